This is an optimization exercise on Yosys and OpenROAD, whose aim is small area, a short achievable clock period and few clock cycles per item, not a production implementation.
RTL that was checked went through simulation tests only; none was proved equivalent to the original.
Runs are listed by start time; runs that overlapped did not see each other's results, and the first one shown may already differ from the original design.
The series may have gaps, and a smaller design here may also do less where the tests do not look.
No functional check of the RTL was part of runs 1 and 2.

$ cat design/flow/design.v
module rmq_root_pipe #(
  parameter int SIDE_W = 54
) (
  input  logic               clk,
  input  logic               rst,
  input  logic               in_valid,
  output logic               in_ready,
  input  logic [4*32-1:0]    in_rem,
  input  logic [4*16-1:0]    in_root,
  input  logic [SIDE_W-1:0]  in_side,
  output logic               out_valid,
  input  logic               out_ready,
  output logic [4*32-1:0]    out_rem,
  output logic [4*16-1:0]    out_root,
  output logic [SIDE_W-1:0]  out_side
);
  localparam int ROOT_W      = 16;
  localparam int SQ_W        = 32;
  localparam int ROOT_STAGES = 4;
  localparam int ROOT_PER    = 4;
  logic [ROOT_STAGES:0]   vsrc;
  logic [ROOT_STAGES:0]   rdy;
  logic [4*SQ_W-1:0]      src_rem  [ROOT_STAGES+1];
  logic [4*ROOT_W-1:0]    src_root [ROOT_STAGES+1];
  logic [SIDE_W-1:0]      src_side [ROOT_STAGES+1];
  logic [ROOT_STAGES-1:0] vld;
  assign vsrc[0]          = in_valid;
  assign src_rem[0]       = in_rem;
  assign src_root[0]      = in_root;
  assign src_side[0]      = in_side;
  assign rdy[ROOT_STAGES] = out_ready;
  for (genvar s = 0; s < ROOT_STAGES; s++) begin : g_stage
    logic [4*SQ_W-1:0]   nxt_rem,  dat_rem;
    logic [4*ROOT_W-1:0] nxt_root, dat_root;
    logic [SIDE_W-1:0]   dat_side;
    assign vsrc[s+1]     = vld[s];
    assign src_rem[s+1]  = dat_rem;
    assign src_root[s+1] = dat_root;
    assign src_side[s+1] = dat_side;
    assign rdy[s]        = ~vld[s] | rdy[s+1];
    always_comb begin : c_step
      logic [SQ_W-1:0]   r, cand;
      logic [ROOT_W-1:0] q;
      nxt_rem  = src_rem[s];
      nxt_root = src_root[s];
      for (int l = 0; l < 4; l++) begin
        r = src_rem[s][l*SQ_W +: SQ_W];
        q = src_root[s][l*ROOT_W +: ROOT_W];
        for (int j = 0; j < ROOT_PER; j++) begin
          cand = (SQ_W'(q) << (ROOT_W - s * ROOT_PER - j))
               | (SQ_W'(1) << (2 * (ROOT_W - 1 - s * ROOT_PER - j)));
          if (r >= cand) begin
            r = r - cand;
            q = q | (ROOT_W'(1) << (ROOT_W - 1 - s * ROOT_PER - j));
          end
        end
        nxt_rem[l*SQ_W +: SQ_W]       = r;
        nxt_root[l*ROOT_W +: ROOT_W]  = q;
      end
    end
    always_ff @(posedge clk) begin
      if (rst) begin
        vld[s] <= 1'b0;
      end else if (rdy[s]) begin
        vld[s] <= vsrc[s];
      end
    end
    always_ff @(posedge clk) begin
      if (rdy[s]) begin
        dat_rem  <= nxt_rem;
        dat_root <= nxt_root;
        dat_side <= src_side[s];
      end
    end
  end
  assign in_ready  = rdy[0];
  assign out_valid = vld[ROOT_STAGES-1];
  assign out_rem   = src_rem[ROOT_STAGES];
  assign out_root  = src_root[ROOT_STAGES];
  assign out_side  = src_side[ROOT_STAGES];
endmodule
module rmq_div_pipe #(
  parameter int SIDE_W = 17
) (
  input  logic               clk,
  input  logic               rst,
  input  logic               in_valid,
  output logic               in_ready,
  input  logic [3*34-1:0]    in_rem,
  input  logic [3*17-1:0]    in_quo,
  input  logic [SIDE_W-1:0]  in_side,
  output logic               out_valid,
  input  logic               out_ready,
  output logic [3*34-1:0]    out_rem,
  output logic [3*17-1:0]    out_quo,
  output logic [SIDE_W-1:0]  out_side
);
  localparam int DV_W       = 17;
  localparam int QUO_W      = 17;
  localparam int DIV_W      = 34;
  localparam int DIV_STEPS  = 17;
  localparam int DIV_STAGES = 3;
  localparam int DIV_PER    = 6;
  logic [DIV_STAGES:0]   vsrc;
  logic [DIV_STAGES:0]   rdy;
  logic [3*DIV_W-1:0]    src_rem  [DIV_STAGES+1];
  logic [3*QUO_W-1:0]    src_quo  [DIV_STAGES+1];
  logic [SIDE_W-1:0]     src_side [DIV_STAGES+1];
  logic [DIV_STAGES-1:0] vld;
  assign vsrc[0]         = in_valid;
  assign src_rem[0]      = in_rem;
  assign src_quo[0]      = in_quo;
  assign src_side[0]     = in_side;
  assign rdy[DIV_STAGES] = out_ready;
  for (genvar s = 0; s < DIV_STAGES; s++) begin : g_stage
    logic [3*DIV_W-1:0] nxt_rem, dat_rem;
    logic [3*QUO_W-1:0] nxt_quo, dat_quo;
    logic [SIDE_W-1:0]  dat_side;
    assign vsrc[s+1]     = vld[s];
    assign src_rem[s+1]  = dat_rem;
    assign src_quo[s+1]  = dat_quo;
    assign src_side[s+1] = dat_side;
    assign rdy[s]        = ~vld[s] | rdy[s+1];
    always_comb begin : c_step
      logic [DIV_W-1:0] r, cand;
      logic [QUO_W-1:0] q;
      nxt_rem = src_rem[s];
      nxt_quo = src_quo[s];
      for (int l = 0; l < 3; l++) begin
        r = src_rem[s][l*DIV_W +: DIV_W];
        q = src_quo[s][l*QUO_W +: QUO_W];
        for (int j = 0; j < DIV_PER; j++) begin
          if (DIV_STEPS - 1 - s * DIV_PER - j >= 0) begin
            cand = DIV_W'(src_side[s][DV_W-1:0]) << (DIV_STEPS - 1 - s * DIV_PER - j);
            if (r >= cand) begin
              r = r - cand;
              q = q | (QUO_W'(1) << (DIV_STEPS - 1 - s * DIV_PER - j));
            end
          end
        end
        nxt_rem[l*DIV_W +: DIV_W] = r;
        nxt_quo[l*QUO_W +: QUO_W] = q;
      end
    end
    always_ff @(posedge clk) begin
      if (rst) begin
        vld[s] <= 1'b0;
      end else if (rdy[s]) begin
        vld[s] <= vsrc[s];
      end
    end
    always_ff @(posedge clk) begin
      if (rdy[s]) begin
        dat_rem  <= nxt_rem;
        dat_quo  <= nxt_quo;
        dat_side <= src_side[s];
      end
    end
  end
  assign in_ready  = rdy[0];
  assign out_valid = vld[DIV_STAGES-1];
  assign out_rem   = src_rem[DIV_STAGES];
  assign out_quo   = src_quo[DIV_STAGES];
  assign out_side  = src_side[DIV_STAGES];
endmodule
module rotation_matrix_to_quaternion_unit (
  input  logic               clk,
  input  logic               rst,
  input  logic               in_valid,
  output logic               in_ready,
  input  logic signed [15:0] m00, m01, m02,
  input  logic signed [15:0] m10, m11, m12,
  input  logic signed [15:0] m20, m21, m22,
  output logic               out_valid,
  input  logic               out_ready,
  output logic [14:0]        qw,
  output logic signed [15:0] qx, qy, qz
);
  localparam int FRACTION_BITS = 14;
  localparam int IN_W          = 16;
  localparam int QW_W          = 15;
  localparam int Q_W           = 16;
  localparam int SUM_W         = IN_W + 4;
  localparam int ABS_W         = SUM_W - 1;
  localparam int DIAG_W        = IN_W + 2;
  localparam int ROOT_W        = 16;
  localparam int SQ_W          = 2 * ROOT_W;
  localparam int DIFF_W        = IN_W + 1;
  localparam int DV_W          = QW_W + 2;
  localparam int QUO_W         = Q_W + 1;
  localparam int DIV_W         = DV_W + QUO_W;
  localparam int W_MIN         = (1 << FRACTION_BITS) / 1000 + 1;
  localparam int SIGN_MIN      = (1 << FRACTION_BITS) / 10000 + 1;
  localparam int QPOS_MAX      = 32767;
  localparam int QNEG_MAX      = 32768;
  localparam int RSIDE_W       = 3 * DIFF_W + 3;
  localparam int DSIDE_W       = 6 + 4 * QW_W + 4 + DV_W;
  function automatic logic signed [Q_W-1:0] sat_quo(input logic [QUO_W-1:0] quo,
                                                     input logic neg,
                                                     input logic ovf);
    logic signed [Q_W-1:0] r;
    if (!neg) begin
      if (ovf || quo > QUO_W'(QPOS_MAX)) r = Q_W'(QPOS_MAX);
      else r = Q_W'(quo);
    end else begin
      if (ovf || quo > QUO_W'(QNEG_MAX)) r = Q_W'(QNEG_MAX);
      else r = -(Q_W'(quo));
    end
    sat_quo = r;
  endfunction
  function automatic logic signed [Q_W-1:0] apply_sign(input logic [QW_W-1:0] mag,
                                                        input logic neg);
    logic signed [Q_W-1:0] r;
    r = neg ? -$signed({1'b0, mag}) : $signed({1'b0, mag});
    apply_sign = r;
  endfunction
  logic                 vf, rdy_f;
  logic [4*SQ_W-1:0]    f_rem, f_rem_next;
  logic [RSIDE_W-1:0]   f_side, f_side_next;
  logic                 root_in_ready, root_out_valid;
  logic [4*SQ_W-1:0]    root_rem;
  logic [4*ROOT_W-1:0]  root_root;
  logic [RSIDE_W-1:0]   root_side;
  logic                 vp, rdy_p;
  logic [3*DIV_W-1:0]   p_rem, p_rem_next;
  logic [DSIDE_W-1:0]   p_side, p_side_next;
  logic                 div_in_ready, div_out_valid;
  logic [3*DIV_W-1:0]   div_rem;
  logic [3*QUO_W-1:0]   div_quo;
  logic [DSIDE_W-1:0]   div_side;
  logic                  vo, rdy_o;
  logic [QW_W-1:0]       qw_r;
  logic signed [Q_W-1:0] qx_r, qy_r, qz_r, qx_next, qy_next, qz_next;
  logic signed [SUM_W-1:0]  sum;
  logic [ABS_W-1:0]         sum_abs;
  logic signed [DIAG_W-1:0] t0, t1, t2;
  logic signed [DIFF_W-1:0] dx, dy, dz;
  assign rdy_o    = ~vo | out_ready;
  assign rdy_p    = ~vp | div_in_ready;
  assign rdy_f    = ~vf | root_in_ready;
  assign in_ready = rdy_f;
  always_comb begin
    sum = SUM_W'(m00) + SUM_W'(m11) + SUM_W'(m22) + SUM_W'(1 << FRACTION_BITS);
    sum_abs = sum[SUM_W-1] ? ABS_W'(-sum) : ABS_W'(sum);
    t0 = DIAG_W'(m00) + DIAG_W'(1 << FRACTION_BITS);
    t1 = DIAG_W'(m11) + DIAG_W'(1 << FRACTION_BITS);
    t2 = DIAG_W'(m22) + DIAG_W'(1 << FRACTION_BITS);
    dx = DIFF_W'(m21) - DIFF_W'(m12);
    dy = DIFF_W'(m02) - DIFF_W'(m20);
    dz = DIFF_W'(m10) - DIFF_W'(m01);
    f_rem_next[0*SQ_W +: SQ_W] = SQ_W'(sum_abs) << FRACTION_BITS;
    f_rem_next[1*SQ_W +: SQ_W] = (t0 > 0) ? SQ_W'(t0) << (FRACTION_BITS - 1) : '0;
    f_rem_next[2*SQ_W +: SQ_W] = (t1 > 0) ? SQ_W'(t1) << (FRACTION_BITS - 1) : '0;
    f_rem_next[3*SQ_W +: SQ_W] = (t2 > 0) ? SQ_W'(t2) << (FRACTION_BITS - 1) : '0;
    f_side_next = {dx, dy, dz, m01[IN_W-1], m02[IN_W-1], m12[IN_W-1]};
  end
  always_ff @(posedge clk) begin
    if (rst) begin
      vf <= 1'b0;
    end else if (rdy_f) begin
      vf <= in_valid;
    end
  end
  always_ff @(posedge clk) begin
    if (rdy_f) begin
      f_rem  <= f_rem_next;
      f_side <= f_side_next;
    end
  end
  rmq_root_pipe #(.SIDE_W(RSIDE_W)) u_root (
    .clk       (clk),
    .rst       (rst),
    .in_valid  (vf),
    .in_ready  (root_in_ready),
    .in_rem    (f_rem),
    .in_root   ('0),
    .in_side   (f_side),
    .out_valid (root_out_valid),
    .out_ready (rdy_p),
    .out_rem   (root_rem),
    .out_root  (root_root),
    .out_side  (root_side)
  );
  logic [QW_W-1:0]          w;
  logic signed [DIFF_W-1:0] rdx, rdy_, rdz;
  logic [DIFF_W-1:0]        mag0, mag1, mag2;
  logic [DV_W-1:0]          dv;
  logic [2:0]               neg, ovf;
  always_comb begin
    w = QW_W'(root_root[0 +: ROOT_W] >> 1);
    {rdx, rdy_, rdz} = root_side[RSIDE_W-1:3];
    mag0 = rdx[DIFF_W-1] ? -rdx : rdx;
    mag1 = rdy_[DIFF_W-1] ? -rdy_ : rdy_;
    mag2 = rdz[DIFF_W-1] ? -rdz : rdz;
    dv   = {w, 2'b00};
    neg  = {rdz[DIFF_W-1], rdy_[DIFF_W-1], rdx[DIFF_W-1]};
    p_rem_next[0*DIV_W +: DIV_W] = DIV_W'(mag0) << FRACTION_BITS;
    p_rem_next[1*DIV_W +: DIV_W] = DIV_W'(mag1) << FRACTION_BITS;
    p_rem_next[2*DIV_W +: DIV_W] = DIV_W'(mag2) << FRACTION_BITS;
    ovf[0] = (DIV_W'(mag0) << FRACTION_BITS) >= (DIV_W'(dv) << QUO_W);
    ovf[1] = (DIV_W'(mag1) << FRACTION_BITS) >= (DIV_W'(dv) << QUO_W);
    ovf[2] = (DIV_W'(mag2) << FRACTION_BITS) >= (DIV_W'(dv) << QUO_W);
    p_side_next = {neg, ovf, w,
                   QW_W'(root_root[1*ROOT_W +: ROOT_W]),
                   QW_W'(root_root[2*ROOT_W +: ROOT_W]),
                   QW_W'(root_root[3*ROOT_W +: ROOT_W]),
                   (w >= QW_W'(W_MIN)),
                   root_side[2:0], dv};
  end
  always_ff @(posedge clk) begin
    if (rst) begin
      vp <= 1'b0;
    end else if (rdy_p) begin
      vp <= root_out_valid;
    end
  end
  always_ff @(posedge clk) begin
    if (rdy_p) begin
      p_rem  <= p_rem_next;
      p_side <= p_side_next;
    end
  end
  rmq_div_pipe #(.SIDE_W(DSIDE_W)) u_div (
    .clk       (clk),
    .rst       (rst),
    .in_valid  (vp),
    .in_ready  (div_in_ready),
    .in_rem    (p_rem),
    .in_quo    ('0),
    .in_side   (p_side),
    .out_valid (div_out_valid),
    .out_ready (rdy_o),
    .out_rem   (div_rem),
    .out_quo   (div_quo),
    .out_side  (div_side)
  );
  logic [2:0]      o_neg, o_ovf;
  logic [QW_W-1:0] o_qw, dgx, dgy, dgz;
  logic            divp, n01, n02, n12;
  always_comb begin
    {o_neg, o_ovf, o_qw, dgx, dgy, dgz, divp, n01, n02, n12} = div_side[DSIDE_W-1:DV_W];
    if (divp) begin
      qx_next = sat_quo(div_quo[0*QUO_W +: QUO_W], o_neg[0], o_ovf[0]);
      qy_next = sat_quo(div_quo[1*QUO_W +: QUO_W], o_neg[1], o_ovf[1]);
      qz_next = sat_quo(div_quo[2*QUO_W +: QUO_W], o_neg[2], o_ovf[2]);
    end else if (dgx >= QW_W'(SIGN_MIN)) begin
      qx_next = apply_sign(dgx, 1'b0);
      qy_next = apply_sign(dgy, n01);
      qz_next = apply_sign(dgz, n02);
    end else if (dgy >= QW_W'(SIGN_MIN)) begin
      qx_next = apply_sign(dgx, n01);
      qy_next = apply_sign(dgy, 1'b0);
      qz_next = apply_sign(dgz, n12);
    end else if (dgz >= QW_W'(SIGN_MIN)) begin
      qx_next = apply_sign(dgx, n02);
      qy_next = apply_sign(dgy, n12);
      qz_next = apply_sign(dgz, 1'b0);
    end else begin
      qx_next = apply_sign(dgx, 1'b0);
      qy_next = apply_sign(dgy, 1'b0);
      qz_next = apply_sign(dgz, 1'b0);
    end
  end
  always_ff @(posedge clk) begin
    if (rst) begin
      vo <= 1'b0;
    end else if (rdy_o) begin
      vo <= div_out_valid;
    end
  end
  always_ff @(posedge clk) begin
    if (rdy_o) begin
      qw_r <= o_qw;
      qx_r <= qx_next;
      qy_r <= qy_next;
      qz_r <= qz_next;
    end
  end
  assign out_valid = vo;
  assign qw        = qw_r;
  assign qx        = qx_r;
  assign qy        = qy_r;
  assign qz        = qz_r;
endmodule
$ cat design/flow/run.sh
#!/bin/bash
# synth_recipe.tcl (not shown) runs the flow's synth.tcl, then flattens the netlist and writes it again
# the make line also repeats each setting of config.mk as NAME=value (left out here)
make -C /OpenROAD-flow-scripts/flow DESIGN_CONFIG=/design/flow/config.mk WORK_HOME=/design/flow/orfs CLKGATE_MAP_FILE= SYNTH_SCRIPT=/design/flow/synth_recipe.tcl finish
$ cat design/flow/config.mk
export PLATFORM = sky130hd
export DESIGN_NAME = rotation_matrix_to_quaternion_unit
export DESIGN_NICKNAME = rotation_matrix_to_quaternion_unit
export VERILOG_FILES = /design/flow/design.v
export SDC_FILE = /design/flow/constraint.sdc
export NUM_CORES = 4
export LEC_CHECK = 0
export CAP_MARGIN = 20
export CORE_MARGIN = 2
export CORE_UTILIZATION = 40
export SLEW_MARGIN = 20
$ cat design/flow/constraint.sdc
create_clock -name core_clock -period 19.0 [get_ports {clk}]
set_input_delay 3.8000 -clock core_clock [delete_from_list [all_inputs] [get_ports {clk}]]
set_output_delay 3.8000 -clock core_clock [all_outputs]
set_load 0.01 [all_outputs]
==> results of run 1 <==
==> logic make-up (layout without fill, tap and decap cells) <==
family	count (synthesis)	after routing
xor gates and xnor gates	1264	1264
buffers and inverters	1346	1935
muxes	303	303
and+or+nand+nor	5187	5188
other	1	12
adders and majority gates	1434	1434
DFF	1390	1390
AOI/OAI and AO/OA	4543	4543
==> layer usage <==
layer,track usage [%],routed length (um),share of wire [%]
met5,0,0,0
met4,6.84,12600,3.3
met3,1.78,15200,4.0
met2,38.0,183000,48
met1,28.6,173000,45
==> through the flow <==
step	TNS (ns)	instance area (sq um)
finish	0	151000
CTS	-0.0217	150000
global route	-2.27	151000
detailed placement	-5.20	144000
floorplan	-0.0299	135000
global placement	-2.12	144000
==> worst max-delay path: cells and delay by family (launching register included) <==
| kind | cells | cell delay [ns] |
|---|---|---|
| mux | 5 | 1.35 |
| compound gates | 66 | 10.23 |
| simple gates | 15 | 2.42 |
| buf+inv | 11 | 1.47 |
| fa+ha+maj | 7 | 1.84 |
| flops | 1 | 0.41 |
==> registers in the layout, indices dropped and copies added, names as in the netlist, 69 cells and up <==
signal                   count
u_div.g_stage.dat_side     210
f_rem                       69
u_div.g_stage.dat_rem      144
u_div.g_stage.dat_quo      105
u_root.g_stage.dat_side    216
p_side                      70
u_root.g_stage.dat_root    156
u_root.g_stage.dat_rem     242
==> worst paths after layout <==
path,cells after the start,endpoint,from
setup / recovery,104,u_div.g_stage[0].dat_rem[19],p_side[66]
hold / removal,0,u_root.g_stage[2].dat_side[8],u_root.g_stage[1].dat_side[8]
hold reg to reg,0,u_root.g_stage[2].dat_side[8],u_root.g_stage[1].dat_side[8]
setup reg to reg,104,u_div.g_stage[0].dat_rem[19],p_side[66]
==> area by class of cell <==
class | count | area [sq um]
sequential | 1390 | 41600
antenna | 9 | 22.5
clock buffer | 192 | 4270
multi-input combinational | 12735 | 89100
timing repair buffer | 640 | 5540
clock inverter | 102 | 1250
inverter | 1001 | 3820
tap | 4387 | 5490
fill | 32372 | 183000
==> timing repair <==
action / CTS / global route
setup buffers: 3 / 71
cloned: 1 / 2
setup endpoints to repair: 40 / 151
pin swaps: 1 / 112
gates resized for setup: 7 / 255
==> cells in the final DEF (no fill, tap or decap), drive strengths merged, types with 52 or more instances in the layout <==
cell type,netlist,routed
nor3,411,411
fa,55,55
buf,61,426
ha,1379,1379
a21o,445,445
nand3,377,377
or3,174,174
mux2i,127,127
o21ai,1014,1014
o211ai,98,98
a21oi,1261,1261
and3,126,126
o31ai,270,270
or2,92,92
clkbuf,284,194
nor4,207,207
nand2b,218,218
nor2b,224,224
a21boi,161,161
o21bai,168,168
or4,83,83
o21a,256,256
nor2,1391,1392
mux2,176,176
edfxtp,1380,1380
inv,988,999
a211oi,132,132
a31oi,137,137
clkinv,13,73
and2,148,148
xnor2,853,853
clkdlybuf4s50,0,212
a2111oi,55,55
nor3b,52,52
nand2,1241,1241
nand4,237,237
xor2,410,410
==> key figures, run 1 <==
Run status
  – Outcome: complete, no violations

Yosys
  – Post-synth top cells: nor2_1 (1390), edfxtp_1 (1380), ha_1 (1379)
  – Combinational family with the most area after synthesis: compound AO/OA/AOI/OAI gates
  – Mux contribution to synthesized area: 2.42%
  – Compound-cell area share of the yosys netlist: 21.8%
  – Most common cell in the netlist: nor2_1
  – Simple-Gate Fraction of Synth Area: 19.2%
  – Synth top area share: 30.8%
  – Fraction of registers with async set/reset: 0%
  – Syn Inst Count: 15468
  – Number of enable flip-flop cells after synthesis: 1380
  – Avg Cell Area, Syn: 8.69 sq um
  – Synth warn: 9
  – Leading area contributor after synthesis: edfxtp_1
  – Adder-Cell Fraction of Synth Area: 13.7%
  – Top_reg_cell synth: edfxtp_1
  – Xor/xnor share of the synthesized area: 8.24%
  – Seq/Total Area, Yosys: 31.0%
  – Flops & latches, synth: 1390
  – Cell Area, Synth: 0.134 sq mm
  – Largest cells by area after synthesis: edfxtp_1 (31%), ha_1 (13%), xnor2_1 (5.6%), a21oi_1 (4.7%), nor2_1 (3.9%)
  – Cell variety after synth: 117

Worst setup path
  – CP startpoint kind: flip-flop
  – Crit path capture type: flip-flop
  – Crit path max fanout: 26
  – Worst reg-to-reg setup slack: 0.92 ns
  – CP Data Arrival Time: 18.64 ns
  – Setup CP Type: flip-flop to flip-flop
  – CP required: 19.56 ns
  – Crit-path slowest cell: edfxtp_1
  – Largest stage delay, worst path: 0.41 ns
  – Most common cell on crit path: a21o_1

Timing
  – Highest Clock Rate: 55.3 MHz
  – Hold Fails Final Rpt: 0
  – Worst Tran Pin Value: 1.03 ns
  – RSZ-0062 raised after global routing: yes
  – Finish-stage setup viols: 0
  – Final worst path period share: 95.1%
  – Fin. max-slew vios: 0
  – Worst Skew: 0.108 ns
  – Setup ws final: 0.923 ns
  – Period minus WS final: 18.08 ns
  – Worst Hold Slack: 0.356 ns
  – Worst slew margin: 31.4%

Floorplan
  – Placement Rows: 212
  – Die ar.: 0.341 sq mm
  – IO Count: 213
  – Die Ht: 584 um
  – Die X: 584 um
  – Starting Density: 40.3%
  – Area of the core: 0.334 sq mm

Routing
  – Routed WL: 384 mm
  – Routed Antenna Nets: 0
  – WL/cell: 18.8 um
  – Vias per cell: 5.69
  – DRT Pass-1 Iters: 8
  – Via Count: 116303
  – Initial drt markers: 7311
  – DRC: 0

Final layout
  – Non-Filler Instances: 20456
  – Layout cell share with drive strength beyond 1: 7.98%
  – Net count, final: 17515
  – Post-Route Utilization: 45.3%
  – Area growth syn-to-layout: 12.4%

Global routing
  – GRT overflow: 0
  – Largest net degree at the start of global routing: 73
  – First-pass GRT wire length: 605 mm
  – Initial antenna violation count: 7
  – Number of global-route vias before repair: 110099
  – Gr usage total: 21.8%

Clock network
  – Clk Tree Root Cell: clkbuf_16
  – CTS tree: done
  – Clock transition at path regs: 0.06 ns
  – CTS H-Tree Depth: 4
  – Hold-fix buffers, CTS: 0
  – Clock latency (worst-skew pair): 0.90 ns
  – Clock Sinks: 1390
  – TritonCTS buffer count: 165
  – Clock tree buffer depth: 4

Min path
  – Hold Path Class: flip-flop to flip-flop

Run
  – Maxcap violations: 0

Placement
  – PortBufs: 212
  – DP HPWL: 303 mm
  – DP Cell Count: 20076
  – Setup WS pre-CTS: -0.463 ns
  – Final RePlAce weighted congestion: 0.936
Power of run 1 is left out: the tool's default activity adds up to more than one toggle a clock period on the data nets, which glitch-free logic cannot reach.
==> run 2, diff against run 1 <==
==> design/flow/design.v (replaced) <==
module rotation_matrix_to_quaternion_unit (
  input  logic               clk,
  input  logic               rst,
  input  logic               in_valid,
  output logic               in_ready,
  input  logic signed [15:0] m00, m01, m02,
  input  logic signed [15:0] m10, m11, m12,
  input  logic signed [15:0] m20, m21, m22,
  output logic               out_valid,
  input  logic               out_ready,
  output logic [14:0]        qw,
  output logic signed [15:0] qx, qy, qz
);
  logic               v_m, in_rdy, adv;
  logic signed [15:0] r00, r01, r02, r10, r11, r12, r20, r21, r22;
  logic        vF;
  logic [16:0] f_rad;
  logic [15:0] f_D0, f_D1, f_D2;
  logic        f_dn0, f_dn1, f_dn2, f_diag, f_neg;
  logic [1:0]  f_k;
  logic        f_hold;
  logic [3:0] sqd1_1;
  logic [0:0] sqq1_2;
  logic [1:0] sqr1_3;
  logic [2:0] X_1;
  logic [15:0] rad1_4;
  logic [4:0] sqd2_5;
  logic [1:0] sqq2_6;
  logic [2:0] sqr2_7;
  logic [3:0] X_2;
  logic [13:0] rad2_8;
  logic [5:0] sqd3_9;
  logic [2:0] sqq3_10;
  logic [3:0] sqr3_11;
  logic [4:0] X_3;
  logic [11:0] rad3_12;
  logic [6:0] sqd4_13;
  logic [3:0] sqq4_14;
  logic [4:0] sqr4_15;
  logic [5:0] X_4;
  logic [9:0] rad4_16;
  logic [7:0] sqd5_17;
  logic [4:0] sqq5_18;
  logic [5:0] sqr5_19;
  logic [6:0] X_5;
  logic [7:0] rad5_20;
  logic [8:0] sqd6_21;
  logic [5:0] sqq6_22;
  logic [6:0] sqr6_23;
  logic [7:0] X_6;
  logic [5:0] rad6_24;
  logic [9:0] sqd7_25;
  logic [6:0] sqq7_26;
  logic [7:0] sqr7_27;
  logic [8:0] X_7;
  logic [3:0] rad7_28;
  logic [15:0] s1_D0;
  logic [15:0] s1_D1;
  logic [15:0] s1_D2;
  logic [6:0] s1_Q;
  logic [7:0] s1_R;
  logic [0:0] s1_diag;
  logic [0:0] s1_dn0;
  logic [0:0] s1_dn1;
  logic [0:0] s1_dn2;
  logic [1:0] s1_k;
  logic [0:0] s1_neg;
  logic [3:0] s1_rad;
  logic [10:0] sqd8_29;
  logic [7:0] sqq8_30;
  logic [8:0] sqr8_31;
  logic [9:0] X_8;
  logic [1:0] rad8_32;
  logic [11:0] sqd9_33;
  logic [8:0] sqq9_34;
  logic [9:0] sqr9_35;
  logic [10:0] X_9;
  logic [12:0] sqd10_36;
  logic [9:0] sqq10_37;
  logic [10:0] sqr10_38;
  logic [11:0] X_10;
  logic [15:0] s2_D0;
  logic [15:0] s2_D1;
  logic [15:0] s2_D2;
  logic [9:0] s2_Q;
  logic [10:0] s2_R;
  logic [0:0] s2_diag;
  logic [0:0] s2_dn0;
  logic [0:0] s2_dn1;
  logic [0:0] s2_dn2;
  logic [1:0] s2_k;
  logic [0:0] s2_neg;
  logic [13:0] sqd11_39;
  logic [10:0] sqq11_40;
  logic [11:0] sqr11_41;
  logic [12:0] X_11;
  logic [14:0] sqd12_42;
  logic [11:0] sqq12_43;
  logic [12:0] sqr12_44;
  logic [13:0] X_12;
  logic [15:0] s3_D0;
  logic [15:0] s3_D1;
  logic [15:0] s3_D2;
  logic [11:0] s3_Q;
  logic [12:0] s3_R;
  logic [0:0] s3_diag;
  logic [0:0] s3_dn0;
  logic [0:0] s3_dn1;
  logic [0:0] s3_dn2;
  logic [1:0] s3_k;
  logic [0:0] s3_neg;
  logic [15:0] sqd13_45;
  logic [12:0] sqq13_46;
  logic [13:0] sqr13_47;
  logic [14:0] X_13;
  logic [16:0] sqd14_48;
  logic [13:0] sqq14_49;
  logic [14:0] sqr14_50;
  logic [15:0] X_14;
  logic [17:0] sqd15_51;
  logic [14:0] sqq15_52;
  logic [15:0] s4_D0;
  logic [15:0] s4_D1;
  logic [15:0] s4_D2;
  logic [0:0] s4_diag;
  logic [0:0] s4_dn0;
  logic [0:0] s4_dn1;
  logic [0:0] s4_dn2;
  logic [1:0] s4_k;
  logic [0:0] s4_neg;
  logic [14:0] s4_w;
  logic [12:0] p0_0_53;
  logic [0:0] ovf0_54;
  logic [2:0] dl0_55;
  logic [1:0] dl0_1_56;
  logic [13:0] dx0_1_57;
  logic [16:0] dd0_1_58;
  logic [0:0] q0_1_59;
  logic [14:0] pp0_1_60;
  logic [12:0] p0_1_61;
  logic [0:0] ovf1_62;
  logic [2:0] dl1_63;
  logic [1:0] dl1_1_64;
  logic [13:0] dx1_1_65;
  logic [16:0] dd1_1_66;
  logic [0:0] q1_1_67;
  logic [14:0] pp1_1_68;
  logic [12:0] p0_2_69;
  logic [0:0] ovf2_70;
  logic [2:0] dl2_71;
  logic [1:0] dl2_1_72;
  logic [13:0] dx2_1_73;
  logic [16:0] dd2_1_74;
  logic [0:0] q2_1_75;
  logic [14:0] pp2_1_76;
  logic [0:0] dl0_2_77;
  logic [15:0] dx0_2_78;
  logic [16:0] dd0_2_79;
  logic [1:0] q0_2_80;
  logic [14:0] pp0_2_81;
  logic [0:0] dl1_2_82;
  logic [15:0] dx1_2_83;
  logic [16:0] dd1_2_84;
  logic [1:0] q1_2_85;
  logic [14:0] pp1_2_86;
  logic [0:0] dl2_2_87;
  logic [15:0] dx2_2_88;
  logic [16:0] dd2_2_89;
  logic [1:0] q2_2_90;
  logic [14:0] pp2_2_91;
  logic [14:0] s5_P0;
  logic [14:0] s5_P1;
  logic [14:0] s5_P2;
  logic [0:0] s5_diag;
  logic [0:0] s5_dl0;
  logic [0:0] s5_dl1;
  logic [0:0] s5_dl2;
  logic [0:0] s5_dn0;
  logic [0:0] s5_dn1;
  logic [0:0] s5_dn2;
  logic [1:0] s5_k;
  logic [0:0] s5_neg;
  logic [0:0] s5_ovf0;
  logic [0:0] s5_ovf1;
  logic [0:0] s5_ovf2;
  logic [1:0] s5_q0;
  logic [1:0] s5_q1;
  logic [1:0] s5_q2;
  logic [14:0] s5_w;
  logic [15:0] dx0_3_92;
  logic [16:0] dd0_3_93;
  logic [2:0] q0_3_94;
  logic [14:0] pp0_3_95;
  logic [15:0] dx1_3_96;
  logic [16:0] dd1_3_97;
  logic [2:0] q1_3_98;
  logic [14:0] pp1_3_99;
  logic [15:0] dx2_3_100;
  logic [16:0] dd2_3_101;
  logic [2:0] q2_3_102;
  logic [14:0] pp2_3_103;
  logic [15:0] dx0_4_104;
  logic [16:0] dd0_4_105;
  logic [3:0] q0_4_106;
  logic [14:0] pp0_4_107;
  logic [15:0] dx1_4_108;
  logic [16:0] dd1_4_109;
  logic [3:0] q1_4_110;
  logic [14:0] pp1_4_111;
  logic [15:0] dx2_4_112;
  logic [16:0] dd2_4_113;
  logic [3:0] q2_4_114;
  logic [14:0] pp2_4_115;
  logic [14:0] s6_P0;
  logic [14:0] s6_P1;
  logic [14:0] s6_P2;
  logic [0:0] s6_diag;
  logic [0:0] s6_dn0;
  logic [0:0] s6_dn1;
  logic [0:0] s6_dn2;
  logic [1:0] s6_k;
  logic [0:0] s6_neg;
  logic [0:0] s6_ovf0;
  logic [0:0] s6_ovf1;
  logic [0:0] s6_ovf2;
  logic [3:0] s6_q0;
  logic [3:0] s6_q1;
  logic [3:0] s6_q2;
  logic [14:0] s6_w;
  logic [15:0] dx0_5_116;
  logic [16:0] dd0_5_117;
  logic [4:0] q0_5_118;
  logic [14:0] pp0_5_119;
  logic [15:0] dx1_5_120;
  logic [16:0] dd1_5_121;
  logic [4:0] q1_5_122;
  logic [14:0] pp1_5_123;
  logic [15:0] dx2_5_124;
  logic [16:0] dd2_5_125;
  logic [4:0] q2_5_126;
  logic [14:0] pp2_5_127;
  logic [15:0] dx0_6_128;
  logic [16:0] dd0_6_129;
  logic [5:0] q0_6_130;
  logic [14:0] pp0_6_131;
  logic [15:0] dx1_6_132;
  logic [16:0] dd1_6_133;
  logic [5:0] q1_6_134;
  logic [14:0] pp1_6_135;
  logic [15:0] dx2_6_136;
  logic [16:0] dd2_6_137;
  logic [5:0] q2_6_138;
  logic [14:0] pp2_6_139;
  logic [14:0] s7_P0;
  logic [14:0] s7_P1;
  logic [14:0] s7_P2;
  logic [0:0] s7_diag;
  logic [0:0] s7_dn0;
  logic [0:0] s7_dn1;
  logic [0:0] s7_dn2;
  logic [1:0] s7_k;
  logic [0:0] s7_neg;
  logic [0:0] s7_ovf0;
  logic [0:0] s7_ovf1;
  logic [0:0] s7_ovf2;
  logic [5:0] s7_q0;
  logic [5:0] s7_q1;
  logic [5:0] s7_q2;
  logic [14:0] s7_w;
  logic [15:0] dx0_7_140;
  logic [16:0] dd0_7_141;
  logic [6:0] q0_7_142;
  logic [14:0] pp0_7_143;
  logic [15:0] dx1_7_144;
  logic [16:0] dd1_7_145;
  logic [6:0] q1_7_146;
  logic [14:0] pp1_7_147;
  logic [15:0] dx2_7_148;
  logic [16:0] dd2_7_149;
  logic [6:0] q2_7_150;
  logic [14:0] pp2_7_151;
  logic [15:0] dx0_8_152;
  logic [16:0] dd0_8_153;
  logic [7:0] q0_8_154;
  logic [14:0] pp0_8_155;
  logic [15:0] dx1_8_156;
  logic [16:0] dd1_8_157;
  logic [7:0] q1_8_158;
  logic [14:0] pp1_8_159;
  logic [15:0] dx2_8_160;
  logic [16:0] dd2_8_161;
  logic [7:0] q2_8_162;
  logic [14:0] pp2_8_163;
  logic [14:0] s8_P0;
  logic [14:0] s8_P1;
  logic [14:0] s8_P2;
  logic [0:0] s8_diag;
  logic [0:0] s8_dn0;
  logic [0:0] s8_dn1;
  logic [0:0] s8_dn2;
  logic [1:0] s8_k;
  logic [0:0] s8_neg;
  logic [0:0] s8_ovf0;
  logic [0:0] s8_ovf1;
  logic [0:0] s8_ovf2;
  logic [7:0] s8_q0;
  logic [7:0] s8_q1;
  logic [7:0] s8_q2;
  logic [14:0] s8_w;
  logic [15:0] dx0_9_164;
  logic [16:0] dd0_9_165;
  logic [8:0] q0_9_166;
  logic [14:0] pp0_9_167;
  logic [15:0] dx1_9_168;
  logic [16:0] dd1_9_169;
  logic [8:0] q1_9_170;
  logic [14:0] pp1_9_171;
  logic [15:0] dx2_9_172;
  logic [16:0] dd2_9_173;
  logic [8:0] q2_9_174;
  logic [14:0] pp2_9_175;
  logic [15:0] dx0_10_176;
  logic [16:0] dd0_10_177;
  logic [9:0] q0_10_178;
  logic [14:0] pp0_10_179;
  logic [15:0] dx1_10_180;
  logic [16:0] dd1_10_181;
  logic [9:0] q1_10_182;
  logic [14:0] pp1_10_183;
  logic [15:0] dx2_10_184;
  logic [16:0] dd2_10_185;
  logic [9:0] q2_10_186;
  logic [14:0] pp2_10_187;
  logic [14:0] s9_P0;
  logic [14:0] s9_P1;
  logic [14:0] s9_P2;
  logic [0:0] s9_diag;
  logic [0:0] s9_dn0;
  logic [0:0] s9_dn1;
  logic [0:0] s9_dn2;
  logic [1:0] s9_k;
  logic [0:0] s9_neg;
  logic [0:0] s9_ovf0;
  logic [0:0] s9_ovf1;
  logic [0:0] s9_ovf2;
  logic [9:0] s9_q0;
  logic [9:0] s9_q1;
  logic [9:0] s9_q2;
  logic [14:0] s9_w;
  logic [15:0] dx0_11_188;
  logic [16:0] dd0_11_189;
  logic [10:0] q0_11_190;
  logic [14:0] pp0_11_191;
  logic [15:0] dx1_11_192;
  logic [16:0] dd1_11_193;
  logic [10:0] q1_11_194;
  logic [14:0] pp1_11_195;
  logic [15:0] dx2_11_196;
  logic [16:0] dd2_11_197;
  logic [10:0] q2_11_198;
  logic [14:0] pp2_11_199;
  logic [15:0] dx0_12_200;
  logic [16:0] dd0_12_201;
  logic [11:0] q0_12_202;
  logic [14:0] pp0_12_203;
  logic [15:0] dx1_12_204;
  logic [16:0] dd1_12_205;
  logic [11:0] q1_12_206;
  logic [14:0] pp1_12_207;
  logic [15:0] dx2_12_208;
  logic [16:0] dd2_12_209;
  logic [11:0] q2_12_210;
  logic [14:0] pp2_12_211;
  logic [14:0] s10_P0;
  logic [14:0] s10_P1;
  logic [14:0] s10_P2;
  logic [0:0] s10_diag;
  logic [0:0] s10_dn0;
  logic [0:0] s10_dn1;
  logic [0:0] s10_dn2;
  logic [1:0] s10_k;
  logic [0:0] s10_neg;
  logic [0:0] s10_ovf0;
  logic [0:0] s10_ovf1;
  logic [0:0] s10_ovf2;
  logic [11:0] s10_q0;
  logic [11:0] s10_q1;
  logic [11:0] s10_q2;
  logic [14:0] s10_w;
  logic [15:0] dx0_13_212;
  logic [16:0] dd0_13_213;
  logic [12:0] q0_13_214;
  logic [14:0] pp0_13_215;
  logic [15:0] dx1_13_216;
  logic [16:0] dd1_13_217;
  logic [12:0] q1_13_218;
  logic [14:0] pp1_13_219;
  logic [15:0] dx2_13_220;
  logic [16:0] dd2_13_221;
  logic [12:0] q2_13_222;
  logic [14:0] pp2_13_223;
  logic [15:0] dx0_14_224;
  logic [16:0] dd0_14_225;
  logic [13:0] q0_14_226;
  logic [14:0] pp0_14_227;
  logic [15:0] dx1_14_228;
  logic [16:0] dd1_14_229;
  logic [13:0] q1_14_230;
  logic [14:0] pp1_14_231;
  logic [15:0] dx2_14_232;
  logic [16:0] dd2_14_233;
  logic [13:0] q2_14_234;
  logic [14:0] pp2_14_235;
  logic [14:0] s11_P0;
  logic [14:0] s11_P1;
  logic [14:0] s11_P2;
  logic [0:0] s11_diag;
  logic [0:0] s11_dn0;
  logic [0:0] s11_dn1;
  logic [0:0] s11_dn2;
  logic [1:0] s11_k;
  logic [0:0] s11_neg;
  logic [0:0] s11_ovf0;
  logic [0:0] s11_ovf1;
  logic [0:0] s11_ovf2;
  logic [13:0] s11_q0;
  logic [13:0] s11_q1;
  logic [13:0] s11_q2;
  logic [14:0] s11_w;
  logic [15:0] dx0_15_236;
  logic [16:0] dd0_15_237;
  logic [14:0] q0_15_238;
  logic [15:0] dx1_15_239;
  logic [16:0] dd1_15_240;
  logic [14:0] q1_15_241;
  logic [15:0] dx2_15_242;
  logic [16:0] dd2_15_243;
  logic [14:0] q2_15_244;
  logic [14:0] fq0_245;
  logic [0:0] fo0_246;
  logic [0:0] fn0_247;
  logic [15:0] fs0_248;
  logic [14:0] fq1_249;
  logic [0:0] fo1_250;
  logic [0:0] fn1_251;
  logic [15:0] fs1_252;
  logic [14:0] fq2_253;
  logic [0:0] fo2_254;
  logic [0:0] fn2_255;
  logic [15:0] fs2_256;
  logic v1, v2, v3, v4, v5, v6, v7, v8, v9, v10, v11;
  assign in_ready = in_rdy;
  assign f_hold   = vF & f_diag & (f_k != 2'd2);
  always_ff @(posedge clk) begin
    if (in_rdy) begin
      r00 <= m00; r01 <= m01; r02 <= m02;
      r10 <= m10; r11 <= m11; r12 <= m12;
      r20 <= m20; r21 <= m21; r22 <= m22;
    end
  end
  logic signed [18:0] sum;
  logic [16:0]        a;
  logic               dg;
  logic signed [16:0] t0, t1, t2, d0, d1, d2;
  logic               tp0, tp1, tp2;
  logic [15:0]        tc0, tc1, tc2, e0, e1, e2;
  logic               nx, ny, nz;
  always_comb begin
    sum = 19'(r00) + 19'(r11) + 19'(r22) + 19'sd16384;
    a   = sum[18] ? 17'(-sum) : 17'(sum);
    dg  = (sum == 19'sd0);
    t0  = 17'(r00) + 17'sd16384;
    t1  = 17'(r11) + 17'sd16384;
    t2  = 17'(r22) + 17'sd16384;
    tp0 = ~t0[16] & (t0 != 17'sd0);
    tp1 = ~t1[16] & (t1 != 17'sd0);
    tp2 = ~t2[16] & (t2 != 17'sd0);
    tc0 = tp0 ? t0[15:0] : 16'd0;
    tc1 = tp1 ? t1[15:0] : 16'd0;
    tc2 = tp2 ? t2[15:0] : 16'd0;
    d0  = 17'(r21) - 17'(r12);
    d1  = 17'(r02) - 17'(r20);
    d2  = 17'(r10) - 17'(r01);
    e0  = d0[16] ? 16'(-d0) : d0[15:0];
    e1  = d1[16] ? 16'(-d1) : d1[15:0];
    e2  = d2[16] ? 16'(-d2) : d2[15:0];
    nx  = ~tp0 & ((tp1 & r01[15]) | (~tp1 & tp2 & r02[15]));
    ny  = (tp0 & r01[15]) | (~tp0 & ~tp1 & tp2 & r12[15]);
    nz  = (tp0 & r02[15]) | (~tp0 & tp1 & r12[15]);
  end
  always_ff @(posedge clk) begin
    if (adv) begin
      if (f_hold) begin
        f_rad <= {f_D0, 1'b0};
        f_D0  <= f_D1;
        f_neg <= f_dn1;
        f_dn1 <= f_dn2;
        f_k   <= f_k + 2'd1;
      end else begin
        f_rad  <= dg ? {tc0, 1'b0} : a;
        f_D0   <= dg ? tc1 : e0;
        f_D1   <= dg ? tc2 : e1;
        f_D2   <= e2;
        f_dn0  <= d0[16];
        f_dn1  <= dg ? ny : d1[16];
        f_dn2  <= dg ? nz : d2[16];
        f_neg  <= nx;
        f_diag <= dg;
        f_k    <= 2'd0;
      end
    end
  end
  assign sqd1_1 = {1'b0, {1'b0, f_rad[16]}} - {2'd0, 2'b01};
  assign sqq1_2 = ~sqd1_1[3];
  assign sqr1_3 = ~sqd1_1[3] ? sqd1_1[1:0] : X_1[1:0];
  assign X_1 = {1'b0, f_rad[16]};
  assign rad1_4 = f_rad[15:0];
  assign sqd2_5 = {1'b0, {sqr1_3, rad1_4[15:14]}} - {2'd0, {sqq1_2, 2'b01}};
  assign sqq2_6 = {sqq1_2, ~sqd2_5[4]};
  assign sqr2_7 = ~sqd2_5[4] ? sqd2_5[2:0] : X_2[2:0];
  assign X_2 = {sqr1_3, rad1_4[15:14]};
  assign rad2_8 = rad1_4[13:0];
  assign sqd3_9 = {1'b0, {sqr2_7, rad2_8[13:12]}} - {2'd0, {sqq2_6, 2'b01}};
  assign sqq3_10 = {sqq2_6, ~sqd3_9[5]};
  assign sqr3_11 = ~sqd3_9[5] ? sqd3_9[3:0] : X_3[3:0];
  assign X_3 = {sqr2_7, rad2_8[13:12]};
  assign rad3_12 = rad2_8[11:0];
  assign sqd4_13 = {1'b0, {sqr3_11, rad3_12[11:10]}} - {2'd0, {sqq3_10, 2'b01}};
  assign sqq4_14 = {sqq3_10, ~sqd4_13[6]};
  assign sqr4_15 = ~sqd4_13[6] ? sqd4_13[4:0] : X_4[4:0];
  assign X_4 = {sqr3_11, rad3_12[11:10]};
  assign rad4_16 = rad3_12[9:0];
  assign sqd5_17 = {1'b0, {sqr4_15, rad4_16[9:8]}} - {2'd0, {sqq4_14, 2'b01}};
  assign sqq5_18 = {sqq4_14, ~sqd5_17[7]};
  assign sqr5_19 = ~sqd5_17[7] ? sqd5_17[5:0] : X_5[5:0];
  assign X_5 = {sqr4_15, rad4_16[9:8]};
  assign rad5_20 = rad4_16[7:0];
  assign sqd6_21 = {1'b0, {sqr5_19, rad5_20[7:6]}} - {2'd0, {sqq5_18, 2'b01}};
  assign sqq6_22 = {sqq5_18, ~sqd6_21[8]};
  assign sqr6_23 = ~sqd6_21[8] ? sqd6_21[6:0] : X_6[6:0];
  assign X_6 = {sqr5_19, rad5_20[7:6]};
  assign rad6_24 = rad5_20[5:0];
  assign sqd7_25 = {1'b0, {sqr6_23, rad6_24[5:4]}} - {2'd0, {sqq6_22, 2'b01}};
  assign sqq7_26 = {sqq6_22, ~sqd7_25[9]};
  assign sqr7_27 = ~sqd7_25[9] ? sqd7_25[7:0] : X_7[7:0];
  assign X_7 = {sqr6_23, rad6_24[5:4]};
  assign rad7_28 = rad6_24[3:0];
  assign sqd8_29 = {1'b0, {s1_R, s1_rad[3:2]}} - {2'd0, {s1_Q, 2'b01}};
  assign sqq8_30 = {s1_Q, ~sqd8_29[10]};
  assign sqr8_31 = ~sqd8_29[10] ? sqd8_29[8:0] : X_8[8:0];
  assign X_8 = {s1_R, s1_rad[3:2]};
  assign rad8_32 = s1_rad[1:0];
  assign sqd9_33 = {1'b0, {sqr8_31, rad8_32[1:0]}} - {2'd0, {sqq8_30, 2'b01}};
  assign sqq9_34 = {sqq8_30, ~sqd9_33[11]};
  assign sqr9_35 = ~sqd9_33[11] ? sqd9_33[9:0] : X_9[9:0];
  assign X_9 = {sqr8_31, rad8_32[1:0]};
  assign sqd10_36 = {1'b0, {sqr9_35, 2'b00}} - {2'd0, {sqq9_34, 2'b01}};
  assign sqq10_37 = {sqq9_34, ~sqd10_36[12]};
  assign sqr10_38 = ~sqd10_36[12] ? sqd10_36[10:0] : X_10[10:0];
  assign X_10 = {sqr9_35, 2'b00};
  assign sqd11_39 = {1'b0, {s2_R, 2'b00}} - {2'd0, {s2_Q, 2'b01}};
  assign sqq11_40 = {s2_Q, ~sqd11_39[13]};
  assign sqr11_41 = ~sqd11_39[13] ? sqd11_39[11:0] : X_11[11:0];
  assign X_11 = {s2_R, 2'b00};
  assign sqd12_42 = {1'b0, {sqr11_41, 2'b00}} - {2'd0, {sqq11_40, 2'b01}};
  assign sqq12_43 = {sqq11_40, ~sqd12_42[14]};
  assign sqr12_44 = ~sqd12_42[14] ? sqd12_42[12:0] : X_12[12:0];
  assign X_12 = {sqr11_41, 2'b00};
  assign sqd13_45 = {1'b0, {s3_R, 2'b00}} - {2'd0, {s3_Q, 2'b01}};
  assign sqq13_46 = {s3_Q, ~sqd13_45[15]};
  assign sqr13_47 = ~sqd13_45[15] ? sqd13_45[13:0] : X_13[13:0];
  assign X_13 = {s3_R, 2'b00};
  assign sqd14_48 = {1'b0, {sqr13_47, 2'b00}} - {2'd0, {sqq13_46, 2'b01}};
  assign sqq14_49 = {sqq13_46, ~sqd14_48[16]};
  assign sqr14_50 = ~sqd14_48[16] ? sqd14_48[14:0] : X_14[14:0];
  assign X_14 = {sqr13_47, 2'b00};
  assign sqd15_51 = {1'b0, {sqr14_50, 2'b00}} - {2'd0, {sqq14_49, 2'b01}};
  assign sqq15_52 = {sqq14_49, ~sqd15_51[17]};
  assign p0_0_53 = s4_D0[15:3];
  assign ovf0_54 = ({2'b00, p0_0_53} >= s4_w);
  assign dl0_55 = s4_D0[2:0];
  assign dl0_1_56 = dl0_55[1:0];
  assign dx0_1_57 = {p0_0_53, dl0_55[2]};
  assign dd0_1_58 = {3'd0, dx0_1_57} - {2'b00, s4_w};
  assign q0_1_59 = ~dd0_1_58[16];
  assign pp0_1_60 = ~dd0_1_58[16] ? dd0_1_58[14:0] : {1'd0, dx0_1_57};
  assign p0_1_61 = s4_D1[15:3];
  assign ovf1_62 = ({2'b00, p0_1_61} >= s4_w);
  assign dl1_63 = s4_D1[2:0];
  assign dl1_1_64 = dl1_63[1:0];
  assign dx1_1_65 = {p0_1_61, dl1_63[2]};
  assign dd1_1_66 = {3'd0, dx1_1_65} - {2'b00, s4_w};
  assign q1_1_67 = ~dd1_1_66[16];
  assign pp1_1_68 = ~dd1_1_66[16] ? dd1_1_66[14:0] : {1'd0, dx1_1_65};
  assign p0_2_69 = s4_D2[15:3];
  assign ovf2_70 = ({2'b00, p0_2_69} >= s4_w);
  assign dl2_71 = s4_D2[2:0];
  assign dl2_1_72 = dl2_71[1:0];
  assign dx2_1_73 = {p0_2_69, dl2_71[2]};
  assign dd2_1_74 = {3'd0, dx2_1_73} - {2'b00, s4_w};
  assign q2_1_75 = ~dd2_1_74[16];
  assign pp2_1_76 = ~dd2_1_74[16] ? dd2_1_74[14:0] : {1'd0, dx2_1_73};
  assign dl0_2_77 = dl0_1_56[0:0];
  assign dx0_2_78 = {pp0_1_60, dl0_1_56[1]};
  assign dd0_2_79 = {1'd0, dx0_2_78} - {2'b00, s4_w};
  assign q0_2_80 = {q0_1_59, ~dd0_2_79[16]};
  assign pp0_2_81 = ~dd0_2_79[16] ? dd0_2_79[14:0] : dx0_2_78[14:0];
  assign dl1_2_82 = dl1_1_64[0:0];
  assign dx1_2_83 = {pp1_1_68, dl1_1_64[1]};
  assign dd1_2_84 = {1'd0, dx1_2_83} - {2'b00, s4_w};
  assign q1_2_85 = {q1_1_67, ~dd1_2_84[16]};
  assign pp1_2_86 = ~dd1_2_84[16] ? dd1_2_84[14:0] : dx1_2_83[14:0];
  assign dl2_2_87 = dl2_1_72[0:0];
  assign dx2_2_88 = {pp2_1_76, dl2_1_72[1]};
  assign dd2_2_89 = {1'd0, dx2_2_88} - {2'b00, s4_w};
  assign q2_2_90 = {q2_1_75, ~dd2_2_89[16]};
  assign pp2_2_91 = ~dd2_2_89[16] ? dd2_2_89[14:0] : dx2_2_88[14:0];
  assign dx0_3_92 = {s5_P0, s5_dl0[0]};
  assign dd0_3_93 = {1'd0, dx0_3_92} - {2'b00, s5_w};
  assign q0_3_94 = {s5_q0, ~dd0_3_93[16]};
  assign pp0_3_95 = ~dd0_3_93[16] ? dd0_3_93[14:0] : dx0_3_92[14:0];
  assign dx1_3_96 = {s5_P1, s5_dl1[0]};
  assign dd1_3_97 = {1'd0, dx1_3_96} - {2'b00, s5_w};
  assign q1_3_98 = {s5_q1, ~dd1_3_97[16]};
  assign pp1_3_99 = ~dd1_3_97[16] ? dd1_3_97[14:0] : dx1_3_96[14:0];
  assign dx2_3_100 = {s5_P2, s5_dl2[0]};
  assign dd2_3_101 = {1'd0, dx2_3_100} - {2'b00, s5_w};
  assign q2_3_102 = {s5_q2, ~dd2_3_101[16]};
  assign pp2_3_103 = ~dd2_3_101[16] ? dd2_3_101[14:0] : dx2_3_100[14:0];
  assign dx0_4_104 = {pp0_3_95, 1'b0};
  assign dd0_4_105 = {1'd0, dx0_4_104} - {2'b00, s5_w};
  assign q0_4_106 = {q0_3_94, ~dd0_4_105[16]};
  assign pp0_4_107 = ~dd0_4_105[16] ? dd0_4_105[14:0] : dx0_4_104[14:0];
  assign dx1_4_108 = {pp1_3_99, 1'b0};
  assign dd1_4_109 = {1'd0, dx1_4_108} - {2'b00, s5_w};
  assign q1_4_110 = {q1_3_98, ~dd1_4_109[16]};
  assign pp1_4_111 = ~dd1_4_109[16] ? dd1_4_109[14:0] : dx1_4_108[14:0];
  assign dx2_4_112 = {pp2_3_103, 1'b0};
  assign dd2_4_113 = {1'd0, dx2_4_112} - {2'b00, s5_w};
  assign q2_4_114 = {q2_3_102, ~dd2_4_113[16]};
  assign pp2_4_115 = ~dd2_4_113[16] ? dd2_4_113[14:0] : dx2_4_112[14:0];
  assign dx0_5_116 = {s6_P0, 1'b0};
  assign dd0_5_117 = {1'd0, dx0_5_116} - {2'b00, s6_w};
  assign q0_5_118 = {s6_q0, ~dd0_5_117[16]};
  assign pp0_5_119 = ~dd0_5_117[16] ? dd0_5_117[14:0] : dx0_5_116[14:0];
  assign dx1_5_120 = {s6_P1, 1'b0};
  assign dd1_5_121 = {1'd0, dx1_5_120} - {2'b00, s6_w};
  assign q1_5_122 = {s6_q1, ~dd1_5_121[16]};
  assign pp1_5_123 = ~dd1_5_121[16] ? dd1_5_121[14:0] : dx1_5_120[14:0];
  assign dx2_5_124 = {s6_P2, 1'b0};
  assign dd2_5_125 = {1'd0, dx2_5_124} - {2'b00, s6_w};
  assign q2_5_126 = {s6_q2, ~dd2_5_125[16]};
  assign pp2_5_127 = ~dd2_5_125[16] ? dd2_5_125[14:0] : dx2_5_124[14:0];
  assign dx0_6_128 = {pp0_5_119, 1'b0};
  assign dd0_6_129 = {1'd0, dx0_6_128} - {2'b00, s6_w};
  assign q0_6_130 = {q0_5_118, ~dd0_6_129[16]};
  assign pp0_6_131 = ~dd0_6_129[16] ? dd0_6_129[14:0] : dx0_6_128[14:0];
  assign dx1_6_132 = {pp1_5_123, 1'b0};
  assign dd1_6_133 = {1'd0, dx1_6_132} - {2'b00, s6_w};
  assign q1_6_134 = {q1_5_122, ~dd1_6_133[16]};
  assign pp1_6_135 = ~dd1_6_133[16] ? dd1_6_133[14:0] : dx1_6_132[14:0];
  assign dx2_6_136 = {pp2_5_127, 1'b0};
  assign dd2_6_137 = {1'd0, dx2_6_136} - {2'b00, s6_w};
  assign q2_6_138 = {q2_5_126, ~dd2_6_137[16]};
  assign pp2_6_139 = ~dd2_6_137[16] ? dd2_6_137[14:0] : dx2_6_136[14:0];
  assign dx0_7_140 = {s7_P0, 1'b0};
  assign dd0_7_141 = {1'd0, dx0_7_140} - {2'b00, s7_w};
  assign q0_7_142 = {s7_q0, ~dd0_7_141[16]};
  assign pp0_7_143 = ~dd0_7_141[16] ? dd0_7_141[14:0] : dx0_7_140[14:0];
  assign dx1_7_144 = {s7_P1, 1'b0};
  assign dd1_7_145 = {1'd0, dx1_7_144} - {2'b00, s7_w};
  assign q1_7_146 = {s7_q1, ~dd1_7_145[16]};
  assign pp1_7_147 = ~dd1_7_145[16] ? dd1_7_145[14:0] : dx1_7_144[14:0];
  assign dx2_7_148 = {s7_P2, 1'b0};
  assign dd2_7_149 = {1'd0, dx2_7_148} - {2'b00, s7_w};
  assign q2_7_150 = {s7_q2, ~dd2_7_149[16]};
  assign pp2_7_151 = ~dd2_7_149[16] ? dd2_7_149[14:0] : dx2_7_148[14:0];
  assign dx0_8_152 = {pp0_7_143, 1'b0};
  assign dd0_8_153 = {1'd0, dx0_8_152} - {2'b00, s7_w};
  assign q0_8_154 = {q0_7_142, ~dd0_8_153[16]};
  assign pp0_8_155 = ~dd0_8_153[16] ? dd0_8_153[14:0] : dx0_8_152[14:0];
  assign dx1_8_156 = {pp1_7_147, 1'b0};
  assign dd1_8_157 = {1'd0, dx1_8_156} - {2'b00, s7_w};
  assign q1_8_158 = {q1_7_146, ~dd1_8_157[16]};
  assign pp1_8_159 = ~dd1_8_157[16] ? dd1_8_157[14:0] : dx1_8_156[14:0];
  assign dx2_8_160 = {pp2_7_151, 1'b0};
  assign dd2_8_161 = {1'd0, dx2_8_160} - {2'b00, s7_w};
  assign q2_8_162 = {q2_7_150, ~dd2_8_161[16]};
  assign pp2_8_163 = ~dd2_8_161[16] ? dd2_8_161[14:0] : dx2_8_160[14:0];
  assign dx0_9_164 = {s8_P0, 1'b0};
  assign dd0_9_165 = {1'd0, dx0_9_164} - {2'b00, s8_w};
  assign q0_9_166 = {s8_q0, ~dd0_9_165[16]};
  assign pp0_9_167 = ~dd0_9_165[16] ? dd0_9_165[14:0] : dx0_9_164[14:0];
  assign dx1_9_168 = {s8_P1, 1'b0};
  assign dd1_9_169 = {1'd0, dx1_9_168} - {2'b00, s8_w};
  assign q1_9_170 = {s8_q1, ~dd1_9_169[16]};
  assign pp1_9_171 = ~dd1_9_169[16] ? dd1_9_169[14:0] : dx1_9_168[14:0];
  assign dx2_9_172 = {s8_P2, 1'b0};
  assign dd2_9_173 = {1'd0, dx2_9_172} - {2'b00, s8_w};
  assign q2_9_174 = {s8_q2, ~dd2_9_173[16]};
  assign pp2_9_175 = ~dd2_9_173[16] ? dd2_9_173[14:0] : dx2_9_172[14:0];
  assign dx0_10_176 = {pp0_9_167, 1'b0};
  assign dd0_10_177 = {1'd0, dx0_10_176} - {2'b00, s8_w};
  assign q0_10_178 = {q0_9_166, ~dd0_10_177[16]};
  assign pp0_10_179 = ~dd0_10_177[16] ? dd0_10_177[14:0] : dx0_10_176[14:0];
  assign dx1_10_180 = {pp1_9_171, 1'b0};
  assign dd1_10_181 = {1'd0, dx1_10_180} - {2'b00, s8_w};
  assign q1_10_182 = {q1_9_170, ~dd1_10_181[16]};
  assign pp1_10_183 = ~dd1_10_181[16] ? dd1_10_181[14:0] : dx1_10_180[14:0];
  assign dx2_10_184 = {pp2_9_175, 1'b0};
  assign dd2_10_185 = {1'd0, dx2_10_184} - {2'b00, s8_w};
  assign q2_10_186 = {q2_9_174, ~dd2_10_185[16]};
  assign pp2_10_187 = ~dd2_10_185[16] ? dd2_10_185[14:0] : dx2_10_184[14:0];
  assign dx0_11_188 = {s9_P0, 1'b0};
  assign dd0_11_189 = {1'd0, dx0_11_188} - {2'b00, s9_w};
  assign q0_11_190 = {s9_q0, ~dd0_11_189[16]};
  assign pp0_11_191 = ~dd0_11_189[16] ? dd0_11_189[14:0] : dx0_11_188[14:0];
  assign dx1_11_192 = {s9_P1, 1'b0};
  assign dd1_11_193 = {1'd0, dx1_11_192} - {2'b00, s9_w};
  assign q1_11_194 = {s9_q1, ~dd1_11_193[16]};
  assign pp1_11_195 = ~dd1_11_193[16] ? dd1_11_193[14:0] : dx1_11_192[14:0];
  assign dx2_11_196 = {s9_P2, 1'b0};
  assign dd2_11_197 = {1'd0, dx2_11_196} - {2'b00, s9_w};
  assign q2_11_198 = {s9_q2, ~dd2_11_197[16]};
  assign pp2_11_199 = ~dd2_11_197[16] ? dd2_11_197[14:0] : dx2_11_196[14:0];
  assign dx0_12_200 = {pp0_11_191, 1'b0};
  assign dd0_12_201 = {1'd0, dx0_12_200} - {2'b00, s9_w};
  assign q0_12_202 = {q0_11_190, ~dd0_12_201[16]};
  assign pp0_12_203 = ~dd0_12_201[16] ? dd0_12_201[14:0] : dx0_12_200[14:0];
  assign dx1_12_204 = {pp1_11_195, 1'b0};
  assign dd1_12_205 = {1'd0, dx1_12_204} - {2'b00, s9_w};
  assign q1_12_206 = {q1_11_194, ~dd1_12_205[16]};
  assign pp1_12_207 = ~dd1_12_205[16] ? dd1_12_205[14:0] : dx1_12_204[14:0];
  assign dx2_12_208 = {pp2_11_199, 1'b0};
  assign dd2_12_209 = {1'd0, dx2_12_208} - {2'b00, s9_w};
  assign q2_12_210 = {q2_11_198, ~dd2_12_209[16]};
  assign pp2_12_211 = ~dd2_12_209[16] ? dd2_12_209[14:0] : dx2_12_208[14:0];
  assign dx0_13_212 = {s10_P0, 1'b0};
  assign dd0_13_213 = {1'd0, dx0_13_212} - {2'b00, s10_w};
  assign q0_13_214 = {s10_q0, ~dd0_13_213[16]};
  assign pp0_13_215 = ~dd0_13_213[16] ? dd0_13_213[14:0] : dx0_13_212[14:0];
  assign dx1_13_216 = {s10_P1, 1'b0};
  assign dd1_13_217 = {1'd0, dx1_13_216} - {2'b00, s10_w};
  assign q1_13_218 = {s10_q1, ~dd1_13_217[16]};
  assign pp1_13_219 = ~dd1_13_217[16] ? dd1_13_217[14:0] : dx1_13_216[14:0];
  assign dx2_13_220 = {s10_P2, 1'b0};
  assign dd2_13_221 = {1'd0, dx2_13_220} - {2'b00, s10_w};
  assign q2_13_222 = {s10_q2, ~dd2_13_221[16]};
  assign pp2_13_223 = ~dd2_13_221[16] ? dd2_13_221[14:0] : dx2_13_220[14:0];
  assign dx0_14_224 = {pp0_13_215, 1'b0};
  assign dd0_14_225 = {1'd0, dx0_14_224} - {2'b00, s10_w};
  assign q0_14_226 = {q0_13_214, ~dd0_14_225[16]};
  assign pp0_14_227 = ~dd0_14_225[16] ? dd0_14_225[14:0] : dx0_14_224[14:0];
  assign dx1_14_228 = {pp1_13_219, 1'b0};
  assign dd1_14_229 = {1'd0, dx1_14_228} - {2'b00, s10_w};
  assign q1_14_230 = {q1_13_218, ~dd1_14_229[16]};
  assign pp1_14_231 = ~dd1_14_229[16] ? dd1_14_229[14:0] : dx1_14_228[14:0];
  assign dx2_14_232 = {pp2_13_223, 1'b0};
  assign dd2_14_233 = {1'd0, dx2_14_232} - {2'b00, s10_w};
  assign q2_14_234 = {q2_13_222, ~dd2_14_233[16]};
  assign pp2_14_235 = ~dd2_14_233[16] ? dd2_14_233[14:0] : dx2_14_232[14:0];
  assign dx0_15_236 = {s11_P0, 1'b0};
  assign dd0_15_237 = {1'd0, dx0_15_236} - {2'b00, s11_w};
  assign q0_15_238 = {s11_q0, ~dd0_15_237[16]};
  assign dx1_15_239 = {s11_P1, 1'b0};
  assign dd1_15_240 = {1'd0, dx1_15_239} - {2'b00, s11_w};
  assign q1_15_241 = {s11_q1, ~dd1_15_240[16]};
  assign dx2_15_242 = {s11_P2, 1'b0};
  assign dd2_15_243 = {1'd0, dx2_15_242} - {2'b00, s11_w};
  assign q2_15_244 = {s11_q2, ~dd2_15_243[16]};
  assign fq0_245 = s11_diag ? s11_w : q0_15_238;
  assign fo0_246 = ~s11_diag & s11_ovf0;
  assign fn0_247 = s11_diag ? s11_neg : s11_dn0;
  assign fs0_248 = fn0_247 ? (fo0_246 ? 16'h8000 : (16'd0 - {1'b0, fq0_245})) : (fo0_246 ? 16'h7fff : {1'b0, fq0_245});
  assign fq1_249 = s11_diag ? s11_w : q1_15_241;
  assign fo1_250 = ~s11_diag & s11_ovf1;
  assign fn1_251 = s11_diag ? s11_neg : s11_dn1;
  assign fs1_252 = fn1_251 ? (fo1_250 ? 16'h8000 : (16'd0 - {1'b0, fq1_249})) : (fo1_250 ? 16'h7fff : {1'b0, fq1_249});
  assign fq2_253 = s11_diag ? s11_w : q2_15_244;
  assign fo2_254 = ~s11_diag & s11_ovf2;
  assign fn2_255 = s11_diag ? s11_neg : s11_dn2;
  assign fs2_256 = fn2_255 ? (fo2_254 ? 16'h8000 : (16'd0 - {1'b0, fq2_253})) : (fo2_254 ? 16'h7fff : {1'b0, fq2_253});
  always_ff @(posedge clk) begin
    if (adv) begin
      s1_D0 <= f_D0;
      s1_D1 <= f_D1;
      s1_D2 <= f_D2;
      s1_Q <= sqq7_26;
      s1_R <= sqr7_27;
      s1_diag <= f_diag;
      s1_dn0 <= f_dn0;
      s1_dn1 <= f_dn1;
      s1_dn2 <= f_dn2;
      s1_k <= f_k;
      s1_neg <= f_neg;
      s1_rad <= rad7_28;
      s2_D0 <= s1_D0;
      s2_D1 <= s1_D1;
      s2_D2 <= s1_D2;
      s2_Q <= sqq10_37;
      s2_R <= sqr10_38;
      s2_diag <= s1_diag;
      s2_dn0 <= s1_dn0;
      s2_dn1 <= s1_dn1;
      s2_dn2 <= s1_dn2;
      s2_k <= s1_k;
      s2_neg <= s1_neg;
      s3_D0 <= s2_D0;
      s3_D1 <= s2_D1;
      s3_D2 <= s2_D2;
      s3_Q <= sqq12_43;
      s3_R <= sqr12_44;
      s3_diag <= s2_diag;
      s3_dn0 <= s2_dn0;
      s3_dn1 <= s2_dn1;
      s3_dn2 <= s2_dn2;
      s3_k <= s2_k;
      s3_neg <= s2_neg;
      s4_D0 <= s3_D0;
      s4_D1 <= s3_D1;
      s4_D2 <= s3_D2;
      s4_diag <= s3_diag;
      s4_dn0 <= s3_dn0;
      s4_dn1 <= s3_dn1;
      s4_dn2 <= s3_dn2;
      s4_k <= s3_k;
      s4_neg <= s3_neg;
      s4_w <= sqq15_52;
      s5_P0 <= pp0_2_81;
      s5_P1 <= pp1_2_86;
      s5_P2 <= pp2_2_91;
      s5_diag <= s4_diag;
      s5_dl0 <= dl0_2_77;
      s5_dl1 <= dl1_2_82;
      s5_dl2 <= dl2_2_87;
      s5_dn0 <= s4_dn0;
      s5_dn1 <= s4_dn1;
      s5_dn2 <= s4_dn2;
      s5_k <= s4_k;
      s5_neg <= s4_neg;
      s5_ovf0 <= ovf0_54;
      s5_ovf1 <= ovf1_62;
      s5_ovf2 <= ovf2_70;
      s5_q0 <= q0_2_80;
      s5_q1 <= q1_2_85;
      s5_q2 <= q2_2_90;
      s5_w <= s4_w;
      s6_P0 <= pp0_4_107;
      s6_P1 <= pp1_4_111;
      s6_P2 <= pp2_4_115;
      s6_diag <= s5_diag;
      s6_dn0 <= s5_dn0;
      s6_dn1 <= s5_dn1;
      s6_dn2 <= s5_dn2;
      s6_k <= s5_k;
      s6_neg <= s5_neg;
      s6_ovf0 <= s5_ovf0;
      s6_ovf1 <= s5_ovf1;
      s6_ovf2 <= s5_ovf2;
      s6_q0 <= q0_4_106;
      s6_q1 <= q1_4_110;
      s6_q2 <= q2_4_114;
      s6_w <= s5_w;
      s7_P0 <= pp0_6_131;
      s7_P1 <= pp1_6_135;
      s7_P2 <= pp2_6_139;
      s7_diag <= s6_diag;
      s7_dn0 <= s6_dn0;
      s7_dn1 <= s6_dn1;
      s7_dn2 <= s6_dn2;
      s7_k <= s6_k;
      s7_neg <= s6_neg;
      s7_ovf0 <= s6_ovf0;
      s7_ovf1 <= s6_ovf1;
      s7_ovf2 <= s6_ovf2;
      s7_q0 <= q0_6_130;
      s7_q1 <= q1_6_134;
      s7_q2 <= q2_6_138;
      s7_w <= s6_w;
      s8_P0 <= pp0_8_155;
      s8_P1 <= pp1_8_159;
      s8_P2 <= pp2_8_163;
      s8_diag <= s7_diag;
      s8_dn0 <= s7_dn0;
      s8_dn1 <= s7_dn1;
      s8_dn2 <= s7_dn2;
      s8_k <= s7_k;
      s8_neg <= s7_neg;
      s8_ovf0 <= s7_ovf0;
      s8_ovf1 <= s7_ovf1;
      s8_ovf2 <= s7_ovf2;
      s8_q0 <= q0_8_154;
      s8_q1 <= q1_8_158;
      s8_q2 <= q2_8_162;
      s8_w <= s7_w;
      s9_P0 <= pp0_10_179;
      s9_P1 <= pp1_10_183;
      s9_P2 <= pp2_10_187;
      s9_diag <= s8_diag;
      s9_dn0 <= s8_dn0;
      s9_dn1 <= s8_dn1;
      s9_dn2 <= s8_dn2;
      s9_k <= s8_k;
      s9_neg <= s8_neg;
      s9_ovf0 <= s8_ovf0;
      s9_ovf1 <= s8_ovf1;
      s9_ovf2 <= s8_ovf2;
      s9_q0 <= q0_10_178;
      s9_q1 <= q1_10_182;
      s9_q2 <= q2_10_186;
      s9_w <= s8_w;
      s10_P0 <= pp0_12_203;
      s10_P1 <= pp1_12_207;
      s10_P2 <= pp2_12_211;
      s10_diag <= s9_diag;
      s10_dn0 <= s9_dn0;
      s10_dn1 <= s9_dn1;
      s10_dn2 <= s9_dn2;
      s10_k <= s9_k;
      s10_neg <= s9_neg;
      s10_ovf0 <= s9_ovf0;
      s10_ovf1 <= s9_ovf1;
      s10_ovf2 <= s9_ovf2;
      s10_q0 <= q0_12_202;
      s10_q1 <= q1_12_206;
      s10_q2 <= q2_12_210;
      s10_w <= s9_w;
      s11_P0 <= pp0_14_227;
      s11_P1 <= pp1_14_231;
      s11_P2 <= pp2_14_235;
      s11_diag <= s10_diag;
      s11_dn0 <= s10_dn0;
      s11_dn1 <= s10_dn1;
      s11_dn2 <= s10_dn2;
      s11_k <= s10_k;
      s11_neg <= s10_neg;
      s11_ovf0 <= s10_ovf0;
      s11_ovf1 <= s10_ovf1;
      s11_ovf2 <= s10_ovf2;
      s11_q0 <= q0_14_226;
      s11_q1 <= q1_14_230;
      s11_q2 <= q2_14_234;
      s11_w <= s10_w;
    end
  end
  always_ff @(posedge clk) begin
    if (rst) begin
      v_m <= 1'b0;
      vF <= 1'b0;
      v1 <= 1'b0;
      v2 <= 1'b0;
      v3 <= 1'b0;
      v4 <= 1'b0;
      v5 <= 1'b0;
      v6 <= 1'b0;
      v7 <= 1'b0;
      v8 <= 1'b0;
      v9 <= 1'b0;
      v10 <= 1'b0;
      v11 <= 1'b0;
    end else begin
      v_m <= in_rdy ? in_valid : v_m;
      if (adv) begin
        vF <= f_hold | v_m;
        v1 <= vF;
        v2 <= v1;
        v3 <= v2;
        v4 <= v3;
        v5 <= v4;
        v6 <= v5;
        v7 <= v6;
        v8 <= v7;
        v9 <= v8;
        v10 <= v9;
        v11 <= v10;
      end
    end
  end
  logic        ov, sv, arr, take;
  logic [14:0] o_w, k_w;
  logic [15:0] o_x, o_y, o_z, k_x, k_y, k_z, hx, hy;
  logic [14:0] a_w;
  logic [15:0] a_x, a_y, a_z;
  logic        ov_n, sv_n, last_diag;
  logic [1:0]  last_k;
  assign last_diag = s11_diag;
  assign last_k    = s11_k;
  assign arr  = adv & v11 & (~last_diag | (last_k == 2'd2));
  assign take = ov & out_ready;
  assign a_w  = last_diag ? 15'd0 : s11_w;
  assign a_x  = last_diag ? hx : fs0_248;
  assign a_y  = last_diag ? hy : fs1_252;
  assign a_z  = fs2_256;
  always_ff @(posedge clk) begin
    if (adv & v11 & last_diag & (last_k == 2'd0)) hx <= fs0_248;
    if (adv & v11 & last_diag & (last_k == 2'd1)) hy <= fs1_252;
  end
  always_comb begin
    if (~ov | take) begin
      ov_n = sv | arr;
      sv_n = sv & arr;
    end else begin
      ov_n = 1'b1;
      sv_n = sv | arr;
    end
  end
  always_ff @(posedge clk) begin
    if (~ov | take) begin
      if (sv) begin
        o_w <= k_w; o_x <= k_x; o_y <= k_y; o_z <= k_z;
      end else begin
        o_w <= a_w; o_x <= a_x; o_y <= a_y; o_z <= a_z;
      end
    end
    if (arr & ~(~ov | take) | arr & sv) begin
      k_w <= a_w; k_x <= a_x; k_y <= a_y; k_z <= a_z;
    end
  end
  logic v_m_n, vF_n, fh_n;
  always_comb begin
    v_m_n = in_rdy ? in_valid : v_m;
    if (adv) begin
      vF_n = f_hold | v_m;
      fh_n = f_hold ? (f_k != 2'd1) : (v_m & dg);
    end else begin
      vF_n = vF;
      fh_n = f_hold;
    end
  end
  always_ff @(posedge clk) begin
    if (rst) begin
      ov     <= 1'b0;
      sv     <= 1'b0;
      adv    <= 1'b1;
      in_rdy <= 1'b1;
    end else begin
      ov     <= ov_n;
      sv     <= sv_n;
      adv    <= ~(ov_n & sv_n);
      in_rdy <= ~v_m_n | (~(ov_n & sv_n) & ~fh_n);
    end
  end
  assign out_valid = ov;
  assign qw = o_w;
  assign qx = o_x;
  assign qy = o_y;
  assign qz = o_z;
endmodule
==> key figures, run 2 <==
Yosys
  – Top_reg_cell synth: edfxtp_1
  – Most common cell in the netlist: edfxtp_1
  – Post-synth top cells: edfxtp_1 (1333), ha_1 (871), inv_1 (660)
  – Leading area contributor after synthesis: edfxtp_1
  – Synth top area share: 45.3% (+14 points)
  – Seq/Total Area, Yosys: 45.7% (+15 points)
  – Number of enable flip-flop cells after synthesis: 1333 (-3.4%)
  – Flops & latches, synth: 1350 (-2.9%)
  – Fraction of registers with async set/reset: 0% (unchanged)
  – Largest cells by area after synthesis: edfxtp_1 (45%), ha_1 (12%), mux2_2 (4.9%), xnor2_1 (3.2%), o21ai_0 (3.1%)
  – Avg Cell Area, Syn: 10.7 sq um (+23%)
  – Synth warn: 1 (-8)
  – Cell Area, Synth: 0.0883 sq mm (-34%)
  – Syn Inst Count: 8259 (-47%)
  – Cell variety after synth: 92 (-21%)

Clock network
  – # Post-CTS Setup Buffers: 0 (-3)
  – Clock latency (worst-skew pair): 0.85 ns (-0.05 ns)
  – Clock Sinks: 1350 (-2.9%)
  – Hold-fix buffers, CTS: 0 (unchanged)
  – Clk Tree Root Cell: clkbuf_16
  – Clock tree buffer depth: 3 (-1)
  – Clock transition at path regs: 0.06 ns (about the same)
  – CTS tree: done
  – CTS H-Tree Depth: 4 (unchanged)
  – TritonCTS buffer count: 152 (-7.9%)
  – # resized after CTS: 0 (-7)

Routing
  – WL/cell: 19.3 um (+2.7%)
  – DRC: 0 (unchanged)
  – Routed WL: 222 mm (-42%)
  – Vias per cell: 5.52 (-2.9%)
  – DRT Pass-1 Iters: 6 (-2)
  – Top Metal Used: met5
  – Routed met1 length: 94.2 mm (-46%)
  – Via Count: 63584 (-45%)
  – Routed Antenna Nets: 0 (unchanged)
  – Initial drt markers: 4530 (-38%)
  – Routed wl met2: 109 mm (-40%)
  – Met3 wire length: 8.54 mm (-44%)

Worst setup path
  – Crit path capture type: flip-flop
  – Setup CP Type: flip-flop to flip-flop
  – CP Data Arrival Time: 10.76 ns (-7.88 ns)
  – Largest stage delay, worst path: 0.53 ns (+0.12 ns)
  – Crit-path slowest cell: a311oi_1
  – CP startpoint kind: flip-flop
  – Crit path max fanout: 12 (-54%)
  – Most common cell on crit path: ha_1
  – CP required: 19.48 ns (-0.08 ns)

Placement
  – Post-placement cell area: 0.0939 sq mm (-35%)
  – Final RePlAce weighted congestion: 0.893 (-4.6%)
  – DP HPWL: 170 mm (-44%)
  – PortBufs: 212 (unchanged)

Global routing
  – Number of global-route vias before repair: 63000 (-43%)
  – Gr usage total: 19.5% (-2.3 points)
  – Initial antenna violation count: 7 (unchanged)
  – GRT overflow: 0 (unchanged)
  – Largest net degree at the start of global routing: 175 (+140%)
  – First-pass GRT wire length: 347 mm (-43%)

Final layout
  – Most frequent cells in the layout: edfxtp_1 (1333), ha_1 (871), inv_1 (659)
  – Top reg by flops: f_rad
  – FF+latch area: 0.0404 sq mm (-3.0%)
  – Design area: 0.0991 sq mm (-34%)
  – Layout fillers: 20210 (-38%)
  – Largest register FFs: 17 (-93%)
  – Area growth syn-to-layout: 12.2%
  – Layout cell share with drive strength beyond 1: 8.80% (+0.82 points)
  – Net count, final: 9575 (-45%)
  – Commonest non-fill, non-tap cell in the layout: edfxtp_1
  – Area of the multi-input gates: 0.0448 sq mm (-50%)

Timing
  – Final worst path period share: 54.1% (-41 points)
  – Worst slew margin: 24.3% (-7.1 points)
  – Setup TNS: 0 ns (unchanged)
  – RSZ-0062 raised after global routing: no
  – Worst Skew: 0.0845 ns (-0.0231 ns)
  – Highest Clock Rate: 97.3 MHz (+76%)
  – Fin. max-slew vios: 0 (unchanged)
  – Period minus WS final: 10.28 ns (-7.80 ns)
  – Worst Tran Pin Value: 1.14 ns (+0.107 ns)
  – Finish-stage setup viols: 0 (unchanged)
  – Hold Fails Final Rpt: 0 (unchanged)

Floorplan
  – Placement Rows: 172 (-19%)
  – Die Ht: 474 um (-19%)
  – Starting Density: 40.2% (about the same)
  – Die X: 474 um (-19%)
  – Die ar.: 0.225 sq mm (-34%)
  – Area of the core: 0.220 sq mm (-34%)
  – IO Count: 213 (unchanged)

Run status
  – Outcome: complete, no violations

Min path
  – Hold Path Class: flip-flop to flip-flop

Run
  – Maxcap violations: 0 (unchanged)
run 2: cell types whose count changed after synthesis, sizes merged, moves of 207 or more:
cell   before  now
a21oi    1261  463
nor2     1391  594
nand2    1241  495
xnor2     853  327
ha       1379  871
o21ai    1014  566
inv       988  663
a21o      445  179
nand4     237   15
mux2      176  384
xor2      410  203
run 2: worst paths after layout:
check	from	end	slack [ns]	cells past startpoint
worst max register to register	f_rad[14]	s1_R[4]	8.72	44
worst min-delay path	s3_D1[10]	s4_D1[10]	0.37	0
worst min register to register	s3_D1[10]	s4_D1[10]	0.37	0
worst max-delay path	f_rad[14]	s1_R[4]	8.72	44
run 2: per-stage QoR:
step / hold WS, ns / util [%] / std cells / setup slack (ns)
floorplan: 0.400 / - / 8259 / 2.95
global placement: 0.400 / 42.8 / 11223 / 8.58
detailed placement: 0.405 / 42.8 / 11223 / 8.63
CTS: 0.361 / 45.1 / 11504 / 8.57
global route: 0.357 / 45.1 / 11507 / 7.76
finish: 0.368 / 45.1 / 11512 / 8.72
run 2: logic make-up after synthesis:
family	after synthesis	synth area share (%)
and+or+nand+nor	2099	11.3
buffers and inverters	849	3.64
muxes	447	5.61
xor gates and xnor gates	530	5.25
adders and majority gates	921	13.5
DFF	1350	45.7
AOI/OAI and AO/OA	2063	15.1
run 2: layout make-up:
| cell class | count | area share, % |
|---|---|---|
| multi-input combinational | 6060 | 45.2 |
| sequential | 1350 | 40.8 |
| clock buffer | 183 | 3.96 |
| tap | 2871 | 3.63 |
| timing repair buffer | 277 | 2.68 |
| inverter | 665 | 2.52 |
| clock inverter | 98 | 1.22 |
| antenna | 8 | 0.0202 |
run 2: critical path, delay by kind of cell (launching register included):
family,cells,cell delay [ns]
AOI/OAI and AO/OA,12,3.06
xor gates and xnor gates,2,0.44
adders and majority gates,7,2.05
buffers and inverters,6,0.70
DFF,1,0.47
and+or+nand+nor,17,3.24
run 2: routing by layer:
metal  up-vias  track usage (%)
met3       441             2.39
met2      1461             34.4
met4         2             8.33
li1      31222                -
met5         -                0
met1     30458             23.8
Power of run 2 is left out for the same reason.
==> run 3, diff against run 2 <==
==> design/flow/design.v (replaced) <==
module rotation_matrix_to_quaternion_unit (
  input  logic               clk,
  input  logic               rst,
  input  logic               in_valid,
  output logic               in_ready,
  input  logic signed [15:0] m00, m01, m02,
  input  logic signed [15:0] m10, m11, m12,
  input  logic signed [15:0] m20, m21, m22,
  output logic               out_valid,
  input  logic               out_ready,
  output logic [14:0]        qw,
  output logic signed [15:0] qx, qy, qz
);
  logic               v_m, in_rdy, adv;
  logic signed [15:0] r00, r01, r02, r10, r11, r12, r20, r21, r22;
  logic        vF;
  logic [16:0] f_rad;
  logic [15:0] f_D0, f_D1, f_D2;
  logic        f_dn0, f_dn1, f_dn2, f_diag, f_neg;
  logic [1:0]  f_k;
  logic        f_hold;
  logic [3:0] sqd1_1;
  logic [0:0] sqq1_2;
  logic [1:0] sqr1_3;
  logic [2:0] X_1;
  logic [15:0] rad1_4;
  logic [4:0] sqd2_5;
  logic [1:0] sqq2_6;
  logic [2:0] sqr2_7;
  logic [3:0] X_2;
  logic [13:0] rad2_8;
  logic [5:0] sqd3_9;
  logic [2:0] sqq3_10;
  logic [3:0] sqr3_11;
  logic [4:0] X_3;
  logic [11:0] rad3_12;
  logic [6:0] sqd4_13;
  logic [3:0] sqq4_14;
  logic [4:0] sqr4_15;
  logic [5:0] X_4;
  logic [9:0] rad4_16;
  logic [7:0] sqd5_17;
  logic [4:0] sqq5_18;
  logic [5:0] sqr5_19;
  logic [6:0] X_5;
  logic [7:0] rad5_20;
  logic [8:0] sqd6_21;
  logic [5:0] sqq6_22;
  logic [6:0] sqr6_23;
  logic [7:0] X_6;
  logic [5:0] rad6_24;
  logic [15:0] s1_D0;
  logic [15:0] s1_D1;
  logic [15:0] s1_D2;
  logic [5:0] s1_Q;
  logic [6:0] s1_R;
  logic [0:0] s1_diag;
  logic [0:0] s1_dn0;
  logic [0:0] s1_dn1;
  logic [0:0] s1_dn2;
  logic [1:0] s1_k;
  logic [0:0] s1_neg;
  logic [5:0] s1_rad;
  logic [9:0] sqd7_25;
  logic [6:0] sqq7_26;
  logic [7:0] sqr7_27;
  logic [8:0] X_7;
  logic [3:0] rad7_28;
  logic [10:0] sqd8_29;
  logic [7:0] sqq8_30;
  logic [8:0] sqr8_31;
  logic [9:0] X_8;
  logic [1:0] rad8_32;
  logic [11:0] sqd9_33;
  logic [8:0] sqq9_34;
  logic [9:0] sqr9_35;
  logic [10:0] X_9;
  logic [12:0] sqd10_36;
  logic [9:0] sqq10_37;
  logic [10:0] sqr10_38;
  logic [11:0] X_10;
  logic [15:0] s2_D0;
  logic [15:0] s2_D1;
  logic [15:0] s2_D2;
  logic [9:0] s2_Q;
  logic [10:0] s2_R;
  logic [0:0] s2_diag;
  logic [0:0] s2_dn0;
  logic [0:0] s2_dn1;
  logic [0:0] s2_dn2;
  logic [1:0] s2_k;
  logic [0:0] s2_neg;
  logic [13:0] sqd11_39;
  logic [10:0] sqq11_40;
  logic [11:0] sqr11_41;
  logic [12:0] X_11;
  logic [14:0] sqd12_42;
  logic [11:0] sqq12_43;
  logic [12:0] sqr12_44;
  logic [13:0] X_12;
  logic [15:0] sqd13_45;
  logic [12:0] sqq13_46;
  logic [13:0] sqr13_47;
  logic [14:0] X_13;
  logic [15:0] s3_D0;
  logic [15:0] s3_D1;
  logic [15:0] s3_D2;
  logic [12:0] s3_Q;
  logic [13:0] s3_R;
  logic [0:0] s3_diag;
  logic [0:0] s3_dn0;
  logic [0:0] s3_dn1;
  logic [0:0] s3_dn2;
  logic [1:0] s3_k;
  logic [0:0] s3_neg;
  logic [16:0] sqd14_48;
  logic [13:0] sqq14_49;
  logic [14:0] sqr14_50;
  logic [15:0] X_14;
  logic [17:0] sqd15_51;
  logic [14:0] sqq15_52;
  logic [12:0] p0_0_53;
  logic [0:0] ovf0_54;
  logic [2:0] dl0_55;
  logic [1:0] dl0_1_56;
  logic [13:0] dx0_1_57;
  logic [16:0] dd0_1_58;
  logic [0:0] q0_1_59;
  logic [14:0] pp0_1_60;
  logic [12:0] p0_1_61;
  logic [0:0] ovf1_62;
  logic [2:0] dl1_63;
  logic [1:0] dl1_1_64;
  logic [13:0] dx1_1_65;
  logic [16:0] dd1_1_66;
  logic [0:0] q1_1_67;
  logic [14:0] pp1_1_68;
  logic [12:0] p0_2_69;
  logic [0:0] ovf2_70;
  logic [2:0] dl2_71;
  logic [1:0] dl2_1_72;
  logic [13:0] dx2_1_73;
  logic [16:0] dd2_1_74;
  logic [0:0] q2_1_75;
  logic [14:0] pp2_1_76;
  logic [14:0] s4_P0;
  logic [14:0] s4_P1;
  logic [14:0] s4_P2;
  logic [0:0] s4_diag;
  logic [1:0] s4_dl0;
  logic [1:0] s4_dl1;
  logic [1:0] s4_dl2;
  logic [0:0] s4_dn0;
  logic [0:0] s4_dn1;
  logic [0:0] s4_dn2;
  logic [1:0] s4_k;
  logic [0:0] s4_neg;
  logic [0:0] s4_ovf0;
  logic [0:0] s4_ovf1;
  logic [0:0] s4_ovf2;
  logic [0:0] s4_q0;
  logic [0:0] s4_q1;
  logic [0:0] s4_q2;
  logic [14:0] s4_w;
  logic [0:0] dl0_2_77;
  logic [15:0] dx0_2_78;
  logic [16:0] dd0_2_79;
  logic [1:0] q0_2_80;
  logic [14:0] pp0_2_81;
  logic [0:0] dl1_2_82;
  logic [15:0] dx1_2_83;
  logic [16:0] dd1_2_84;
  logic [1:0] q1_2_85;
  logic [14:0] pp1_2_86;
  logic [0:0] dl2_2_87;
  logic [15:0] dx2_2_88;
  logic [16:0] dd2_2_89;
  logic [1:0] q2_2_90;
  logic [14:0] pp2_2_91;
  logic [15:0] dx0_3_92;
  logic [16:0] dd0_3_93;
  logic [2:0] q0_3_94;
  logic [14:0] pp0_3_95;
  logic [15:0] dx1_3_96;
  logic [16:0] dd1_3_97;
  logic [2:0] q1_3_98;
  logic [14:0] pp1_3_99;
  logic [15:0] dx2_3_100;
  logic [16:0] dd2_3_101;
  logic [2:0] q2_3_102;
  logic [14:0] pp2_3_103;
  logic [14:0] s5_P0;
  logic [14:0] s5_P1;
  logic [14:0] s5_P2;
  logic [0:0] s5_diag;
  logic [0:0] s5_dn0;
  logic [0:0] s5_dn1;
  logic [0:0] s5_dn2;
  logic [1:0] s5_k;
  logic [0:0] s5_neg;
  logic [0:0] s5_ovf0;
  logic [0:0] s5_ovf1;
  logic [0:0] s5_ovf2;
  logic [2:0] s5_q0;
  logic [2:0] s5_q1;
  logic [2:0] s5_q2;
  logic [14:0] s5_w;
  logic [15:0] dx0_4_104;
  logic [16:0] dd0_4_105;
  logic [3:0] q0_4_106;
  logic [14:0] pp0_4_107;
  logic [15:0] dx1_4_108;
  logic [16:0] dd1_4_109;
  logic [3:0] q1_4_110;
  logic [14:0] pp1_4_111;
  logic [15:0] dx2_4_112;
  logic [16:0] dd2_4_113;
  logic [3:0] q2_4_114;
  logic [14:0] pp2_4_115;
  logic [15:0] dx0_5_116;
  logic [16:0] dd0_5_117;
  logic [4:0] q0_5_118;
  logic [14:0] pp0_5_119;
  logic [15:0] dx1_5_120;
  logic [16:0] dd1_5_121;
  logic [4:0] q1_5_122;
  logic [14:0] pp1_5_123;
  logic [15:0] dx2_5_124;
  logic [16:0] dd2_5_125;
  logic [4:0] q2_5_126;
  logic [14:0] pp2_5_127;
  logic [14:0] s6_P0;
  logic [14:0] s6_P1;
  logic [14:0] s6_P2;
  logic [0:0] s6_diag;
  logic [0:0] s6_dn0;
  logic [0:0] s6_dn1;
  logic [0:0] s6_dn2;
  logic [1:0] s6_k;
  logic [0:0] s6_neg;
  logic [0:0] s6_ovf0;
  logic [0:0] s6_ovf1;
  logic [0:0] s6_ovf2;
  logic [4:0] s6_q0;
  logic [4:0] s6_q1;
  logic [4:0] s6_q2;
  logic [14:0] s6_w;
  logic [15:0] dx0_6_128;
  logic [16:0] dd0_6_129;
  logic [5:0] q0_6_130;
  logic [14:0] pp0_6_131;
  logic [15:0] dx1_6_132;
  logic [16:0] dd1_6_133;
  logic [5:0] q1_6_134;
  logic [14:0] pp1_6_135;
  logic [15:0] dx2_6_136;
  logic [16:0] dd2_6_137;
  logic [5:0] q2_6_138;
  logic [14:0] pp2_6_139;
  logic [15:0] dx0_7_140;
  logic [16:0] dd0_7_141;
  logic [6:0] q0_7_142;
  logic [14:0] pp0_7_143;
  logic [15:0] dx1_7_144;
  logic [16:0] dd1_7_145;
  logic [6:0] q1_7_146;
  logic [14:0] pp1_7_147;
  logic [15:0] dx2_7_148;
  logic [16:0] dd2_7_149;
  logic [6:0] q2_7_150;
  logic [14:0] pp2_7_151;
  logic [14:0] s7_P0;
  logic [14:0] s7_P1;
  logic [14:0] s7_P2;
  logic [0:0] s7_diag;
  logic [0:0] s7_dn0;
  logic [0:0] s7_dn1;
  logic [0:0] s7_dn2;
  logic [1:0] s7_k;
  logic [0:0] s7_neg;
  logic [0:0] s7_ovf0;
  logic [0:0] s7_ovf1;
  logic [0:0] s7_ovf2;
  logic [6:0] s7_q0;
  logic [6:0] s7_q1;
  logic [6:0] s7_q2;
  logic [14:0] s7_w;
  logic [15:0] dx0_8_152;
  logic [16:0] dd0_8_153;
  logic [7:0] q0_8_154;
  logic [14:0] pp0_8_155;
  logic [15:0] dx1_8_156;
  logic [16:0] dd1_8_157;
  logic [7:0] q1_8_158;
  logic [14:0] pp1_8_159;
  logic [15:0] dx2_8_160;
  logic [16:0] dd2_8_161;
  logic [7:0] q2_8_162;
  logic [14:0] pp2_8_163;
  logic [15:0] dx0_9_164;
  logic [16:0] dd0_9_165;
  logic [8:0] q0_9_166;
  logic [14:0] pp0_9_167;
  logic [15:0] dx1_9_168;
  logic [16:0] dd1_9_169;
  logic [8:0] q1_9_170;
  logic [14:0] pp1_9_171;
  logic [15:0] dx2_9_172;
  logic [16:0] dd2_9_173;
  logic [8:0] q2_9_174;
  logic [14:0] pp2_9_175;
  logic [14:0] s8_P0;
  logic [14:0] s8_P1;
  logic [14:0] s8_P2;
  logic [0:0] s8_diag;
  logic [0:0] s8_dn0;
  logic [0:0] s8_dn1;
  logic [0:0] s8_dn2;
  logic [1:0] s8_k;
  logic [0:0] s8_neg;
  logic [0:0] s8_ovf0;
  logic [0:0] s8_ovf1;
  logic [0:0] s8_ovf2;
  logic [8:0] s8_q0;
  logic [8:0] s8_q1;
  logic [8:0] s8_q2;
  logic [14:0] s8_w;
  logic [15:0] dx0_10_176;
  logic [16:0] dd0_10_177;
  logic [9:0] q0_10_178;
  logic [14:0] pp0_10_179;
  logic [15:0] dx1_10_180;
  logic [16:0] dd1_10_181;
  logic [9:0] q1_10_182;
  logic [14:0] pp1_10_183;
  logic [15:0] dx2_10_184;
  logic [16:0] dd2_10_185;
  logic [9:0] q2_10_186;
  logic [14:0] pp2_10_187;
  logic [15:0] dx0_11_188;
  logic [16:0] dd0_11_189;
  logic [10:0] q0_11_190;
  logic [14:0] pp0_11_191;
  logic [15:0] dx1_11_192;
  logic [16:0] dd1_11_193;
  logic [10:0] q1_11_194;
  logic [14:0] pp1_11_195;
  logic [15:0] dx2_11_196;
  logic [16:0] dd2_11_197;
  logic [10:0] q2_11_198;
  logic [14:0] pp2_11_199;
  logic [14:0] s9_P0;
  logic [14:0] s9_P1;
  logic [14:0] s9_P2;
  logic [0:0] s9_diag;
  logic [0:0] s9_dn0;
  logic [0:0] s9_dn1;
  logic [0:0] s9_dn2;
  logic [1:0] s9_k;
  logic [0:0] s9_neg;
  logic [0:0] s9_ovf0;
  logic [0:0] s9_ovf1;
  logic [0:0] s9_ovf2;
  logic [10:0] s9_q0;
  logic [10:0] s9_q1;
  logic [10:0] s9_q2;
  logic [14:0] s9_w;
  logic [15:0] dx0_12_200;
  logic [16:0] dd0_12_201;
  logic [11:0] q0_12_202;
  logic [14:0] pp0_12_203;
  logic [15:0] dx1_12_204;
  logic [16:0] dd1_12_205;
  logic [11:0] q1_12_206;
  logic [14:0] pp1_12_207;
  logic [15:0] dx2_12_208;
  logic [16:0] dd2_12_209;
  logic [11:0] q2_12_210;
  logic [14:0] pp2_12_211;
  logic [15:0] dx0_13_212;
  logic [16:0] dd0_13_213;
  logic [12:0] q0_13_214;
  logic [14:0] pp0_13_215;
  logic [15:0] dx1_13_216;
  logic [16:0] dd1_13_217;
  logic [12:0] q1_13_218;
  logic [14:0] pp1_13_219;
  logic [15:0] dx2_13_220;
  logic [16:0] dd2_13_221;
  logic [12:0] q2_13_222;
  logic [14:0] pp2_13_223;
  logic [14:0] s10_P0;
  logic [14:0] s10_P1;
  logic [14:0] s10_P2;
  logic [0:0] s10_diag;
  logic [0:0] s10_dn0;
  logic [0:0] s10_dn1;
  logic [0:0] s10_dn2;
  logic [1:0] s10_k;
  logic [0:0] s10_neg;
  logic [0:0] s10_ovf0;
  logic [0:0] s10_ovf1;
  logic [0:0] s10_ovf2;
  logic [12:0] s10_q0;
  logic [12:0] s10_q1;
  logic [12:0] s10_q2;
  logic [14:0] s10_w;
  logic [15:0] dx0_14_224;
  logic [16:0] dd0_14_225;
  logic [13:0] q0_14_226;
  logic [14:0] pp0_14_227;
  logic [15:0] dx1_14_228;
  logic [16:0] dd1_14_229;
  logic [13:0] q1_14_230;
  logic [14:0] pp1_14_231;
  logic [15:0] dx2_14_232;
  logic [16:0] dd2_14_233;
  logic [13:0] q2_14_234;
  logic [14:0] pp2_14_235;
  logic [15:0] dx0_15_236;
  logic [16:0] dd0_15_237;
  logic [14:0] q0_15_238;
  logic [15:0] dx1_15_239;
  logic [16:0] dd1_15_240;
  logic [14:0] q1_15_241;
  logic [15:0] dx2_15_242;
  logic [16:0] dd2_15_243;
  logic [14:0] q2_15_244;
  logic [0:0] s11_diag;
  logic [0:0] s11_dn0;
  logic [0:0] s11_dn1;
  logic [0:0] s11_dn2;
  logic [1:0] s11_k;
  logic [0:0] s11_neg;
  logic [0:0] s11_ovf0;
  logic [0:0] s11_ovf1;
  logic [0:0] s11_ovf2;
  logic [14:0] s11_q0;
  logic [14:0] s11_q1;
  logic [14:0] s11_q2;
  logic [14:0] s11_w;
  logic [14:0] fq0_245;
  logic [0:0] fo0_246;
  logic [0:0] fn0_247;
  logic [15:0] fs0_248;
  logic [14:0] fq1_249;
  logic [0:0] fo1_250;
  logic [0:0] fn1_251;
  logic [15:0] fs1_252;
  logic [14:0] fq2_253;
  logic [0:0] fo2_254;
  logic [0:0] fn2_255;
  logic [15:0] fs2_256;
  logic v1, v2, v3, v4, v5, v6, v7, v8, v9, v10, v11;
  assign in_ready = in_rdy;
  assign f_hold   = vF & f_diag & (f_k != 2'd2);
  logic ld;
  assign ld = ~v_m | (adv & ~f_hold);
  always_ff @(posedge clk) begin
    if (ld) begin
      r00 <= m00; r01 <= m01; r02 <= m02;
      r10 <= m10; r11 <= m11; r12 <= m12;
      r20 <= m20; r21 <= m21; r22 <= m22;
    end
  end
  logic signed [18:0] sum;
  logic [16:0]        a;
  logic               dg;
  logic signed [16:0] t0, t1, t2, d0, d1, d2;
  logic               tp0, tp1, tp2;
  logic [15:0]        tc0, tc1, tc2, e0, e1, e2;
  logic               nx, ny, nz;
  always_comb begin
    sum = 19'(r00) + 19'(r11) + 19'(r22) + 19'sd16384;
    a   = sum[18] ? 17'(-sum) : 17'(sum);
    dg  = (sum == 19'sd0);
    t0  = 17'(r00) + 17'sd16384;
    t1  = 17'(r11) + 17'sd16384;
    t2  = 17'(r22) + 17'sd16384;
    tp0 = ~t0[16] & (t0 != 17'sd0);
    tp1 = ~t1[16] & (t1 != 17'sd0);
    tp2 = ~t2[16] & (t2 != 17'sd0);
    tc0 = tp0 ? t0[15:0] : 16'd0;
    tc1 = tp1 ? t1[15:0] : 16'd0;
    tc2 = tp2 ? t2[15:0] : 16'd0;
    d0  = 17'(r21) - 17'(r12);
    d1  = 17'(r02) - 17'(r20);
    d2  = 17'(r10) - 17'(r01);
    e0  = d0[16] ? 16'(-d0) : d0[15:0];
    e1  = d1[16] ? 16'(-d1) : d1[15:0];
    e2  = d2[16] ? 16'(-d2) : d2[15:0];
    nx  = ~tp0 & ((tp1 & r01[15]) | (~tp1 & tp2 & r02[15]));
    ny  = (tp0 & r01[15]) | (~tp0 & ~tp1 & tp2 & r12[15]);
    nz  = (tp0 & r02[15]) | (~tp0 & tp1 & r12[15]);
  end
  always_ff @(posedge clk) begin
    if (adv) begin
      if (f_hold) begin
        f_rad <= {f_D0, 1'b0};
        f_D0  <= f_D1;
        f_neg <= f_dn1;
        f_dn1 <= f_dn2;
        f_k   <= f_k + 2'd1;
      end else begin
        f_rad  <= dg ? {tc0, 1'b0} : a;
        f_D0   <= dg ? tc1 : e0;
        f_D1   <= dg ? tc2 : e1;
        f_D2   <= e2;
        f_dn0  <= d0[16];
        f_dn1  <= dg ? ny : d1[16];
        f_dn2  <= dg ? nz : d2[16];
        f_neg  <= nx;
        f_diag <= dg;
        f_k    <= 2'd0;
      end
    end
  end
  assign sqd1_1 = {1'b0, {1'b0, f_rad[16]}} - {2'd0, 2'b01};
  assign sqq1_2 = ~sqd1_1[3];
  assign sqr1_3 = ~sqd1_1[3] ? sqd1_1[1:0] : X_1[1:0];
  assign X_1 = {1'b0, f_rad[16]};
  assign rad1_4 = f_rad[15:0];
  assign sqd2_5 = {1'b0, {sqr1_3, rad1_4[15:14]}} - {2'd0, {sqq1_2, 2'b01}};
  assign sqq2_6 = {sqq1_2, ~sqd2_5[4]};
  assign sqr2_7 = ~sqd2_5[4] ? sqd2_5[2:0] : X_2[2:0];
  assign X_2 = {sqr1_3, rad1_4[15:14]};
  assign rad2_8 = rad1_4[13:0];
  assign sqd3_9 = {1'b0, {sqr2_7, rad2_8[13:12]}} - {2'd0, {sqq2_6, 2'b01}};
  assign sqq3_10 = {sqq2_6, ~sqd3_9[5]};
  assign sqr3_11 = ~sqd3_9[5] ? sqd3_9[3:0] : X_3[3:0];
  assign X_3 = {sqr2_7, rad2_8[13:12]};
  assign rad3_12 = rad2_8[11:0];
  assign sqd4_13 = {1'b0, {sqr3_11, rad3_12[11:10]}} - {2'd0, {sqq3_10, 2'b01}};
  assign sqq4_14 = {sqq3_10, ~sqd4_13[6]};
  assign sqr4_15 = ~sqd4_13[6] ? sqd4_13[4:0] : X_4[4:0];
  assign X_4 = {sqr3_11, rad3_12[11:10]};
  assign rad4_16 = rad3_12[9:0];
  assign sqd5_17 = {1'b0, {sqr4_15, rad4_16[9:8]}} - {2'd0, {sqq4_14, 2'b01}};
  assign sqq5_18 = {sqq4_14, ~sqd5_17[7]};
  assign sqr5_19 = ~sqd5_17[7] ? sqd5_17[5:0] : X_5[5:0];
  assign X_5 = {sqr4_15, rad4_16[9:8]};
  assign rad5_20 = rad4_16[7:0];
  assign sqd6_21 = {1'b0, {sqr5_19, rad5_20[7:6]}} - {2'd0, {sqq5_18, 2'b01}};
  assign sqq6_22 = {sqq5_18, ~sqd6_21[8]};
  assign sqr6_23 = ~sqd6_21[8] ? sqd6_21[6:0] : X_6[6:0];
  assign X_6 = {sqr5_19, rad5_20[7:6]};
  assign rad6_24 = rad5_20[5:0];
  assign sqd7_25 = {1'b0, {s1_R, s1_rad[5:4]}} - {2'd0, {s1_Q, 2'b01}};
  assign sqq7_26 = {s1_Q, ~sqd7_25[9]};
  assign sqr7_27 = ~sqd7_25[9] ? sqd7_25[7:0] : X_7[7:0];
  assign X_7 = {s1_R, s1_rad[5:4]};
  assign rad7_28 = s1_rad[3:0];
  assign sqd8_29 = {1'b0, {sqr7_27, rad7_28[3:2]}} - {2'd0, {sqq7_26, 2'b01}};
  assign sqq8_30 = {sqq7_26, ~sqd8_29[10]};
  assign sqr8_31 = ~sqd8_29[10] ? sqd8_29[8:0] : X_8[8:0];
  assign X_8 = {sqr7_27, rad7_28[3:2]};
  assign rad8_32 = rad7_28[1:0];
  assign sqd9_33 = {1'b0, {sqr8_31, rad8_32[1:0]}} - {2'd0, {sqq8_30, 2'b01}};
  assign sqq9_34 = {sqq8_30, ~sqd9_33[11]};
  assign sqr9_35 = ~sqd9_33[11] ? sqd9_33[9:0] : X_9[9:0];
  assign X_9 = {sqr8_31, rad8_32[1:0]};
  assign sqd10_36 = {1'b0, {sqr9_35, 2'b00}} - {2'd0, {sqq9_34, 2'b01}};
  assign sqq10_37 = {sqq9_34, ~sqd10_36[12]};
  assign sqr10_38 = ~sqd10_36[12] ? sqd10_36[10:0] : X_10[10:0];
  assign X_10 = {sqr9_35, 2'b00};
  assign sqd11_39 = {1'b0, {s2_R, 2'b00}} - {2'd0, {s2_Q, 2'b01}};
  assign sqq11_40 = {s2_Q, ~sqd11_39[13]};
  assign sqr11_41 = ~sqd11_39[13] ? sqd11_39[11:0] : X_11[11:0];
  assign X_11 = {s2_R, 2'b00};
  assign sqd12_42 = {1'b0, {sqr11_41, 2'b00}} - {2'd0, {sqq11_40, 2'b01}};
  assign sqq12_43 = {sqq11_40, ~sqd12_42[14]};
  assign sqr12_44 = ~sqd12_42[14] ? sqd12_42[12:0] : X_12[12:0];
  assign X_12 = {sqr11_41, 2'b00};
  assign sqd13_45 = {1'b0, {sqr12_44, 2'b00}} - {2'd0, {sqq12_43, 2'b01}};
  assign sqq13_46 = {sqq12_43, ~sqd13_45[15]};
  assign sqr13_47 = ~sqd13_45[15] ? sqd13_45[13:0] : X_13[13:0];
  assign X_13 = {sqr12_44, 2'b00};
  assign sqd14_48 = {1'b0, {s3_R, 2'b00}} - {2'd0, {s3_Q, 2'b01}};
  assign sqq14_49 = {s3_Q, ~sqd14_48[16]};
  assign sqr14_50 = ~sqd14_48[16] ? sqd14_48[14:0] : X_14[14:0];
  assign X_14 = {s3_R, 2'b00};
  assign sqd15_51 = {1'b0, {sqr14_50, 2'b00}} - {2'd0, {sqq14_49, 2'b01}};
  assign sqq15_52 = {sqq14_49, ~sqd15_51[17]};
  assign p0_0_53 = s3_D0[15:3];
  assign ovf0_54 = ({2'b00, p0_0_53} >= sqq15_52);
  assign dl0_55 = s3_D0[2:0];
  assign dl0_1_56 = dl0_55[1:0];
  assign dx0_1_57 = {p0_0_53, dl0_55[2]};
  assign dd0_1_58 = {3'd0, dx0_1_57} - {2'b00, sqq15_52};
  assign q0_1_59 = ~dd0_1_58[16];
  assign pp0_1_60 = ~dd0_1_58[16] ? dd0_1_58[14:0] : {1'd0, dx0_1_57};
  assign p0_1_61 = s3_D1[15:3];
  assign ovf1_62 = ({2'b00, p0_1_61} >= sqq15_52);
  assign dl1_63 = s3_D1[2:0];
  assign dl1_1_64 = dl1_63[1:0];
  assign dx1_1_65 = {p0_1_61, dl1_63[2]};
  assign dd1_1_66 = {3'd0, dx1_1_65} - {2'b00, sqq15_52};
  assign q1_1_67 = ~dd1_1_66[16];
  assign pp1_1_68 = ~dd1_1_66[16] ? dd1_1_66[14:0] : {1'd0, dx1_1_65};
  assign p0_2_69 = s3_D2[15:3];
  assign ovf2_70 = ({2'b00, p0_2_69} >= sqq15_52);
  assign dl2_71 = s3_D2[2:0];
  assign dl2_1_72 = dl2_71[1:0];
  assign dx2_1_73 = {p0_2_69, dl2_71[2]};
  assign dd2_1_74 = {3'd0, dx2_1_73} - {2'b00, sqq15_52};
  assign q2_1_75 = ~dd2_1_74[16];
  assign pp2_1_76 = ~dd2_1_74[16] ? dd2_1_74[14:0] : {1'd0, dx2_1_73};
  assign dl0_2_77 = s4_dl0[0:0];
  assign dx0_2_78 = {s4_P0, s4_dl0[1]};
  assign dd0_2_79 = {1'd0, dx0_2_78} - {2'b00, s4_w};
  assign q0_2_80 = {s4_q0, ~dd0_2_79[16]};
  assign pp0_2_81 = ~dd0_2_79[16] ? dd0_2_79[14:0] : dx0_2_78[14:0];
  assign dl1_2_82 = s4_dl1[0:0];
  assign dx1_2_83 = {s4_P1, s4_dl1[1]};
  assign dd1_2_84 = {1'd0, dx1_2_83} - {2'b00, s4_w};
  assign q1_2_85 = {s4_q1, ~dd1_2_84[16]};
  assign pp1_2_86 = ~dd1_2_84[16] ? dd1_2_84[14:0] : dx1_2_83[14:0];
  assign dl2_2_87 = s4_dl2[0:0];
  assign dx2_2_88 = {s4_P2, s4_dl2[1]};
  assign dd2_2_89 = {1'd0, dx2_2_88} - {2'b00, s4_w};
  assign q2_2_90 = {s4_q2, ~dd2_2_89[16]};
  assign pp2_2_91 = ~dd2_2_89[16] ? dd2_2_89[14:0] : dx2_2_88[14:0];
  assign dx0_3_92 = {pp0_2_81, dl0_2_77[0]};
  assign dd0_3_93 = {1'd0, dx0_3_92} - {2'b00, s4_w};
  assign q0_3_94 = {q0_2_80, ~dd0_3_93[16]};
  assign pp0_3_95 = ~dd0_3_93[16] ? dd0_3_93[14:0] : dx0_3_92[14:0];
  assign dx1_3_96 = {pp1_2_86, dl1_2_82[0]};
  assign dd1_3_97 = {1'd0, dx1_3_96} - {2'b00, s4_w};
  assign q1_3_98 = {q1_2_85, ~dd1_3_97[16]};
  assign pp1_3_99 = ~dd1_3_97[16] ? dd1_3_97[14:0] : dx1_3_96[14:0];
  assign dx2_3_100 = {pp2_2_91, dl2_2_87[0]};
  assign dd2_3_101 = {1'd0, dx2_3_100} - {2'b00, s4_w};
  assign q2_3_102 = {q2_2_90, ~dd2_3_101[16]};
  assign pp2_3_103 = ~dd2_3_101[16] ? dd2_3_101[14:0] : dx2_3_100[14:0];
  assign dx0_4_104 = {s5_P0, 1'b0};
  assign dd0_4_105 = {1'd0, dx0_4_104} - {2'b00, s5_w};
  assign q0_4_106 = {s5_q0, ~dd0_4_105[16]};
  assign pp0_4_107 = ~dd0_4_105[16] ? dd0_4_105[14:0] : dx0_4_104[14:0];
  assign dx1_4_108 = {s5_P1, 1'b0};
  assign dd1_4_109 = {1'd0, dx1_4_108} - {2'b00, s5_w};
  assign q1_4_110 = {s5_q1, ~dd1_4_109[16]};
  assign pp1_4_111 = ~dd1_4_109[16] ? dd1_4_109[14:0] : dx1_4_108[14:0];
  assign dx2_4_112 = {s5_P2, 1'b0};
  assign dd2_4_113 = {1'd0, dx2_4_112} - {2'b00, s5_w};
  assign q2_4_114 = {s5_q2, ~dd2_4_113[16]};
  assign pp2_4_115 = ~dd2_4_113[16] ? dd2_4_113[14:0] : dx2_4_112[14:0];
  assign dx0_5_116 = {pp0_4_107, 1'b0};
  assign dd0_5_117 = {1'd0, dx0_5_116} - {2'b00, s5_w};
  assign q0_5_118 = {q0_4_106, ~dd0_5_117[16]};
  assign pp0_5_119 = ~dd0_5_117[16] ? dd0_5_117[14:0] : dx0_5_116[14:0];
  assign dx1_5_120 = {pp1_4_111, 1'b0};
  assign dd1_5_121 = {1'd0, dx1_5_120} - {2'b00, s5_w};
  assign q1_5_122 = {q1_4_110, ~dd1_5_121[16]};
  assign pp1_5_123 = ~dd1_5_121[16] ? dd1_5_121[14:0] : dx1_5_120[14:0];
  assign dx2_5_124 = {pp2_4_115, 1'b0};
  assign dd2_5_125 = {1'd0, dx2_5_124} - {2'b00, s5_w};
  assign q2_5_126 = {q2_4_114, ~dd2_5_125[16]};
  assign pp2_5_127 = ~dd2_5_125[16] ? dd2_5_125[14:0] : dx2_5_124[14:0];
  assign dx0_6_128 = {s6_P0, 1'b0};
  assign dd0_6_129 = {1'd0, dx0_6_128} - {2'b00, s6_w};
  assign q0_6_130 = {s6_q0, ~dd0_6_129[16]};
  assign pp0_6_131 = ~dd0_6_129[16] ? dd0_6_129[14:0] : dx0_6_128[14:0];
  assign dx1_6_132 = {s6_P1, 1'b0};
  assign dd1_6_133 = {1'd0, dx1_6_132} - {2'b00, s6_w};
  assign q1_6_134 = {s6_q1, ~dd1_6_133[16]};
  assign pp1_6_135 = ~dd1_6_133[16] ? dd1_6_133[14:0] : dx1_6_132[14:0];
  assign dx2_6_136 = {s6_P2, 1'b0};
  assign dd2_6_137 = {1'd0, dx2_6_136} - {2'b00, s6_w};
  assign q2_6_138 = {s6_q2, ~dd2_6_137[16]};
  assign pp2_6_139 = ~dd2_6_137[16] ? dd2_6_137[14:0] : dx2_6_136[14:0];
  assign dx0_7_140 = {pp0_6_131, 1'b0};
  assign dd0_7_141 = {1'd0, dx0_7_140} - {2'b00, s6_w};
  assign q0_7_142 = {q0_6_130, ~dd0_7_141[16]};
  assign pp0_7_143 = ~dd0_7_141[16] ? dd0_7_141[14:0] : dx0_7_140[14:0];
  assign dx1_7_144 = {pp1_6_135, 1'b0};
  assign dd1_7_145 = {1'd0, dx1_7_144} - {2'b00, s6_w};
  assign q1_7_146 = {q1_6_134, ~dd1_7_145[16]};
  assign pp1_7_147 = ~dd1_7_145[16] ? dd1_7_145[14:0] : dx1_7_144[14:0];
  assign dx2_7_148 = {pp2_6_139, 1'b0};
  assign dd2_7_149 = {1'd0, dx2_7_148} - {2'b00, s6_w};
  assign q2_7_150 = {q2_6_138, ~dd2_7_149[16]};
  assign pp2_7_151 = ~dd2_7_149[16] ? dd2_7_149[14:0] : dx2_7_148[14:0];
  assign dx0_8_152 = {s7_P0, 1'b0};
  assign dd0_8_153 = {1'd0, dx0_8_152} - {2'b00, s7_w};
  assign q0_8_154 = {s7_q0, ~dd0_8_153[16]};
  assign pp0_8_155 = ~dd0_8_153[16] ? dd0_8_153[14:0] : dx0_8_152[14:0];
  assign dx1_8_156 = {s7_P1, 1'b0};
  assign dd1_8_157 = {1'd0, dx1_8_156} - {2'b00, s7_w};
  assign q1_8_158 = {s7_q1, ~dd1_8_157[16]};
  assign pp1_8_159 = ~dd1_8_157[16] ? dd1_8_157[14:0] : dx1_8_156[14:0];
  assign dx2_8_160 = {s7_P2, 1'b0};
  assign dd2_8_161 = {1'd0, dx2_8_160} - {2'b00, s7_w};
  assign q2_8_162 = {s7_q2, ~dd2_8_161[16]};
  assign pp2_8_163 = ~dd2_8_161[16] ? dd2_8_161[14:0] : dx2_8_160[14:0];
  assign dx0_9_164 = {pp0_8_155, 1'b0};
  assign dd0_9_165 = {1'd0, dx0_9_164} - {2'b00, s7_w};
  assign q0_9_166 = {q0_8_154, ~dd0_9_165[16]};
  assign pp0_9_167 = ~dd0_9_165[16] ? dd0_9_165[14:0] : dx0_9_164[14:0];
  assign dx1_9_168 = {pp1_8_159, 1'b0};
  assign dd1_9_169 = {1'd0, dx1_9_168} - {2'b00, s7_w};
  assign q1_9_170 = {q1_8_158, ~dd1_9_169[16]};
  assign pp1_9_171 = ~dd1_9_169[16] ? dd1_9_169[14:0] : dx1_9_168[14:0];
  assign dx2_9_172 = {pp2_8_163, 1'b0};
  assign dd2_9_173 = {1'd0, dx2_9_172} - {2'b00, s7_w};
  assign q2_9_174 = {q2_8_162, ~dd2_9_173[16]};
  assign pp2_9_175 = ~dd2_9_173[16] ? dd2_9_173[14:0] : dx2_9_172[14:0];
  assign dx0_10_176 = {s8_P0, 1'b0};
  assign dd0_10_177 = {1'd0, dx0_10_176} - {2'b00, s8_w};
  assign q0_10_178 = {s8_q0, ~dd0_10_177[16]};
  assign pp0_10_179 = ~dd0_10_177[16] ? dd0_10_177[14:0] : dx0_10_176[14:0];
  assign dx1_10_180 = {s8_P1, 1'b0};
  assign dd1_10_181 = {1'd0, dx1_10_180} - {2'b00, s8_w};
  assign q1_10_182 = {s8_q1, ~dd1_10_181[16]};
  assign pp1_10_183 = ~dd1_10_181[16] ? dd1_10_181[14:0] : dx1_10_180[14:0];
  assign dx2_10_184 = {s8_P2, 1'b0};
  assign dd2_10_185 = {1'd0, dx2_10_184} - {2'b00, s8_w};
  assign q2_10_186 = {s8_q2, ~dd2_10_185[16]};
  assign pp2_10_187 = ~dd2_10_185[16] ? dd2_10_185[14:0] : dx2_10_184[14:0];
  assign dx0_11_188 = {pp0_10_179, 1'b0};
  assign dd0_11_189 = {1'd0, dx0_11_188} - {2'b00, s8_w};
  assign q0_11_190 = {q0_10_178, ~dd0_11_189[16]};
  assign pp0_11_191 = ~dd0_11_189[16] ? dd0_11_189[14:0] : dx0_11_188[14:0];
  assign dx1_11_192 = {pp1_10_183, 1'b0};
  assign dd1_11_193 = {1'd0, dx1_11_192} - {2'b00, s8_w};
  assign q1_11_194 = {q1_10_182, ~dd1_11_193[16]};
  assign pp1_11_195 = ~dd1_11_193[16] ? dd1_11_193[14:0] : dx1_11_192[14:0];
  assign dx2_11_196 = {pp2_10_187, 1'b0};
  assign dd2_11_197 = {1'd0, dx2_11_196} - {2'b00, s8_w};
  assign q2_11_198 = {q2_10_186, ~dd2_11_197[16]};
  assign pp2_11_199 = ~dd2_11_197[16] ? dd2_11_197[14:0] : dx2_11_196[14:0];
  assign dx0_12_200 = {s9_P0, 1'b0};
  assign dd0_12_201 = {1'd0, dx0_12_200} - {2'b00, s9_w};
  assign q0_12_202 = {s9_q0, ~dd0_12_201[16]};
  assign pp0_12_203 = ~dd0_12_201[16] ? dd0_12_201[14:0] : dx0_12_200[14:0];
  assign dx1_12_204 = {s9_P1, 1'b0};
  assign dd1_12_205 = {1'd0, dx1_12_204} - {2'b00, s9_w};
  assign q1_12_206 = {s9_q1, ~dd1_12_205[16]};
  assign pp1_12_207 = ~dd1_12_205[16] ? dd1_12_205[14:0] : dx1_12_204[14:0];
  assign dx2_12_208 = {s9_P2, 1'b0};
  assign dd2_12_209 = {1'd0, dx2_12_208} - {2'b00, s9_w};
  assign q2_12_210 = {s9_q2, ~dd2_12_209[16]};
  assign pp2_12_211 = ~dd2_12_209[16] ? dd2_12_209[14:0] : dx2_12_208[14:0];
  assign dx0_13_212 = {pp0_12_203, 1'b0};
  assign dd0_13_213 = {1'd0, dx0_13_212} - {2'b00, s9_w};
  assign q0_13_214 = {q0_12_202, ~dd0_13_213[16]};
  assign pp0_13_215 = ~dd0_13_213[16] ? dd0_13_213[14:0] : dx0_13_212[14:0];
  assign dx1_13_216 = {pp1_12_207, 1'b0};
  assign dd1_13_217 = {1'd0, dx1_13_216} - {2'b00, s9_w};
  assign q1_13_218 = {q1_12_206, ~dd1_13_217[16]};
  assign pp1_13_219 = ~dd1_13_217[16] ? dd1_13_217[14:0] : dx1_13_216[14:0];
  assign dx2_13_220 = {pp2_12_211, 1'b0};
  assign dd2_13_221 = {1'd0, dx2_13_220} - {2'b00, s9_w};
  assign q2_13_222 = {q2_12_210, ~dd2_13_221[16]};
  assign pp2_13_223 = ~dd2_13_221[16] ? dd2_13_221[14:0] : dx2_13_220[14:0];
  assign dx0_14_224 = {s10_P0, 1'b0};
  assign dd0_14_225 = {1'd0, dx0_14_224} - {2'b00, s10_w};
  assign q0_14_226 = {s10_q0, ~dd0_14_225[16]};
  assign pp0_14_227 = ~dd0_14_225[16] ? dd0_14_225[14:0] : dx0_14_224[14:0];
  assign dx1_14_228 = {s10_P1, 1'b0};
  assign dd1_14_229 = {1'd0, dx1_14_228} - {2'b00, s10_w};
  assign q1_14_230 = {s10_q1, ~dd1_14_229[16]};
  assign pp1_14_231 = ~dd1_14_229[16] ? dd1_14_229[14:0] : dx1_14_228[14:0];
  assign dx2_14_232 = {s10_P2, 1'b0};
  assign dd2_14_233 = {1'd0, dx2_14_232} - {2'b00, s10_w};
  assign q2_14_234 = {s10_q2, ~dd2_14_233[16]};
  assign pp2_14_235 = ~dd2_14_233[16] ? dd2_14_233[14:0] : dx2_14_232[14:0];
  assign dx0_15_236 = {pp0_14_227, 1'b0};
  assign dd0_15_237 = {1'd0, dx0_15_236} - {2'b00, s10_w};
  assign q0_15_238 = {q0_14_226, ~dd0_15_237[16]};
  assign dx1_15_239 = {pp1_14_231, 1'b0};
  assign dd1_15_240 = {1'd0, dx1_15_239} - {2'b00, s10_w};
  assign q1_15_241 = {q1_14_230, ~dd1_15_240[16]};
  assign dx2_15_242 = {pp2_14_235, 1'b0};
  assign dd2_15_243 = {1'd0, dx2_15_242} - {2'b00, s10_w};
  assign q2_15_244 = {q2_14_234, ~dd2_15_243[16]};
  assign fq0_245 = s11_diag ? s11_w : s11_q0;
  assign fo0_246 = ~s11_diag & s11_ovf0;
  assign fn0_247 = s11_diag ? s11_neg : s11_dn0;
  assign fs0_248 = fn0_247 ? (fo0_246 ? 16'h8000 : (16'd0 - {1'b0, fq0_245})) : (fo0_246 ? 16'h7fff : {1'b0, fq0_245});
  assign fq1_249 = s11_diag ? s11_w : s11_q1;
  assign fo1_250 = ~s11_diag & s11_ovf1;
  assign fn1_251 = s11_diag ? s11_neg : s11_dn1;
  assign fs1_252 = fn1_251 ? (fo1_250 ? 16'h8000 : (16'd0 - {1'b0, fq1_249})) : (fo1_250 ? 16'h7fff : {1'b0, fq1_249});
  assign fq2_253 = s11_diag ? s11_w : s11_q2;
  assign fo2_254 = ~s11_diag & s11_ovf2;
  assign fn2_255 = s11_diag ? s11_neg : s11_dn2;
  assign fs2_256 = fn2_255 ? (fo2_254 ? 16'h8000 : (16'd0 - {1'b0, fq2_253})) : (fo2_254 ? 16'h7fff : {1'b0, fq2_253});
  always_ff @(posedge clk) begin
    if (adv) begin
      s1_D0 <= f_D0;
      s1_D1 <= f_D1;
      s1_D2 <= f_D2;
      s1_Q <= sqq6_22;
      s1_R <= sqr6_23;
      s1_diag <= f_diag;
      s1_dn0 <= f_dn0;
      s1_dn1 <= f_dn1;
      s1_dn2 <= f_dn2;
      s1_k <= f_k;
      s1_neg <= f_neg;
      s1_rad <= rad6_24;
      s2_D0 <= s1_D0;
      s2_D1 <= s1_D1;
      s2_D2 <= s1_D2;
      s2_Q <= sqq10_37;
      s2_R <= sqr10_38;
      s2_diag <= s1_diag;
      s2_dn0 <= s1_dn0;
      s2_dn1 <= s1_dn1;
      s2_dn2 <= s1_dn2;
      s2_k <= s1_k;
      s2_neg <= s1_neg;
      s3_D0 <= s2_D0;
      s3_D1 <= s2_D1;
      s3_D2 <= s2_D2;
      s3_Q <= sqq13_46;
      s3_R <= sqr13_47;
      s3_diag <= s2_diag;
      s3_dn0 <= s2_dn0;
      s3_dn1 <= s2_dn1;
      s3_dn2 <= s2_dn2;
      s3_k <= s2_k;
      s3_neg <= s2_neg;
      s4_P0 <= pp0_1_60;
      s4_P1 <= pp1_1_68;
      s4_P2 <= pp2_1_76;
      s4_diag <= s3_diag;
      s4_dl0 <= dl0_1_56;
      s4_dl1 <= dl1_1_64;
      s4_dl2 <= dl2_1_72;
      s4_dn0 <= s3_dn0;
      s4_dn1 <= s3_dn1;
      s4_dn2 <= s3_dn2;
      s4_k <= s3_k;
      s4_neg <= s3_neg;
      s4_ovf0 <= ovf0_54;
      s4_ovf1 <= ovf1_62;
      s4_ovf2 <= ovf2_70;
      s4_q0 <= q0_1_59;
      s4_q1 <= q1_1_67;
      s4_q2 <= q2_1_75;
      s4_w <= sqq15_52;
      s5_P0 <= pp0_3_95;
      s5_P1 <= pp1_3_99;
      s5_P2 <= pp2_3_103;
      s5_diag <= s4_diag;
      s5_dn0 <= s4_dn0;
      s5_dn1 <= s4_dn1;
      s5_dn2 <= s4_dn2;
      s5_k <= s4_k;
      s5_neg <= s4_neg;
      s5_ovf0 <= s4_ovf0;
      s5_ovf1 <= s4_ovf1;
      s5_ovf2 <= s4_ovf2;
      s5_q0 <= q0_3_94;
      s5_q1 <= q1_3_98;
      s5_q2 <= q2_3_102;
      s5_w <= s4_w;
      s6_P0 <= pp0_5_119;
      s6_P1 <= pp1_5_123;
      s6_P2 <= pp2_5_127;
      s6_diag <= s5_diag;
      s6_dn0 <= s5_dn0;
      s6_dn1 <= s5_dn1;
      s6_dn2 <= s5_dn2;
      s6_k <= s5_k;
      s6_neg <= s5_neg;
      s6_ovf0 <= s5_ovf0;
      s6_ovf1 <= s5_ovf1;
      s6_ovf2 <= s5_ovf2;
      s6_q0 <= q0_5_118;
      s6_q1 <= q1_5_122;
      s6_q2 <= q2_5_126;
      s6_w <= s5_w;
      s7_P0 <= pp0_7_143;
      s7_P1 <= pp1_7_147;
      s7_P2 <= pp2_7_151;
      s7_diag <= s6_diag;
      s7_dn0 <= s6_dn0;
      s7_dn1 <= s6_dn1;
      s7_dn2 <= s6_dn2;
      s7_k <= s6_k;
      s7_neg <= s6_neg;
      s7_ovf0 <= s6_ovf0;
      s7_ovf1 <= s6_ovf1;
      s7_ovf2 <= s6_ovf2;
      s7_q0 <= q0_7_142;
      s7_q1 <= q1_7_146;
      s7_q2 <= q2_7_150;
      s7_w <= s6_w;
      s8_P0 <= pp0_9_167;
      s8_P1 <= pp1_9_171;
      s8_P2 <= pp2_9_175;
      s8_diag <= s7_diag;
      s8_dn0 <= s7_dn0;
      s8_dn1 <= s7_dn1;
      s8_dn2 <= s7_dn2;
      s8_k <= s7_k;
      s8_neg <= s7_neg;
      s8_ovf0 <= s7_ovf0;
      s8_ovf1 <= s7_ovf1;
      s8_ovf2 <= s7_ovf2;
      s8_q0 <= q0_9_166;
      s8_q1 <= q1_9_170;
      s8_q2 <= q2_9_174;
      s8_w <= s7_w;
      s9_P0 <= pp0_11_191;
      s9_P1 <= pp1_11_195;
      s9_P2 <= pp2_11_199;
      s9_diag <= s8_diag;
      s9_dn0 <= s8_dn0;
      s9_dn1 <= s8_dn1;
      s9_dn2 <= s8_dn2;
      s9_k <= s8_k;
      s9_neg <= s8_neg;
      s9_ovf0 <= s8_ovf0;
      s9_ovf1 <= s8_ovf1;
      s9_ovf2 <= s8_ovf2;
      s9_q0 <= q0_11_190;
      s9_q1 <= q1_11_194;
      s9_q2 <= q2_11_198;
      s9_w <= s8_w;
      s10_P0 <= pp0_13_215;
      s10_P1 <= pp1_13_219;
      s10_P2 <= pp2_13_223;
      s10_diag <= s9_diag;
      s10_dn0 <= s9_dn0;
      s10_dn1 <= s9_dn1;
      s10_dn2 <= s9_dn2;
      s10_k <= s9_k;
      s10_neg <= s9_neg;
      s10_ovf0 <= s9_ovf0;
      s10_ovf1 <= s9_ovf1;
      s10_ovf2 <= s9_ovf2;
      s10_q0 <= q0_13_214;
      s10_q1 <= q1_13_218;
      s10_q2 <= q2_13_222;
      s10_w <= s9_w;
      s11_diag <= s10_diag;
      s11_dn0 <= s10_dn0;
      s11_dn1 <= s10_dn1;
      s11_dn2 <= s10_dn2;
      s11_k <= s10_k;
      s11_neg <= s10_neg;
      s11_ovf0 <= s10_ovf0;
      s11_ovf1 <= s10_ovf1;
      s11_ovf2 <= s10_ovf2;
      s11_q0 <= q0_15_238;
      s11_q1 <= q1_15_241;
      s11_q2 <= q2_15_244;
      s11_w <= s10_w;
    end
  end
  always_ff @(posedge clk) begin
    if (rst) begin
      v_m <= 1'b0;
      vF <= 1'b0;
      v1 <= 1'b0;
      v2 <= 1'b0;
      v3 <= 1'b0;
      v4 <= 1'b0;
      v5 <= 1'b0;
      v6 <= 1'b0;
      v7 <= 1'b0;
      v8 <= 1'b0;
      v9 <= 1'b0;
      v10 <= 1'b0;
      v11 <= 1'b0;
    end else begin
      v_m <= ld ? in_valid : v_m;
      if (adv) begin
        vF <= f_hold | v_m;
        v1 <= vF;
        v2 <= v1;
        v3 <= v2;
        v4 <= v3;
        v5 <= v4;
        v6 <= v5;
        v7 <= v6;
        v8 <= v7;
        v9 <= v8;
        v10 <= v9;
        v11 <= v10;
      end
    end
  end
  logic        ov, ovp, sv, arr, take;
  logic [14:0] o_w, k_w;
  logic [15:0] o_x, o_y, o_z, k_x, k_y, k_z, hx, hy;
  logic [14:0] a_w;
  logic [15:0] a_x, a_y, a_z;
  logic        ov_n, sv_n, last_diag;
  logic [1:0]  last_k;
  assign last_diag = s11_diag;
  assign last_k    = s11_k;
  assign arr  = adv & v11 & (~last_diag | (last_k == 2'd2));
  assign take = ov & out_ready;
  assign a_w  = last_diag ? 15'd0 : s11_w;
  assign a_x  = last_diag ? hx : fs0_248;
  assign a_y  = last_diag ? hy : fs1_252;
  assign a_z  = fs2_256;
  always_ff @(posedge clk) begin
    if (adv & v11 & last_diag & (last_k == 2'd0)) hx <= fs0_248;
    if (adv & v11 & last_diag & (last_k == 2'd1)) hy <= fs1_252;
  end
  always_comb begin
    if (~ov | take) begin
      ov_n = sv | arr;
      sv_n = sv & arr;
    end else begin
      ov_n = 1'b1;
      sv_n = sv | arr;
    end
  end
  always_ff @(posedge clk) begin
    if (~ov | take) begin
      if (sv) begin
        o_w <= k_w; o_x <= k_x; o_y <= k_y; o_z <= k_z;
      end else begin
        o_w <= a_w; o_x <= a_x; o_y <= a_y; o_z <= a_z;
      end
    end
    if (arr & ~(~ov | take) | arr & sv) begin
      k_w <= a_w; k_x <= a_x; k_y <= a_y; k_z <= a_z;
    end
  end
  logic v_m_n, vF_n, fh_n;
  always_comb begin
    v_m_n = ld ? in_valid : v_m;
    if (adv) begin
      vF_n = f_hold | v_m;
      fh_n = f_hold ? (f_k != 2'd1) : (v_m & dg);
    end else begin
      vF_n = vF;
      fh_n = f_hold;
    end
  end
  always_ff @(posedge clk) begin
    if (rst) begin
      ov     <= 1'b0;
      ovp    <= 1'b0;
      sv     <= 1'b0;
      adv    <= 1'b1;
      in_rdy <= 1'b1;
    end else begin
      ov     <= ov_n;
      ovp    <= sv | arr | (ov & ~out_ready);
      sv     <= sv_n;
      adv    <= ~(ov_n & sv_n);
      in_rdy <= ~v_m_n | (~(ov_n & sv_n) & ~fh_n);
    end
  end
  assign out_valid = ovp;
  assign qw = o_w;
  assign qx = o_x;
  assign qy = o_y;
  assign qz = o_z;
endmodule
==> design/flow/flow/run.sh (new file) <==
#!/bin/bash
# The standard layout (standard.sh), with these changes to how it is made:
#  - ADDER_MAP_FILE empty: Yosys does not map adders onto the library's
#    full/half adder cells; ABC maps all of the logic, with its area script
#    (ABC_AREA=1);
#  - SETUP_SLACK_MARGIN=14.2: repair_timing keeps working until every path
#    is about 4.8 ns (the clock stays at the design's period).
# Everything else (synthesis script, floorplan, power grid, placement, CTS,
# routing) is the standard flow. Its output goes to standard.log.
set -euo pipefail
bash standard.sh ABC_AREA=1 ADDER_MAP_FILE= SETUP_SLACK_MARGIN=14.2 > standard.log 2>&1
==> design/flow/standard.sh (new file) <==
#!/bin/bash
# synth_recipe.tcl (not shown) runs the flow's synth.tcl, then flattens the netlist and writes it again
# the make line also repeats each setting of config.mk as NAME=value (left out here)
make -C /OpenROAD-flow-scripts/flow DESIGN_CONFIG=/design/flow/config.mk WORK_HOME=/design/flow/orfs CLKGATE_MAP_FILE= SYNTH_SCRIPT=/design/flow/synth_recipe.tcl "${@:-finish}"
removed: design/flow/run.sh
==> key figures, run 3 <==
Yosys
  – Most common cell in the netlist: nand2_1
  – Synth warn: 1 (unchanged)
  – Flops & latches, synth: 1334 (-1.2%)
  – Cell variety after synth: 72 (-22%)
  – Fraction of registers with async set/reset: 0% (unchanged)
  – Avg Cell Area, Syn: 7.24 sq um (-32%)
  – Syn Inst Count: 12543 (+52%)
  – Seq/Total Area, Yosys: 43.9% (-1.8 points)
  – Synth top area share: 43.5% (-1.8 points)
  – Post-synth top cells: nand2_1 (3314), nor2_1 (1915), inv_1 (1909)
  – Leading area contributor after synthesis: edfxtp_1
  – Top_reg_cell synth: edfxtp_1
  – Cell Area, Synth: 0.0908 sq mm (+2.8%)
  – Number of enable flip-flop cells after synthesis: 1317 (-1.2%)
  – Largest cells by area after synthesis: edfxtp_1 (44%), nand2_1 (14%), nor2_1 (7.9%), inv_1 (7.9%), o21ai_0 (5.0%)

Routing
  – Routed WL: 290 mm (+31%)
  – WL/cell: 17.9 um (-7.1%)
  – DRC: 0 (unchanged)
  – Routed Antenna Nets: 0 (unchanged)
  – Vias per cell: 5.15 (-6.8%)
  – DRT Pass-1 Iters: 8 (+2)
  – Initial drt markers: 7277 (+61%)
  – Via Count: 83457 (+31%)

Placement
  – PortBufs: 212 (unchanged)
  – DP HPWL: 215 mm (+26%)
  – Final RePlAce weighted congestion: 0.971 (+8.8%)

Floorplan
  – Die X: 481 um (+1.4%)
  – Die Ht: 481 um (+1.4%)
  – Placement Rows: 174 (+1.2%)
  – Starting Density: 40.3% (+0.073 points)
  – Area of the core: 0.225 sq mm (+2.7%)
  – Die ar.: 0.231 sq mm (+2.8%)
  – IO Count: 213 (unchanged)

Worst setup path
  – CP Data Arrival Time: 1.44 ns (-9.32 ns)
  – CP bufs+invs: 1 (-5)
  – Cell breakdown of the critical path: buf_6
  – Crit path max fanout: 1 (-11)
  – Family with the most delay on the worst path: flip-flops
  – CP required: 15.20 ns (-4.28 ns)
  – Setup CP Type: flip-flop to output port
  – CP startpoint kind: flip-flop
  – Crit-path slowest cell: edfxtp_1
  – Crit path capture type: output port
  – Largest stage delay, worst path: 0.44 ns (-0.09 ns)

Timing
  – Worst Tran Pin Value: 1.11 ns (-0.0266 ns)
  – Worst Skew: 0.0609 ns (-0.0236 ns)
  – Worst slew margin: 26.0% (+1.8 points)
  – Highest Clock Rate: 191 MHz (+96%)
  – Fin. max-slew vios: 0 (unchanged)
  – Hold Fails Final Rpt: 0 (unchanged)
  – Finish-stage setup viols: 0 (unchanged)
  – RSZ-0062 raised after global routing: yes
  – Setup TNS: 0 ns (unchanged)
  – Period minus WS final: 5.24 ns (-5.04 ns)
  – Final worst path period share: 27.6% (-27 points)

Global routing
  – First-pass GRT wire length: 429 mm (+24%)
  – Initial antenna violation count: 4 (-3)
  – Gr usage total: 23.8% (+4.3 points)
  – GRT overflow: 0 (unchanged)
  – Largest net degree at the start of global routing: 93 (-47%)
  – Number of global-route vias before repair: 75598 (+20%)

Clock network
  – Hold-fix buffers, CTS: 0 (unchanged)
  – Clk Tree Root Cell: clkbuf_16
  – Clock transition at path regs: 0.06 ns (about the same)
  – TritonCTS buffer count: 155 (+2.0%)
  – Clock Sinks: 1334 (-1.2%)
  – Clock latency (worst-skew pair): 0.81 ns (-0.04 ns)
  – Clock tree buffer depth: 3 (unchanged)
  – CTS tree: done
  – CTS H-Tree Depth: 4 (unchanged)

Min path
  – Hold Path Class: flip-flop to flip-flop

Final layout
  – Net count, final: 13237 (+38%)
  – Largest register FFs: 17 (unchanged)
  – Top reg by flops: f_rad
  – Commonest non-fill, non-tap cell in the layout: nand2_1
  – Area growth syn-to-layout: 17.5%
  – Most frequent cells in the layout: nand2_1 (3223), inv_1 (1879), nor2_1 (1850)
  – Layout cell share with drive strength beyond 1: 10.5% (+1.7 points)

Run
  – Maxcap violations: 0 (unchanged)

Run status
  – Outcome: complete, no violations
[run 3: per-stage QoR]
stage | std cells | cell area, sq um | setup WS, ns | util [%] | hold slack (ns)
2_1_floorplan | 12545 | 90900 | 8.08 | - | 0.400
3_3_place_gp | 15580 | 96200 | 12.74 | 42.7 | 0.400
3_5_place_dp | 15580 | 96200 | 12.68 | 42.7 | 0.405
4_1_cts | 15999 | 103000 | 13.70 | 45.7 | 0.372
5_1_grt | 16212 | 107000 | 13.70 | 47.4 | 0.384
6_report | 16214 | 107000 | 13.76 | 47.4 | 0.378
[run 3: path summary, 6_finish.rpt]
kind	start	to	slack, ns	depth (start not counted)
setup / recovery	o_w[6]	qw[6]	13.76	1
hold reg to reg	s8_q1[0]	s9_q1[2]	0.38	0
setup reg to reg	s8_w[0]	s9_P1[2]	14.32	25
hold / removal	s8_q1[0]	s9_q1[2]	0.38	0
[run 3: repair_timing]
| action | in CTS | in global routing |
|---|---|---|
| pin swaps | 17 | 113 |
| endpoints found under the setup margin | 523 | 559 |
| cloned | 11 | 41 |
| setup buffers | 122 | 170 |
| gates resized for setup | 487 | 581 |
[run 3: cells by family after synthesis]
kind of cell / after synthesis / share of synthesized area (%)
other: 1 / 0.00413
DFF: 1334 / 43.9
muxes: 2 / 0.0220
AOI/OAI and AO/OA: 1912 / 11.7
xor gates and xnor gates: 562 / 5.43
buffers and inverters: 2201 / 9.29
adders and majority gates: 1 / 0.0110
and+or+nand+nor: 6530 / 29.7
[run 3: area by class of cell]
cell class / instances / area, sq um
Timing Repair inverter: 2 / 10.0
Antenna cell: 4 / 10.0
Timing Repair Buffer: 585 / 5140
Sequential cell: 1334 / 39900
Clock buffer: 181 / 4070
Fill cell: 22427 / 119000
Tap cell: 2992 / 3740
Multi-Input combinational cell: 9053 / 45100
Inverter: 1958 / 7460
Clock inverter: 105 / 1270
[run 3: metal layers]
metal / vias to the layer above / GRT usage, % / wire length, um
li1: 42051 / - / -
met1: 38276 / 29.1 / 119000
met2: 2479 / 41.6 / 141000
met3: 651 / 2.81 / 15500
met4: 0 / 10.9 / 15200
met5: - / 0 / 0
Testbench counts for the RTL of run 3, summed over its fixed seeds: cycles 9,996, items 9,600.
Power of run 3 is left out for the same reason.
==> run 4, diff against run 3 <==
==> design/flow/design.v (replaced) <==
module rotation_matrix_to_quaternion_unit (
  input  logic               clk,
  input  logic               rst,
  input  logic               in_valid,
  output logic               in_ready,
  input  logic signed [15:0] m00, m01, m02,
  input  logic signed [15:0] m10, m11, m12,
  input  logic signed [15:0] m20, m21, m22,
  output logic               out_valid,
  input  logic               out_ready,
  output logic [14:0]        qw,
  output logic signed [15:0] qx, qy, qz
);
  logic               v_m, in_rdy, adv;
  logic signed [15:0] r00, r01, r02, r10, r11, r12, r20, r21, r22;
  logic        vF;
  logic [16:0] f_rad;
  logic [15:0] f_D0, f_D1, f_D2;
  logic        f_dn0, f_dn1, f_dn2, f_diag, f_neg;
  logic [1:0]  f_k;
  logic        f_hold;
  logic [3:0] sqd1_1;
  logic [0:0] sqq1_2;
  logic [1:0] sqr1_3;
  logic [2:0] X_1;
  logic [15:0] rad1_4;
  logic [4:0] sqd2_5;
  logic [1:0] sqq2_6;
  logic [2:0] sqr2_7;
  logic [3:0] X_2;
  logic [13:0] rad2_8;
  logic [5:0] sqd3_9;
  logic [2:0] sqq3_10;
  logic [3:0] sqr3_11;
  logic [4:0] X_3;
  logic [11:0] rad3_12;
  logic [6:0] sqd4_13;
  logic [3:0] sqq4_14;
  logic [4:0] sqr4_15;
  logic [5:0] X_4;
  logic [9:0] rad4_16;
  logic [7:0] sqd5_17;
  logic [4:0] sqq5_18;
  logic [5:0] sqr5_19;
  logic [6:0] X_5;
  logic [7:0] rad5_20;
  logic [8:0] sqd6_21;
  logic [5:0] sqq6_22;
  logic [6:0] sqr6_23;
  logic [7:0] X_6;
  logic [5:0] rad6_24;
  logic [9:0] sqd7_25;
  logic [6:0] sqq7_26;
  logic [7:0] sqr7_27;
  logic [8:0] X_7;
  logic [3:0] rad7_28;
  logic [15:0] s1_D0;
  logic [15:0] s1_D1;
  logic [15:0] s1_D2;
  logic [6:0] s1_Q;
  logic [7:0] s1_R;
  logic [0:0] s1_diag;
  logic [0:0] s1_dn0;
  logic [0:0] s1_dn1;
  logic [0:0] s1_dn2;
  logic [1:0] s1_k;
  logic [0:0] s1_neg;
  logic [3:0] s1_rad;
  logic [10:0] sqd8_29;
  logic [7:0] sqq8_30;
  logic [8:0] sqr8_31;
  logic [9:0] X_8;
  logic [1:0] rad8_32;
  logic [11:0] sqd9_33;
  logic [8:0] sqq9_34;
  logic [9:0] sqr9_35;
  logic [10:0] X_9;
  logic [12:0] sqd10_36;
  logic [9:0] sqq10_37;
  logic [10:0] sqr10_38;
  logic [11:0] X_10;
  logic [13:0] sqd11_39;
  logic [10:0] sqq11_40;
  logic [11:0] sqr11_41;
  logic [12:0] X_11;
  logic [15:0] s2_D0;
  logic [15:0] s2_D1;
  logic [15:0] s2_D2;
  logic [10:0] s2_Q;
  logic [11:0] s2_R;
  logic [0:0] s2_diag;
  logic [0:0] s2_dn0;
  logic [0:0] s2_dn1;
  logic [0:0] s2_dn2;
  logic [1:0] s2_k;
  logic [0:0] s2_neg;
  logic [14:0] sqd12_42;
  logic [11:0] sqq12_43;
  logic [12:0] sqr12_44;
  logic [13:0] X_12;
  logic [15:0] sqd13_45;
  logic [12:0] sqq13_46;
  logic [13:0] sqr13_47;
  logic [14:0] X_13;
  logic [16:0] sqd14_48;
  logic [13:0] sqq14_49;
  logic [14:0] sqr14_50;
  logic [15:0] X_14;
  logic [17:0] sqd15_51;
  logic [14:0] sqq15_52;
  logic [15:0] s3_D0;
  logic [15:0] s3_D1;
  logic [15:0] s3_D2;
  logic [0:0] s3_diag;
  logic [0:0] s3_dn0;
  logic [0:0] s3_dn1;
  logic [0:0] s3_dn2;
  logic [1:0] s3_k;
  logic [0:0] s3_neg;
  logic [14:0] s3_w;
  logic [12:0] p0_0_53;
  logic [0:0] ovf0_54;
  logic [2:0] dl0_55;
  logic [1:0] dl0_1_56;
  logic [13:0] dx0_1_57;
  logic [16:0] dd0_1_58;
  logic [0:0] q0_1_59;
  logic [14:0] pp0_1_60;
  logic [12:0] p0_1_61;
  logic [0:0] ovf1_62;
  logic [2:0] dl1_63;
  logic [1:0] dl1_1_64;
  logic [13:0] dx1_1_65;
  logic [16:0] dd1_1_66;
  logic [0:0] q1_1_67;
  logic [14:0] pp1_1_68;
  logic [12:0] p0_2_69;
  logic [0:0] ovf2_70;
  logic [2:0] dl2_71;
  logic [1:0] dl2_1_72;
  logic [13:0] dx2_1_73;
  logic [16:0] dd2_1_74;
  logic [0:0] q2_1_75;
  logic [14:0] pp2_1_76;
  logic [0:0] dl0_2_77;
  logic [15:0] dx0_2_78;
  logic [16:0] dd0_2_79;
  logic [1:0] q0_2_80;
  logic [14:0] pp0_2_81;
  logic [0:0] dl1_2_82;
  logic [15:0] dx1_2_83;
  logic [16:0] dd1_2_84;
  logic [1:0] q1_2_85;
  logic [14:0] pp1_2_86;
  logic [0:0] dl2_2_87;
  logic [15:0] dx2_2_88;
  logic [16:0] dd2_2_89;
  logic [1:0] q2_2_90;
  logic [14:0] pp2_2_91;
  logic [14:0] s4_P0;
  logic [14:0] s4_P1;
  logic [14:0] s4_P2;
  logic [0:0] s4_diag;
  logic [0:0] s4_dl0;
  logic [0:0] s4_dl1;
  logic [0:0] s4_dl2;
  logic [0:0] s4_dn0;
  logic [0:0] s4_dn1;
  logic [0:0] s4_dn2;
  logic [1:0] s4_k;
  logic [0:0] s4_neg;
  logic [0:0] s4_ovf0;
  logic [0:0] s4_ovf1;
  logic [0:0] s4_ovf2;
  logic [1:0] s4_q0;
  logic [1:0] s4_q1;
  logic [1:0] s4_q2;
  logic [14:0] s4_w;
  logic [15:0] dx0_3_92;
  logic [16:0] dd0_3_93;
  logic [2:0] q0_3_94;
  logic [14:0] pp0_3_95;
  logic [15:0] dx1_3_96;
  logic [16:0] dd1_3_97;
  logic [2:0] q1_3_98;
  logic [14:0] pp1_3_99;
  logic [15:0] dx2_3_100;
  logic [16:0] dd2_3_101;
  logic [2:0] q2_3_102;
  logic [14:0] pp2_3_103;
  logic [15:0] dx0_4_104;
  logic [16:0] dd0_4_105;
  logic [3:0] q0_4_106;
  logic [14:0] pp0_4_107;
  logic [15:0] dx1_4_108;
  logic [16:0] dd1_4_109;
  logic [3:0] q1_4_110;
  logic [14:0] pp1_4_111;
  logic [15:0] dx2_4_112;
  logic [16:0] dd2_4_113;
  logic [3:0] q2_4_114;
  logic [14:0] pp2_4_115;
  logic [14:0] s5_P0;
  logic [14:0] s5_P1;
  logic [14:0] s5_P2;
  logic [0:0] s5_diag;
  logic [0:0] s5_dn0;
  logic [0:0] s5_dn1;
  logic [0:0] s5_dn2;
  logic [1:0] s5_k;
  logic [0:0] s5_neg;
  logic [0:0] s5_ovf0;
  logic [0:0] s5_ovf1;
  logic [0:0] s5_ovf2;
  logic [3:0] s5_q0;
  logic [3:0] s5_q1;
  logic [3:0] s5_q2;
  logic [14:0] s5_w;
  logic [15:0] dx0_5_116;
  logic [16:0] dd0_5_117;
  logic [4:0] q0_5_118;
  logic [14:0] pp0_5_119;
  logic [15:0] dx1_5_120;
  logic [16:0] dd1_5_121;
  logic [4:0] q1_5_122;
  logic [14:0] pp1_5_123;
  logic [15:0] dx2_5_124;
  logic [16:0] dd2_5_125;
  logic [4:0] q2_5_126;
  logic [14:0] pp2_5_127;
  logic [15:0] dx0_6_128;
  logic [16:0] dd0_6_129;
  logic [5:0] q0_6_130;
  logic [14:0] pp0_6_131;
  logic [15:0] dx1_6_132;
  logic [16:0] dd1_6_133;
  logic [5:0] q1_6_134;
  logic [14:0] pp1_6_135;
  logic [15:0] dx2_6_136;
  logic [16:0] dd2_6_137;
  logic [5:0] q2_6_138;
  logic [14:0] pp2_6_139;
  logic [14:0] s6_P0;
  logic [14:0] s6_P1;
  logic [14:0] s6_P2;
  logic [0:0] s6_diag;
  logic [0:0] s6_dn0;
  logic [0:0] s6_dn1;
  logic [0:0] s6_dn2;
  logic [1:0] s6_k;
  logic [0:0] s6_neg;
  logic [0:0] s6_ovf0;
  logic [0:0] s6_ovf1;
  logic [0:0] s6_ovf2;
  logic [5:0] s6_q0;
  logic [5:0] s6_q1;
  logic [5:0] s6_q2;
  logic [14:0] s6_w;
  logic [15:0] dx0_7_140;
  logic [16:0] dd0_7_141;
  logic [6:0] q0_7_142;
  logic [14:0] pp0_7_143;
  logic [15:0] dx1_7_144;
  logic [16:0] dd1_7_145;
  logic [6:0] q1_7_146;
  logic [14:0] pp1_7_147;
  logic [15:0] dx2_7_148;
  logic [16:0] dd2_7_149;
  logic [6:0] q2_7_150;
  logic [14:0] pp2_7_151;
  logic [15:0] dx0_8_152;
  logic [16:0] dd0_8_153;
  logic [7:0] q0_8_154;
  logic [14:0] pp0_8_155;
  logic [15:0] dx1_8_156;
  logic [16:0] dd1_8_157;
  logic [7:0] q1_8_158;
  logic [14:0] pp1_8_159;
  logic [15:0] dx2_8_160;
  logic [16:0] dd2_8_161;
  logic [7:0] q2_8_162;
  logic [14:0] pp2_8_163;
  logic [14:0] s7_P0;
  logic [14:0] s7_P1;
  logic [14:0] s7_P2;
  logic [0:0] s7_diag;
  logic [0:0] s7_dn0;
  logic [0:0] s7_dn1;
  logic [0:0] s7_dn2;
  logic [1:0] s7_k;
  logic [0:0] s7_neg;
  logic [0:0] s7_ovf0;
  logic [0:0] s7_ovf1;
  logic [0:0] s7_ovf2;
  logic [7:0] s7_q0;
  logic [7:0] s7_q1;
  logic [7:0] s7_q2;
  logic [14:0] s7_w;
  logic [15:0] dx0_9_164;
  logic [16:0] dd0_9_165;
  logic [8:0] q0_9_166;
  logic [14:0] pp0_9_167;
  logic [15:0] dx1_9_168;
  logic [16:0] dd1_9_169;
  logic [8:0] q1_9_170;
  logic [14:0] pp1_9_171;
  logic [15:0] dx2_9_172;
  logic [16:0] dd2_9_173;
  logic [8:0] q2_9_174;
  logic [14:0] pp2_9_175;
  logic [15:0] dx0_10_176;
  logic [16:0] dd0_10_177;
  logic [9:0] q0_10_178;
  logic [14:0] pp0_10_179;
  logic [15:0] dx1_10_180;
  logic [16:0] dd1_10_181;
  logic [9:0] q1_10_182;
  logic [14:0] pp1_10_183;
  logic [15:0] dx2_10_184;
  logic [16:0] dd2_10_185;
  logic [9:0] q2_10_186;
  logic [14:0] pp2_10_187;
  logic [14:0] s8_P0;
  logic [14:0] s8_P1;
  logic [14:0] s8_P2;
  logic [0:0] s8_diag;
  logic [0:0] s8_dn0;
  logic [0:0] s8_dn1;
  logic [0:0] s8_dn2;
  logic [1:0] s8_k;
  logic [0:0] s8_neg;
  logic [0:0] s8_ovf0;
  logic [0:0] s8_ovf1;
  logic [0:0] s8_ovf2;
  logic [9:0] s8_q0;
  logic [9:0] s8_q1;
  logic [9:0] s8_q2;
  logic [14:0] s8_w;
  logic [15:0] dx0_11_188;
  logic [16:0] dd0_11_189;
  logic [10:0] q0_11_190;
  logic [14:0] pp0_11_191;
  logic [15:0] dx1_11_192;
  logic [16:0] dd1_11_193;
  logic [10:0] q1_11_194;
  logic [14:0] pp1_11_195;
  logic [15:0] dx2_11_196;
  logic [16:0] dd2_11_197;
  logic [10:0] q2_11_198;
  logic [14:0] pp2_11_199;
  logic [15:0] dx0_12_200;
  logic [16:0] dd0_12_201;
  logic [11:0] q0_12_202;
  logic [14:0] pp0_12_203;
  logic [15:0] dx1_12_204;
  logic [16:0] dd1_12_205;
  logic [11:0] q1_12_206;
  logic [14:0] pp1_12_207;
  logic [15:0] dx2_12_208;
  logic [16:0] dd2_12_209;
  logic [11:0] q2_12_210;
  logic [14:0] pp2_12_211;
  logic [14:0] s9_P0;
  logic [14:0] s9_P1;
  logic [14:0] s9_P2;
  logic [0:0] s9_diag;
  logic [0:0] s9_dn0;
  logic [0:0] s9_dn1;
  logic [0:0] s9_dn2;
  logic [1:0] s9_k;
  logic [0:0] s9_neg;
  logic [0:0] s9_ovf0;
  logic [0:0] s9_ovf1;
  logic [0:0] s9_ovf2;
  logic [11:0] s9_q0;
  logic [11:0] s9_q1;
  logic [11:0] s9_q2;
  logic [14:0] s9_w;
  logic [15:0] dx0_13_212;
  logic [16:0] dd0_13_213;
  logic [12:0] q0_13_214;
  logic [14:0] pp0_13_215;
  logic [15:0] dx1_13_216;
  logic [16:0] dd1_13_217;
  logic [12:0] q1_13_218;
  logic [14:0] pp1_13_219;
  logic [15:0] dx2_13_220;
  logic [16:0] dd2_13_221;
  logic [12:0] q2_13_222;
  logic [14:0] pp2_13_223;
  logic [15:0] dx0_14_224;
  logic [16:0] dd0_14_225;
  logic [13:0] q0_14_226;
  logic [14:0] pp0_14_227;
  logic [15:0] dx1_14_228;
  logic [16:0] dd1_14_229;
  logic [13:0] q1_14_230;
  logic [14:0] pp1_14_231;
  logic [15:0] dx2_14_232;
  logic [16:0] dd2_14_233;
  logic [13:0] q2_14_234;
  logic [14:0] pp2_14_235;
  logic [14:0] s10_P0;
  logic [14:0] s10_P1;
  logic [14:0] s10_P2;
  logic [0:0] s10_diag;
  logic [0:0] s10_dn0;
  logic [0:0] s10_dn1;
  logic [0:0] s10_dn2;
  logic [1:0] s10_k;
  logic [0:0] s10_neg;
  logic [0:0] s10_ovf0;
  logic [0:0] s10_ovf1;
  logic [0:0] s10_ovf2;
  logic [13:0] s10_q0;
  logic [13:0] s10_q1;
  logic [13:0] s10_q2;
  logic [14:0] s10_w;
  logic [15:0] dx0_15_236;
  logic [16:0] dd0_15_237;
  logic [14:0] q0_15_238;
  logic [15:0] dx1_15_239;
  logic [16:0] dd1_15_240;
  logic [14:0] q1_15_241;
  logic [15:0] dx2_15_242;
  logic [16:0] dd2_15_243;
  logic [14:0] q2_15_244;
  logic [14:0] fq0_245;
  logic [0:0] fo0_246;
  logic [0:0] fn0_247;
  logic [15:0] fs0_248;
  logic [14:0] fq1_249;
  logic [0:0] fo1_250;
  logic [0:0] fn1_251;
  logic [15:0] fs1_252;
  logic [14:0] fq2_253;
  logic [0:0] fo2_254;
  logic [0:0] fn2_255;
  logic [15:0] fs2_256;
  logic v1, v2, v3, v4, v5, v6, v7, v8, v9, v10;
  assign in_ready = in_rdy;
  assign f_hold   = vF & f_diag & (f_k != 2'd2);
  logic ld;
  assign ld = ~v_m | (adv & ~f_hold);
  always_ff @(posedge clk) begin
    if (ld) begin
      r00 <= m00; r01 <= m01; r02 <= m02;
      r10 <= m10; r11 <= m11; r12 <= m12;
      r20 <= m20; r21 <= m21; r22 <= m22;
    end
  end
  logic signed [18:0] sum;
  logic [16:0]        a;
  logic               dg;
  logic signed [16:0] t0, t1, t2, d0, d1, d2;
  logic               tp0, tp1, tp2;
  logic [15:0]        tc0, tc1, tc2, e0, e1, e2;
  logic               nx, ny, nz;
  always_comb begin
    sum = 19'(r00) + 19'(r11) + 19'(r22) + 19'sd16384;
    a   = sum[18] ? 17'(-sum) : 17'(sum);
    dg  = (sum == 19'sd0);
    t0  = 17'(r00) + 17'sd16384;
    t1  = 17'(r11) + 17'sd16384;
    t2  = 17'(r22) + 17'sd16384;
    tp0 = ~t0[16] & (t0 != 17'sd0);
    tp1 = ~t1[16] & (t1 != 17'sd0);
    tp2 = ~t2[16] & (t2 != 17'sd0);
    tc0 = tp0 ? t0[15:0] : 16'd0;
    tc1 = tp1 ? t1[15:0] : 16'd0;
    tc2 = tp2 ? t2[15:0] : 16'd0;
    d0  = 17'(r21) - 17'(r12);
    d1  = 17'(r02) - 17'(r20);
    d2  = 17'(r10) - 17'(r01);
    e0  = d0[16] ? 16'(-d0) : d0[15:0];
    e1  = d1[16] ? 16'(-d1) : d1[15:0];
    e2  = d2[16] ? 16'(-d2) : d2[15:0];
    nx  = ~tp0 & ((tp1 & r01[15]) | (~tp1 & tp2 & r02[15]));
    ny  = (tp0 & r01[15]) | (~tp0 & ~tp1 & tp2 & r12[15]);
    nz  = (tp0 & r02[15]) | (~tp0 & tp1 & r12[15]);
  end
  always_ff @(posedge clk) begin
    if (adv) begin
      if (f_hold) begin
        f_rad <= {f_D0, 1'b0};
        f_D0  <= f_D1;
        f_neg <= f_dn1;
        f_dn1 <= f_dn2;
        f_k   <= f_k + 2'd1;
      end else begin
        f_rad  <= dg ? {tc0, 1'b0} : a;
        f_D0   <= dg ? tc1 : e0;
        f_D1   <= dg ? tc2 : e1;
        f_D2   <= e2;
        f_dn0  <= d0[16];
        f_dn1  <= dg ? ny : d1[16];
        f_dn2  <= dg ? nz : d2[16];
        f_neg  <= nx;
        f_diag <= dg;
        f_k    <= 2'd0;
      end
    end
  end
  assign sqd1_1 = {1'b0, {1'b0, f_rad[16]}} - {2'd0, 2'b01};
  assign sqq1_2 = ~sqd1_1[3];
  assign sqr1_3 = ~sqd1_1[3] ? sqd1_1[1:0] : X_1[1:0];
  assign X_1 = {1'b0, f_rad[16]};
  assign rad1_4 = f_rad[15:0];
  assign sqd2_5 = {1'b0, {sqr1_3, rad1_4[15:14]}} - {2'd0, {sqq1_2, 2'b01}};
  assign sqq2_6 = {sqq1_2, ~sqd2_5[4]};
  assign sqr2_7 = ~sqd2_5[4] ? sqd2_5[2:0] : X_2[2:0];
  assign X_2 = {sqr1_3, rad1_4[15:14]};
  assign rad2_8 = rad1_4[13:0];
  assign sqd3_9 = {1'b0, {sqr2_7, rad2_8[13:12]}} - {2'd0, {sqq2_6, 2'b01}};
  assign sqq3_10 = {sqq2_6, ~sqd3_9[5]};
  assign sqr3_11 = ~sqd3_9[5] ? sqd3_9[3:0] : X_3[3:0];
  assign X_3 = {sqr2_7, rad2_8[13:12]};
  assign rad3_12 = rad2_8[11:0];
  assign sqd4_13 = {1'b0, {sqr3_11, rad3_12[11:10]}} - {2'd0, {sqq3_10, 2'b01}};
  assign sqq4_14 = {sqq3_10, ~sqd4_13[6]};
  assign sqr4_15 = ~sqd4_13[6] ? sqd4_13[4:0] : X_4[4:0];
  assign X_4 = {sqr3_11, rad3_12[11:10]};
  assign rad4_16 = rad3_12[9:0];
  assign sqd5_17 = {1'b0, {sqr4_15, rad4_16[9:8]}} - {2'd0, {sqq4_14, 2'b01}};
  assign sqq5_18 = {sqq4_14, ~sqd5_17[7]};
  assign sqr5_19 = ~sqd5_17[7] ? sqd5_17[5:0] : X_5[5:0];
  assign X_5 = {sqr4_15, rad4_16[9:8]};
  assign rad5_20 = rad4_16[7:0];
  assign sqd6_21 = {1'b0, {sqr5_19, rad5_20[7:6]}} - {2'd0, {sqq5_18, 2'b01}};
  assign sqq6_22 = {sqq5_18, ~sqd6_21[8]};
  assign sqr6_23 = ~sqd6_21[8] ? sqd6_21[6:0] : X_6[6:0];
  assign X_6 = {sqr5_19, rad5_20[7:6]};
  assign rad6_24 = rad5_20[5:0];
  assign sqd7_25 = {1'b0, {sqr6_23, rad6_24[5:4]}} - {2'd0, {sqq6_22, 2'b01}};
  assign sqq7_26 = {sqq6_22, ~sqd7_25[9]};
  assign sqr7_27 = ~sqd7_25[9] ? sqd7_25[7:0] : X_7[7:0];
  assign X_7 = {sqr6_23, rad6_24[5:4]};
  assign rad7_28 = rad6_24[3:0];
  assign sqd8_29 = {1'b0, {s1_R, s1_rad[3:2]}} - {2'd0, {s1_Q, 2'b01}};
  assign sqq8_30 = {s1_Q, ~sqd8_29[10]};
  assign sqr8_31 = ~sqd8_29[10] ? sqd8_29[8:0] : X_8[8:0];
  assign X_8 = {s1_R, s1_rad[3:2]};
  assign rad8_32 = s1_rad[1:0];
  assign sqd9_33 = {1'b0, {sqr8_31, rad8_32[1:0]}} - {2'd0, {sqq8_30, 2'b01}};
  assign sqq9_34 = {sqq8_30, ~sqd9_33[11]};
  assign sqr9_35 = ~sqd9_33[11] ? sqd9_33[9:0] : X_9[9:0];
  assign X_9 = {sqr8_31, rad8_32[1:0]};
  assign sqd10_36 = {1'b0, {sqr9_35, 2'b00}} - {2'd0, {sqq9_34, 2'b01}};
  assign sqq10_37 = {sqq9_34, ~sqd10_36[12]};
  assign sqr10_38 = ~sqd10_36[12] ? sqd10_36[10:0] : X_10[10:0];
  assign X_10 = {sqr9_35, 2'b00};
  assign sqd11_39 = {1'b0, {sqr10_38, 2'b00}} - {2'd0, {sqq10_37, 2'b01}};
  assign sqq11_40 = {sqq10_37, ~sqd11_39[13]};
  assign sqr11_41 = ~sqd11_39[13] ? sqd11_39[11:0] : X_11[11:0];
  assign X_11 = {sqr10_38, 2'b00};
  assign sqd12_42 = {1'b0, {s2_R, 2'b00}} - {2'd0, {s2_Q, 2'b01}};
  assign sqq12_43 = {s2_Q, ~sqd12_42[14]};
  assign sqr12_44 = ~sqd12_42[14] ? sqd12_42[12:0] : X_12[12:0];
  assign X_12 = {s2_R, 2'b00};
  assign sqd13_45 = {1'b0, {sqr12_44, 2'b00}} - {2'd0, {sqq12_43, 2'b01}};
  assign sqq13_46 = {sqq12_43, ~sqd13_45[15]};
  assign sqr13_47 = ~sqd13_45[15] ? sqd13_45[13:0] : X_13[13:0];
  assign X_13 = {sqr12_44, 2'b00};
  assign sqd14_48 = {1'b0, {sqr13_47, 2'b00}} - {2'd0, {sqq13_46, 2'b01}};
  assign sqq14_49 = {sqq13_46, ~sqd14_48[16]};
  assign sqr14_50 = ~sqd14_48[16] ? sqd14_48[14:0] : X_14[14:0];
  assign X_14 = {sqr13_47, 2'b00};
  assign sqd15_51 = {1'b0, {sqr14_50, 2'b00}} - {2'd0, {sqq14_49, 2'b01}};
  assign sqq15_52 = {sqq14_49, ~sqd15_51[17]};
  assign p0_0_53 = s3_D0[15:3];
  assign ovf0_54 = ({2'b00, p0_0_53} >= s3_w);
  assign dl0_55 = s3_D0[2:0];
  assign dl0_1_56 = dl0_55[1:0];
  assign dx0_1_57 = {p0_0_53, dl0_55[2]};
  assign dd0_1_58 = {3'd0, dx0_1_57} - {2'b00, s3_w};
  assign q0_1_59 = ~dd0_1_58[16];
  assign pp0_1_60 = ~dd0_1_58[16] ? dd0_1_58[14:0] : {1'd0, dx0_1_57};
  assign p0_1_61 = s3_D1[15:3];
  assign ovf1_62 = ({2'b00, p0_1_61} >= s3_w);
  assign dl1_63 = s3_D1[2:0];
  assign dl1_1_64 = dl1_63[1:0];
  assign dx1_1_65 = {p0_1_61, dl1_63[2]};
  assign dd1_1_66 = {3'd0, dx1_1_65} - {2'b00, s3_w};
  assign q1_1_67 = ~dd1_1_66[16];
  assign pp1_1_68 = ~dd1_1_66[16] ? dd1_1_66[14:0] : {1'd0, dx1_1_65};
  assign p0_2_69 = s3_D2[15:3];
  assign ovf2_70 = ({2'b00, p0_2_69} >= s3_w);
  assign dl2_71 = s3_D2[2:0];
  assign dl2_1_72 = dl2_71[1:0];
  assign dx2_1_73 = {p0_2_69, dl2_71[2]};
  assign dd2_1_74 = {3'd0, dx2_1_73} - {2'b00, s3_w};
  assign q2_1_75 = ~dd2_1_74[16];
  assign pp2_1_76 = ~dd2_1_74[16] ? dd2_1_74[14:0] : {1'd0, dx2_1_73};
  assign dl0_2_77 = dl0_1_56[0:0];
  assign dx0_2_78 = {pp0_1_60, dl0_1_56[1]};
  assign dd0_2_79 = {1'd0, dx0_2_78} - {2'b00, s3_w};
  assign q0_2_80 = {q0_1_59, ~dd0_2_79[16]};
  assign pp0_2_81 = ~dd0_2_79[16] ? dd0_2_79[14:0] : dx0_2_78[14:0];
  assign dl1_2_82 = dl1_1_64[0:0];
  assign dx1_2_83 = {pp1_1_68, dl1_1_64[1]};
  assign dd1_2_84 = {1'd0, dx1_2_83} - {2'b00, s3_w};
  assign q1_2_85 = {q1_1_67, ~dd1_2_84[16]};
  assign pp1_2_86 = ~dd1_2_84[16] ? dd1_2_84[14:0] : dx1_2_83[14:0];
  assign dl2_2_87 = dl2_1_72[0:0];
  assign dx2_2_88 = {pp2_1_76, dl2_1_72[1]};
  assign dd2_2_89 = {1'd0, dx2_2_88} - {2'b00, s3_w};
  assign q2_2_90 = {q2_1_75, ~dd2_2_89[16]};
  assign pp2_2_91 = ~dd2_2_89[16] ? dd2_2_89[14:0] : dx2_2_88[14:0];
  assign dx0_3_92 = {s4_P0, s4_dl0[0]};
  assign dd0_3_93 = {1'd0, dx0_3_92} - {2'b00, s4_w};
  assign q0_3_94 = {s4_q0, ~dd0_3_93[16]};
  assign pp0_3_95 = ~dd0_3_93[16] ? dd0_3_93[14:0] : dx0_3_92[14:0];
  assign dx1_3_96 = {s4_P1, s4_dl1[0]};
  assign dd1_3_97 = {1'd0, dx1_3_96} - {2'b00, s4_w};
  assign q1_3_98 = {s4_q1, ~dd1_3_97[16]};
  assign pp1_3_99 = ~dd1_3_97[16] ? dd1_3_97[14:0] : dx1_3_96[14:0];
  assign dx2_3_100 = {s4_P2, s4_dl2[0]};
  assign dd2_3_101 = {1'd0, dx2_3_100} - {2'b00, s4_w};
  assign q2_3_102 = {s4_q2, ~dd2_3_101[16]};
  assign pp2_3_103 = ~dd2_3_101[16] ? dd2_3_101[14:0] : dx2_3_100[14:0];
  assign dx0_4_104 = {pp0_3_95, 1'b0};
  assign dd0_4_105 = {1'd0, dx0_4_104} - {2'b00, s4_w};
  assign q0_4_106 = {q0_3_94, ~dd0_4_105[16]};
  assign pp0_4_107 = ~dd0_4_105[16] ? dd0_4_105[14:0] : dx0_4_104[14:0];
  assign dx1_4_108 = {pp1_3_99, 1'b0};
  assign dd1_4_109 = {1'd0, dx1_4_108} - {2'b00, s4_w};
  assign q1_4_110 = {q1_3_98, ~dd1_4_109[16]};
  assign pp1_4_111 = ~dd1_4_109[16] ? dd1_4_109[14:0] : dx1_4_108[14:0];
  assign dx2_4_112 = {pp2_3_103, 1'b0};
  assign dd2_4_113 = {1'd0, dx2_4_112} - {2'b00, s4_w};
  assign q2_4_114 = {q2_3_102, ~dd2_4_113[16]};
  assign pp2_4_115 = ~dd2_4_113[16] ? dd2_4_113[14:0] : dx2_4_112[14:0];
  assign dx0_5_116 = {s5_P0, 1'b0};
  assign dd0_5_117 = {1'd0, dx0_5_116} - {2'b00, s5_w};
  assign q0_5_118 = {s5_q0, ~dd0_5_117[16]};
  assign pp0_5_119 = ~dd0_5_117[16] ? dd0_5_117[14:0] : dx0_5_116[14:0];
  assign dx1_5_120 = {s5_P1, 1'b0};
  assign dd1_5_121 = {1'd0, dx1_5_120} - {2'b00, s5_w};
  assign q1_5_122 = {s5_q1, ~dd1_5_121[16]};
  assign pp1_5_123 = ~dd1_5_121[16] ? dd1_5_121[14:0] : dx1_5_120[14:0];
  assign dx2_5_124 = {s5_P2, 1'b0};
  assign dd2_5_125 = {1'd0, dx2_5_124} - {2'b00, s5_w};
  assign q2_5_126 = {s5_q2, ~dd2_5_125[16]};
  assign pp2_5_127 = ~dd2_5_125[16] ? dd2_5_125[14:0] : dx2_5_124[14:0];
  assign dx0_6_128 = {pp0_5_119, 1'b0};
  assign dd0_6_129 = {1'd0, dx0_6_128} - {2'b00, s5_w};
  assign q0_6_130 = {q0_5_118, ~dd0_6_129[16]};
  assign pp0_6_131 = ~dd0_6_129[16] ? dd0_6_129[14:0] : dx0_6_128[14:0];
  assign dx1_6_132 = {pp1_5_123, 1'b0};
  assign dd1_6_133 = {1'd0, dx1_6_132} - {2'b00, s5_w};
  assign q1_6_134 = {q1_5_122, ~dd1_6_133[16]};
  assign pp1_6_135 = ~dd1_6_133[16] ? dd1_6_133[14:0] : dx1_6_132[14:0];
  assign dx2_6_136 = {pp2_5_127, 1'b0};
  assign dd2_6_137 = {1'd0, dx2_6_136} - {2'b00, s5_w};
  assign q2_6_138 = {q2_5_126, ~dd2_6_137[16]};
  assign pp2_6_139 = ~dd2_6_137[16] ? dd2_6_137[14:0] : dx2_6_136[14:0];
  assign dx0_7_140 = {s6_P0, 1'b0};
  assign dd0_7_141 = {1'd0, dx0_7_140} - {2'b00, s6_w};
  assign q0_7_142 = {s6_q0, ~dd0_7_141[16]};
  assign pp0_7_143 = ~dd0_7_141[16] ? dd0_7_141[14:0] : dx0_7_140[14:0];
  assign dx1_7_144 = {s6_P1, 1'b0};
  assign dd1_7_145 = {1'd0, dx1_7_144} - {2'b00, s6_w};
  assign q1_7_146 = {s6_q1, ~dd1_7_145[16]};
  assign pp1_7_147 = ~dd1_7_145[16] ? dd1_7_145[14:0] : dx1_7_144[14:0];
  assign dx2_7_148 = {s6_P2, 1'b0};
  assign dd2_7_149 = {1'd0, dx2_7_148} - {2'b00, s6_w};
  assign q2_7_150 = {s6_q2, ~dd2_7_149[16]};
  assign pp2_7_151 = ~dd2_7_149[16] ? dd2_7_149[14:0] : dx2_7_148[14:0];
  assign dx0_8_152 = {pp0_7_143, 1'b0};
  assign dd0_8_153 = {1'd0, dx0_8_152} - {2'b00, s6_w};
  assign q0_8_154 = {q0_7_142, ~dd0_8_153[16]};
  assign pp0_8_155 = ~dd0_8_153[16] ? dd0_8_153[14:0] : dx0_8_152[14:0];
  assign dx1_8_156 = {pp1_7_147, 1'b0};
  assign dd1_8_157 = {1'd0, dx1_8_156} - {2'b00, s6_w};
  assign q1_8_158 = {q1_7_146, ~dd1_8_157[16]};
  assign pp1_8_159 = ~dd1_8_157[16] ? dd1_8_157[14:0] : dx1_8_156[14:0];
  assign dx2_8_160 = {pp2_7_151, 1'b0};
  assign dd2_8_161 = {1'd0, dx2_8_160} - {2'b00, s6_w};
  assign q2_8_162 = {q2_7_150, ~dd2_8_161[16]};
  assign pp2_8_163 = ~dd2_8_161[16] ? dd2_8_161[14:0] : dx2_8_160[14:0];
  assign dx0_9_164 = {s7_P0, 1'b0};
  assign dd0_9_165 = {1'd0, dx0_9_164} - {2'b00, s7_w};
  assign q0_9_166 = {s7_q0, ~dd0_9_165[16]};
  assign pp0_9_167 = ~dd0_9_165[16] ? dd0_9_165[14:0] : dx0_9_164[14:0];
  assign dx1_9_168 = {s7_P1, 1'b0};
  assign dd1_9_169 = {1'd0, dx1_9_168} - {2'b00, s7_w};
  assign q1_9_170 = {s7_q1, ~dd1_9_169[16]};
  assign pp1_9_171 = ~dd1_9_169[16] ? dd1_9_169[14:0] : dx1_9_168[14:0];
  assign dx2_9_172 = {s7_P2, 1'b0};
  assign dd2_9_173 = {1'd0, dx2_9_172} - {2'b00, s7_w};
  assign q2_9_174 = {s7_q2, ~dd2_9_173[16]};
  assign pp2_9_175 = ~dd2_9_173[16] ? dd2_9_173[14:0] : dx2_9_172[14:0];
  assign dx0_10_176 = {pp0_9_167, 1'b0};
  assign dd0_10_177 = {1'd0, dx0_10_176} - {2'b00, s7_w};
  assign q0_10_178 = {q0_9_166, ~dd0_10_177[16]};
  assign pp0_10_179 = ~dd0_10_177[16] ? dd0_10_177[14:0] : dx0_10_176[14:0];
  assign dx1_10_180 = {pp1_9_171, 1'b0};
  assign dd1_10_181 = {1'd0, dx1_10_180} - {2'b00, s7_w};
  assign q1_10_182 = {q1_9_170, ~dd1_10_181[16]};
  assign pp1_10_183 = ~dd1_10_181[16] ? dd1_10_181[14:0] : dx1_10_180[14:0];
  assign dx2_10_184 = {pp2_9_175, 1'b0};
  assign dd2_10_185 = {1'd0, dx2_10_184} - {2'b00, s7_w};
  assign q2_10_186 = {q2_9_174, ~dd2_10_185[16]};
  assign pp2_10_187 = ~dd2_10_185[16] ? dd2_10_185[14:0] : dx2_10_184[14:0];
  assign dx0_11_188 = {s8_P0, 1'b0};
  assign dd0_11_189 = {1'd0, dx0_11_188} - {2'b00, s8_w};
  assign q0_11_190 = {s8_q0, ~dd0_11_189[16]};
  assign pp0_11_191 = ~dd0_11_189[16] ? dd0_11_189[14:0] : dx0_11_188[14:0];
  assign dx1_11_192 = {s8_P1, 1'b0};
  assign dd1_11_193 = {1'd0, dx1_11_192} - {2'b00, s8_w};
  assign q1_11_194 = {s8_q1, ~dd1_11_193[16]};
  assign pp1_11_195 = ~dd1_11_193[16] ? dd1_11_193[14:0] : dx1_11_192[14:0];
  assign dx2_11_196 = {s8_P2, 1'b0};
  assign dd2_11_197 = {1'd0, dx2_11_196} - {2'b00, s8_w};
  assign q2_11_198 = {s8_q2, ~dd2_11_197[16]};
  assign pp2_11_199 = ~dd2_11_197[16] ? dd2_11_197[14:0] : dx2_11_196[14:0];
  assign dx0_12_200 = {pp0_11_191, 1'b0};
  assign dd0_12_201 = {1'd0, dx0_12_200} - {2'b00, s8_w};
  assign q0_12_202 = {q0_11_190, ~dd0_12_201[16]};
  assign pp0_12_203 = ~dd0_12_201[16] ? dd0_12_201[14:0] : dx0_12_200[14:0];
  assign dx1_12_204 = {pp1_11_195, 1'b0};
  assign dd1_12_205 = {1'd0, dx1_12_204} - {2'b00, s8_w};
  assign q1_12_206 = {q1_11_194, ~dd1_12_205[16]};
  assign pp1_12_207 = ~dd1_12_205[16] ? dd1_12_205[14:0] : dx1_12_204[14:0];
  assign dx2_12_208 = {pp2_11_199, 1'b0};
  assign dd2_12_209 = {1'd0, dx2_12_208} - {2'b00, s8_w};
  assign q2_12_210 = {q2_11_198, ~dd2_12_209[16]};
  assign pp2_12_211 = ~dd2_12_209[16] ? dd2_12_209[14:0] : dx2_12_208[14:0];
  assign dx0_13_212 = {s9_P0, 1'b0};
  assign dd0_13_213 = {1'd0, dx0_13_212} - {2'b00, s9_w};
  assign q0_13_214 = {s9_q0, ~dd0_13_213[16]};
  assign pp0_13_215 = ~dd0_13_213[16] ? dd0_13_213[14:0] : dx0_13_212[14:0];
  assign dx1_13_216 = {s9_P1, 1'b0};
  assign dd1_13_217 = {1'd0, dx1_13_216} - {2'b00, s9_w};
  assign q1_13_218 = {s9_q1, ~dd1_13_217[16]};
  assign pp1_13_219 = ~dd1_13_217[16] ? dd1_13_217[14:0] : dx1_13_216[14:0];
  assign dx2_13_220 = {s9_P2, 1'b0};
  assign dd2_13_221 = {1'd0, dx2_13_220} - {2'b00, s9_w};
  assign q2_13_222 = {s9_q2, ~dd2_13_221[16]};
  assign pp2_13_223 = ~dd2_13_221[16] ? dd2_13_221[14:0] : dx2_13_220[14:0];
  assign dx0_14_224 = {pp0_13_215, 1'b0};
  assign dd0_14_225 = {1'd0, dx0_14_224} - {2'b00, s9_w};
  assign q0_14_226 = {q0_13_214, ~dd0_14_225[16]};
  assign pp0_14_227 = ~dd0_14_225[16] ? dd0_14_225[14:0] : dx0_14_224[14:0];
  assign dx1_14_228 = {pp1_13_219, 1'b0};
  assign dd1_14_229 = {1'd0, dx1_14_228} - {2'b00, s9_w};
  assign q1_14_230 = {q1_13_218, ~dd1_14_229[16]};
  assign pp1_14_231 = ~dd1_14_229[16] ? dd1_14_229[14:0] : dx1_14_228[14:0];
  assign dx2_14_232 = {pp2_13_223, 1'b0};
  assign dd2_14_233 = {1'd0, dx2_14_232} - {2'b00, s9_w};
  assign q2_14_234 = {q2_13_222, ~dd2_14_233[16]};
  assign pp2_14_235 = ~dd2_14_233[16] ? dd2_14_233[14:0] : dx2_14_232[14:0];
  assign dx0_15_236 = {s10_P0, 1'b0};
  assign dd0_15_237 = {1'd0, dx0_15_236} - {2'b00, s10_w};
  assign q0_15_238 = {s10_q0, ~dd0_15_237[16]};
  assign dx1_15_239 = {s10_P1, 1'b0};
  assign dd1_15_240 = {1'd0, dx1_15_239} - {2'b00, s10_w};
  assign q1_15_241 = {s10_q1, ~dd1_15_240[16]};
  assign dx2_15_242 = {s10_P2, 1'b0};
  assign dd2_15_243 = {1'd0, dx2_15_242} - {2'b00, s10_w};
  assign q2_15_244 = {s10_q2, ~dd2_15_243[16]};
  assign fq0_245 = s10_diag ? s10_w : q0_15_238;
  assign fo0_246 = ~s10_diag & s10_ovf0;
  assign fn0_247 = s10_diag ? s10_neg : s10_dn0;
  assign fs0_248 = fn0_247 ? (fo0_246 ? 16'h8000 : (16'd0 - {1'b0, fq0_245})) : (fo0_246 ? 16'h7fff : {1'b0, fq0_245});
  assign fq1_249 = s10_diag ? s10_w : q1_15_241;
  assign fo1_250 = ~s10_diag & s10_ovf1;
  assign fn1_251 = s10_diag ? s10_neg : s10_dn1;
  assign fs1_252 = fn1_251 ? (fo1_250 ? 16'h8000 : (16'd0 - {1'b0, fq1_249})) : (fo1_250 ? 16'h7fff : {1'b0, fq1_249});
  assign fq2_253 = s10_diag ? s10_w : q2_15_244;
  assign fo2_254 = ~s10_diag & s10_ovf2;
  assign fn2_255 = s10_diag ? s10_neg : s10_dn2;
  assign fs2_256 = fn2_255 ? (fo2_254 ? 16'h8000 : (16'd0 - {1'b0, fq2_253})) : (fo2_254 ? 16'h7fff : {1'b0, fq2_253});
  always_ff @(posedge clk) begin
    if (adv) begin
      s1_D0 <= f_D0;
      s1_D1 <= f_D1;
      s1_D2 <= f_D2;
      s1_Q <= sqq7_26;
      s1_R <= sqr7_27;
      s1_diag <= f_diag;
      s1_dn0 <= f_dn0;
      s1_dn1 <= f_dn1;
      s1_dn2 <= f_dn2;
      s1_k <= f_k;
      s1_neg <= f_neg;
      s1_rad <= rad7_28;
      s2_D0 <= s1_D0;
      s2_D1 <= s1_D1;
      s2_D2 <= s1_D2;
      s2_Q <= sqq11_40;
      s2_R <= sqr11_41;
      s2_diag <= s1_diag;
      s2_dn0 <= s1_dn0;
      s2_dn1 <= s1_dn1;
      s2_dn2 <= s1_dn2;
      s2_k <= s1_k;
      s2_neg <= s1_neg;
      s3_D0 <= s2_D0;
      s3_D1 <= s2_D1;
      s3_D2 <= s2_D2;
      s3_diag <= s2_diag;
      s3_dn0 <= s2_dn0;
      s3_dn1 <= s2_dn1;
      s3_dn2 <= s2_dn2;
      s3_k <= s2_k;
      s3_neg <= s2_neg;
      s3_w <= sqq15_52;
      s4_P0 <= pp0_2_81;
      s4_P1 <= pp1_2_86;
      s4_P2 <= pp2_2_91;
      s4_diag <= s3_diag;
      s4_dl0 <= dl0_2_77;
      s4_dl1 <= dl1_2_82;
      s4_dl2 <= dl2_2_87;
      s4_dn0 <= s3_dn0;
      s4_dn1 <= s3_dn1;
      s4_dn2 <= s3_dn2;
      s4_k <= s3_k;
      s4_neg <= s3_neg;
      s4_ovf0 <= ovf0_54;
      s4_ovf1 <= ovf1_62;
      s4_ovf2 <= ovf2_70;
      s4_q0 <= q0_2_80;
      s4_q1 <= q1_2_85;
      s4_q2 <= q2_2_90;
      s4_w <= s3_w;
      s5_P0 <= pp0_4_107;
      s5_P1 <= pp1_4_111;
      s5_P2 <= pp2_4_115;
      s5_diag <= s4_diag;
      s5_dn0 <= s4_dn0;
      s5_dn1 <= s4_dn1;
      s5_dn2 <= s4_dn2;
      s5_k <= s4_k;
      s5_neg <= s4_neg;
      s5_ovf0 <= s4_ovf0;
      s5_ovf1 <= s4_ovf1;
      s5_ovf2 <= s4_ovf2;
      s5_q0 <= q0_4_106;
      s5_q1 <= q1_4_110;
      s5_q2 <= q2_4_114;
      s5_w <= s4_w;
      s6_P0 <= pp0_6_131;
      s6_P1 <= pp1_6_135;
      s6_P2 <= pp2_6_139;
      s6_diag <= s5_diag;
      s6_dn0 <= s5_dn0;
      s6_dn1 <= s5_dn1;
      s6_dn2 <= s5_dn2;
      s6_k <= s5_k;
      s6_neg <= s5_neg;
      s6_ovf0 <= s5_ovf0;
      s6_ovf1 <= s5_ovf1;
      s6_ovf2 <= s5_ovf2;
      s6_q0 <= q0_6_130;
      s6_q1 <= q1_6_134;
      s6_q2 <= q2_6_138;
      s6_w <= s5_w;
      s7_P0 <= pp0_8_155;
      s7_P1 <= pp1_8_159;
      s7_P2 <= pp2_8_163;
      s7_diag <= s6_diag;
      s7_dn0 <= s6_dn0;
      s7_dn1 <= s6_dn1;
      s7_dn2 <= s6_dn2;
      s7_k <= s6_k;
      s7_neg <= s6_neg;
      s7_ovf0 <= s6_ovf0;
      s7_ovf1 <= s6_ovf1;
      s7_ovf2 <= s6_ovf2;
      s7_q0 <= q0_8_154;
      s7_q1 <= q1_8_158;
      s7_q2 <= q2_8_162;
      s7_w <= s6_w;
      s8_P0 <= pp0_10_179;
      s8_P1 <= pp1_10_183;
      s8_P2 <= pp2_10_187;
      s8_diag <= s7_diag;
      s8_dn0 <= s7_dn0;
      s8_dn1 <= s7_dn1;
      s8_dn2 <= s7_dn2;
      s8_k <= s7_k;
      s8_neg <= s7_neg;
      s8_ovf0 <= s7_ovf0;
      s8_ovf1 <= s7_ovf1;
      s8_ovf2 <= s7_ovf2;
      s8_q0 <= q0_10_178;
      s8_q1 <= q1_10_182;
      s8_q2 <= q2_10_186;
      s8_w <= s7_w;
      s9_P0 <= pp0_12_203;
      s9_P1 <= pp1_12_207;
      s9_P2 <= pp2_12_211;
      s9_diag <= s8_diag;
      s9_dn0 <= s8_dn0;
      s9_dn1 <= s8_dn1;
      s9_dn2 <= s8_dn2;
      s9_k <= s8_k;
      s9_neg <= s8_neg;
      s9_ovf0 <= s8_ovf0;
      s9_ovf1 <= s8_ovf1;
      s9_ovf2 <= s8_ovf2;
      s9_q0 <= q0_12_202;
      s9_q1 <= q1_12_206;
      s9_q2 <= q2_12_210;
      s9_w <= s8_w;
      s10_P0 <= pp0_14_227;
      s10_P1 <= pp1_14_231;
      s10_P2 <= pp2_14_235;
      s10_diag <= s9_diag;
      s10_dn0 <= s9_dn0;
      s10_dn1 <= s9_dn1;
      s10_dn2 <= s9_dn2;
      s10_k <= s9_k;
      s10_neg <= s9_neg;
      s10_ovf0 <= s9_ovf0;
      s10_ovf1 <= s9_ovf1;
      s10_ovf2 <= s9_ovf2;
      s10_q0 <= q0_14_226;
      s10_q1 <= q1_14_230;
      s10_q2 <= q2_14_234;
      s10_w <= s9_w;
    end
  end
  always_ff @(posedge clk) begin
    if (rst) begin
      v_m <= 1'b0;
      vF <= 1'b0;
      v1 <= 1'b0;
      v2 <= 1'b0;
      v3 <= 1'b0;
      v4 <= 1'b0;
      v5 <= 1'b0;
      v6 <= 1'b0;
      v7 <= 1'b0;
      v8 <= 1'b0;
      v9 <= 1'b0;
      v10 <= 1'b0;
    end else begin
      v_m <= ld ? in_valid : v_m;
      if (adv) begin
        vF <= f_hold | v_m;
        v1 <= vF;
        v2 <= v1;
        v3 <= v2;
        v4 <= v3;
        v5 <= v4;
        v6 <= v5;
        v7 <= v6;
        v8 <= v7;
        v9 <= v8;
        v10 <= v9;
      end
    end
  end
  logic        ov, ovp, sv, arr, take;
  logic [14:0] o_w, k_w;
  logic [15:0] o_x, o_y, o_z, k_x, k_y, k_z, hx, hy;
  logic [14:0] a_w;
  logic [15:0] a_x, a_y, a_z;
  logic        ov_n, sv_n, last_diag;
  logic [1:0]  last_k;
  assign last_diag = s10_diag;
  assign last_k    = s10_k;
  assign arr  = adv & v10 & (~last_diag | (last_k == 2'd2));
  assign take = ov & out_ready;
  assign a_w  = last_diag ? 15'd0 : s10_w;
  assign a_x  = last_diag ? hx : fs0_248;
  assign a_y  = last_diag ? hy : fs1_252;
  assign a_z  = fs2_256;
  always_ff @(posedge clk) begin
    if (adv & v10 & last_diag & (last_k == 2'd0)) hx <= fs0_248;
    if (adv & v10 & last_diag & (last_k == 2'd1)) hy <= fs1_252;
  end
  always_comb begin
    if (~ov | take) begin
      ov_n = sv | arr;
      sv_n = sv & arr;
    end else begin
      ov_n = 1'b1;
      sv_n = sv | arr;
    end
  end
  always_ff @(posedge clk) begin
    if (~ov | take) begin
      if (sv) begin
        o_w <= k_w; o_x <= k_x; o_y <= k_y; o_z <= k_z;
      end else begin
        o_w <= a_w; o_x <= a_x; o_y <= a_y; o_z <= a_z;
      end
    end
    if (arr & ~(~ov | take) | arr & sv) begin
      k_w <= a_w; k_x <= a_x; k_y <= a_y; k_z <= a_z;
    end
  end
  logic v_m_n, vF_n, fh_n;
  always_comb begin
    v_m_n = ld ? in_valid : v_m;
    if (adv) begin
      vF_n = f_hold | v_m;
      fh_n = f_hold ? (f_k != 2'd1) : (v_m & dg);
    end else begin
      vF_n = vF;
      fh_n = f_hold;
    end
  end
  always_ff @(posedge clk) begin
    if (rst) begin
      ov     <= 1'b0;
      ovp    <= 1'b0;
      sv     <= 1'b0;
      adv    <= 1'b1;
      in_rdy <= 1'b1;
    end else begin
      ov     <= ov_n;
      ovp    <= sv | arr | (ov & ~out_ready);
      sv     <= sv_n;
      adv    <= ~(ov_n & sv_n);
      in_rdy <= ~v_m_n | (~(ov_n & sv_n) & ~fh_n);
    end
  end
  assign out_valid = ovp;
  assign qw = o_w;
  assign qx = o_x;
  assign qy = o_y;
  assign qz = o_z;
endmodule
==> design/flow/flow/run.sh (replaced) <==
#!/bin/bash
# The standard layout (standard.sh), with these changes to how it is made:
#  - ADDER_MAP_FILE empty: Yosys does not map adders onto the library's
#    full/half adder cells; ABC maps all of the logic, with its area script
#    (ABC_AREA=1);
#  - SETUP_SLACK_MARGIN=13.9: repair_timing keeps working until every path
#    is about 5.1 ns (the clock stays at the design's period);
#  - clock sinks clustered in groups of up to 25 within 80 um.
# Everything else (synthesis script, floorplan, power grid, placement, CTS,
# routing) is the standard flow. Its output goes to standard.log.
set -euo pipefail
bash standard.sh ABC_AREA=1 ADDER_MAP_FILE= SETUP_SLACK_MARGIN=13.9 \
  CTS_CLUSTER_SIZE=25 CTS_CLUSTER_DIAMETER=80 > standard.log 2>&1
==> key figures, run 4 <==
Global routing
  – GRT overflow: 0 (unchanged)
  – Gr usage total: 24.9% (+1.1 points)
  – Number of global-route vias before repair: 77034 (+1.9%)
  – First-pass GRT wire length: 445 mm (+3.6%)
  – Largest net degree at the start of global routing: 181 (+95%)
  – Initial antenna violation count: 7 (+3)

Floorplan
  – IO Count: 213 (unchanged)
  – Placement Rows: 173 (-0.57%)
  – Area of the core: 0.222 sq mm (-1.3%)
  – Die X: 477 um (-0.72%)
  – Die Ht: 477 um (-0.72%)
  – Starting Density: 40.3% (-0.040 points)
  – Die ar.: 0.228 sq mm (-1.4%)

Yosys
  – Synth top area share: 42.1% (-1.4 points)
  – Leading area contributor after synthesis: edfxtp_1
  – Cell variety after synth: 80 (+11%)
  – Synth warn: 1 (unchanged)
  – Cell Area, Synth: 0.0895 sq mm (-1.4%)
  – Flops & latches, synth: 1272 (-4.6%)
  – Post-synth top cells: nand2_1 (3181), inv_1 (1931), nor2_1 (1839)
  – Avg Cell Area, Syn: 7.15 sq um (-1.2%)
  – Top_reg_cell synth: edfxtp_1
  – Syn Inst Count: 12515 (-0.22%)
  – Largest cells by area after synthesis: edfxtp_1 (42%), nand2_1 (13%), inv_1 (8.1%), nor2_1 (7.7%), o21ai_0 (5.6%)
  – Most common cell in the netlist: nand2_1
  – Fraction of registers with async set/reset: 0% (unchanged)
  – Number of enable flip-flop cells after synthesis: 1256 (-4.6%)
  – Seq/Total Area, Yosys: 42.5% (-1.4 points)

Timing
  – Worst Tran Pin Value: 1.03 ns (-0.0817 ns)
  – Worst Hold Slack: 0.411 ns (+0.0323 ns)
  – Finish-stage setup viols: 0 (unchanged)
  – Hold Fails Final Rpt: 0 (unchanged)
  – Highest Clock Rate: 191 MHz (about the same)
  – Worst slew margin: 31.5% (+5.4 points)
  – Period minus WS final: 5.23 ns (-0.00430 ns)
  – Final worst path period share: 27.5% (about the same)
  – Fin. max-slew vios: 0 (unchanged)
  – RSZ-0062 raised after global routing: yes
  – Worst Skew: 0.0768 ns (+0.0159 ns)
  – Setup TNS: 0 ns (unchanged)

Final layout
  – Largest register FFs: 17 (unchanged)
  – Commonest non-fill, non-tap cell in the layout: nand2_1
  – Layout cell share with drive strength beyond 1: 10.2% (-0.31 points)
  – Post-Route Utilization: 46.1% (-1.2 points)
  – Area growth syn-to-layout: 14.5%
  – Net count, final: 13131 (-0.80%)
  – Top reg by flops: f_rad
  – Most frequent cells in the layout: nand2_1 (3071), inv_1 (1894), nor2_1 (1809)

Worst setup path
  – CP Data Arrival Time: 1.43 ns (about the same)
  – CP startpoint: o_z[5]
  – Reg2reg start: s6_w[1]
  – Largest stage delay, worst path: 0.47 ns (+0.03 ns)
  – Cell breakdown of the critical path: buf_2
  – Crit path capture type: output port
  – Setup CP Type: flip-flop to output port
  – CP bufs+invs: 1 (unchanged)
  – Crit path max fanout: 1 (unchanged)
  – CP startpoint kind: flip-flop
  – Family with the most delay on the worst path: flip-flops
  – Crit-path slowest cell: edfxtp_1
  – CP required: 15.20 ns (about the same)

Run
  – Maxcap violations: 0 (unchanged)

Routing
  – Routed Antenna Nets: 0 (unchanged)
  – Routed WL: 299 mm (+3.0%)
  – Routed wl met2: 143 mm (+1.8%)
  – Met3 wire length: 16.4 mm (+5.9%)
  – Top Metal Used: met5
  – DRC: 0 (unchanged)
  – WL/cell: 18.6 um (+4.1%)
  – Routed met1 length: 128 mm (+7.1%)
  – Vias per cell: 5.28 (+2.6%)
  – DRT Pass-1 Iters: 7 (-1)
  – Via Count: 84684 (+1.5%)
  – Initial drt markers: 7357 (+1.1%)

Clock network
  – Clock Sinks: 1272 (-4.6%)
  – Clock latency (worst-skew pair): 0.79 ns (-0.02 ns)
  – Clock tree buffer depth: 3 (unchanged)
  – CTS H-Tree Depth: 3 (-1)
  – TritonCTS buffer count: 98 (-37%)
  – CTS tree: done
  – Clock transition at path regs: 0.10 ns (+0.04 ns)
  – Clk Tree Root Cell: clkbuf_16

Run status
  – Outcome: complete, no violations

Placement
  – DP HPWL: 225 mm (+4.7%)
  – Final RePlAce weighted congestion: 0.949 (-2.3%)
  – PortBufs: 212 (unchanged)

Min path
  – Origin of the worst min-delay path: s2_neg
  – Hold Path Class: flip-flop to flip-flop
run 4: timing repair:
action,in CTS,in global routing
setup buffers,107,208
setup endpoints to repair,463,447
cloned,5,28
hold buffers,0,0
gates resized for setup,391,405
pin swaps,12,95
run 4: cell type report:
cell class / count / area [sq um]
clock buffer: 107 / 2560
inverter: 1989 / 7580
sequential: 1272 / 38000
clock inverter: 71 / 988
antenna: 7 / 17.5
timing repair buffer: 590 / 5050
multi-input combinational: 9032 / 44600
tap: 2975 / 3720
fill: 22308 / 120000
run 4: final timing paths:
| check | slack, ns | endpoint | cells past startpoint |
|---|---|---|---|
| worst max-delay path | 13.77 | qz[5] | 1 |
| worst min-delay path | 0.41 | s3_neg | 0 |
| worst max register to register | 14.09 | s7_P2[1] | 29 |
| worst min register to register | 0.41 | s3_neg | 0 |
run 4: routing by layer:
layer / up-vias / GRT usage (%)
met5: - / 0
met4: 2 / 8.92
met3: 501 / 2.50
met2: 2631 / 42.9
met1: 39601 / 32.3
li1: 41949 / -
run 4: kinds of logic after synthesis:
family / count (synthesis) / share of synthesized area, %
AOI/OAI and AO/OA: 2034 / 12.6
xor gates and xnor gates: 492 / 4.82
buffers and inverters: 2244 / 9.66
DFF: 1272 / 42.5
and+or+nand+nor: 6473 / 30.5
run 4: metrics by stage:
stage | instance area (sq um) | worst slack [ns] | cells
6_report | 103000 | 13.77 | 16043
5_1_grt | 103000 | 13.74 | 16042
4_1_cts | 99300 | 13.74 | 15799
3_5_place_dp | 94700 | 12.67 | 15509
3_3_place_gp | 94700 | 12.67 | 15509
2_1_floorplan | 89600 | 8.50 | 12515
Testbench counts for the RTL of run 4, summed over its fixed seeds: cycles 9,988, items 9,600.
Power of run 4 is left out for the same reason.
==> run 5, diff against run 4 <==
--- a/design/flow/flow/run.sh
+++ b/design/flow/flow/run.sh
@@ -5,9 +5,10 @@
 #    (ABC_AREA=1);
 #  - SETUP_SLACK_MARGIN=13.9: repair_timing keeps working until every path
 #    is about 5.1 ns (the clock stays at the design's period);
-#  - clock sinks clustered in groups of up to 25 within 80 um.
+#  - clock sinks clustered in groups of up to 25 within 80 um;
+#  - core utilization 55% (a smaller die, shorter wires).
 # Everything else (synthesis script, floorplan, power grid, placement, CTS,
 # routing) is the standard flow. Its output goes to standard.log.
 set -euo pipefail
 bash standard.sh ABC_AREA=1 ADDER_MAP_FILE= SETUP_SLACK_MARGIN=13.9 \
-  CTS_CLUSTER_SIZE=25 CTS_CLUSTER_DIAMETER=80 > standard.log 2>&1
+  CTS_CLUSTER_SIZE=25 CTS_CLUSTER_DIAMETER=80 CORE_UTILIZATION=55 > standard.log 2>&1
==> key figures, run 5 <==
Run status
  – Outcome: complete, no violations

Floorplan
  – Placement Rows: 148 (-14%)
  – Die ar.: 0.166 sq mm (-27%)
  – Die X: 407 um (-15%)
  – Die Ht: 407 um (-15%)
  – Area of the core: 0.162 sq mm (-27%)
  – IO Count: 213 (unchanged)
  – Starting Density: 55.2% (+15 points)

Timing
  – Hold Fails Final Rpt: 0 (unchanged)
  – Fin. max-slew vios: 0 (unchanged)
  – RSZ-0062 raised after global routing: yes
  – Worst Hold Slack: 0.415 ns (+0.00392 ns)
  – Worst Skew: 0.0472 ns (-0.0295 ns)
  – Finish-stage setup viols: 0 (unchanged)
  – Highest Clock Rate: 195 MHz (+1.8%)
  – Period minus WS final: 5.14 ns (-0.0946 ns)
  – Final worst path period share: 27.0% (-0.50 points)
  – Worst Tran Pin Value: 1.05 ns (+0.0198 ns)
  – Worst slew margin: 30.2% (-1.3 points)
  – Setup TNS: 0 ns (unchanged)

Final layout
  – Top reg by flops: f_rad
  – Largest register FFs: 17 (unchanged)
  – Layout cell share with drive strength beyond 1: 9.88% (-0.36 points)
  – FF+latch area: 0.0380 sq mm (about the same)
  – Net count, final: 13121 (-0.076%)
  – Layout fillers: 14534 (-35%)
  – Most frequent cells in the layout: nand2_1 (3083), inv_1 (1907), nor2_1 (1813)
  – Area growth syn-to-layout: 12.8%
  – Commonest non-fill, non-tap cell in the layout: nand2_1
  – Area of the multi-input gates: 0.0446 sq mm (about the same)

Worst setup path
  – Crit-path slowest cell: edfxtp_1
  – Reg2reg path depth: 35 (+21%)
  – CP required: 15.20 ns (about the same)
  – Crit path max fanout: 1 (unchanged)
  – Setup CP Type: flip-flop to output port
  – CP bufs+invs: 1 (unchanged)
  – Family with the most delay on the worst path: flip-flops
  – CP startpoint kind: flip-flop
  – Levels on crit path: 1 (unchanged)
  – Crit path capture type: output port
  – Largest stage delay, worst path: 0.42 ns (-0.05 ns)
  – Cell breakdown of the critical path: buf_2
  – CP Data Arrival Time: 1.34 ns (-0.09 ns)

Yosys
  – Seq/Total Area, Yosys: 42.5% (unchanged)
  – Cell variety after synth: 80 (unchanged)
  – Post-synth top cells: nand2_1 (3181), inv_1 (1931), nor2_1 (1839)
  – Avg Cell Area, Syn: 7.15 sq um (unchanged)
  – Fraction of registers with async set/reset: 0% (unchanged)
  – Number of enable flip-flop cells after synthesis: 1256 (unchanged)
  – Leading area contributor after synthesis: edfxtp_1
  – Flops & latches, synth: 1272 (unchanged)
  – Largest cells by area after synthesis: edfxtp_1 (42%), nand2_1 (13%), inv_1 (8.1%), nor2_1 (7.7%), o21ai_0 (5.6%)
  – Top_reg_cell synth: edfxtp_1
  – Most common cell in the netlist: nand2_1
  – Synth top area share: 42.1% (unchanged)
  – Syn Inst Count: 12515 (unchanged)
  – Synth warn: 1 (unchanged)
  – Cell Area, Synth: 0.0895 sq mm (unchanged)

Min path
  – Depth of the worst hold-timing path: 0 (unchanged)
  – Hold Path Class: flip-flop to flip-flop

Clock network
  – TritonCTS buffer count: 85 (-13%)
  – Clock transition at path regs: 0.09 ns (about the same)
  – Clock Sinks: 1272 (unchanged)
  – Clk Tree Root Cell: clkbuf_16
  – Clock tree buffer depth: 3 (unchanged)
  – CTS tree: done
  – Clock latency (worst-skew pair): 0.75 ns (-0.04 ns)
  – CTS H-Tree Depth: 3 (unchanged)

Routing
  – Initial drt markers: 7985 (+8.5%)
  – Routed Antenna Nets: 0 (unchanged)
  – Vias per cell: 5.65 (+7.1%)
  – WL/cell: 19.2 um (+3.1%)
  – Routed WL: 292 mm (-2.2%)
  – DRT Pass-1 Iters: 7 (unchanged)
  – Via Count: 86079 (+1.6%)
  – DRC: 0 (unchanged)

Placement
  – Final RePlAce weighted congestion: 1.01 (+5.9%)
  – PortBufs: 212 (unchanged)
  – DP HPWL: 221 mm (-1.8%)

Global routing
  – Largest net degree at the start of global routing: 89 (-51%)
  – First-pass GRT wire length: 434 mm (-2.4%)
  – Initial antenna violation count: 5 (-2)
  – Gr usage total: 33.1% (+8.2 points)
  – Number of global-route vias before repair: 79392 (+3.1%)
  – GRT overflow: 0 (unchanged)

Run
  – Maxcap violations: 0 (unchanged)
==> run 5: changes by cell type in the layout (fill, tap and decap cells not counted), sizes merged <==
cell and delta:
buf +5, diode -3, clkinvlp -12, bufinv -2
nand3 +4, nand2 -8, nor2 +1, clkbuf -4
inv +4, nand3b +1, clkinv -7
==> run 5: routing by layer <==
| layer | wire length, um | track usage, % | up-vias |
|---|---|---|---|
| li1 | - | - | 41870 |
| met1 | 109000 | 38.8 | 39508 |
| met2 | 141000 | 57.6 | 3726 |
| met3 | 20600 | 3.81 | 971 |
| met4 | 21900 | 21.1 | 4 |
| met5 | 27 | 0 | - |
==> run 5: final timing paths <==
path / from / to / slack (ns)
max: o_x[10] / qx[10] / 13.86
min: s2_D1[7] / s3_D1[7] / 0.41
max reg2reg: s1_Q[0] / s2_R[6] / 13.87
min reg2reg: s2_D1[7] / s3_D1[7] / 0.41
==> run 5: cells by family (layout without fill, tap and decap cells) <==
logic type,after synthesis,in the layout,synth area share [%]
AND/OR/NAND/NOR,6473,6504,30.5
buffers and inverters,2244,2741,9.66
AO/OA/AOI/OAI,2034,2034,12.6
XOR/XNOR,492,492,4.82
other,0,4,0
flip-flops,1272,1272,42.5
==> run 5: layout make-up <==
cell class | instances | share of cell area (%)
Multi-Input combinational cell | 9030 | 44.2
Sequential cell | 1272 | 37.7
Inverter | 1989 | 7.49
Timing Repair Buffer | 595 | 4.91
Tap cell | 2175 | 2.70
Clock buffer | 103 | 2.22
Clock inverter | 54 | 0.835
Antenna cell | 4 | 0.00991
==> run 5: repair_timing <==
item | 4_1_cts | 5_1_grt
setup buffers | 99 | 213
resized for setup | 364 | 373
endpoints found under the setup margin | 481 | 520
hold buffers | 0 | 0
gates cloned | 6 | 26
pin swaps | 9 | 88
==> run 5: metrics by stage <==
| step | setup WS [ns] | util, % | instances | cell area (sq um) |
|---|---|---|---|---|
| 2_1_floorplan | 8.50 | - | 12515 | 89600 |
| 3_3_place_gp | 12.14 | 57.8 | 14716 | 93800 |
| 3_5_place_dp | 12.47 | 57.8 | 14716 | 93800 |
| 4_1_cts | 13.79 | 60.2 | 14978 | 97700 |
| 5_1_grt | 13.64 | 62.2 | 15219 | 101000 |
| 6_report | 13.86 | 62.2 | 15222 | 101000 |
Power of run 5 is left out for the same reason.
==> run 6, diff against run 5 <==
--- a/design/flow/design.v
+++ b/design/flow/design.v
@@ -956,7 +956,7 @@
   end
   logic        ov, ovp, sv, arr, take;
   logic [14:0] o_w, k_w;
-  logic [15:0] o_x, o_y, o_z, k_x, k_y, k_z, hx, hy;
+  logic [15:0] o_x, o_y, o_z, k_x, k_y, k_z;
   logic [14:0] a_w;
   logic [15:0] a_x, a_y, a_z;
   logic        ov_n, sv_n, last_diag;
@@ -966,13 +966,13 @@
   assign arr  = adv & v10 & (~last_diag | (last_k == 2'd2));
   assign take = ov & out_ready;
   assign a_w  = last_diag ? 15'd0 : s10_w;
-  assign a_x  = last_diag ? hx : fs0_248;
-  assign a_y  = last_diag ? hy : fs1_252;
+  assign a_x  = last_diag ? k_x : fs0_248;
+  assign a_y  = last_diag ? k_y : fs1_252;
   assign a_z  = fs2_256;
-  always_ff @(posedge clk) begin
-    if (adv & v10 & last_diag & (last_k == 2'd0)) hx <= fs0_248;
-    if (adv & v10 & last_diag & (last_k == 2'd1)) hy <= fs1_252;
-  end
+  logic xslot, yslot, kload;
+  assign xslot = adv & v10 & last_diag & (last_k == 2'd0);
+  assign yslot = adv & v10 & last_diag & (last_k == 2'd1);
+  assign kload = arr & ~(~ov | take) | arr & sv;
   always_comb begin
     if (~ov | take) begin
       ov_n = sv | arr;
@@ -990,9 +990,11 @@
         o_w <= a_w; o_x <= a_x; o_y <= a_y; o_z <= a_z;
       end
     end
-    if (arr & ~(~ov | take) | arr & sv) begin
-      k_w <= a_w; k_x <= a_x; k_y <= a_y; k_z <= a_z;
+    if (kload) begin
+      k_w <= a_w; k_z <= a_z;
     end
+    if (kload | xslot) k_x <= xslot ? fs0_248 : a_x;
+    if (kload | yslot) k_y <= yslot ? fs1_252 : a_y;
   end
   logic v_m_n, vF_n, fh_n;
   always_comb begin
--- a/design/flow/flow/run.sh
+++ b/design/flow/flow/run.sh
@@ -6,9 +6,12 @@
 #  - SETUP_SLACK_MARGIN=13.9: repair_timing keeps working until every path
 #    is about 5.1 ns (the clock stays at the design's period);
 #  - clock sinks clustered in groups of up to 25 within 80 um;
-#  - core utilization 55% (a smaller die, shorter wires).
+#  - core utilization 55% (a smaller die, shorter wires);
+#  - every port still gets its own buffer, but buffer_ports starts from
+#    buf_1 (the resizer upsizes the ones that need it).
 # Everything else (synthesis script, floorplan, power grid, placement, CTS,
 # routing) is the standard flow. Its output goes to standard.log.
 set -euo pipefail
 bash standard.sh ABC_AREA=1 ADDER_MAP_FILE= SETUP_SLACK_MARGIN=13.9 \
-  CTS_CLUSTER_SIZE=25 CTS_CLUSTER_DIAMETER=80 CORE_UTILIZATION=55 > standard.log 2>&1
+  CTS_CLUSTER_SIZE=25 CTS_CLUSTER_DIAMETER=80 CORE_UTILIZATION=55 \
+  "BUFFER_PORTS_ARGS=-buffer_cell sky130_fd_sc_hd__buf_1" > standard.log 2>&1
==> key figures, run 6 <==
Run status
  – Outcome: complete, no violations

Routing
  – WL/cell: 19.7 um (+2.7%)
  – Initial drt markers: 8442 (+5.7%)
  – Via Count: 86533 (+0.53%)
  – Routed wl met2: 142 mm (+0.88%)
  – Routed met1 length: 112 mm (+2.6%)
  – Routed Antenna Nets: 0 (unchanged)
  – Top Metal Used: met5
  – Routed WL: 301 mm (+2.9%)
  – Vias per cell: 5.68 (+0.42%)
  – DRT Pass-1 Iters: 7 (unchanged)
  – Met3 wire length: 19.8 mm (-3.7%)
  – DRC: 0 (unchanged)

Yosys
  – Leading area contributor after synthesis: edfxtp_1
  – Most common cell in the netlist: nand2_1
  – Avg Cell Area, Syn: 7.08 sq um (-1.1%)
  – Cell Area, Synth: 0.0891 sq mm (-0.46%)
  – Top_reg_cell synth: edfxtp_1
  – Flops & latches, synth: 1240 (-2.5%)
  – Synth warn: 1 (unchanged)
  – Post-synth top cells: nand2_1 (3194), inv_1 (1931), nor2_1 (1851)
  – Syn Inst Count: 12591 (+0.61%)
  – Synth top area share: 41.2% (-0.88 points)
  – Largest cells by area after synthesis: edfxtp_1 (41%), nand2_1 (13%), inv_1 (8.1%), nor2_1 (7.8%), o21ai_0 (5.8%)
  – Fraction of registers with async set/reset: 0% (unchanged)
  – Cell variety after synth: 72 (-10%)
  – Number of enable flip-flop cells after synthesis: 1224 (-2.5%)
  – Seq/Total Area, Yosys: 41.6% (-0.88 points)

Global routing
  – Initial antenna violation count: 4 (-1)
  – Gr usage total: 34.8% (+1.7 points)
  – GRT overflow: 0 (unchanged)
  – First-pass GRT wire length: 443 mm (+2.1%)
  – Largest net degree at the start of global routing: 189 (+110%)
  – Number of global-route vias before repair: 78978 (-0.52%)

Worst setup path
  – Largest stage delay, worst path: 0.43 ns (about the same)
  – CP bufs+invs: 1 (unchanged)
  – CP Data Arrival Time: 1.32 ns (-0.02 ns)
  – Crit-path slowest cell: edfxtp_1
  – CP startpoint kind: flip-flop
  – Family with the most delay on the worst path: flip-flops
  – Reg2reg start: s4_w[2]
  – CP required: 15.20 ns (about the same)
  – Setup CP Type: flip-flop to output port
  – Crit path max fanout: 1 (unchanged)
  – Cell breakdown of the critical path: buf_1
  – FF-to-FF End: s5_P0[12]
  – Reg2reg path depth: 23 (-34%)
  – Worst reg-to-reg setup slack: 14.01 ns (+0.14 ns)
  – Crit path capture type: output port

Placement
  – DP Cell Count: 14771 (+0.37%)
  – DP HPWL: 229 mm (+3.5%)
  – PortBufs: 212 (unchanged)
  – Final RePlAce weighted congestion: 1.01 (+0.68%)

Final layout
  – Post-Route Utilization: 61.6% (-0.66 points)
  – Commonest non-fill, non-tap cell in the layout: nand2_1
  – Non-Filler Instances: 15239 (+0.11%)
  – Top reg by flops: f_rad
  – Most frequent cells in the layout: nand2_1 (3134), inv_1 (1893), nor2_1 (1825)
  – Largest register FFs: 17 (unchanged)
  – Net count, final: 13161 (+0.30%)
  – Area growth syn-to-layout: 11.1%
  – Layout cell share with drive strength beyond 1: 9.06% (-0.81 points)
  – Layout fillers: 14671 (+0.94%)

Clock network
  – Clk Tree Root Cell: clkbuf_16
  – Clock Sinks: 1240 (-2.5%)
  – Clock transition at path regs: 0.09 ns (about the same)
  – TritonCTS buffer count: 83 (-2.4%)
  – Clock tree buffer depth: 3 (unchanged)
  – Hold-fix buffers, CTS: 0 (unchanged)
  – Clock latency (worst-skew pair): 0.76 ns (about the same)
  – CTS tree: done
  – CTS H-Tree Depth: 3 (unchanged)

Timing
  – Finish-stage setup viols: 0 (unchanged)
  – Setup TNS: 0 ns (unchanged)
  – Final worst path period share: 26.9% (-0.099 points)
  – Hold Fails Final Rpt: 0 (unchanged)
  – Fin. max-slew vios: 0 (unchanged)
  – Period minus WS final: 5.12 ns (-0.0189 ns)
  – RSZ-0062 raised after global routing: yes
  – Worst Tran Pin Value: 1.16 ns (+0.112 ns)
  – Worst slew margin: 21.9% (-8.3 points)
  – Worst Skew: 0.0471 ns (-0.000151 ns)
  – Worst Hold Slack: 0.410 ns (-0.00423 ns)
  – Highest Clock Rate: 195 MHz (+0.37%)

Floorplan
  – Starting Density: 55.4% (+0.24 points)
  – Die Ht: 407 um (-0.23%)
  – Die ar.: 0.165 sq mm (-0.46%)
  – Die X: 407 um (-0.23%)
  – Placement Rows: 147 (-0.68%)
  – IO Count: 213 (unchanged)
  – Area of the core: 0.161 sq mm (-0.90%)

Run
  – Maxcap violations: 0 (unchanged)

Min path
  – Hold Path Class: flip-flop to flip-flop
  – Origin of the worst min-delay path: f_D2[5]
  – Hold worst-path end: s1_D2[5]
  – Depth of the worst hold-timing path: 0 (unchanged)
## run 6: cell types whose count changed in the layout (fill, tap and decap cells not counted), moves of 40 or more
cell	before	now
clkbuf_2	0	40
buf_2	67	0
clkdlybuf4s50_1	147	0
nand3_1	741	823
nand2_1	3083	3134
buf_1	0	172
## run 6: timing repair
action                                 in CTS  in global routing
cloned                                      4                 28
endpoints found under the hold margin       0                  0
setup buffers                              97                188
setup endpoints to repair                 400                446
resized for setup                         131                346
pin swaps                                   8                 60
## run 6: how the worst max path moves through the flow
stage	startpoint	end	slack, ns	cells past startpoint
floorplan	adv	k_x[0]	9.31	6
finish	o_y[0]	qy[0]	13.88	1
global placement	s9_w[10]	s10_P2[10]	12.60	26
CTS	o_y[0]	qy[0]	13.84	1
detailed placement	s6_w[0]	s7_P2[12]	12.48	25
global route	s4_w[2]	s5_P0[12]	13.80	23
## run 6: cell families (layout without fill, tap and decap cells)
logic type / Yosys count / count (layout) / share of synthesized area [%]
AO/OA/AOI/OAI: 2027 / 2029 / 12.6
XOR/XNOR: 481 / 481 / 4.74
buffers and inverters: 2246 / 2699 / 9.74
flip-flops: 1240 / 1240 / 41.6
multiplexers: 17 / 17 / 0.191
other: 0 / 3 / 0
AND/OR/NAND/NOR: 6580 / 6610 / 31.1
## run 6: layout make-up
cell class              instances  area (sq um)  share of cell area (%)
diodes                          3          7.51                 0.00758
clock inverters                55           838                   0.847
flip-flops and latches       1240         37100                    37.5
well taps                    2160          2700                    2.73
multi-input cells            9137         45000                    45.5
inverters                    1990          7590                    7.66
clock buffers                  93          2140                    2.16
repair buffers                561          3630                    3.67
## run 6: worst register-to-register path, delay by kind of cell (launching register included)
family | cells | cell delay (ns)
buffers and inverters | 3 | 0.55
flip-flops | 1 | 0.52
AND/OR/NAND/NOR | 14 | 2.27
AO/OA/AOI/OAI | 6 | 1.37
## run 6: metal layers
layer,up-vias,global-route usage (%)
met3,1042,4.36
met5,-,0
met1,39736,40.5
met4,4,25.2
met2,3712,59.3
li1,42039,-
## run 6: metrics by stage
step           setup slack (ns)  instance area (sq um)
6_report                  13.88                  99000
3_5_place_dp              12.48                  92000
3_3_place_gp              12.60                  92000
5_1_grt                   13.80                  99000
2_1_floorplan              9.31                  89200
4_1_cts                   13.84                  96200
Testbench counts for the RTL of run 6, summed over its fixed seeds: cycles 9,988, items 9,600.
Power of run 6 is left out for the same reason.
==> run 7, diff against run 6 <==
--- a/design/flow/flow/run.sh
+++ b/design/flow/flow/run.sh
@@ -6,12 +6,11 @@
 #  - SETUP_SLACK_MARGIN=13.9: repair_timing keeps working until every path
 #    is about 5.1 ns (the clock stays at the design's period);
 #  - clock sinks clustered in groups of up to 25 within 80 um;
-#  - core utilization 55% (a smaller die, shorter wires);
 #  - every port still gets its own buffer, but buffer_ports starts from
 #    buf_1 (the resizer upsizes the ones that need it).
 # Everything else (synthesis script, floorplan, power grid, placement, CTS,
 # routing) is the standard flow. Its output goes to standard.log.
 set -euo pipefail
 bash standard.sh ABC_AREA=1 ADDER_MAP_FILE= SETUP_SLACK_MARGIN=13.9 \
-  CTS_CLUSTER_SIZE=25 CTS_CLUSTER_DIAMETER=80 CORE_UTILIZATION=55 \
+  CTS_CLUSTER_SIZE=25 CTS_CLUSTER_DIAMETER=80 \
   "BUFFER_PORTS_ARGS=-buffer_cell sky130_fd_sc_hd__buf_1" > standard.log 2>&1
==> key figures, run 7 <==
Timing
  – Finish-stage setup viols: 0 (unchanged)
  – Worst slew margin: 28.9% (+7.0 points)
  – Highest Clock Rate: 191 MHz (-2.4%)
  – Period minus WS final: 5.24 ns (+0.125 ns)
  – Worst Skew: 0.0891 ns (+0.0420 ns)
  – Final worst path period share: 27.6% (+0.66 points)
  – RSZ-0062 raised after global routing: yes
  – Setup TNS: 0 ns (unchanged)
  – Fin. max-slew vios: 0 (unchanged)
  – Hold Fails Final Rpt: 0 (unchanged)
  – Worst Hold Slack: 0.413 ns (+0.00277 ns)
  – Worst Tran Pin Value: 1.07 ns (-0.0928 ns)

Clock network
  – TritonCTS buffer count: 89 (+7.2%)
  – Clock Sinks: 1240 (unchanged)
  – CTS H-Tree Depth: 3 (unchanged)
  – Clock tree buffer depth: 3 (unchanged)
  – Clock transition at path regs: 0.09 ns (about the same)
  – Clk Tree Root Cell: clkbuf_16
  – CTS tree: done
  – Clock latency (worst-skew pair): 0.79 ns (+0.03 ns)
  – Hold-fix buffers, CTS: 0 (unchanged)

Final layout
  – Largest register FFs: 17 (unchanged)
  – Top reg by flops: f_rad
  – FF+latch area: 0.0371 sq mm (about the same)
  – Most frequent cells in the layout: nand2_1 (3122), inv_1 (1894), nor2_1 (1831)
  – Net count, final: 13143 (-0.14%)
  – Area of the multi-input gates: 0.0448 sq mm (-0.37%)
  – Commonest non-fill, non-tap cell in the layout: nand2_1
  – Layout cell share with drive strength beyond 1: 9.04% (-0.017 points)
  – Area growth syn-to-layout: 12.5%
  – Layout fillers: 22612 (+54%)
  – Non-Filler Instances: 16046 (+5.3%)

Worst setup path
  – CP Data Arrival Time: 1.44 ns (+0.12 ns)
  – CP bufs+invs: 1 (unchanged)
  – Setup CP Type: flip-flop to output port
  – Family with the most delay on the worst path: flip-flops
  – Crit-path slowest cell: edfxtp_1
  – CP startpoint kind: flip-flop
  – Cell breakdown of the critical path: clkbuf_2
  – Largest stage delay, worst path: 0.50 ns (+0.07 ns)
  – Crit path max fanout: 1 (unchanged)
  – Crit path capture type: output port
  – CP required: 15.20 ns (about the same)

Global routing
  – Number of global-route vias before repair: 73458 (-7.0%)
  – Initial antenna violation count: 5 (+1)
  – Gr usage total: 23.2% (-12 points)
  – GRT overflow: 0 (unchanged)
  – Largest net degree at the start of global routing: 188 (-0.53%)
  – First-pass GRT wire length: 413 mm (-6.8%)

Min path
  – Hold Path Class: flip-flop to flip-flop

Yosys
  – Number of enable flip-flop cells after synthesis: 1224 (unchanged)
  – Synth top area share: 41.2% (unchanged)
  – Leading area contributor after synthesis: edfxtp_1
  – Cell Area, Synth: 0.0891 sq mm (unchanged)
  – Syn Inst Count: 12591 (unchanged)
  – Avg Cell Area, Syn: 7.08 sq um (unchanged)
  – Top_reg_cell synth: edfxtp_1
  – Post-synth top cells: nand2_1 (3194), inv_1 (1931), nor2_1 (1851)
  – Fraction of registers with async set/reset: 0% (unchanged)
  – Seq/Total Area, Yosys: 41.6% (unchanged)
  – Most common cell in the netlist: nand2_1
  – Synth warn: 1 (unchanged)
  – Cell variety after synth: 72 (unchanged)
  – Largest cells by area after synthesis: edfxtp_1 (41%), nand2_1 (13%), inv_1 (8.1%), nor2_1 (7.8%), o21ai_0 (5.8%)
  – Flops & latches, synth: 1240 (unchanged)

Routing
  – DRT Pass-1 Iters: 8 (+1)
  – Routed WL: 274 mm (-9.0%)
  – Routed Antenna Nets: 0 (unchanged)
  – Vias per cell: 5.11 (-10%)
  – DRC: 0 (unchanged)
  – WL/cell: 17.1 um (-14%)
  – Initial drt markers: 7096 (-16%)
  – Via Count: 82006 (-5.2%)

Placement
  – DP HPWL: 207 mm (-9.5%)
  – PortBufs: 212 (unchanged)
  – DP Cell Count: 15574 (+5.4%)
  – Final RePlAce weighted congestion: 0.977 (-3.5%)

Run
  – Maxcap violations: 0 (unchanged)

Floorplan
  – Die X: 476 um (+17%)
  – Die Ht: 476 um (+17%)
  – Starting Density: 40.2% (-15 points)
  – Area of the core: 0.222 sq mm (+38%)
  – Placement Rows: 173 (+18%)
  – Die ar.: 0.227 sq mm (+37%)
  – IO Count: 213 (unchanged)

Run status
  – Outcome: complete, no violations
-- run 7: cell counts after synthesis --
Identical to the previous run, type by type.
-- run 7: kinds of logic after synthesis --
family,Yosys count,synth area share [%]
buf+inv,2246,9.74
compound gates,2027,12.6
simple gates,6580,31.1
mux,17,0.191
xor+xnor,481,4.74
flops,1240,41.6
-- run 7: worst register-to-register path: cells and delay by family (launching register included) --
| family | cells | cell delay, ns |
|---|---|---|
| AOI/OAI and AO/OA | 2 | 0.46 |
| xor gates and xnor gates | 1 | 0.27 |
| buffers and inverters | 6 | 0.78 |
| DFF | 1 | 0.53 |
| and+or+nand+nor | 23 | 2.61 |
-- run 7: final timing paths --
path,slack (ns),end,depth (start not counted),start
max,13.76,qz[11],1,o_z[11]
min,0.41,s4_k[1],0,s3_k[1]
max reg2reg,14.09,s2_R[5],32,s1_Q[0]
min reg2reg,0.41,s4_k[1],0,s3_k[1]
-- run 7: area by class of cell --
cell class	count	area share (%)
multi-input combinational	9130	44.7
sequential	1240	37.0
inverter	1990	7.54
tap	2975	3.71
timing repair buffer	544	3.71
clock buffer	99	2.28
clock inverter	65	1.03
antenna	3	0.00749
-- run 7: per-layer routing --
layer / vias to the layer above / global-route usage, % / share of wire (%)
met3: 420 / 2.14 / 5.1
met1: 37444 / 30.5 / 44
met2: 2107 / 39.4 / 47
li1: 42031 / - / -
met5: - / 0 / 0.0095
met4: 4 / 8.66 / 4.0
-- run 7: repair_timing --
| action | 4_1_cts | 5_1_grt |
|---|---|---|
| resized for setup | 142 | 349 |
| setup buffers | 98 | 181 |
| endpoints found under the hold margin | 0 | 0 |
| pin swaps | 8 | 77 |
| gates cloned | 1 | 25 |
| endpoints found under the setup margin | 431 | 438 |
-- run 7: through the flow --
step	setup slack, ns	area (sq um)	util [%]
after CTS	13.73	97400	43.9
after detailed placement	12.78	92900	41.9
final	13.76	100000	45.2
after global routing	13.71	100000	45.2
after floorplan	9.31	89200	-
after global placement	12.83	92900	41.9
Power of run 7 is left out for the same reason.
==> run 8, diff against run 7 <==
--- a/design/flow/flow/run.sh
+++ b/design/flow/flow/run.sh
@@ -6,11 +6,12 @@
 #  - SETUP_SLACK_MARGIN=13.9: repair_timing keeps working until every path
 #    is about 5.1 ns (the clock stays at the design's period);
 #  - clock sinks clustered in groups of up to 25 within 80 um;
+#  - core utilization 65% (a smaller die, shorter wires);
 #  - every port still gets its own buffer, but buffer_ports starts from
 #    buf_1 (the resizer upsizes the ones that need it).
 # Everything else (synthesis script, floorplan, power grid, placement, CTS,
 # routing) is the standard flow. Its output goes to standard.log.
 set -euo pipefail
 bash standard.sh ABC_AREA=1 ADDER_MAP_FILE= SETUP_SLACK_MARGIN=13.9 \
-  CTS_CLUSTER_SIZE=25 CTS_CLUSTER_DIAMETER=80 \
+  CTS_CLUSTER_SIZE=25 CTS_CLUSTER_DIAMETER=80 CORE_UTILIZATION=65 \
   "BUFFER_PORTS_ARGS=-buffer_cell sky130_fd_sc_hd__buf_1" > standard.log 2>&1
==> key figures, run 8 <==
Global routing
  – Initial antenna violation count: 3 (-2)
  – Met3 usage: 5.88% (+3.7 points)
  – Number of global-route vias before repair: 82582 (+12%)
  – Gr usage total: 39.6% (+16 points)
  – GRT Max-Usage Layer: met2
  – Largest net degree at the start of global routing: 182 (-3.2%)
  – GRT overflow: 0 (unchanged)
  – Met1 Use GR: 47.0% (+16 points)
  – GRT met2 Usage: 65.9% (+26 points)
  – First-pass GRT wire length: 438 mm (+6.1%)

Final layout
  – Most frequent cells in the layout: nand2_1 (3110), inv_1 (1901), nor2_1 (1829)
  – Net count, final: 13133 (-0.076%)
  – Area growth syn-to-layout: 10.2%
  – Largest register FFs: 17 (unchanged)
  – Commonest non-fill, non-tap cell in the layout: nand2_1
  – Layout cell share with drive strength beyond 1: 8.96% (-0.089 points)
  – Top reg by flops: f_rad
  – Design area: 0.0982 sq mm (-2.1%)
  – Non-Filler Instances: 14826 (-7.6%)
  – Layout fillers: 10331 (-54%)

Min path
  – Origin of the worst min-delay path: s9_q1[8]
  – Hold Path Class: flip-flop to flip-flop

Yosys
  – Cell Area, Synth: 0.0891 sq mm (unchanged)
  – Number of enable flip-flop cells after synthesis: 1224 (unchanged)
  – Fraction of registers with async set/reset: 0% (unchanged)
  – Syn Inst Count: 12591 (unchanged)
  – Seq/Total Area, Yosys: 41.6% (unchanged)
  – Top_reg_cell synth: edfxtp_1
  – Leading area contributor after synthesis: edfxtp_1
  – Flops & latches, synth: 1240 (unchanged)
  – Synth top area share: 41.2% (unchanged)
  – Post-synth top cells: nand2_1 (3194), inv_1 (1931), nor2_1 (1851)
  – Synth warn: 1 (unchanged)
  – Most common cell in the netlist: nand2_1
  – Largest cells by area after synthesis: edfxtp_1 (41%), nand2_1 (13%), inv_1 (8.1%), nor2_1 (7.8%), o21ai_0 (5.8%)
  – Cell variety after synth: 72 (unchanged)
  – Avg Cell Area, Syn: 7.08 sq um (unchanged)

Run
  – Maxcap violations: 0 (unchanged)

Clock network
  – Clock transition at path regs: 0.10 ns (about the same)
  – Hold-fix buffers, CTS: 0 (unchanged)
  – TritonCTS buffer count: 77 (-13%)
  – Clock Sinks: 1240 (unchanged)
  – Clock latency (worst-skew pair): 0.77 ns (-0.02 ns)
  – Clock tree buffer depth: 3 (unchanged)
  – Clk Tree Root Cell: clkbuf_16
  – CTS tree: done
  – CTS H-Tree Depth: 3 (unchanged)

Floorplan
  – IO Count: 213 (unchanged)
  – Die X: 374 um (-21%)
  – Area of the core: 0.136 sq mm (-39%)
  – Placement Rows: 135 (-22%)
  – Die Ht: 374 um (-21%)
  – Starting Density: 65.6% (+25 points)
  – Die ar.: 0.140 sq mm (-38%)

Routing
  – Routed Antenna Nets: 0 (unchanged)
  – Vias per cell: 6.10 (+19%)
  – Routed WL: 295 mm (+7.8%)
  – Via Count: 90405 (+10%)
  – WL/cell: 19.9 um (+17%)
  – DRC: 0 (unchanged)
  – DRT Pass-1 Iters: 9 (+1)
  – Initial drt markers: 12105 (+71%)

Placement
  – DP HPWL: 214 mm (+3.5%)
  – PortBufs: 212 (unchanged)
  – DP Cell Count: 14378 (-7.7%)
  – Final RePlAce weighted congestion: 1.04 (+6.7%)
  – Post-placement cell area: 0.0914 sq mm (-1.6%)

Timing
  – Setup TNS: 0 ns (unchanged)
  – Fin. max-slew vios: 0 (unchanged)
  – Worst Skew: 0.0717 ns (-0.0174 ns)
  – Period minus WS final: 5.22 ns (-0.0188 ns)
  – Final worst path period share: 27.5% (-0.099 points)
  – RSZ-0062 raised after global routing: yes
  – Worst Tran Pin Value: 1.25 ns (+0.183 ns)
  – Highest Clock Rate: 191 MHz (+0.36%)
  – Finish-stage setup viols: 0 (unchanged)
  – Worst slew margin: 15.8% (-13 points)
  – Worst Hold Slack: 0.384 ns (-0.0293 ns)
  – Hold Fails Final Rpt: 0 (unchanged)

Worst setup path
  – Reg2reg start: s1_Q[5]
  – CP startpoint: s1_Q[5]
  – CP startpoint kind: flip-flop
  – Crit path capture type: flip-flop
  – CP Data Arrival Time: 5.70 ns (+4.26 ns)
  – Largest stage delay, worst path: 0.58 ns (+0.08 ns)
  – Family with the most delay on the worst path: simple AND/OR/NAND/NOR gates
  – CP bufs+invs: 7 (+6)
  – CP required: 19.48 ns (+4.28 ns)
  – Setup CP Type: flip-flop to flip-flop
  – Crit path max fanout: 7 (+6)
  – Crit-path slowest cell: edfxtp_1

Run status
  – Outcome: complete, no violations
[run 8: final timing paths]
kind	endpoint	slack, ns	cells after the start
min	s10_q1[10]	0.38	0
max	s2_R[7]	13.78	34
max reg2reg	s2_R[7]	13.78	34
min reg2reg	s10_q1[10]	0.38	0
[run 8: final cells by class]
class	instances	area [sq um]	area share, %
Multi-Input combinational cell	9131	45000	45.8
Sequential cell	1240	37100	37.8
Inverter	1990	7570	7.71
Timing Repair Buffer	545	3550	3.62
Tap cell	1781	2230	2.27
Clock buffer	92	1990	2.03
Clock inverter	43	738	0.752
Antenna cell	4	10.0	0.0102
[run 8: worst reg2reg max path, delay by kind of cell (launching register included)]
family	cells	cell delay, ns
buffers and inverters	7	0.88
and+or+nand+nor	25	3.08
DFF	1	0.58
AOI/OAI and AO/OA	2	0.40
[run 8: timing repair]
action                     CTS  global route
setup buffers              101           179
pin swaps                    9            77
cloned                       3            26
setup endpoints to repair  426           458
resized for setup          110           384
[run 8: metrics by stage]
stage / utilization (%) / setup slack, ns
2_1_floorplan: - / 9.31
3_3_place_gp: 67.3 / 12.90
3_5_place_dp: 67.3 / 12.69
4_1_cts: 70.2 / 13.85
5_1_grt: 72.3 / 13.64
6_report: 72.3 / 13.78
[run 8: logic make-up (layout without fill, tap and decap cells)]
logic type	Yosys count	after routing	share of synthesized area, %
AO/OA/AOI/OAI	2027	2027	12.6
XOR/XNOR	481	481	4.74
multiplexers	17	17	0.191
buffers and inverters	2246	2670	9.74
other	0	4	0
AND/OR/NAND/NOR	6580	6606	31.1
flip-flops	1240	1240	41.6
[run 8: layer usage]
layer / up-vias / wire length (um)
met3: 1580 / 30500
met5: - / 12
met2: 6104 / 135000
met4: 2 / 26600
li1: 41962 / -
met1: 40757 / 103000
Power of run 8 is left out for the same reason.

## port drivers added, routing unchanged
The flow's constraints put no driver on any port. The routed layouts listed below were extracted and timed again, unchanged, in two steps. Step 1 assumes that a clkbuf_16 drives the clock port and a buf_2 every other input. Step 2 also shifts input and output timing later by t, the mid clock arrival at the registers, as if the neighbouring blocks saw the same clock. a / b / c = no drivers / after step 1 / after step 2; a / b = the first two.
run	t (ns)	setup WS [ns]	hold WS [ns]	worst slew at a driven data input, ns	pins driven straight from the clock port
run 1	0.943	0.923 / 0.923 / 0.923	0.356 / 0.356 / 0.356	0.08	1
run 2	0.884	8.720 / 8.720 / 8.720	0.368 / 0.368 / 0.368	0.27	1
run 3	0.873	13.765 / 13.676 / 13.432	0.378 / 0.378 / 0.378	0.07	1
run 4	0.838	13.769 / 13.683 / 13.280	0.411 / 0.411 / 0.411	0.05	1
run 5	0.823	13.863 / 13.777 / 13.331	0.415 / 0.415 / 0.415	0.07	1
run 6	0.824	13.882 / 13.790 / 13.325	0.410 / 0.410 / 0.410	0.05	1
run 7	0.833	13.757 / 13.673 / 13.747	0.413 / 0.413 / 0.413	0.06	1
run 8	0.815	13.776 / 13.776 / 13.257	0.384 / 0.384 / 0.384	0.06	1
After both steps every run listed still meets setup and hold. The setup slack of run 6, which loses most, moves by -0.092 ns with the drivers and by -0.557 ns with both steps.
